Context: an optimization exercise on an open-source flow, tuned for small area, a short achievable clock period and few clock cycles per item. The choices shown serve that exercise and are no tape-out recipe.
RTL that was checked went through simulation tests only; none was proved equivalent to the original.
The runs stand in the order in which they began. Some may have run side by side, so a run need not build on the results above it, and the first need not be the original design.
Not every run is shown, and edits may drop behaviour that the tests do not exercise.
For run 3, only the layout was checked, not whether the RTL still works.

<file path="design/flow/design.v">
package lzw_cam_pkg;
   typedef enum logic [1:0] {
      IDLE    = 2'd0,
      COMPARE = 2'd1,
      RESP    = 2'd2,
      CLEAR   = 2'd3
   } cam_state_t;
   localparam int KEY_MAX_CODE_W = 16;
   localparam int KEY_MAX_DATA_W = 16;
   typedef struct packed {
      logic [KEY_MAX_CODE_W-1:0] prefix;
      logic [KEY_MAX_DATA_W-1:0] sym;
   } cam_key_t;
   function automatic integer count_width(input integer n);
      count_width = $clog2(n + 1);
   endfunction
endpackage
module lzw_cam_entry (
   input  logic     clk,
   input  logic     rst,
   input  logic     we,
   input  logic     clr,
   input  lzw_cam_pkg::cam_key_t key,
   output logic     match
);
   logic     valid;
   lzw_cam_pkg::cam_key_t stored;
   always_ff @(posedge clk or posedge rst) begin
      if (rst) begin
         valid <= 1'b0;
      end else if (clr) begin
         valid <= 1'b0;
      end else if (we) begin
         valid <= 1'b1;
      end
   end
   always_ff @(posedge clk) begin
      if (we) begin
         stored <= key;
      end
   end
   assign match = valid && (stored == key);
endmodule
module lzw_dict_cam #(
   parameter int  DATA_W    = 8,
   parameter int  CODE_W    = 12,
   parameter int  NUM_ENTRY = 64,
   parameter int  BASE_CODE = 256,
   localparam int CNT_W     = lzw_cam_pkg::count_width(NUM_ENTRY)
) (
   input  logic                 clk,
   input  logic                 rst,
   input  logic                 req_valid,
   output logic                 req_ready,
   input  logic [CODE_W-1:0]    req_prefix,
   input  logic [DATA_W-1:0]    req_sym,
   input  logic                 req_insert,
   output logic                 rsp_valid,
   input  logic                 rsp_ready,
   output logic                 rsp_hit,
   output logic [CODE_W-1:0]    rsp_code,
   output logic                 rsp_inserted,
   output logic                 rsp_dict_reset,
   input  logic                 clear,
   output logic                 full,
   output logic [CNT_W-1:0]     count
);
   localparam int IDX_W = (NUM_ENTRY > 1) ? $clog2(NUM_ENTRY) : 1;
   if (BASE_CODE + NUM_ENTRY > (1 << CODE_W)) begin : g_code_range_check
      $error("lzw_dict_cam: BASE_CODE + NUM_ENTRY exceeds the code space");
   end
   if (CODE_W > lzw_cam_pkg::KEY_MAX_CODE_W || DATA_W > lzw_cam_pkg::KEY_MAX_DATA_W) begin : g_key_width_check
      $error("lzw_dict_cam: key wider than cam_key_t");
   end
   lzw_cam_pkg::cam_state_t           state;
   lzw_cam_pkg::cam_state_t           state_nxt;
   lzw_cam_pkg::cam_key_t             key_q;
   logic                 ins_q;
   logic                 clear_pend;
   logic [NUM_ENTRY-1:0] match;
   logic                 any_hit;
   logic [IDX_W-1:0]     hit_idx;
   logic                 accept;
   logic                 do_ins;
   logic                 clr_all;
   logic [CNT_W-1:0]     count_inc;
   logic                 rsp_hit_q;
   logic [CODE_W-1:0]    rsp_code_q;
   logic                 rsp_inserted_q;
   logic                 dict_reset_q;
   always_ff @(posedge clk or posedge rst) begin
      if (rst) begin
         state <= lzw_cam_pkg::IDLE;
      end else begin
         state <= state_nxt;
      end
   end
   always_comb begin
      state_nxt = state;
      unique case (state)
         lzw_cam_pkg::IDLE: begin
            if (clear || clear_pend) begin
               state_nxt = lzw_cam_pkg::CLEAR;
            end else if (req_valid) begin
               state_nxt = lzw_cam_pkg::COMPARE;
            end
         end
         lzw_cam_pkg::COMPARE: state_nxt = lzw_cam_pkg::RESP;
         lzw_cam_pkg::RESP: begin
            if (rsp_ready) begin
               state_nxt = (clear_pend || clear || dict_reset_q) ? lzw_cam_pkg::CLEAR : lzw_cam_pkg::IDLE;
            end
         end
         lzw_cam_pkg::CLEAR:   state_nxt = lzw_cam_pkg::IDLE;
         default: state_nxt = lzw_cam_pkg::IDLE;
      endcase
   end
   always_comb begin
      req_ready     = (state == lzw_cam_pkg::IDLE) && !clear_pend && !clear;
      rsp_valid     = (state == lzw_cam_pkg::RESP);
      accept        = req_ready && req_valid;
      do_ins        = (state == lzw_cam_pkg::COMPARE) && !any_hit && ins_q && !full;
      clr_all       = (state == lzw_cam_pkg::CLEAR);
   end
   assign rsp_hit        = rsp_hit_q;
   assign rsp_code       = rsp_code_q;
   assign rsp_inserted   = rsp_inserted_q;
   assign rsp_dict_reset = dict_reset_q;
   assign count_inc      = count + CNT_W'(1);
   always_ff @(posedge clk or posedge rst) begin
      if (rst) begin
         key_q <= '0;
         ins_q <= 1'b0;
      end else if (accept) begin
         key_q <= {lzw_cam_pkg::KEY_MAX_CODE_W'(req_prefix), lzw_cam_pkg::KEY_MAX_DATA_W'(req_sym)};
         ins_q <= req_insert;
      end
   end
   always_ff @(posedge clk or posedge rst) begin
      if (rst) begin
         clear_pend <= 1'b0;
      end else if (clr_all) begin
         clear_pend <= 1'b0;
      end else if (clear && state != lzw_cam_pkg::IDLE) begin
         clear_pend <= 1'b1;
      end
   end
   for (genvar i = 0; i < NUM_ENTRY; i++) begin : g_cell
      lzw_cam_entry u_cell (
         .clk   (clk),
         .rst   (rst),
         .we    (do_ins && (count == CNT_W'(i))),
         .clr   (clr_all),
         .key   (key_q),
         .match (match[i])
      );
   end
   always_comb begin
      any_hit = 1'b0;
      hit_idx = '0;
      for (int i = NUM_ENTRY - 1; i >= 0; i--) begin
         if (match[i]) begin
            any_hit = 1'b1;
            hit_idx = IDX_W'(i);
         end
      end
   end
   always_ff @(posedge clk or posedge rst) begin
      if (rst) begin
         count <= '0;
         full  <= 1'b0;
      end else if (clr_all) begin
         count <= '0;
         full  <= 1'b0;
      end else if (do_ins) begin
         count <= count_inc;
         full  <= (count_inc == CNT_W'(NUM_ENTRY));
      end
   end
   always_ff @(posedge clk or posedge rst) begin
      if (rst) begin
         rsp_hit_q      <= 1'b0;
         rsp_code_q     <= '0;
         rsp_inserted_q <= 1'b0;
      end else if (state == lzw_cam_pkg::COMPARE) begin
         rsp_hit_q      <= any_hit;
         rsp_inserted_q <= do_ins;
         if (any_hit) begin
            rsp_code_q <= CODE_W'(BASE_CODE) + CODE_W'(hit_idx);
         end else if (do_ins) begin
            rsp_code_q <= CODE_W'(BASE_CODE) + CODE_W'(count);
         end else begin
            rsp_code_q <= '0;
         end
      end
   end
   always_ff @(posedge clk or posedge rst) begin
      if (rst) begin
         dict_reset_q <= 1'b0;
      end else if (state == lzw_cam_pkg::COMPARE) begin
         dict_reset_q <= do_ins && (count_inc == CNT_W'(NUM_ENTRY));
      end
   end
endmodule
</file>
<file path="design/flow/run.sh">
#!/bin/bash
# synth_recipe.tcl (not shown) runs the flow's synth.tcl, then flattens the netlist and writes it again
# the make line also repeats each setting of config.mk as NAME=value (left out here)
make -C /OpenROAD-flow-scripts/flow DESIGN_CONFIG=/design/flow/config.mk WORK_HOME=/design/flow/orfs CLKGATE_MAP_FILE= SYNTH_SCRIPT=/design/flow/synth_recipe.tcl finish
</file>
<file path="design/flow/config.mk">
export PLATFORM = sky130hd
export DESIGN_NAME = lzw_dict_cam
export DESIGN_NICKNAME = lzw_dict_cam
export VERILOG_FILES = /design/flow/design.v
export SDC_FILE = /design/flow/constraint.sdc
export NUM_CORES = 4
export LEC_CHECK = 0
export CAP_MARGIN = 20
export CORE_MARGIN = 2
export CORE_UTILIZATION = 40
export PLACE_DENSITY = 0.6
export SLEW_MARGIN = 20
</file>
<file path="design/flow/constraint.sdc">
create_clock -name core_clock -period 6.0 [get_ports {clk}]
set_input_delay 1.2000 -clock core_clock [delete_from_list [all_inputs] [get_ports {clk}]]
set_output_delay 1.2000 -clock core_clock [all_outputs]
set_load 0.01 [all_outputs]
</file>
==> flow_summary_export.csv, run 1 <==
group,metric,value,unit
route,viasPerCell,5.16,
hold_path,whs_endpoint,"g_cell[31].u_cell.valid$_DFFE_PP0P_",
critical_path,ff2ff_setup_slack,0.53,ns
synth,synth_top_flop_cell,"edfxtp_1",
clock_tree,cts_max_level,4,
synth,synth_area,0.0593,sq mm
timing,maxSlewViolCount,0,
synth,syn_inst,3695,
route,first_pass_iters,6,
placed_design,dpl.hpwl,84.6,mm
die,die_h,389,microns
die,fp.coreArea,0.147,sq mm
clock_tree,post_cts_buffers,0,
synth,ys_seq_elements,1387,
critical_path,cp-end-kind,"flip-flop",
critical_path,r2r-start,"key_q[20]$_DFFE_PP0P_",
layout,design_area,0.0676,sq mm
grt,overflow,0,
synth,synth_seq_area_share,69.4,%
clock_tree,cts_buffers,145,
hold_path,hold_path_startpoint,"g_cell[31].u_cell.valid$_DFFE_PP0P_",
run,maxCapViolations,0,
route,routed_wl,141,mm
timing,hold_viol,0,
synth,synth.top_cell.area_share,64.8,%
timing,period_needed,5.47,ns
layout,syn_to_final_growth,14.1,%
placed_design,routabilityCongestion,0.842,
synth,synthArstFlopShare,7.71,%
critical_path,crit_path_max_fanout,30,
die,rows,141,
critical_path,cp.arrival,5.92,ns
grt,antenna_found_initial,0,
timing,tightestPinTransition,0.863,ns
grt,grt_start_max_net_pins,59,
synth,ys_warn_count,2,
critical_path,cpMostUsedCell,"buf_4",
synth,synth_area_leader_cell,"edfxtp_1",
die,fp.dieW,389,microns
grt,grt_usage,18.8,%
critical_path,critical_path.cell_chain,"buf_4 > xnor2_1 > nand4_1 > nor4_1 > nand4_1 > nand2_1 > nor3_2 > nand4_2 > nor4_4 > buf_4 > nor2b_1 > nand3_1 > buf_4 > nor2_1 > buf_4",
critical_path,critPathSlowestCell,"dfrtp_4",
die,io_pins,51,
placed_design,place_ws,0.661,ns
route,vias,30882,
die,initial_core_util,40.2,%
synth,syn_area_per_cell,16.0,sq um
clock_tree,cts-root-buf,"clkbuf_16",
route,remaining_drc_errors,0,
route,drt_iter0_drc,2588,
layout,finalNetCount,3971,
layout,drive_gt1_share,13.0,%
route,avgRoutedWirePerCell,23.6,microns
synth,synth_edf_count,1280,
critical_path,slowest_delay,0.90,ns
placed_design,io_buffers,46,
critical_path,critical_path_class,"reg2reg",
route,ant_nets,0,
synth,yosys-top-cells-area,"edfxtp_1, xnor2_1, dfrtp_1",
placed_design,placed_cell_area,0.0631,sq mm
grt,grt_pass1_wl,211,mm
timing,setup_viol,0,
run_status,status,"no timing/DRC/antenna violations",
critical_path,required,6.45,ns
critical_path,reg2reg_to,"g_cell[50].u_cell.stored[4]$_DFFE_PP_",
critical_path,crit_start,"key_q[20]$_DFFE_PP0P_",
die,die-area,0.151,sq mm
clock_tree,clock_sinks,1387,
synth,ys_types,64,
clock_tree,postCtsHoldBufs,0,
layout,n_antenna_cell,0,
timing,fmax,0.183,GHz
critical_path,r2r_cells,15,
critical_path,startpoint_type,"flip-flop",
hold_path,hp-class,"reg2reg",
hold_path,hold_depth,1,
timing,finalClockSkew,0.0312,ns
clock_tree,clockBufferDepth,3,
timing,setup_slack,0.526,ns
timing,tns,0,ns
grt,first_global_vias,30917,
clock_tree,clk_latency,0.78,ns
clock_tree,cts-resized-gates,0,
timing,relSlewSlack,41.6,%
clock_tree,cts_tree,"built",
timing,rsz0062_at_grt,"false",
timing,finalCritPeriodShare,91.2,%
clock_tree,clk_pin_slew,0.06,ns
==> cell usage in the layout (no fill, tap or decap), drive strengths merged, types with 46 or more instances in the layout <==
master            n
edfxtp         1280
nor2             85
buf             218
clkbuf          204
o21a             66
xnor2           981
nor4            133
clkdlybuf4s50    46
nand2            65
dfrtp           107
nand3            80
nand4           257
xor2            301
==> sequential cells by signal, indices dropped and copies added (netlist names), 2 cells and up <==
name	count
count	7
g_cell.u_cell.stored	1280
g_cell.u_cell.valid	64
key_q	20
rsp_code_q	8
state	2
==> kinds of logic (layout without fill, tap and decap cells) <==
logic type	Yosys count	after routing	share of synthesized area, %
compound gates	148	148	1.79
xor+xnor	1282	1282	18.9
fa+ha+maj	5	5	0.106
buf+inv	184	543	2.84
flops	1387	1387	69.4
mux	23	23	0.433
other cells	1	4	0.00633
simple gates	665	665	6.53
==> critical path, delay by kind of cell, from the launching register on <==
kind,cells,cell delay (ns)
and+or+nand+nor,10,2.86
buffers and inverters,4,1.22
xor gates and xnor gates,1,0.10
DFF,1,0.90
==> cell usage after synthesis (9+ instances only) <==
library cell and number:
edfxtp_1 1280, xnor2_1 981, xor2_1 301, nand4_1 250
nor4_1 130, dfrtp_1 107, buf_6 81, nand3_1 78
nor2_1 75, o21a_1 66, nand2_1 64, buf_4 44
o21ai_0 25, mux2_2 21, clkbuf_1 20, inv_1 14
buf_8 13, a21oi_1 12, nor2_4 10, and2_1 9
==> routing by layer <==
metal / routed length (microns) / track usage [%] / share of wire [%]
met1: 65200 / 26.7 / 46
met2: 66700 / 30.1 / 47
met4: 3190 / 5.29 / 2.3
met5: 0 / 0 / 0
met3: 6120 / 2.74 / 4.3
==> through the flow <==
stage	cells	utilization [%]	hold WS [ns]
detailed placement	5723	42.8	0.477
floorplan	3698	-	0.456
global route	5987	45.9	0.502
finish	5987	45.9	0.490
global placement	5723	42.8	0.467
CTS	5987	45.9	0.491
==> layout make-up <==
cell class / instances / area, sq um
fillers: 12801 / 79800
flip-flops and latches: 1387 / 41200
multi-input cells: 2127 / 16600
clock buffers: 204 / 4100
repair buffers: 264 / 2820
well taps: 1930 / 2410
clock inverters: 60 / 460
inverters: 15 / 61.3
==> worst max path at each step <==
stage	depth (start not counted)	slack, ns	endpoint
final	15	0.53	g_cell[50].u_cell.stored[4]$_DFFE_PP_
after CTS	15	0.58	g_cell[50].u_cell.stored[4]$_DFFE_PP_
after floorplan	14	1.02	g_cell[16].u_cell.stored[0]$_DFFE_PP_
after global placement	15	0.70	g_cell[50].u_cell.stored[5]$_DFFE_PP_
after detailed placement	15	0.66	g_cell[50].u_cell.stored[5]$_DFFE_PP_
after global routing	15	0.26	g_cell[50].u_cell.stored[4]$_DFFE_PP_
Testbench counts, summed over its fixed seeds: cycles 96,407, items 32,000.
Power of run 1 is not shown: the default activity estimate is doubtful for this run.
==> inputs of run 2 (changes only) <==
==> design/flow/design.v (replaced) <==
package lzw_cam_pkg;
   function automatic integer count_width(input integer n);
      count_width = $clog2(n + 1);
   endfunction
endpackage
module lzw_cam_entry #(
   parameter int KEY_W = 20,
   parameter int GS    = 8,
   parameter int GI_W  = 3
) (
   input  logic             clk,
   input  logic [GS-1:0]    we,
   input  logic [GS-1:0]    valid,
   input  logic [KEY_W-1:0] key,
   output logic             ghit,
   output logic [GI_W-1:0]  gidx
);
   logic [KEY_W-1:0] stored [GS];
   logic [GS-1:0]    match;
   for (genvar i = 0; i < GS; i++) begin : g_e
      always_ff @(posedge clk) begin
         if (we[i]) begin
            stored[i] <= key;
         end
      end
      assign match[i] = valid[i] && (stored[i] == key);
   end
   always_comb begin
      ghit = |match;
      gidx = '0;
      for (int i = 0; i < GS; i++) begin
         if (match[i]) gidx = gidx | GI_W'(i);
      end
   end
endmodule
module lzw_dict_cam #(
   parameter int  DATA_W    = 8,
   parameter int  CODE_W    = 12,
   parameter int  NUM_ENTRY = 64,
   parameter int  BASE_CODE = 256,
   localparam int CNT_W     = lzw_cam_pkg::count_width(NUM_ENTRY)
) (
   input  logic                 clk,
   input  logic                 rst,
   input  logic                 req_valid,
   output logic                 req_ready,
   input  logic [CODE_W-1:0]    req_prefix,
   input  logic [DATA_W-1:0]    req_sym,
   input  logic                 req_insert,
   output logic                 rsp_valid,
   input  logic                 rsp_ready,
   output logic                 rsp_hit,
   output logic [CODE_W-1:0]    rsp_code,
   output logic                 rsp_inserted,
   output logic                 rsp_dict_reset,
   input  logic                 clear,
   output logic                 full,
   output logic [CNT_W-1:0]     count
);
   localparam int IDX_W = $clog2(NUM_ENTRY);
   localparam int KEY_W = CODE_W + DATA_W;
   localparam int GS    = 8;                   
   localparam int NG    = NUM_ENTRY / GS;
   localparam int GI_W  = $clog2(GS);
   localparam int GN_W  = IDX_W - GI_W;
   if (BASE_CODE + NUM_ENTRY > (1 << CODE_W)) begin : g_code_range_check
      $error("lzw_dict_cam: BASE_CODE + NUM_ENTRY exceeds the code space");
   end
   logic [IDX_W-1:0]  lvl;
   logic              rv;         
   logic              clr_p;      
   logic              r_ins;      
   logic [NG-1:0]     r_ghit;     
   logic [GI_W-1:0]   r_gidx [NG];
   logic              hit;
   logic [IDX_W-1:0]  hit_idx;
   logic              commit;
   logic              take;
   logic              accept;
   logic [IDX_W-1:0]  base;
   logic [IDX_W-1:0]  lvl_now;
   logic [IDX_W-1:0]  slot;
   logic [KEY_W-1:0]  key_in;
   logic [NUM_ENTRY-1:0] valid;
   logic [NUM_ENTRY-1:0] we;
   logic [NG-1:0]     ghit;
   logic [GI_W-1:0]   gidx [NG];
   always_comb begin
      hit     = |r_ghit;
      hit_idx = '0;
      for (int g = 0; g < NG; g++) begin
         if (r_ghit[g]) hit_idx = hit_idx | {GN_W'(g), GI_W'(0)};
         hit_idx = hit_idx | {GN_W'(0), r_gidx[g]};
      end
   end
   assign commit    = r_ins && !hit;
   assign take      = rv && rsp_ready;
   assign req_ready = !rv || rsp_ready;
   assign accept    = req_valid && req_ready;
   assign base    = (rv && clr_p) ? '0 : lvl;
   assign lvl_now = base + IDX_W'(rv && !clr_p && commit);
   assign slot    = clear ? '0 : lvl_now;
   assign key_in  = {req_prefix, req_sym};
   always_comb begin
      for (int i = 0; i < NUM_ENTRY; i++) begin
         valid[i] = !clear && (IDX_W'(i) < lvl_now);
         we[i]    = (slot == IDX_W'(i));
      end
   end
   for (genvar g = 0; g < NG; g++) begin : g_grp
      lzw_cam_entry #(.KEY_W(KEY_W), .GS(GS), .GI_W(GI_W)) u_grp (
         .clk   (clk),
         .we    (we[g*GS +: GS]),
         .valid (valid[g*GS +: GS]),
         .key   (key_in),
         .ghit  (ghit[g]),
         .gidx  (gidx[g])
      );
   end
   always_ff @(posedge clk or posedge rst) begin
      if (rst) begin
         rv    <= 1'b0;
         lvl   <= '0;
         clr_p <= 1'b0;
      end else begin
         rv <= accept || (rv && !take);
         if (rv && !take) begin
            clr_p <= clr_p || clear;
         end else begin
            clr_p <= 1'b0;
            lvl   <= clear ? '0 : lvl_now;
         end
      end
   end
   always_ff @(posedge clk) begin
      if (accept) begin
         r_ins  <= req_insert;
         r_ghit <= ghit;
         for (int g = 0; g < NG; g++) r_gidx[g] <= gidx[g];
      end
   end
   assign rsp_valid      = rv;
   assign rsp_hit        = hit;
   assign rsp_inserted   = commit;
   assign rsp_dict_reset = commit && (lvl == IDX_W'(NUM_ENTRY - 1));
   assign full           = rv && commit && (lvl == IDX_W'(NUM_ENTRY - 1));
   assign count          = {1'b0, lvl} + CNT_W'(rv && commit);
   always_comb begin
      rsp_code = '0;
      if (hit) begin
         rsp_code = CODE_W'(BASE_CODE) + CODE_W'(hit_idx);
      end else if (r_ins) begin
         rsp_code = CODE_W'(BASE_CODE) + CODE_W'(lvl);
      end
   end
endmodule
==> run 2 against run 1 <==
Sequential cell count decreased by 86. Die area decreased by 6.0%. Fmax decreased by 1.6%. First-iteration DRC count increased by 0.46%. Cell count decreased by 5.5%. Still clean on timing, DRC and antenna. Critical endpoint is now g_grp[7].u_grp.stored[0][2]$_DFFE_PN_. Critical path depth decreased by 3. Register-to-register slack got worse by 0.09 ns. Global-route usage increased by 1.2 points. Utilization increased by 0.39 points. Non-clock buffer count decreased by 2.
==> flow_summary_export.csv, run 2 <==
group,metric,value,unit
layout,regArea,0.0390,sq mm
synth,synth_top_flop_cell,"edfxtp_1",
route,first_pass_iters,6,
synth,ys_types,74,
grt,first_global_vias,29135,
clock_tree,cts-root-buf,"clkbuf_16",
critical_path,cp-end-kind,"flip-flop",
route,viasPerCell,5.23,
clock_tree,cts_buffers,136,
layout,layout_common_cells,"edfxtp_1, xnor2_1, xor2_1",
critical_path,required,6.44,ns
synth,yosys-top-cells-area,"edfxtp_1, xnor2_1, xor2_1",
run,maxCapViolations,0,
timing,hold_viol,0,
timing,setup_viol,0,
die,die_h,377,microns
route,ant_nets,0,
route,routed_wl,142,mm
layout,final_common_cell,"edfxtp_1",
clock_tree,cts_max_level,4,
critical_path,cp.arrival,6.00,ns
synth,ys_seq_elements,1301,
route,vias,29604,
placed_design,place_ws,0.511,ns
layout,syn_to_final_growth,14.5,%
clock_tree,clk_latency,0.77,ns
layout,drive_gt1_share,12.3,%
clock_tree,clk_pin_slew,0.06,ns
placed_design,dpl.hpwl,88.4,mm
die,rows,136,
timing,maxSlewViolCount,0,
timing,tightestPinTransition,1.19,ns
route,avgRoutedWirePerCell,25.0,microns
timing,period_needed,5.56,ns
placed_design,placed_cell_area,0.0596,sq mm
placed_design,io_buffers,45,
route,remaining_drc_errors,0,
layout,nFillCells,11976,
clock_tree,clockBufferDepth,3,
layout,largest_register_ffs,1260,
die,initial_core_util,40.4,%
timing,relSlewSlack,20.2,%
synth,syn_inst,3527,
layout,multi_input_area,0.0159,sq mm
run_status,status,"no timing/DRC/antenna violations",
hold_path,hp-class,"reg2reg",
timing,tns,0,ns
synth,syn_area_per_cell,15.8,sq um
layout,final_util,46.3,%
placed_design,routabilityCongestion,0.908,
critical_path,critical_path_class,"reg2reg",
route,drt_iter0_drc,2600,
grt,antenna_found_initial,0,
critical_path,startpoint_type,"flip-flop",
synth,synth_area_leader_cell,"edfxtp_1",
synth,synth_seq_area_share,70.1,%
timing,finalClockSkew,0.0360,ns
die,io_pins,51,
critical_path,crit_path_max_fanout,20,
grt,grt_start_max_net_pins,55,
timing,setup_slack,0.435,ns
grt,overflow,0,
layout,finalNetCount,3793,
layout,design_area,0.0638,sq mm
grt,grt_pass1_wl,206,mm
layout,largest_registers,"g_grp.u_grp.stored (1260), r_gidx (24), r_ghit (8)",
synth,yosys-top-cells-count,"edfxtp_1, xnor2_1, xor2_1",
synth,synthArstFlopShare,0.615,%
clock_tree,clock_sinks,1301,
die,fp.coreArea,0.138,sq mm
layout,top_register,"g_grp.u_grp.stored",
synth,synth_area,0.0557,sq mm
timing,rsz0062_at_grt,"false",
synth,ys_warn_count,6,
synth,yosysMostFrequentCell,"edfxtp_1",
synth,synth_edf_count,1293,
timing,finalCritPeriodShare,92.7,%
clock_tree,cts_tree,"built",
synth,synth.top_cell.area_share,69.7,%
grt,grt_usage,20.0,%
timing,fmax,0.180,GHz
die,fp.dieW,377,microns
die,die-area,0.142,sq mm
[run 2: cell types whose count changed after synthesis, sizes merged, moves of 11 or more]
cell | previous run | this run
edfxtp | 1280 | 1293
nand4 | 257 | 175
nor4 | 133 | 180
nand2 | 65 | 50
dfrtp | 107 | 8
nor3 | 8 | 59
xnor2 | 981 | 655
nand3 | 80 | 69
mux2 | 21 | 1
xor2 | 301 | 614
o21a | 66 | 1
[run 2: cell families after synthesis]
kind of cell             after synthesis  share of synthesized area [%]
AO/OA/AOI/OAI                        101                           1.35
XOR/XNOR                            1269                           20.0
adder cells (fa/ha/maj)                4                         0.0899
buffers and inverters                176                           1.68
flip-flops                          1301                           70.1
multiplexers                           2                         0.0449
other                                  1                        0.00673
AND/OR/NAND/NOR                      673                           6.81
[run 2: final cells by class]
cell class,instances,share of cell area [%]
clock inverter,66,0.846
sequential,1301,61.2
timing repair buffer,262,3.73
inverter,8,0.0471
multi-input combinational,2054,24.9
clock buffer,173,5.72
antenna,1,0.00393
tap,1794,3.52
[run 2: final timing paths]
kind                                     start                               endpoint  slack (ns)  depth (start not counted)
setup / recovery           r_ghit[7]$_DFFE_PP_  g_grp[7].u_grp.stored[0][2]$_DFFE_PN_        0.44                         12
hold reg to reg             lvl[0]$_DFFE_PP0N_                     lvl[0]$_DFFE_PP0N_        0.60                          2
setup reg to reg           r_ghit[7]$_DFFE_PP_  g_grp[7].u_grp.stored[0][2]$_DFFE_PN_        0.44                         12
max in group asynchronous                  rst                     lvl[3]$_DFFE_PP0N_        4.89                          2
hold / removal              lvl[0]$_DFFE_PP0N_                     lvl[0]$_DFFE_PP0N_        0.60                          2
min in group asynchronous                  rst                           rv$_DFF_PP0_        0.84                          2
[run 2: routing by layer]
layer  GRT usage [%]  part of all wire [%]  up-vias
met2            31.2                    46      783
met1            28.0                    45    15186
li1                -                     -    13435
met5               0                     0        -
met3            3.95                   5.8      200
met4            6.66                   2.9        0
[run 2: timing repair]
action                     4_1_cts  5_1_grt
hold buffers                     0        0
setup buffers                    0        0
gates resized for setup          0        1
setup endpoints to repair        0      195
[run 2: metrics by stage]
stage	cells	hold slack, ns
after CTS	5658	0.614
after global routing	5658	0.666
final	5659	0.598
after global placement	5419	0.561
after detailed placement	5419	0.600
after floorplan	3531	0.511
[run 2: critical path: stages, from the launching register on]
cell and delay (ns):
edfxtp_1 0.44, nor4_1 0.70, nand2_1 0.37, nor2_1 0.33, and2_1 0.21, nor2b_1 0.14
ha_1 0.30, nand2_2 0.15, or3_4 0.45, a21oi_2 0.75, nand3_1 0.65, nor3_2 0.41
buf_4 0.33
Testbench counts for the RTL of run 2, summed over its fixed seeds: cycles 32,008, items 32,000.
Power of run 2 is not shown: the default activity estimate is doubtful for this run.
==> inputs of run 3 (changes only) <==
--- a/design/flow/design.v
+++ b/design/flow/design.v
@@ -7,5 +7,6 @@
    parameter int KEY_W = 20,
    parameter int GS    = 8,
-   parameter int GI_W  = 3
+   parameter int GI_W  = 3,
+   localparam int GO_W = (GS == 1) ? 1 : GI_W
 ) (
    input  logic             clk,
@@ -14,5 +15,5 @@
    input  logic [KEY_W-1:0] key,
    output logic             ghit,
-   output logic [GI_W-1:0]  gidx
+   output logic [GO_W-1:0]  gidx
 );
    logic [KEY_W-1:0] stored [GS];
@@ -29,6 +30,8 @@
       ghit = |match;
       gidx = '0;
-      for (int i = 0; i < GS; i++) begin
-         if (match[i]) gidx = gidx | GI_W'(i);
+      if (GS > 1) begin
+         for (int i = 0; i < GS; i++) begin
+            if (match[i]) gidx = gidx | GO_W'(i);
+         end
       end
    end
@@ -60,8 +63,8 @@
    localparam int IDX_W = $clog2(NUM_ENTRY);
    localparam int KEY_W = CODE_W + DATA_W;
-   localparam int GS    = 8;                   
+   localparam int GS    = 1;                   
    localparam int NG    = NUM_ENTRY / GS;
-   localparam int GI_W  = $clog2(GS);
-   localparam int GN_W  = IDX_W - GI_W;
+   localparam int GI_W  = (GS > 1) ? $clog2(GS) : 1;
+   localparam int GN_W  = IDX_W - $clog2(GS);
    if (BASE_CODE + NUM_ENTRY > (1 << CODE_W)) begin : g_code_range_check
       $error("lzw_dict_cam: BASE_CODE + NUM_ENTRY exceeds the code space");
@@ -76,9 +79,8 @@
    logic [IDX_W-1:0]  hit_idx;
    logic              commit;
-   logic              take;
-   logic              accept;
-   logic [IDX_W-1:0]  base;
-   logic [IDX_W-1:0]  lvl_now;
-   logic [IDX_W-1:0]  slot;
+   logic              hold;
+   logic              clr_now;
+   logic [IDX_W-1:0]  lvl_p1;
+   logic [NUM_ENTRY-1:0] oh0, oh1, th0, th1;
    logic [KEY_W-1:0]  key_in;
    logic [NUM_ENTRY-1:0] valid;
@@ -90,20 +92,24 @@
       hit_idx = '0;
       for (int g = 0; g < NG; g++) begin
-         if (r_ghit[g]) hit_idx = hit_idx | {GN_W'(g), GI_W'(0)};
-         hit_idx = hit_idx | {GN_W'(0), r_gidx[g]};
+         if (r_ghit[g]) hit_idx = hit_idx | IDX_W'(g * GS);
+         if (GS > 1) hit_idx = hit_idx | IDX_W'(r_gidx[g]);
       end
    end
    assign commit    = r_ins && !hit;
-   assign take      = rv && rsp_ready;
-   assign req_ready = !rv || rsp_ready;
-   assign accept    = req_valid && req_ready;
-   assign base    = (rv && clr_p) ? '0 : lvl;
-   assign lvl_now = base + IDX_W'(rv && !clr_p && commit);
-   assign slot    = clear ? '0 : lvl_now;
-   assign key_in  = {req_prefix, req_sym};
+   assign hold      = rv && !rsp_ready;
+   assign req_ready = !hold;
+   assign clr_now   = clear || clr_p;
+   assign lvl_p1    = lvl + IDX_W'(1);
+   assign key_in    = {req_prefix, req_sym};
    always_comb begin
       for (int i = 0; i < NUM_ENTRY; i++) begin
-         valid[i] = !clear && (IDX_W'(i) < lvl_now);
-         we[i]    = (slot == IDX_W'(i));
+         oh0[i] = (lvl == IDX_W'(i));
+         oh1[i] = (lvl_p1 == IDX_W'(i));
+         th0[i] = (IDX_W'(i) < lvl);
+         th1[i] = (IDX_W'(i) < lvl_p1);
+      end
+      for (int i = 0; i < NUM_ENTRY; i++) begin
+         valid[i] = !clr_now && (commit ? th1[i] : th0[i]);
+         we[i]    = (commit ? oh1[i] : oh0[i]) || (i == 0 && clr_now);
       end
    end
@@ -121,19 +127,22 @@
       if (rst) begin
          rv    <= 1'b0;
+         r_ins <= 1'b0;
          lvl   <= '0;
          clr_p <= 1'b0;
       end else begin
-         rv <= accept || (rv && !take);
-         if (rv && !take) begin
+         rv <= req_valid || hold;
+         if (!hold) begin
+            r_ins <= req_valid && req_insert;
+         end
+         if (hold) begin
             clr_p <= clr_p || clear;
          end else begin
             clr_p <= 1'b0;
-            lvl   <= clear ? '0 : lvl_now;
+            lvl   <= clr_now ? '0 : commit ? lvl_p1 : lvl;
          end
       end
    end
    always_ff @(posedge clk) begin
-      if (accept) begin
-         r_ins  <= req_insert;
+      if (!hold) begin
          r_ghit <= ghit;
          for (int g = 0; g < NG; g++) r_gidx[g] <= gidx[g];
@@ -144,13 +153,10 @@
    assign rsp_inserted   = commit;
    assign rsp_dict_reset = commit && (lvl == IDX_W'(NUM_ENTRY - 1));
-   assign full           = rv && commit && (lvl == IDX_W'(NUM_ENTRY - 1));
-   assign count          = {1'b0, lvl} + CNT_W'(rv && commit);
+   assign full           = commit && (lvl == IDX_W'(NUM_ENTRY - 1));
+   assign count          = commit ? {lvl == IDX_W'(NUM_ENTRY - 1), lvl_p1} : {1'b0, lvl};
    always_comb begin
       rsp_code = '0;
-      if (hit) begin
-         rsp_code = CODE_W'(BASE_CODE) + CODE_W'(hit_idx);
-      end else if (r_ins) begin
-         rsp_code = CODE_W'(BASE_CODE) + CODE_W'(lvl);
-      end
+      rsp_code[$clog2(BASE_CODE)] = hit || r_ins;
+      rsp_code[IDX_W-1:0] = hit_idx | (lvl & {IDX_W{commit}});
    end
 endmodule
--- a/design/flow/config.mk
+++ b/design/flow/config.mk
@@ -6,7 +6,9 @@
 export NUM_CORES = 4
 export LEC_CHECK = 0
+export ABC_CLOCK_PERIOD_IN_PS = 2500
 export CAP_MARGIN = 20
 export CORE_MARGIN = 2
 export CORE_UTILIZATION = 40
 export PLACE_DENSITY = 0.6
+export SETUP_SLACK_MARGIN = 3.0
 export SLEW_MARGIN = 20
==> run 3 against run 2 <==
Critical path depth decreased by 4. Utilization increased by 5.0 points. Setup slack improved by 1.3 ns. Via count increased by 15%. Cell count increased by 10%. Synthesized cell count increased by 5.6%. Global-route usage increased by 2.6 points. Count of clock-buffer cells in the layout decreased by 1. Highest routed layer is now met5. Wire length increased by 21%. Sequential cell count increased by 31. Critical endpoint is now count[4]. Hold slack improved by 0.080 ns. Sequential share of layout area decreased by 6.7 points.
==> flow_summary_export.csv, run 3 <==
group,metric,value,unit
run_status,status,"no timing/DRC/antenna violations",
critical_path,cp-end-kind,"primary output",
placed_design,io_buffers,45,
timing,tns,0,ns
layout,drive_gt1_share,23.4,%
timing,period_needed,4.29,ns
synth,synth_area_leader_cell,"edfxtp_1",
layout,nFillCells,11638,
run,maxCapViolations,0,
die,fp.dieW,383,microns
synth,syn_inst,3724,
grt,grtUsageMet1,32.0,%
clock_tree,clockBufferDepth,3,
critical_path,r2r_cells,19,
critical_path,startpoint_type,"flip-flop",
timing,setup_viol,0,
die,die_h,383,microns
synth,synth.top_cell.area_share,69.1,%
route,vias,34167,
timing,relSlewSlack,20.8,%
placed_design,dp_cells,5631,
synth,ys_types,70,
critical_path,cp.arrival,3.09,ns
critical_path,crit_path_max_fanout,4,
route,routed_wl,171,mm
clock_tree,clock_sinks,1332,
die,rows,139,
timing,finalCritPeriodShare,71.4,%
layout,largest_registers,"g_grp.u_grp.stored (1260), r_ghit (63), lvl (6)",
synth,synth_edf_count,1323,
clock_tree,cts_buffers,140,
critical_path,critical_path_class,"reg2out",
layout,final_common_cell,"edfxtp_1",
die,fp.coreArea,0.143,sq mm
grt,grt_usage,22.6,%
route,viasPerCell,5.47,
timing,maxSlewViolCount,0,
placed_design,dpl.hpwl,92.8,mm
layout,n_antenna_cell,0,
placed_design,routabilityCongestion,0.944,
clock_tree,postCtsHoldBufs,0,
layout,layout_common_cells,"edfxtp_1, xnor2_1, xor2_1",
layout,stdcell_count,6251,
layout,finalNetCount,4269,
layout,syn_to_final_growth,27.5,%
route,ant_nets,0,
hold_path,hold_depth,3,
clock_tree,clk_latency,0.79,ns
synth,synth_top_flop_cell,"edfxtp_1",
route,first_pass_iters,5,
grt,busiest_layer,"met2",
critical_path,required,4.80,ns
synth,yosys-top-cells-area,"edfxtp_1, xnor2_1, xor2_1",
layout,top_register,"g_grp.u_grp.stored",
grt,first_global_vias,32741,
layout,final_util,51.2,%
synth,synth_seq_area_share,69.5,%
clock_tree,clk_pin_slew,0.06,ns
grt,grt_pass1_wl,241,mm
grt,grt_start_max_net_pins,70,
timing,finalClockSkew,0.0182,ns
timing,fmax,0.233,GHz
die,initial_core_util,40.2,%
clock_tree,cts_tree,"built",
timing,tightestPinTransition,1.18,ns
synth,yosysMostFrequentCell,"edfxtp_1",
synth,ys_seq_elements,1332,
synth,synth_area,0.0575,sq mm
route,avgRoutedWirePerCell,27.4,microns
grt,antenna_found_initial,2,
die,io_pins,51,
route,drt_iter0_drc,3483,
hold_path,hp-class,"reg2reg",
timing,rsz0062_at_grt,"true",
die,die-area,0.147,sq mm
clock_tree,cts_max_level,4,
synth,syn_area_per_cell,15.4,sq um
timing,hold_viol,0,
synth,yosys-top-cells-count,"edfxtp_1, xnor2_1, xor2_1",
timing,holdWs,0.677,ns
clock_tree,cts-root-buf,"clkbuf_16",
grt,overflow,0,
layout,largest_register_ffs,1260,
grt,use_met3,3.30,%
synth,ys_warn_count,6,
synth,synthArstFlopShare,0.676,%
route,remaining_drc_errors,0,
grt,gr-usage-met2,35.4,%
run 3: kinds of logic (layout without fill, tap and decap cells):
kind of cell	Yosys count	in the layout	synth area share [%]
flops	1332	1332	69.5
xor+xnor	1270	1270	19.3
simple gates	722	759	7.22
buf+inv	218	778	1.59
compound gates	171	194	2.16
fa+ha+maj	6	6	0.131
mux	4	4	0.0740
other cells	1	5	0.00652
run 3: cell type report:
cell class                      instances  area, sq um  area share [%]
Timing Repair inverter                  2         32.5          0.0444
Clock buffer                          172         3710            5.06
Multi-Input combinational cell       2238        19600            26.7
Sequential cell                      1332        40000            54.5
Tap cell                             1903         2380            3.25
Clock inverter                         81          722           0.984
Inverter                               14          110           0.150
Timing Repair Buffer                  509         6870            9.36
run 3: what timing repair did:
action | in CTS | in global routing
setup buffers | 138 | 109
endpoints found under the setup margin | 1345 | 1269
resized for setup | 490 | 204
pin swaps | 77 | 85
gates cloned | 74 | 46
run 3: worst max-delay path, stage by stage (launching register included):
cell,delay (ns)
edfxtp_1,0.43
nor4_2,0.34
nand4_1,0.21
nor4_4,0.39
buf_4,0.19
buf_12,0.14
nand3_4,0.13
xnor2_4,0.30
buf_6,0.15
run 3: path summary, 6_finish.rpt:
| path | start | to | slack (ns) |
|---|---|---|---|
| max | r_ghit[57]$_DFFE_PN_ | count[4] | 1.71 |
| max in group asynchronous | rst | lvl[5]$_DFFE_PP0P_ | 4.60 |
| max reg2reg | r_ghit[57]$_DFFE_PN_ | g_grp[15].u_grp.stored[0][0]$_DFFE_PP_ | 2.24 |
| min | g_grp[39].u_grp.stored[0][7]$_DFFE_PP_ | r_ghit[39]$_DFFE_PN_ | 0.68 |
| min reg2reg | g_grp[39].u_grp.stored[0][7]$_DFFE_PP_ | r_ghit[39]$_DFFE_PN_ | 0.68 |
| min in group asynchronous | rst | lvl[5]$_DFFE_PP0P_ | 0.88 |
run 3: layer usage:
metal	wire, microns	part of all wire [%]
met5	14	0.0082
met4	6430	3.7
met3	11200	6.5
met2	78600	46
met1	75200	44
run 3: per-stage QoR:
step           cell area, sq um  setup WS [ns]
3_5_place_dp              61400           1.37
4_1_cts                   70600           1.70
6_report                  73300           1.71
3_3_place_gp              61400           1.24
2_1_floorplan             58000           2.64
5_1_grt                   73300           1.66
Power of run 3 is not shown: the default activity estimate is doubtful for this run.
==> inputs of run 4 (changes only) <==
==> design/flow/design.v (replaced) <==
package lzw_cam_pkg;
   function automatic integer count_width(input integer n);
      count_width = $clog2(n + 1);
   endfunction
endpackage
module lzw_cam_entry #(
   parameter int KEY_W = 20
) (
   input  logic             clk,
   input  logic             we,
   input  logic             valid,
   input  logic [KEY_W-1:0] wkey,
   input  logic [KEY_W-1:0] key,
   output logic             match
);
   logic [KEY_W-1:0] stored;
   always_ff @(posedge clk) begin
      if (we) begin
         stored <= wkey;
      end
   end
   assign match = valid && (stored == key);
endmodule
module lzw_dict_cam #(
   parameter int  DATA_W    = 8,
   parameter int  CODE_W    = 12,
   parameter int  NUM_ENTRY = 64,
   parameter int  BASE_CODE = 256,
   localparam int CNT_W     = lzw_cam_pkg::count_width(NUM_ENTRY)
) (
   input  logic                 clk,
   input  logic                 rst,
   input  logic                 req_valid,
   output logic                 req_ready,
   input  logic [CODE_W-1:0]    req_prefix,
   input  logic [DATA_W-1:0]    req_sym,
   input  logic                 req_insert,
   output logic                 rsp_valid,
   input  logic                 rsp_ready,
   output logic                 rsp_hit,
   output logic [CODE_W-1:0]    rsp_code,
   output logic                 rsp_inserted,
   output logic                 rsp_dict_reset,
   input  logic                 clear,
   output logic                 full,
   output logic [CNT_W-1:0]     count
);
   localparam int IDX_W = $clog2(NUM_ENTRY);
   localparam int KEY_W = CODE_W + DATA_W;
   if (BASE_CODE + NUM_ENTRY > (1 << CODE_W)) begin : g_code_range_check
      $error("lzw_dict_cam: BASE_CODE + NUM_ENTRY exceeds the code space");
   end
   logic [IDX_W-1:0]     lvl;
   logic                 rv;         
   logic                 clr_p;      
   logic                 r_ins;      
   logic                 r_hit;      
   logic [IDX_W-1:0]     r_idx;      
   logic [KEY_W-1:0]     key_q;      
   logic                 commit;
   logic                 last;
   logic                 hold;
   logic                 clr_now;
   logic                 kill;
   logic                 bp;
   logic                 any_hit;
   logic [IDX_W-1:0]     idx;
   logic [IDX_W-1:0]     lvl_p1;
   logic [KEY_W-1:0]     key_in;
   logic [NUM_ENTRY-1:0] valid;
   logic [NUM_ENTRY-1:0] we;
   logic [NUM_ENTRY-1:0] match;
   assign commit    = r_ins && !r_hit;
   assign last      = (lvl == IDX_W'(NUM_ENTRY - 1));
   assign hold      = rv && !rsp_ready;
   assign req_ready = !hold;
   assign clr_now   = clear || clr_p;
   assign kill      = clr_now || (commit && last);
   assign lvl_p1    = lvl + IDX_W'(1);
   assign key_in    = {req_prefix, req_sym};
   always_comb begin
      for (int i = 0; i < NUM_ENTRY; i++) begin
         valid[i] = (IDX_W'(i) < lvl);
         we[i]    = (lvl == IDX_W'(i));
      end
   end
   for (genvar i = 0; i < NUM_ENTRY; i++) begin : g_cell
      lzw_cam_entry #(.KEY_W(KEY_W)) u_cell (
         .clk   (clk),
         .we    (we[i]),
         .valid (valid[i]),
         .wkey  (key_q),
         .key   (key_in),
         .match (match[i])
      );
   end
   assign bp = commit && (key_q == key_in);
   always_comb begin
      any_hit = bp;
      idx     = bp ? lvl : '0;
      for (int i = 0; i < NUM_ENTRY; i++) begin
         any_hit = any_hit | match[i];
         if (match[i]) idx = idx | IDX_W'(i);
      end
   end
   always_ff @(posedge clk or posedge rst) begin
      if (rst) begin
         rv    <= 1'b0;
         r_ins <= 1'b0;
         lvl   <= '0;
         clr_p <= 1'b0;
      end else begin
         rv <= req_valid || hold;
         if (hold) begin
            clr_p <= clr_p || clear;
         end else begin
            clr_p <= 1'b0;
            r_ins <= req_valid && req_insert;
            lvl   <= clr_now ? '0 : commit ? lvl_p1 : lvl;
         end
      end
   end
   always_ff @(posedge clk) begin
      if (!hold) begin
         r_hit <= any_hit && !kill;
         r_idx <= idx;
         key_q <= key_in;
      end
   end
   assign rsp_valid      = rv;
   assign rsp_hit        = r_hit;
   assign rsp_inserted   = commit;
   assign rsp_dict_reset = commit && last;
   assign full           = commit && last;
   assign count          = commit ? {last, lvl_p1} : {1'b0, lvl};
   always_comb begin
      rsp_code = '0;
      rsp_code[$clog2(BASE_CODE)] = r_hit || r_ins;
      rsp_code[IDX_W-1:0] = r_hit ? r_idx : r_ins ? lvl : '0;
   end
endmodule
--- a/design/flow/config.mk
+++ b/design/flow/config.mk
@@ -9,6 +9,8 @@
 export CAP_MARGIN = 20
 export CORE_MARGIN = 2
-export CORE_UTILIZATION = 40
-export PLACE_DENSITY = 0.6
-export SETUP_SLACK_MARGIN = 3.0
+export CORE_UTILIZATION = 50
+export CTS_BUF_LIST = sky130_fd_sc_hd__clkbuf_8 sky130_fd_sc_hd__clkbuf_4
+export CTS_CLUSTER_SIZE = 20
+export PLACE_DENSITY = 0.65
+export SETUP_SLACK_MARGIN = 2.8
 export SLEW_MARGIN = 20
==> run 4 against run 3 <==
Hold slack worse by 0.12 ns. Global-route usage rose by 8.5 points. Fmax up 20%. Sequential share of layout area grew 6.3 points. Final area down 13%. Count of clock-buffer cells in the layout increased by 132. Cell count decreased by 12%. Wire length up 2.8%. Critical endpoint is now count[5].
==> flow_summary_export.csv, run 4 <==
group,metric,value,unit
route,remaining_drc_errors,0,
synth,syn_area_per_cell,16.0,sq um
timing,rsz0062_at_grt,"true",
synth,synthArstFlopShare,0.694,%
hold_path,hp-class,"reg2reg",
grt,grt_usage,31.1,%
timing,fmax,0.280,GHz
layout,layout_common_cells,"edfxtp_1, xor2_1, xnor2_1",
critical_path,slowest_delay,0.43,ns
clock_tree,cts_tree,"built",
synth,ys_types,58,
timing,tightestPinTransition,1.23,ns
timing,setup_viol,0,
placed_design,io_buffers,45,
synth,ys_seq_elements,1296,
placed_design,dpl.hpwl,99.4,mm
synth,synth_area,0.0557,sq mm
die,initial_core_util,50.4,%
synth,synth_top_flop_cell,"edfxtp_1",
synth,synth_seq_area_share,69.8,%
timing,period_needed,3.57,ns
critical_path,critical_path.cell_chain,"buf_6 > clkinvlp_4 > nor2_4 > nand3_4 > nor2_4 > xor2_1 > buf_2",
route,drt_iter0_drc,4751,
timing,finalCritPeriodShare,59.5,%
critical_path,startpoint_type,"flip-flop",
critical_path,crit_path_max_fanout,4,
critical_path,endpoint,"count[5]",
route,vias,32851,
layout,stdcell_count,5485,
critical_path,ff2ff_setup_slack,2.63,ns
synth,synth_area_leader_cell,"edfxtp_1",
critical_path,cp.arrival,2.37,ns
placed_design,routabilityCongestion,0.923,
synth,yosys-top-cells-area,"edfxtp_1, xor2_1, xnor2_1",
clock_tree,cts_buffers,210,
critical_path,critPathSlowestCell,"dfrtp_2",
run_status,status,"no timing/DRC/antenna violations",
die,die_h,338,microns
route,avgRoutedWirePerCell,32.1,microns
die,io_pins,51,
layout,top_register,"g_cell.u_cell.stored",
grt,grt_start_max_net_pins,64,
synth,synth-adder-area-share,0.0674,%
layout,final_common_cell,"edfxtp_1",
die,die-area,0.114,sq mm
placed_design,placed_cell_area,0.0586,sq mm
critical_path,critical_path_class,"reg2out",
route,ant_nets,0,
run,maxCapViolations,0,
synth,synth.mux.area_fraction,0,%
grt,antenna_found_initial,9,
critical_path,crit_start,"lvl[0]$_DFFE_PP0P_",
synth,yosysMostFrequentCell,"edfxtp_1",
timing,maxSlewViolCount,0,
critical_path,r2r_cells,9,
critical_path,required,4.80,ns
synth,synth_comb_area_leader,"XOR/XNOR gates",
layout,drive_gt1_share,18.4,%
layout,largest_registers,"g_cell.u_cell.stored (1260), key_q (20)",
synth,syn_inst,3489,
timing,relSlewSlack,18.2,%
clock_tree,clockBufferDepth,3,
synth,yosys-top-cells-count,"edfxtp_1, xor2_1, xnor2_1",
layout,finalNetCount,3853,
clock_tree,clk_latency,0.92,ns
grt,first_global_vias,31547,
die,fp.dieW,338,microns
synth,synth_simple_gate_area_share,6.67,%
critical_path,cp-end-kind,"primary output",
placed_design,dp_cells,5040,
clock_tree,clock_sinks,1296,
layout,syn_to_final_growth,14.8,%
timing,finalClockSkew,0.0679,ns
timing,tns,0,ns
grt,overflow,0,
die,rows,122,
critical_path,r2r-start,"lvl[4]$_DFFE_PP0P_",
grt,grt_pass1_wl,246,mm
route,viasPerCell,5.99,
clock_tree,postCtsHoldBufs,0,
critical_path,cpMostUsedCell,"nor2_4",
synth,synth_edf_count,1287,
layout,largest_register_ffs,1260,
critical_path,reg2reg_to,"r_hit$_DFFE_PN_",
synth,ys_warn_count,2,
timing,hold_viol,0,
synth,synth_compound_area_share,1.02,%
synth,synth_xor_area_share,20.2,%
synth,synth.top_cell.area_share,69.3,%
clock_tree,cts-root-buf,"clkbuf_8",
die,fp.coreArea,0.111,sq mm
route,routed_wl,176,mm
layout,design_area,0.0640,sq mm
clock_tree,clk_pin_slew,0.06,ns
clock_tree,cts_max_level,4,
route,first_pass_iters,5,
[run 4: cell types whose count changed after synthesis, sizes merged, moves of 21 or more]
cell / before / now
nor3: 66 / 40
nand4: 203 / 169
nor2: 48 / 69
clkbuf: 99 / 13
xnor2: 733 / 549
nand3: 89 / 32
xor2: 537 / 736
edfxtp: 1323 / 1287
buf: 105 / 161
[run 4: timing repair]
item,in CTS,in global routing
endpoints found under the setup margin,93,44
setup buffers,40,19
pin swaps,11,12
resized for setup,207,68
[run 4: how the worst min path moves through the flow]
stage | start | to | slack, ns | cells past startpoint
2_1_floorplan | clr_p$_DFF_PP0_ | clr_p$_DFF_PP0_ | 0.48 | 2
4_1_cts | rst | r_ins$_DFFE_PP0N_ | 0.56 | 2
5_1_grt | key_q[17]$_DFFE_PN_ | g_cell[38].u_cell.stored[17]$_DFFE_PP_ | 0.58 | 0
3_5_place_dp | key_q[17]$_DFFE_PN_ | g_cell[38].u_cell.stored[17]$_DFFE_PP_ | 0.54 | 0
6_report | key_q[17]$_DFFE_PN_ | g_cell[38].u_cell.stored[17]$_DFFE_PP_ | 0.56 | 0
3_3_place_gp | clr_p$_DFF_PP0_ | clr_p$_DFF_PP0_ | 0.50 | 2
[run 4: logic make-up after synthesis]
logic type	Yosys count
buf+inv	180
fa+ha+maj	3
simple gates	645
compound gates	79
other cells	1
flops	1296
xor+xnor	1285
[run 4: stage by stage]
step	setup WS, ns	util, %	hold slack [ns]
3_5_place_dp	1.19	53.0	0.538
4_1_cts	2.46	57.4	0.560
6_report	2.43	57.8	0.559
2_1_floorplan	2.71	-	0.482
5_1_grt	2.38	57.8	0.576
3_3_place_gp	1.15	52.9	0.505
[run 4: per-layer routing]
metal | track usage, % | vias up | part of all wire [%]
met5 | 0 | - | 0.013
met4 | 10.6 | 4 | 3.4
met3 | 6.83 | 345 | 12
met2 | 47.7 | 2240 | 45
met1 | 44.1 | 16768 | 39
li1 | - | 13494 | -
[run 4: worst max-delay path, delay by kind of cell (launching register included)]
| kind | cells | cell delay, ns |
|---|---|---|
| buffers and inverters | 3 | 0.43 |
| DFF | 1 | 0.43 |
| and+or+nand+nor | 3 | 0.39 |
| xor gates and xnor gates | 1 | 0.20 |
[run 4: cell type report]
type                            count  area (sq um)
Antenna cell                        3          7.51
Clock buffer                      304          3600
Clock inverter                     78           483
Fill cell                        8432         46700
Inverter                            6          33.8
Multi-Input combinational cell   2017         16300
Sequential cell                  1296         38900
Tap cell                         1488          1860
Timing Repair Buffer              293          2800
Testbench counts for the RTL of run 4, summed over its fixed seeds: cycles 32,008, items 32,000.
Power of run 4 is not shown: the default activity estimate is doubtful for this run.
==> inputs of run 5 (changes only) <==
--- a/design/flow/config.mk
+++ b/design/flow/config.mk
@@ -10,6 +10,4 @@
 export CORE_MARGIN = 2
 export CORE_UTILIZATION = 50
-export CTS_BUF_LIST = sky130_fd_sc_hd__clkbuf_8 sky130_fd_sc_hd__clkbuf_4
-export CTS_CLUSTER_SIZE = 20
 export PLACE_DENSITY = 0.65
 export SETUP_SLACK_MARGIN = 2.8
==> run 5 against run 4 <==
Via count fell by 0.83%. Synthesized cell count did not move. Synthesized area did not move. Hold slack barely moved. Register-to-register slack improved by 0.15 ns. Setup slack improved by 0.17 ns. Count of clock-buffer cells in the layout fell by 127. Highest routed layer unchanged.
==> flow_summary_export.csv, run 5 <==
group,metric,value,unit
critical_path,critical_path.cell_chain,"buf_6 > clkinvlp_4 > nor2_4 > nand3_4 > nor2_4 > xor2_1 > buf_2",
critical_path,critPathSlowestCell,"dfrtp_2",
layout,largest_register_ffs,1260,
layout,top_register,"g_cell.u_cell.stored",
placed_design,dpl.hpwl,99.4,mm
critical_path,critPathBufInv,3,
die,rows,122,
route,drt_iter0_drc,4862,
synth,yosys-top-cells-count,"edfxtp_1, xor2_1, xnor2_1",
hold_path,hp-class,"reg2reg",
route,routed_wl,177,mm
critical_path,slowest_delay,0.39,ns
critical_path,required,4.80,ns
clock_tree,cts_tree,"built",
layout,final_common_cell,"edfxtp_1",
layout,largest_registers,"g_cell.u_cell.stored (1260), key_q (20)",
timing,period_needed,3.39,ns
critical_path,cp-end-kind,"primary output",
clock_tree,cts_max_level,4,
grt,first_global_vias,31017,
route,vias,32578,
clock_tree,clockBufferDepth,3,
synth,ys_warn_count,2,
synth,synth_top_flop_cell,"edfxtp_1",
layout,final_util,58.4,%
run,maxCapViolations,0,
grt,overflow,0,
synth,synth.top_cell.area_share,69.3,%
die,fp.coreArea,0.111,sq mm
timing,maxSlewViolCount,0,
die,initial_core_util,50.4,%
clock_tree,clk_latency,0.75,ns
synth,ys_seq_elements,1296,
critical_path,crit_path_max_fanout,3,
timing,fmax,0.295,GHz
critical_path,startpoint_type,"flip-flop",
layout,stdcell_count,5355,
synth,ys_types,58,
timing,tns,0,ns
die,fp.dieW,338,microns
die,die-area,0.114,sq mm
grt,grt_start_max_net_pins,64,
synth,yosysMostFrequentCell,"edfxtp_1",
layout,syn_to_final_growth,15.9,%
placed_design,routabilityCongestion,0.923,
clock_tree,clk_pin_slew,0.06,ns
timing,rsz0062_at_grt,"true",
route,ant_nets,0,
synth,synth_area,0.0557,sq mm
critical_path,cp.arrival,2.19,ns
route,avgRoutedWirePerCell,33.0,microns
layout,finalNetCount,3784,
grt,grt_pass1_wl,244,mm
grt,antenna_found_initial,10,
run_status,status,"no timing/DRC/antenna violations",
timing,tightestPinTransition,1.24,ns
placed_design,dp_cells,5040,
timing,setup_viol,0,
route,first_pass_iters,6,
die,die_h,338,microns
placed_design,io_buffers,45,
synth,syn_area_per_cell,16.0,sq um
synth,yosys-top-cells-area,"edfxtp_1, xor2_1, xnor2_1",
route,remaining_drc_errors,0,
timing,finalClockSkew,0.0352,ns
clock_tree,clock_sinks,1296,
grt,grt_usage,31.0,%
clock_tree,cts-root-buf,"clkbuf_16",
timing,finalCritPeriodShare,56.6,%
die,io_pins,51,
synth,synth_seq_area_share,69.8,%
critical_path,ff2ff_setup_slack,2.78,ns
critical_path,critical_path_class,"reg2out",
layout,layout_common_cells,"edfxtp_1, xor2_1, xnor2_1",
critical_path,cpMostUsedCell,"nor2_4",
synth,synthArstFlopShare,0.694,%
layout,drive_gt1_share,15.3,%
critical_path,critPathTopFamily,"simple AND/OR/NAND/NOR gates",
timing,holdWs,0.559,ns
synth,synth_area_leader_cell,"edfxtp_1",
synth,synth_edf_count,1287,
route,viasPerCell,6.08,
timing,relSlewSlack,17.3,%
clock_tree,cts_buffers,138,
synth,syn_inst,3489,
timing,hold_viol,0,
[run 5: changes by cell type in the layout (fill, tap and decap cells not counted), moves of 6 or more]
| cell | change |
|---|---|
| buf_6 | -9 |
| clkinv_2 | +7 |
| clkbuf_1 | +33 |
| clkbuf_16 | +144 |
| buf_4 | -6 |
| clkbuf_4 | -94 |
| clkbuf_8 | -208 |
| clkinv_1 | -13 |
| buf_16 | +11 |
[run 5: worst paths after layout]
check	from	end	cells past startpoint
setup / recovery	lvl[0]$_DFFE_PP0P_	count[5]	7
hold / removal	key_q[17]$_DFFE_PN_	g_cell[38].u_cell.stored[17]$_DFFE_PP_	0
min in group asynchronous	rst	lvl[5]$_DFFE_PP0P_	2
hold reg to reg	key_q[17]$_DFFE_PN_	g_cell[38].u_cell.stored[17]$_DFFE_PP_	0
max in group asynchronous	rst	lvl[4]$_DFFE_PP0P_	2
setup reg to reg	lvl[0]$_DFFE_PP0P_	r_hit$_DFFE_PN_	12
[run 5: area by class of cell]
type	count	area, sq um
clock buffer	177	3700
timing repair buffer	296	3070
inverter	6	38.8
clock inverter	72	539
sequential	1296	38900
antenna	3	7.51
tap	1488	1860
fill	8314	46100
multi-input combinational	2017	16500
[run 5: repair_timing]
item	CTS	global route
pin swaps	13	17
resized for setup	211	97
hold buffers	0	0
setup endpoints to repair	93	22
setup buffers	34	25
cloned	2	2
[run 5: kinds of logic after synthesis]
kind of cell    Yosys count  synth area share (%)
fa+ha+maj                 3                0.0674
buf+inv                 180                  2.29
xor+xnor               1285                  20.2
flops                  1296                  69.8
compound gates           79                  1.02
other cells               1               0.00673
simple gates            645                  6.67
[run 5: stage by stage]
stage / setup slack (ns) / cell area, sq um
after floorplan: 2.71 / 56000
after global placement: 1.15 / 58500
after detailed placement: 1.19 / 58600
after CTS: 2.57 / 63900
after global routing: 2.57 / 64600
final: 2.61 / 64600
[run 5: worst reg2reg max path, delay by kind of cell (launching register included)]
family          cells  cell delay [ns]
simple gates        4             1.24
buf+inv             5             0.81
compound gates      2             0.45
flops               1             0.39
fa+ha+maj           1             0.16
[run 5: metal layers]
layer  part of all wire (%)  track usage [%]  up-vias
li1                       -                -    13349
met1                     39             44.0    16784
met2                     45             47.6     2075
met3                     11             6.58      364
met4                    3.7             10.6        6
met5                  0.022                0        -
Power of run 5 is not shown: the default activity estimate is doubtful for this run.
==> inputs of run 6 (changes only) <==
--- a/design/flow/design.v
+++ b/design/flow/design.v
@@ -52,12 +52,12 @@
    end
    logic [IDX_W-1:0]     lvl;
+   logic [IDX_W-1:0]     lvl_p1;
+   logic                 last;
    logic                 rv;         
    logic                 clr_p;      
-   logic                 r_ins;      
+   logic                 r_commit;   
    logic                 r_hit;      
    logic [IDX_W-1:0]     r_idx;      
    logic [KEY_W-1:0]     key_q;      
-   logic                 commit;
-   logic                 last;
    logic                 hold;
    logic                 clr_now;
@@ -65,17 +65,14 @@
    logic                 bp;
    logic                 any_hit;
+   logic                 hit_ok;
    logic [IDX_W-1:0]     idx;
-   logic [IDX_W-1:0]     lvl_p1;
    logic [KEY_W-1:0]     key_in;
    logic [NUM_ENTRY-1:0] valid;
    logic [NUM_ENTRY-1:0] we;
    logic [NUM_ENTRY-1:0] match;
-   assign commit    = r_ins && !r_hit;
-   assign last      = (lvl == IDX_W'(NUM_ENTRY - 1));
    assign hold      = rv && !rsp_ready;
    assign req_ready = !hold;
    assign clr_now   = clear || clr_p;
-   assign kill      = clr_now || (commit && last);
-   assign lvl_p1    = lvl + IDX_W'(1);
+   assign kill      = clr_now || (r_commit && last);
    assign key_in    = {req_prefix, req_sym};
    always_comb begin
@@ -95,5 +92,5 @@
       );
    end
-   assign bp = commit && (key_q == key_in);
+   assign bp = r_commit && (key_q == key_in);
    always_comb begin
       any_hit = bp;
@@ -103,11 +100,14 @@
          if (match[i]) idx = idx | IDX_W'(i);
       end
+      hit_ok = any_hit && !kill;
    end
    always_ff @(posedge clk or posedge rst) begin
       if (rst) begin
-         rv    <= 1'b0;
-         r_ins <= 1'b0;
-         lvl   <= '0;
-         clr_p <= 1'b0;
+         rv       <= 1'b0;
+         r_commit <= 1'b0;
+         lvl      <= '0;
+         lvl_p1   <= IDX_W'(1);
+         last     <= 1'b0;
+         clr_p    <= 1'b0;
       end else begin
          rv <= req_valid || hold;
@@ -115,7 +115,15 @@
             clr_p <= clr_p || clear;
          end else begin
-            clr_p <= 1'b0;
-            r_ins <= req_valid && req_insert;
-            lvl   <= clr_now ? '0 : commit ? lvl_p1 : lvl;
+            clr_p    <= 1'b0;
+            r_commit <= req_valid && req_insert && !hit_ok;
+            if (clr_now) begin
+               lvl    <= '0;
+               lvl_p1 <= IDX_W'(1);
+               last   <= 1'b0;
+            end else if (r_commit) begin
+               lvl    <= lvl_p1;
+               lvl_p1 <= lvl_p1 + IDX_W'(1);
+               last   <= (lvl_p1 == IDX_W'(NUM_ENTRY - 1));
+            end
          end
       end
@@ -123,5 +131,5 @@
    always_ff @(posedge clk) begin
       if (!hold) begin
-         r_hit <= any_hit && !kill;
+         r_hit <= hit_ok;
          r_idx <= idx;
          key_q <= key_in;
@@ -130,12 +138,12 @@
    assign rsp_valid      = rv;
    assign rsp_hit        = r_hit;
-   assign rsp_inserted   = commit;
-   assign rsp_dict_reset = commit && last;
-   assign full           = commit && last;
-   assign count          = commit ? {last, lvl_p1} : {1'b0, lvl};
+   assign rsp_inserted   = r_commit;
+   assign rsp_dict_reset = r_commit && last;
+   assign full           = r_commit && last;
+   assign count          = r_commit ? {last, lvl_p1} : {1'b0, lvl};
    always_comb begin
       rsp_code = '0;
-      rsp_code[$clog2(BASE_CODE)] = r_hit || r_ins;
-      rsp_code[IDX_W-1:0] = r_hit ? r_idx : r_ins ? lvl : '0;
+      rsp_code[$clog2(BASE_CODE)] = r_hit || r_commit;
+      rsp_code[IDX_W-1:0] = (r_idx & {IDX_W{r_hit}}) | (lvl & {IDX_W{r_commit}});
    end
 endmodule
==> run 6 against run 5 <==
Cell count grew 2.0%. Final area grew 0.84%. Non-clock buffer count shrank 10. Critical path depth grew 2. Via count grew 3.7%.
==> flow_summary_export.csv, run 6 <==
group,metric,value,unit
layout,drive_gt1_share,14.0,%
synth,synth_edf_count,1287,
route,avgRoutedWirePerCell,33.5,microns
timing,hold_viol,0,
synth,yosys-top-cells-count,"edfxtp_1, xnor2_1, xor2_1",
synth,syn_area_per_cell,15.7,sq um
critical_path,r2r_cells,9,
die,die_h,341,microns
route,remaining_drc_errors,0,
die,die-area,0.116,sq mm
grt,grt_start_max_net_pins,64,
critical_path,cp-end-kind,"flip-flop",
synth,ys_types,78,
hold_path,hold_depth,1,
critical_path,cp.arrival,3.71,ns
grt,overflow,0,
timing,maxSlewViolCount,0,
clock_tree,clk_latency,0.75,ns
synth,synth_area_leader_cell,"edfxtp_1",
timing,fmax,0.306,GHz
layout,top_register,"g_cell.u_cell.stored",
timing,tightestPinTransition,1.23,ns
timing,finalClockSkew,0.0288,ns
placed_design,io_buffers,45,
die,fp.coreArea,0.112,sq mm
layout,final_common_cell,"edfxtp_1",
clock_tree,clock_sinks,1303,
synth,synth_seq_area_share,68.8,%
clock_tree,cts_tree,"built",
layout,nFillCells,8632,
grt,grt_usage,30.5,%
timing,rsz0062_at_grt,"true",
clock_tree,cts-root-buf,"clkbuf_16",
timing,tns,0,ns
layout,regArea,0.0391,sq mm
run_status,status,"no timing/DRC/antenna violations",
grt,antenna_found_initial,5,
synth,yosysMostFrequentCell,"edfxtp_1",
timing,period_needed,3.27,ns
synth,synth_top_flop_cell,"edfxtp_1",
synth,yosys-top-cells-area,"edfxtp_1, xnor2_1, xor2_1",
grt,first_global_vias,32316,
route,first_pass_iters,5,
critical_path,critical_path_class,"reg2reg",
grt,grt_pass1_wl,249,mm
clock_tree,clk_pin_slew,0.06,ns
layout,largest_registers,"g_cell.u_cell.stored (1260), key_q (20)",
placed_design,routabilityCongestion,0.945,
timing,setup_viol,0,
layout,multi_input_area,0.0168,sq mm
layout,largest_register_ffs,1260,
layout,syn_to_final_growth,14.7,%
run,maxCapViolations,0,
synth,syn_inst,3613,
critical_path,required,6.45,ns
route,drt_iter0_drc,5157,
critical_path,startpoint_type,"flip-flop",
hold_path,hp-class,"reg2reg",
critical_path,crit_path_max_fanout,12,
synth,ys_seq_elements,1303,
synth,ys_warn_count,2,
route,ant_nets,0,
timing,relSlewSlack,17.7,%
clock_tree,cts_max_level,4,
route,viasPerCell,6.18,
die,io_pins,51,
placed_design,dpl.hpwl,97.4,mm
timing,finalCritPeriodShare,54.4,%
layout,layout_common_cells,"edfxtp_1, xnor2_1, xor2_1",
synth,synth_area,0.0568,sq mm
route,routed_wl,183,mm
layout,finalNetCount,3887,
clock_tree,postCtsHoldBufs,0,
route,vias,33780,
die,rows,123,
die,fp.dieW,341,microns
clock_tree,clockBufferDepth,3,
synth,synthArstFlopShare,1.23,%
synth,synth.top_cell.area_share,68.1,%
die,initial_core_util,50.5,%
clock_tree,cts_buffers,136,
## run 6: cell count changes after synthesis, moves of 8 or more
cell / before / now
o21ai_0: 22 / 7
o211ai_1: 3 / 11
nand2_1: 50 / 60
a22oi_1: 0 / 14
xnor2_1: 549 / 898
nand4_1: 169 / 213
buf_2: 35 / 16
nand3_1: 31 / 63
xor2_1: 736 / 385
nor4_1: 203 / 133
buf_6: 27 / 43
a22o_1: 0 / 13
and2_1: 24 / 12
nor2_1: 69 / 107
## run 6: final cells by class
type / count / area share, %
clock buffer: 166 / 5.50
inverter: 3 / 0.0250
multi-input combinational: 2130 / 25.8
sequential: 1303 / 60.0
antenna: 4 / 0.0154
clock inverter: 71 / 0.851
tap: 1500 / 2.88
timing repair buffer: 286 / 4.93
## run 6: cell families after synthesis
| family | synth area share (%) |
|---|---|
| mux | 0.137 |
| compound gates | 1.45 |
| simple gates | 7.34 |
| flops | 68.8 |
| xor+xnor | 19.8 |
| fa+ha+maj | 0.0220 |
| other cells | 0.00660 |
| buf+inv | 2.49 |
## run 6: per-layer routing
layer | vias to the layer above | share of wire [%] | GRT usage (%)
met3 | 400 | 11 | 5.41
met2 | 2235 | 47 | 48.8
li1 | 13766 | - | -
met4 | 2 | 3.9 | 11.1
met5 | - | 0.0060 | 0
met1 | 17377 | 38 | 42.2
## run 6: metrics by stage
step,hold WS [ns],setup slack [ns],area [sq um],util [%],cells
after global routing,0.539,2.70,65100,57.9,5459
after floorplan,0.465,2.78,56800,-,3617
final,0.518,2.73,65100,57.9,5463
after global placement,0.495,1.18,59300,52.7,5158
after detailed placement,0.491,1.12,59300,52.7,5159
after CTS,0.513,2.68,64300,57.2,5436
## run 6: final timing paths
path                                  startpoint                      to  slack (ns)
setup reg to reg              lvl[1]$_DFFE_PP0P_  r_idx[1]$_SDFFCE_PP1N_        2.73
hold reg to reg            lvl_p1[0]$_DFFE_PP1P_   lvl_p1[0]$_DFFE_PP1P_        0.52
hold / removal             lvl_p1[0]$_DFFE_PP1P_   lvl_p1[0]$_DFFE_PP1P_        0.52
setup / recovery              lvl[1]$_DFFE_PP0P_  r_idx[1]$_SDFFCE_PP1N_        2.73
max in group asynchronous                    rst      lvl[5]$_DFFE_PP0P_        4.28
min in group asynchronous                    rst    r_commit$_DFFE_PP0N_        1.06
## run 6: timing repair
item                                    CTS  global route
endpoints found under the hold margin     0             0
gates resized for setup                 154            99
cloned                                    3            12
endpoints found under the setup margin   37            14
pin swaps                                 8            17
setup buffers                            37            10
## run 6: worst max-delay path, cell delays in order, from the launching register on
cell and delay (ns):
dfrtp_2 0.43, buf_12 0.18, and2_2 0.29, buf_6 0.22, nand2_2 0.28, a211oi_1 0.14, a22oi_2 0.31, nand3_1 0.29
a2111oi_2 0.59, nand4_1 0.20
Testbench counts for the RTL of run 6, summed over its fixed seeds: cycles 32,008, items 32,000.
Power of run 6 is not shown: the default activity estimate is doubtful for this run.
==> inputs of run 7 (changes only) <==
==> design/flow/flow/run.sh (new file) <==
#!/bin/bash
set -o pipefail
cp standard.sh standard_sh.log
cp config.mk config_mk.log
export BUFFER_PORTS_ARGS="-buffer_cell sky130_fd_sc_hd__buf_4"
bash standard.sh > standard_run.log 2>&1
==> design/flow/standard.sh (new file) <==
#!/bin/bash
# synth_recipe.tcl (not shown) runs the flow's synth.tcl, then flattens the netlist and writes it again
# the make line also repeats each setting of config.mk as NAME=value (left out here)
make -C /OpenROAD-flow-scripts/flow DESIGN_CONFIG=/design/flow/config.mk WORK_HOME=/design/flow/orfs CLKGATE_MAP_FILE= SYNTH_SCRIPT=/design/flow/synth_recipe.tcl "${@:-finish}"
removed: design/flow/run.sh
==> run 7 against run 6 <==
Synthesized area stayed put. Register-to-register slack better by 0.03 ns. Critical path depth is 3 higher. Highest routed layer unchanged. Sequential share of layout area is 0.19 points lower. Still clean on timing, DRC and antenna. Hold slack worse by 0.016 ns. Setup slack worse by 0.030 ns. Wire length is 2.0% lower. Synthesized cell count stayed put. Sequential cell count stayed put. Cell count hardly changed. First-iteration DRC count is 2.6% lower. Clock skew is 0.0026 ns lower.
==> flow_summary_export.csv, run 7 <==
group,metric,value,unit
critical_path,r2r-start,"lvl[5]$_DFFE_PP0P_",
die,initial_core_util,50.5,%
clock_tree,clk_latency,0.75,ns
route,ant_nets,0,
die,die-area,0.116,sq mm
timing,period_needed,3.30,ns
layout,finalNetCount,3881,
timing,tns,0,ns
synth,syn_area_per_cell,15.7,sq um
synth,yosys-top-cells-count,"edfxtp_1, xnor2_1, xor2_1",
critical_path,cp-end-kind,"flip-flop",
synth,synth_area_leader_cell,"edfxtp_1",
layout,largest_register_ffs,1260,
route,avgRoutedWirePerCell,32.8,microns
clock_tree,cts_buffers,136,
grt,grt_pass1_wl,248,mm
clock_tree,clock_sinks,1303,
route,first_pass_iters,5,
timing,tightestPinTransition,1.05,ns
layout,syn_to_final_growth,15.1,%
timing,finalCritPeriodShare,54.9,%
timing,finalClockSkew,0.0262,ns
critical_path,ff2ff_setup_slack,2.76,ns
synth,synth_area,0.0568,sq mm
critical_path,cp.arrival,3.95,ns
synth,synth.top_cell.area_share,68.1,%
run,maxCapViolations,0,
critical_path,r2r_cells,11,
timing,relSlewSlack,30.0,%
grt,antenna_found_initial,8,
placed_design,io_buffers,45,
synth,syn_inst,3613,
clock_tree,postCtsHoldBufs,0,
hold_path,hp-class,"reg2reg",
synth,synth_top_flop_cell,"edfxtp_1",
hold_path,whs_endpoint,"last$_DFFE_PP0P_",
route,remaining_drc_errors,0,
layout,layout_common_cells,"edfxtp_1, xnor2_1, xor2_1",
clock_tree,clockBufferDepth,3,
critical_path,required,6.65,ns
timing,hold_viol,0,
layout,largest_registers,"g_cell.u_cell.stored (1260), key_q (20)",
die,rows,123,
synth,ys_types,78,
run_status,status,"no timing/DRC/antenna violations",
timing,rsz0062_at_grt,"true",
timing,fmax,0.303,GHz
synth,synth_seq_area_share,68.8,%
hold_path,hold_depth,1,
layout,top_register,"g_cell.u_cell.stored",
die,fp.coreArea,0.112,sq mm
synth,yosysMostFrequentCell,"edfxtp_1",
grt,overflow,0,
placed_design,dpl.hpwl,99.2,mm
clock_tree,cts_tree,"built",
critical_path,reg2reg_to,"r_commit$_DFFE_PP0N_",
clock_tree,cts-root-buf,"clkbuf_16",
clock_tree,clk_pin_slew,0.06,ns
synth,ys_seq_elements,1303,
route,viasPerCell,6.12,
layout,stdcell_count,5464,
synth,ys_warn_count,2,
critical_path,crit_path_max_fanout,30,
die,fp.dieW,341,microns
grt,grt_start_max_net_pins,64,
synth,yosys-top-cells-area,"edfxtp_1, xnor2_1, xor2_1",
hold_path,hold_path_startpoint,"last$_DFFE_PP0P_",
layout,final_common_cell,"edfxtp_1",
route,vias,33419,
synth,synth_edf_count,1287,
synth,synthArstFlopShare,1.23,%
die,io_pins,51,
route,drt_iter0_drc,5021,
clock_tree,cts_max_level,4,
grt,grt_usage,30.5,%
critical_path,critical_path_class,"in2reg",
placed_design,dp_cells,5174,
critical_path,startpoint_type,"primary input",
die,die_h,341,microns
route,routed_wl,179,mm
timing,setup_viol,0,
placed_design,routabilityCongestion,0.942,
timing,maxSlewViolCount,0,
grt,first_global_vias,31766,
layout,drive_gt1_share,14.7,%
==> run 7: cell counts after synthesis <==
No cell type changed its count.
==> run 7: worst max path at each step <==
stage	depth (start not counted)	slack [ns]	startpoint	to
global route	10	2.71	req_sym[6]	r_hit$_DFFE_PN_
floorplan	10	2.78	req_prefix[1]	r_hit$_DFFE_PN_
finish	12	2.70	req_prefix[11]	r_commit$_DFFE_PP0N_
global placement	10	1.23	req_prefix[11]	r_commit$_DFFE_PP0N_
detailed placement	10	1.21	req_prefix[0]	r_commit$_DFFE_PP0N_
CTS	10	2.78	lvl[2]$_DFFE_PP0P_	r_commit$_DFFE_PP0N_
==> run 7: final cells by class <==
| cell class | count | area (sq um) |
|---|---|---|
| Antenna cell | 2 | 5.00 |
| Clock buffer | 166 | 3640 |
| Clock inverter | 80 | 896 |
| Fill cell | 8550 | 47200 |
| Inverter | 3 | 11.3 |
| Multi-Input combinational cell | 2130 | 16800 |
| Sequential cell | 1303 | 39100 |
| Tap cell | 1500 | 1880 |
| Timing Repair Buffer | 280 | 3020 |
==> run 7: logic make-up (layout without fill, tap and decap cells) <==
group	Yosys count	count (layout)	synth area share, %
DFF	1303	1303	68.8
xor gates and xnor gates	1283	1283	19.8
and+or+nand+nor	728	728	7.34
buffers and inverters	184	529	2.49
AOI/OAI and AO/OA	106	106	1.45
muxes	7	7	0.137
adders and majority gates	1	1	0.0220
other	1	7	0.00660
==> run 7: through the flow <==
stage	cell area [sq um]	setup WS [ns]	hold WS, ns	utilization [%]
6_report	65300	2.70	0.501	58.1
3_3_place_gp	59400	1.23	0.485	52.8
4_1_cts	64700	2.78	0.506	57.5
2_1_floorplan	56800	2.78	0.465	-
3_5_place_dp	59400	1.21	0.492	52.8
5_1_grt	65300	2.71	0.535	58.1
==> run 7: what timing repair did <==
| action | in CTS | in global routing |
|---|---|---|
| pin swaps | 6 | 7 |
| gates cloned | 5 | 5 |
| setup buffers | 11 | 20 |
| gates resized for setup | 123 | 59 |
| endpoints found under the setup margin | 30 | 6 |
==> run 7: routing by layer <==
layer  GRT usage (%)  up-vias  part of all wire (%)
met5               0        -                0.0072
met2            47.8     2208                    46
met1            42.5    17007                    39
met4            11.5        2                   4.3
li1                -    13777                     -
met3            5.79      425                    11
==> run 7: critical path, stage by stage <==
cell	delay, ns
buf_16	0.21
buf_8	0.25
buf_4	0.17
xnor2_1	0.13
nand4_1	0.11
nor4_2	0.06
buf_4	0.16
a22oi_2	0.31
nand4_1	0.37
nor4_4	0.42
a31oi_2	0.19
o31ai_2	0.20
Power of run 7 is not shown: the default activity estimate is doubtful for this run.
==> inputs of run 8 (changes only) <==
--- a/design/flow/config.mk
+++ b/design/flow/config.mk
@@ -11,4 +11,4 @@
 export CORE_UTILIZATION = 50
 export PLACE_DENSITY = 0.65
-export SETUP_SLACK_MARGIN = 2.8
+export SETUP_SLACK_MARGIN = 3.3
 export SLEW_MARGIN = 20
==> run 8 against run 7 <==
Die area unchanged. Global-route usage up 1.9 points. Count of clock-buffer cells in the layout up 14. Via count up 4.9%. Critical path depth down 1. Sequential share of layout area down 2.2 points. Utilization up 2.2 points. Fmax up 5.2%. Synthesized area unchanged. Non-clock buffer count up 94. Setup slack better by 0.16 ns. Cell count up 2.0%. Critical endpoint unchanged.
==> flow_summary_export.csv, run 8 <==
group,metric,value,unit
layout,largest_register_ffs,1260,
run_status,status,"no timing/DRC/antenna violations",
timing,maxSlewViolCount,0,
hold_path,whs_endpoint,"lvl_p1[0]$_DFFE_PP1P_",
hold_path,hp-class,"reg2reg",
run,maxCapViolations,0,
route,routed_wl,195,mm
die,die_h,341,microns
route,drt_iter0_drc,5398,
layout,top_register,"g_cell.u_cell.stored",
synth,synth_seq_area_share,68.8,%
synth,synth_xor_area_share,19.8,%
die,fp.coreArea,0.112,sq mm
clock_tree,clock_sinks,1303,
route,first_pass_iters,6,
die,io_pins,51,
hold_path,hold_path_startpoint,"lvl_p1[0]$_DFFE_PP1P_",
die,die-area,0.116,sq mm
placed_design,placed_cell_area,0.0593,sq mm
grt,grt_usage,32.3,%
grt,use_met3,6.91,%
synth,synth.mux.area_fraction,0.137,%
route,ant_nets,0,
grt,gr-usage-met2,50.0,%
placed_design,routabilityCongestion,0.909,
critical_path,reg2reg_to,"r_commit$_DFFE_PP0N_",
grt,busiest_layer,"met2",
synth,synth_area,0.0568,sq mm
timing,finalClockSkew,0.0408,ns
grt,antenna_found_initial,8,
route,remaining_drc_errors,0,
die,initial_core_util,50.5,%
synth,synth_area_leader_cell,"edfxtp_1",
critical_path,r2r_cells,11,
clock_tree,clockBufferDepth,3,
synth,synth_compound_area_share,1.45,%
critical_path,r2r-start,"lvl[3]$_DFFE_PP0P_",
synth,syn_inst,3613,
die,fp.dieW,341,microns
critical_path,cp.arrival,3.78,ns
clock_tree,clk_pin_slew,0.06,ns
synth,syn_area_per_cell,15.7,sq um
critical_path,crit_path_max_fanout,11,
layout,finalNetCount,3988,
grt,grt_pass1_wl,261,mm
route,vias,35072,
timing,fmax,0.319,GHz
timing,hold_viol,0,
clock_tree,postCtsHoldBufs,0,
layout,design_area,0.0678,sq mm
synth,synth.top_cell.area_share,68.1,%
critical_path,cp-end-kind,"flip-flop",
layout,final_common_cell,"edfxtp_1",
route,avgRoutedWirePerCell,35.1,microns
grt,overflow,0,
layout,drive_gt1_share,19.4,%
synth,yosys-top-cells-area,"edfxtp_1, xnor2_1, xor2_1",
hold_path,hold_depth,1,
placed_design,dpl.hpwl,97.8,mm
synth,synth_simple_gate_area_share,7.34,%
synth,synth_comb_area_leader,"XOR/XNOR gates",
critical_path,required,6.65,ns
critical_path,critical_path_class,"reg2reg",
placed_design,io_buffers,45,
synth,yosysMostFrequentCell,"edfxtp_1",
die,rows,123,
clock_tree,cts-root-buf,"clkbuf_16",
synth,synth_top_flop_cell,"edfxtp_1",
synth,ys_warn_count,2,
timing,finalCritPeriodShare,52.2,%
critical_path,ff2ff_setup_slack,2.87,ns
clock_tree,cts_buffers,139,
grt,grt_start_max_net_pins,64,
critical_path,startpoint_type,"flip-flop",
synth,synthArstFlopShare,1.23,%
grt,grtUsageMet1,44.0,%
layout,layout_common_cells,"edfxtp_1, xnor2_1, xor2_1",
timing,tns,0,ns
layout,syn_to_final_growth,19.4,%
layout,largest_registers,"g_cell.u_cell.stored (1260), key_q (20)",
timing,relSlewSlack,19.1,%
clock_tree,cts_max_level,4,
timing,setup_viol,0,
timing,rsz0062_at_grt,"true",
layout,final_util,60.3,%
timing,period_needed,3.13,ns
clock_tree,clk_latency,0.76,ns
grt,first_global_vias,32837,
synth,ys_seq_elements,1303,
synth,ys_types,78,
synth,yosys-top-cells-count,"edfxtp_1, xnor2_1, xor2_1",
route,viasPerCell,6.29,
synth,synth_edf_count,1287,
layout,nFillCells,8277,
synth,synth-adder-area-share,0.0220,%
timing,tightestPinTransition,1.21,ns
clock_tree,cts_tree,"built",
-- run 8: cells by family after synthesis --
family | after synthesis
compound gates | 106
xor+xnor | 1283
fa+ha+maj | 1
buf+inv | 184
flops | 1303
mux | 7
other cells | 1
simple gates | 728
-- run 8: critical path, cell delays in order, from the launching register on --
cell      delay [ns]
dfrtp_4         0.51
buf_12          0.16
buf_4           0.17
nand4b_2        0.19
nor2_4          0.16
buf_6           0.19
or4_1           0.17
o22ai_1         0.15
or4_4           0.52
nor4_4          0.41
a31oi_1         0.15
o31ai_2         0.23
-- run 8: metrics by stage --
step | hold slack, ns | worst slack [ns] | instances
floorplan | 0.465 | 2.86 | 3617
global placement | 0.500 | 1.31 | 5143
detailed placement | 0.490 | 1.33 | 5144
CTS | 0.507 | 2.89 | 5498
global route | 0.520 | 2.85 | 5571
finish | 0.510 | 2.87 | 5572
-- run 8: per-layer routing --
metal / vias up / wire length, microns
met4: 0 / 11200
met1: 17881 / 71300
li1: 14011 / -
met2: 2575 / 88300
met3: 605 / 24500
met5: - / 0
-- run 8: cell type report --
class	instances	area, sq um	share of cell area (%)
Clock inverter	71	662	0.976
Inverter	3	15.0	0.0221
Antenna cell	1	2.50	0.00369
Tap cell	1500	1880	2.77
Sequential cell	1303	39100	57.6
Timing Repair Buffer	374	4640	6.85
Clock buffer	180	3820	5.64
Multi-Input combinational cell	2140	17700	26.1
-- run 8: how the worst max path moves through the flow --
| stage | startpoint | endpoint | slack, ns | depth (start not counted) |
|---|---|---|---|---|
| after global placement | req_prefix[8] | r_hit$_DFFE_PN_ | 1.31 | 10 |
| after floorplan | req_prefix[0] | r_hit$_DFFE_PN_ | 2.86 | 11 |
| after detailed placement | req_prefix[1] | r_hit$_DFFE_PN_ | 1.33 | 10 |
| final | lvl[3]$_DFFE_PP0P_ | r_commit$_DFFE_PP0N_ | 2.87 | 11 |
| after global routing | lvl[3]$_DFFE_PP0P_ | r_commit$_DFFE_PP0N_ | 2.85 | 11 |
| after CTS | lvl[3]$_DFFE_PP0P_ | r_commit$_DFFE_PP0N_ | 2.89 | 11 |
-- run 8: timing repair --
action                                  CTS  global route
gates resized for setup                 284           119
gates cloned                             24            16
pin swaps                                51            64
endpoints found under the setup margin  524           332
setup buffers                            79            56
Power of run 8 is not shown: the default activity estimate is doubtful for this run.
==> inputs of run 9 (changes only) <==
--- a/design/flow/config.mk
+++ b/design/flow/config.mk
@@ -9,6 +9,6 @@
 export CAP_MARGIN = 20
 export CORE_MARGIN = 2
-export CORE_UTILIZATION = 50
-export PLACE_DENSITY = 0.65
-export SETUP_SLACK_MARGIN = 3.3
+export CORE_UTILIZATION = 65
+export PLACE_DENSITY = 0.75
+export SETUP_SLACK_MARGIN = 3.0
 export SLEW_MARGIN = 20
==> run 9 against run 8 <==
Count of clock-buffer cells in the layout up 6. Utilization up 15 points. Critical path depth down 1.
==> flow_summary_export.csv, run 9 <==
group,metric,value,unit
run_status,status,"no timing/DRC/antenna violations",
layout,largest_registers,"g_cell.u_cell.stored (1260), key_q (20)",
critical_path,reg2reg_to,"r_commit$_DFFE_PP0N_",
timing,tns,0,ns
route,ant_nets,0,
critical_path,critical_path_class,"in2reg",
clock_tree,cts_tree,"built",
critical_path,cp-end-kind,"flip-flop",
grt,overflow,0,
critical_path,startpoint_type,"primary input",
synth,synthArstFlopShare,1.23,%
hold_path,hp-class,"reg2reg",
critical_path,crit_path_max_fanout,11,
synth,syn_inst,3613,
layout,final_util,75.7,%
grt,grt_pass1_wl,255,mm
synth,synth.top_cell.area_share,68.1,%
placed_design,io_buffers,45,
run,maxCapViolations,0,
route,viasPerCell,6.88,
route,remaining_drc_errors,0,
critical_path,ff2ff_setup_slack,2.88,ns
critical_path,cp.arrival,3.78,ns
layout,final_common_cell,"edfxtp_1",
clock_tree,postCtsHoldBufs,0,
route,drt_iter0_drc,5891,
layout,regArea,0.0391,sq mm
critical_path,r2r_cells,10,
layout,multi_input_area,0.0170,sq mm
die,fp.dieW,300,microns
clock_tree,clockBufferDepth,3,
die,rows,108,
timing,period_needed,3.17,ns
hold_path,whs_endpoint,"lvl_p1[0]$_DFFE_PP1P_",
grt,grt_usage,41.2,%
critical_path,critical_path.cell_chain,"buf_6 > buf_4 > xnor2_1 > nand4_1 > nor4bb_1 > a22oi_1 > nand2_1 > nor2_1 > and4_1 > a41oi_2",
layout,top_register,"g_cell.u_cell.stored",
synth,synth_edf_count,1287,
timing,fmax,0.316,GHz
clock_tree,clk_pin_slew,0.06,ns
layout,finalNetCount,3903,
die,die_h,300,microns
hold_path,hold_path_startpoint,"lvl_p1[0]$_DFFE_PP1P_",
timing,relSlewSlack,15.4,%
timing,finalClockSkew,0.0419,ns
route,routed_wl,185,mm
clock_tree,clock_sinks,1303,
timing,hold_viol,0,
layout,largest_register_ffs,1260,
synth,synth_seq_area_share,68.8,%
synth,ys_warn_count,2,
synth,yosys-top-cells-area,"edfxtp_1, xnor2_1, xor2_1",
grt,grt_start_max_net_pins,65,
layout,syn_to_final_growth,15.5,%
hold_path,hold_depth,1,
route,vias,35363,
layout,drive_gt1_share,15.4,%
synth,synth_area_leader_cell,"edfxtp_1",
clock_tree,cts-root-buf,"clkbuf_16",
die,die-area,0.0897,sq mm
critical_path,required,6.61,ns
clock_tree,cts_max_level,4,
placed_design,routabilityCongestion,0.991,
route,avgRoutedWirePerCell,35.9,microns
die,io_pins,51,
die,fp.coreArea,0.0866,sq mm
layout,layout_common_cells,"edfxtp_1, xnor2_1, xor2_1",
synth,ys_types,78,
synth,syn_area_per_cell,15.7,sq um
synth,ys_seq_elements,1303,
critical_path,critPathBufInv,2,
synth,yosys-top-cells-count,"edfxtp_1, xnor2_1, xor2_1",
timing,holdWs,0.518,ns
clock_tree,cts_buffers,135,
grt,antenna_found_initial,13,
critical_path,r2r-start,"lvl[1]$_DFFE_PP0P_",
grt,first_global_vias,34800,
die,initial_core_util,65.6,%
timing,finalCritPeriodShare,52.8,%
critical_path,slowest_delay,0.59,ns
critical_path,critPathSlowestCell,"nor4bb_1",
placed_design,dpl.hpwl,93.6,mm
timing,setup_viol,0,
layout,nFillCells,4938,
synth,synth_area,0.0568,sq mm
critical_path,cp.depth,10,
route,first_pass_iters,7,
timing,maxSlewViolCount,0,
synth,synth_top_flop_cell,"edfxtp_1",
timing,tightestPinTransition,1.27,ns
timing,rsz0062_at_grt,"true",
synth,yosysMostFrequentCell,"edfxtp_1",
clock_tree,clk_latency,0.77,ns
critical_path,critPathTopFamily,"simple AND/OR/NAND/NOR gates",
## run 9: worst max path at each step
stage,start,to
2_1_floorplan,req_prefix[8],r_hit$_DFFE_PN_
3_3_place_gp,req_prefix[8],r_hit$_DFFE_PN_
3_5_place_dp,req_prefix[11],r_commit$_DFFE_PP0N_
4_1_cts,req_prefix[8],r_hit$_DFFE_PN_
5_1_grt,r_commit$_DFFE_PP0N_,count[1]
6_report,req_sym[4],r_hit$_DFFE_PN_
## run 9: final cells by class
type                       instances  share of cell area [%]
antenna                            3                  0.0114
inverter                           3                  0.0229
sequential                      1303                    59.6
multi-input combinational       2130                    25.9
tap                             1155                    2.20
timing repair buffer             302                    5.74
timing repair inverter             1                 0.00763
clock buffer                     186                    5.65
clock inverter                    58                   0.870
## run 9: cell families (layout without fill, tap and decap cells)
logic type | Yosys count | count (layout) | share of synthesized area (%)
XOR/XNOR | 1283 | 1283 | 19.8
multiplexers | 7 | 7 | 0.137
other | 1 | 8 | 0.00660
AO/OA/AOI/OAI | 106 | 106 | 1.45
buffers and inverters | 184 | 550 | 2.49
flip-flops | 1303 | 1303 | 68.8
adder cells (fa/ha/maj) | 1 | 1 | 0.0220
AND/OR/NAND/NOR | 728 | 728 | 7.34
## run 9: routing by layer
metal  GRT usage [%]  wire length [microns]
met5               0                    135
met3            11.7                  27500
met1            54.3                  61500
met2            62.3                  82900
met4            23.2                  12600
## run 9: metrics by stage
stage                     instances  setup slack, ns  instance area, sq um
after floorplan                3617             2.79                 57100
after global routing           5138             2.85                 65600
after detailed placement       4801             1.33                 58800
final                          5141             2.83                 65600
after CTS                      5127             2.87                 65200
after global placement         4800            0.953                 58800
## run 9: what timing repair did
item,in CTS,in global routing
resized for setup,230,46
pin swaps,24,16
cloned,18,4
setup buffers,64,7
endpoints found under the setup margin,66,24
Power of run 9 is not shown: the default activity estimate is doubtful for this run.
==> inputs of run 10 (changes only) <==
--- a/design/flow/config.mk
+++ b/design/flow/config.mk
@@ -11,4 +11,4 @@
 export CORE_UTILIZATION = 65
 export PLACE_DENSITY = 0.75
-export SETUP_SLACK_MARGIN = 3.0
+export SETUP_SLACK_MARGIN = 3.3
 export SLEW_MARGIN = 20
==> run 10 against run 9 <==
Critical path depth grew 1. Largest cell class unchanged. Wire length grew 1.7%. Highest routed layer unchanged. First-iteration DRC count grew 5.8%. Still clean.
==> flow_summary_export.csv, run 10 <==
group,metric,value,unit
run_status,status,"no timing/DRC/antenna violations",
synth,syn_area_per_cell,15.7,sq um
critical_path,cp-end-kind,"flip-flop",
grt,first_global_vias,34516,
synth,synth_compound_area_share,1.45,%
timing,setup_slack,2.84,ns
placed_design,io_buffers,45,
run,maxCapViolations,0,
route,drt_iter0_drc,6230,
synth,synth_xor_area_share,19.8,%
layout,largest_register_ffs,1260,
critical_path,critPathSlowestCell,"or4b_4",
grt,antenna_found_initial,12,
layout,syn_to_final_growth,17.2,%
synth,synth_simple_gate_area_share,7.34,%
critical_path,critPathTopFamily,"simple AND/OR/NAND/NOR gates",
die,initial_core_util,65.6,%
grt,overflow,0,
placed_design,place_ws,1.35,ns
timing,setup_viol,0,
clock_tree,cts_max_level,4,
grt,grtUsageMet1,52.7,%
layout,multi_input_area,0.0176,sq mm
critical_path,cp.arrival,3.65,ns
synth,synth_top_flop_cell,"edfxtp_1",
clock_tree,clk_pin_slew,0.06,ns
grt,grt_usage,41.1,%
route,viasPerCell,6.89,
critical_path,cpMostUsedCell,"buf_6",
synth,yosys-top-cells-count,"edfxtp_1, xnor2_1, xor2_1",
placed_design,routabilityCongestion,0.982,
synth,yosys-top-cells-area,"edfxtp_1, xnor2_1, xor2_1",
layout,nFillCells,4768,
synth,synth_seq_area_share,68.8,%
die,io_pins,51,
route,first_pass_iters,8,
synth,synth_edf_count,1287,
layout,layout_common_cells,"edfxtp_1, xnor2_1, xor2_1",
grt,grt_pass1_wl,256,mm
clock_tree,clockBufferDepth,3,
timing,holdWs,0.516,ns
synth,ys_types,78,
synth,synth_area_leader_cell,"edfxtp_1",
placed_design,dpl.hpwl,96.7,mm
critical_path,critPathBufInv,3,
layout,finalNetCount,3979,
synth,syn_inst,3613,
clock_tree,clk_latency,0.75,ns
layout,top_register,"g_cell.u_cell.stored",
synth,synth.mux.area_fraction,0.137,%
die,rows,108,
critical_path,slowest_delay,0.59,ns
clock_tree,cts_tree,"built",
route,ant_nets,0,
timing,rsz0062_at_grt,"true",
die,die-area,0.0897,sq mm
layout,final_common_cell,"edfxtp_1",
timing,tns,0,ns
hold_path,hp-class,"reg2reg",
clock_tree,postCtsHoldBufs,0,
die,die_h,300,microns
clock_tree,cts_buffers,133,
timing,hold_viol,0,
layout,regArea,0.0391,sq mm
timing,finalClockSkew,0.0392,ns
route,remaining_drc_errors,0,
critical_path,critical_path.cell_chain,"buf_12 > buf_6 > or4b_4 > buf_6 > o211ai_1 > nor2_2 > a22oi_2 > nand2_2 > nor2_4 > and4_1 > a41oi_2",
grt,grt_start_max_net_pins,65,
synth,yosysMostFrequentCell,"edfxtp_1",
critical_path,required,6.49,ns
timing,tightestPinTransition,1.29,ns
die,fp.dieW,300,microns
die,fp.coreArea,0.0866,sq mm
timing,finalCritPeriodShare,52.7,%
layout,drive_gt1_share,18.3,%
timing,maxSlewViolCount,0,
timing,period_needed,3.16,ns
synth,ys_seq_elements,1303,
grt,use_met3,12.1,%
grt,busiest_layer,"met2",
clock_tree,cts-root-buf,"clkbuf_16",
layout,largest_registers,"g_cell.u_cell.stored (1260), key_q (20)",
critical_path,startpoint_type,"flip-flop",
synth,ys_warn_count,2,
synth,synthArstFlopShare,1.23,%
synth,synth.top_cell.area_share,68.1,%
clock_tree,clock_sinks,1303,
route,routed_wl,188,mm
synth,synth-adder-area-share,0.0220,%
critical_path,crit_path_max_fanout,12,
route,vias,35907,
timing,relSlewSlack,13.8,%
route,avgRoutedWirePerCell,36.0,microns
timing,fmax,0.316,GHz
synth,synth_comb_area_leader,"XOR/XNOR gates",
critical_path,critical_path_class,"reg2reg",
synth,synth_area,0.0568,sq mm
grt,gr-usage-met2,62.2,%
layout,final_util,76.8,%
==> run 10: cell type report <==
class                      count  share of cell area, %
antenna                        8                 0.0301
clock buffer                 177                   5.44
clock inverter                54                  0.630
inverter                       3                 0.0226
multi-input combinational   2145                   26.5
sequential                  1303                   58.7
tap                         1155                   2.17
timing repair buffer         366                   6.51
==> run 10: path summary, 6_finish.rpt <==
check                                        start                 end  slack (ns)  cells after the start
worst max-delay path            lvl[5]$_DFFE_PP0P_     r_hit$_DFFE_PN_        2.84                     11
worst min-delay path              last$_DFFE_PP0P_    last$_DFFE_PP0P_        0.52                      1
worst max register to register  lvl[5]$_DFFE_PP0P_     r_hit$_DFFE_PN_        2.84                     11
worst min register to register    last$_DFFE_PP0P_    last$_DFFE_PP0P_        0.52                      1
max in group asynchronous                      rst  lvl[4]$_DFFE_PP0P_        4.88                      2
min in group asynchronous                      rst  lvl[5]$_DFFE_PP0P_        0.58                      2
==> run 10: logic make-up (layout without fill, tap and decap cells) <==
logic type	after synthesis	after routing
flops	1303	1303
other cells	1	13
xor+xnor	1283	1283
compound gates	106	106
buf+inv	184	600
simple gates	728	743
mux	7	7
fa+ha+maj	1	1
==> run 10: timing repair <==
item                                   CTS  global route
gates resized for setup                311            82
setup endpoints to repair              714           449
setup buffers                           93            36
cloned                                  15            19
endpoints found under the hold margin    0             0
pin swaps                               45            44
==> run 10: per-stage QoR <==
stage | cell area [sq um] | instances
finish | 66500 | 5211
detailed placement | 58900 | 4809
floorplan | 57600 | 3617
global placement | 58800 | 4807
CTS | 65600 | 5148
global route | 66500 | 5203
==> run 10: metal layers <==
layer / routed length [microns] / up-vias
li1: - / 13983
met1: 62800 / 17836
met2: 83300 / 3199
met3: 27100 / 879
met4: 14500 / 10
met5: 69 / -
Power of run 10 is not shown: the default activity estimate is doubtful for this run.
==> inputs of run 11 (changes only) <==
--- a/design/flow/config.mk
+++ b/design/flow/config.mk
@@ -10,5 +10,7 @@
 export CORE_MARGIN = 2
 export CORE_UTILIZATION = 65
+export CTS_CLUSTER_DIAMETER = 100
+export CTS_CLUSTER_SIZE = 30
 export PLACE_DENSITY = 0.75
-export SETUP_SLACK_MARGIN = 3.3
+export SETUP_SLACK_MARGIN = 3.0
 export SLEW_MARGIN = 20
==> run 11 against run 10 <==
Still clean. Synthesized area unchanged. Via count fell by 3.7%. First-iteration DRC count fell by 9.4%. Wire length down 3.3%. Register-to-register slack about the same. Hold slack improved by 0.011 ns. Synthesized cell count stayed put. Critical path type is now in2reg. Critical endpoint unchanged. Highest routed layer unchanged.
==> flow_summary_export.csv, run 11 <==
group,metric,value,unit
run_status,status,"no timing/DRC/antenna violations",
critical_path,cp-end-kind,"flip-flop",
timing,maxSlewViolCount,0,
synth,synth.top_cell.area_share,68.1,%
synth,synthArstFlopShare,1.23,%
clock_tree,postCtsHoldBufs,0,
die,fp.coreArea,0.0866,sq mm
clock_tree,clock_sinks,1303,
layout,layout_common_cells,"edfxtp_1, xnor2_1, xor2_1",
critical_path,critPathTopFamily,"simple AND/OR/NAND/NOR gates",
critical_path,critPathSlowestCell,"or4_4",
route,avgRoutedWirePerCell,36.2,microns
timing,period_needed,3.20,ns
critical_path,r2r_cells,9,
timing,finalCritPeriodShare,53.4,%
placed_design,io_buffers,45,
clock_tree,cts_max_level,2,
grt,grt_pass1_wl,248,mm
grt,first_global_vias,33315,
clock_tree,clockBufferDepth,3,
critical_path,ff2ff_setup_slack,2.85,ns
die,rows,108,
layout,final_common_cell,"edfxtp_1",
clock_tree,cts_tree,"built",
route,ant_nets,0,
synth,syn_area_per_cell,15.7,sq um
timing,tightestPinTransition,1.25,ns
synth,ys_types,78,
critical_path,required,6.52,ns
critical_path,endpoint,"r_hit$_DFFE_PN_",
timing,tns,0,ns
route,routed_wl,182,mm
grt,grt_usage,39.7,%
layout,drive_gt1_share,14.1,%
route,first_pass_iters,6,
synth,ys_seq_elements,1303,
critical_path,cpMostUsedCell,"buf_16",
grt,antenna_found_initial,4,
critical_path,r2r-start,"lvl[5]$_DFFE_PP0P_",
die,die_h,300,microns
route,drt_iter0_drc,5645,
timing,rsz0062_at_grt,"true",
die,die-area,0.0897,sq mm
critical_path,startpoint_type,"primary input",
grt,overflow,0,
critical_path,cp.depth,10,
critical_path,critical_path.cell_chain,"buf_16 > buf_16 > xor2_1 > nor4_2 > nand2_1 > or4_4 > o211ai_1 > and4b_1 > and4_1 > a41oi_2",
die,fp.dieW,300,microns
synth,yosysMostFrequentCell,"edfxtp_1",
layout,multi_input_area,0.0170,sq mm
route,remaining_drc_errors,0,
die,io_pins,51,
timing,fmax,0.312,GHz
synth,synth_seq_area_share,68.8,%
timing,setup_viol,0,
clock_tree,clk_latency,0.67,ns
critical_path,slowest_delay,0.53,ns
run,maxCapViolations,0,
placed_design,routabilityCongestion,0.991,
synth,yosys-top-cells-count,"edfxtp_1, xnor2_1, xor2_1",
synth,synth_area,0.0568,sq mm
synth,synth_edf_count,1287,
clock_tree,cts_buffers,49,
timing,finalClockSkew,0.0236,ns
layout,largest_registers,"g_cell.u_cell.stored (1260), key_q (20)",
timing,relSlewSlack,16.7,%
route,vias,34577,
critical_path,cp.arrival,3.72,ns
synth,synth_area_leader_cell,"edfxtp_1",
critical_path,critical_path_class,"in2reg",
route,viasPerCell,6.89,
placed_design,dpl.hpwl,93.6,mm
synth,syn_inst,3613,
grt,grt_start_max_net_pins,65,
critical_path,crit_path_max_fanout,29,
critical_path,critPathBufInv,2,
layout,top_register,"g_cell.u_cell.stored",
synth,yosys-top-cells-area,"edfxtp_1, xnor2_1, xor2_1",
critical_path,crit_start,"req_sym[1]",
layout,regArea,0.0391,sq mm
hold_path,hp-class,"reg2reg",
synth,synth_top_flop_cell,"edfxtp_1",
layout,syn_to_final_growth,11.4,%
timing,hold_viol,0,
layout,largest_register_ffs,1260,
layout,finalNetCount,3867,
layout,nFillCells,5291,
synth,ys_warn_count,2,
clock_tree,clk_pin_slew,0.12,ns
clock_tree,cts-root-buf,"clkbuf_16",
critical_path,reg2reg_to,"r_hit$_DFFE_PN_",
die,initial_core_util,65.6,%
[run 11: cell counts after synthesis]
Identical to the previous run, type by type.
[run 11: final cells by class]
class                   count  share of cell area (%)
diodes                      3                  0.0119
clock buffers              68                    2.08
clock inverters             2                  0.0257
inverters                   3                  0.0237
multi-input cells        2130                    27.0
flip-flops and latches   1303                    61.8
well taps                1155                    2.29
repair buffers            352                    6.82
repair inverters            1                 0.00791
[run 11: cells by family (layout without fill, tap and decap cells)]
logic type	count (synthesis)	count (layout)	share of synthesized area, %
mux	7	7	0.137
simple gates	728	728	7.34
xor+xnor	1283	1283	19.8
buf+inv	184	426	2.49
fa+ha+maj	1	1	0.0220
compound gates	106	106	1.45
flops	1303	1303	68.8
other cells	1	8	0.00660
[run 11: metrics by stage]
step	utilization, %	area [sq um]	hold WS [ns]	cells	setup WS, ns
after floorplan	-	57100	0.465	3617	2.79
after global placement	67.8	58800	0.482	4800	0.953
after detailed placement	67.9	58800	0.502	4801	1.33
after CTS	71.5	61900	0.522	4938	2.88
after global routing	73.0	63200	0.535	5014	2.81
final	73.0	63200	0.526	5017	2.80
[run 11: layer usage]
layer | up-vias | GRT usage [%] | routed length [microns] | part of all wire [%]
met1 | 17310 | 53.0 | 61100 | 34
li1 | 13634 | - | - | -
met2 | 2921 | 61.0 | 82000 | 45
met4 | 8 | 21.6 | 12300 | 6.8
met3 | 704 | 9.41 | 26100 | 14
met5 | - | 0 | 56 | 0.031
[run 11: how the worst min path moves through the flow]
stage,from,to,slack [ns],cells after the start
global placement,last$_DFFE_PP0P_,last$_DFFE_PP0P_,0.48,1
detailed placement,last$_DFFE_PP0P_,last$_DFFE_PP0P_,0.50,1
floorplan,last$_DFFE_PP0P_,last$_DFFE_PP0P_,0.47,1
global route,lvl_p1[0]$_DFFE_PP1P_,lvl_p1[0]$_DFFE_PP1P_,0.54,1
CTS,lvl_p1[0]$_DFFE_PP1P_,lvl_p1[0]$_DFFE_PP1P_,0.52,1
finish,lvl_p1[0]$_DFFE_PP1P_,lvl_p1[0]$_DFFE_PP1P_,0.53,1
[run 11: what timing repair did]
action,CTS,global route
gates resized for setup,199,94
gates cloned,15,10
pin swaps,13,25
setup buffers,52,64
endpoints found under the setup margin,65,43
Power of run 11 is not shown: the default activity estimate is doubtful for this run.
==> inputs of run 12 (changes only) <==
==> design/flow/run.sh (new file) <==
#!/bin/bash
# synth_recipe.tcl (not shown) runs the flow's synth.tcl, then flattens the netlist and writes it again
# the make line also repeats each setting of config.mk as NAME=value (left out here)
make -C /OpenROAD-flow-scripts/flow DESIGN_CONFIG=/design/flow/config.mk WORK_HOME=/design/flow/orfs CLKGATE_MAP_FILE= SYNTH_SCRIPT=/design/flow/synth_recipe.tcl finish
--- a/design/flow/config.mk
+++ b/design/flow/config.mk
@@ -11,5 +11,5 @@
 export CORE_UTILIZATION = 65
 export CTS_CLUSTER_DIAMETER = 100
-export CTS_CLUSTER_SIZE = 30
+export CTS_CLUSTER_SIZE = 24
 export PLACE_DENSITY = 0.75
 export SETUP_SLACK_MARGIN = 3.0
removed: design/flow/flow/run.sh
removed: design/flow/standard.sh
==> run 12 against run 11 <==
Still clean. Sequential cell count is the same. Final area up 1.6%. Fmax is 1.9% higher. Critical endpoint is now r_commit$_DFFE_PP0N_.
==> flow_summary_export.csv, run 12 <==
group,metric,value,unit
hold_path,hold_depth,1,
placed_design,io_buffers,45,
synth,syn_inst,3613,
critical_path,required,6.60,ns
timing,finalClockSkew,0.0255,ns
synth,synth_top_flop_cell,"edfxtp_1",
clock_tree,clk_pin_slew,0.11,ns
timing,relSlewSlack,17.8,%
layout,largest_register_ffs,1260,
synth,synth_seq_area_share,68.8,%
grt,first_global_vias,33855,
die,die-area,0.0897,sq mm
layout,regArea,0.0391,sq mm
critical_path,reg2reg_to,"r_commit$_DFFE_PP0N_",
grt,busiest_layer,"met2",
placed_design,place_ws,1.20,ns
timing,maxSlewViolCount,0,
run,maxCapViolations,0,
clock_tree,clockBufferDepth,3,
die,io_pins,51,
clock_tree,cts_tree,"built",
route,vias,34777,
synth,yosys-top-cells-count,"edfxtp_1, xnor2_1, xor2_1",
layout,layout_common_cells,"edfxtp_1, xnor2_1, xor2_1",
synth,syn_area_per_cell,15.7,sq um
layout,finalNetCount,3943,
die,die_h,300,microns
route,ant_nets,0,
clock_tree,cts-root-buf,"clkbuf_16",
route,remaining_drc_errors,0,
synth,synth.mux.area_fraction,0.137,%
die,fp.dieW,300,microns
timing,finalCritPeriodShare,52.4,%
layout,nFillCells,5177,
timing,tightestPinTransition,1.23,ns
synth,synth.top_cell.area_share,68.1,%
layout,final_common_cell,"edfxtp_1",
grt,grt_usage,41.0,%
critical_path,ff2ff_setup_slack,2.86,ns
route,routed_wl,185,mm
run_status,status,"no timing/DRC/antenna violations",
critical_path,critical_path.cell_chain,"buf_4 > buf_4 > or2_4 > or2_4 > nand2_1 > nor4_2 > or4_4 > nor4_4 > a31oi_4 > o31ai_2",
timing,fmax,0.318,GHz
synth,synthArstFlopShare,1.23,%
placed_design,dpl.hpwl,99.8,mm
grt,grt_start_max_net_pins,64,
clock_tree,clock_sinks,1303,
synth,yosys-top-cells-area,"edfxtp_1, xnor2_1, xor2_1",
critical_path,startpoint_type,"flip-flop",
grt,overflow,0,
synth,synth_area_leader_cell,"edfxtp_1",
layout,multi_input_area,0.0171,sq mm
critical_path,slowest_delay,0.61,ns
critical_path,cp-end-kind,"flip-flop",
critical_path,critPathTopFamily,"simple AND/OR/NAND/NOR gates",
timing,hold_viol,0,
hold_path,whs_endpoint,"last$_DFFE_PP0P_",
critical_path,critical_path_class,"reg2reg",
critical_path,r2r-start,"lvl[3]$_DFFE_PP0P_",
timing,rsz0062_at_grt,"true",
hold_path,hold_path_startpoint,"last$_DFFE_PP0P_",
route,first_pass_iters,9,
timing,period_needed,3.14,ns
synth,ys_warn_count,2,
timing,tns,0,ns
clock_tree,clk_latency,0.69,ns
layout,syn_to_final_growth,13.1,%
synth,synth_compound_area_share,1.45,%
layout,largest_registers,"g_cell.u_cell.stored (1260), key_q (20)",
synth,synth_area,0.0568,sq mm
clock_tree,cts_max_level,2,
grt,grtUsageMet1,53.0,%
grt,gr-usage-met2,62.7,%
grt,use_met3,11.8,%
synth,synth_simple_gate_area_share,7.34,%
synth,synth_comb_area_leader,"XOR/XNOR gates",
critical_path,r2r_cells,10,
synth,ys_seq_elements,1303,
critical_path,critPathSlowestCell,"or4_4",
layout,top_register,"g_cell.u_cell.stored",
die,initial_core_util,65.6,%
timing,setup_slack,2.86,ns
route,viasPerCell,6.82,
critical_path,cp.arrival,3.74,ns
synth,synth_xor_area_share,19.8,%
synth,yosysMostFrequentCell,"edfxtp_1",
route,avgRoutedWirePerCell,36.3,microns
critical_path,critPathBufInv,2,
placed_design,routabilityCongestion,1.01,
grt,grt_pass1_wl,255,mm
hold_path,hp-class,"reg2reg",
die,rows,108,
timing,setup_viol,0,
layout,drive_gt1_share,15.5,%
route,drt_iter0_drc,5681,
critical_path,crit_path_max_fanout,4,
grt,antenna_found_initial,7,
synth,ys_types,78,
die,fp.coreArea,0.0866,sq mm
layout,final_util,74.2,%
clock_tree,cts_buffers,60,
synth,synth-adder-area-share,0.0220,%
clock_tree,postCtsHoldBufs,0,
synth,synth_edf_count,1287,
## run 12: worst max path at each step
stage / startpoint / to / slack (ns) / depth (start not counted)
2_1_floorplan: req_prefix[8] / r_hit$_DFFE_PN_ / 2.79 / 9
3_5_place_dp: req_prefix[7] / r_hit$_DFFE_PN_ / 1.20 / 11
5_1_grt: lvl[4]$_DFFE_PP0P_ / r_commit$_DFFE_PP0N_ / 2.81 / 13
4_1_cts: r_commit$_DFFE_PP0N_ / rsp_code[1] / 2.88 / 4
3_3_place_gp: req_prefix[7] / r_hit$_DFFE_PN_ / 1.21 / 11
6_report: lvl[3]$_DFFE_PP0P_ / r_commit$_DFFE_PP0N_ / 2.86 / 10
## run 12: metrics by stage
step,cell area (sq um),hold WS [ns],instances
after floorplan,57100,0.465,3617
after global placement,59100,0.486,4839
after detailed placement,59100,0.496,4840
after CTS,63300,0.520,5032
after global routing,64200,0.527,5098
final,64200,0.517,5099
## run 12: area by class of cell
cell class / instances / area share [%]
Sequential cell: 1303 / 60.8
Multi-Input combinational cell: 2130 / 26.6
Timing Repair Buffer: 417 / 7.73
Clock buffer: 88 / 2.53
Tap cell: 1155 / 2.25
Clock inverter: 1 / 0.0253
Inverter: 3 / 0.0234
Timing Repair inverter: 1 / 0.00779
Antenna cell: 1 / 0.00390
## run 12: repair_timing
item,4_1_cts,5_1_grt
pin swaps,29,41
endpoints found under the hold margin,0,0
endpoints found under the setup margin,60,21
gates cloned,21,4
resized for setup,312,74
setup buffers,82,62
## run 12: cells by family (layout without fill, tap and decap cells)
kind of cell / count (synthesis) / in the layout
buffers and inverters: 184 / 510
AND/OR/NAND/NOR: 728 / 728
XOR/XNOR: 1283 / 1283
adder cells (fa/ha/maj): 1 / 1
other: 1 / 6
flip-flops: 1303 / 1303
AO/OA/AOI/OAI: 106 / 106
multiplexers: 7 / 7
## run 12: metal layers
metal	vias to the layer above	share of wire [%]	routed length [microns]
li1	13795	-	-
met3	711	14	26500
met5	-	0.036	67
met1	17358	33	61600
met4	10	7.5	13800
met2	2903	45	83300
Power of run 12 is not shown: the default activity estimate is doubtful for this run.
==> inputs of run 13 (changes only) <==
--- a/design/flow/config.mk
+++ b/design/flow/config.mk
@@ -9,8 +9,8 @@
 export CAP_MARGIN = 20
 export CORE_MARGIN = 2
-export CORE_UTILIZATION = 65
+export CORE_UTILIZATION = 72
 export CTS_CLUSTER_DIAMETER = 100
 export CTS_CLUSTER_SIZE = 24
-export PLACE_DENSITY = 0.75
+export PLACE_DENSITY = 0.82
 export SETUP_SLACK_MARGIN = 3.0
 export SLEW_MARGIN = 20
==> run 13 against run 12 <==
Still clean on timing, DRC and antenna. Synthesized cell count stayed put. Sequential cell count is the same. First-iteration DRC count grew 20%. Non-clock buffer count down 91. Die area fell by 9.6%. Critical path depth is the same. Via count increased by 1.3%. Sequential share of layout area grew 0.78 points. Clock skew is 0.0033 ns lower. Hold slack worse by 0.00060 ns. Wire length fell by 3.6%. Cell count decreased by 4.1%. Critical path type is now in2reg.
==> flow_summary_export.csv, run 13 <==
group,metric,value,unit
synth,synth_top_flop_cell,"edfxtp_1",
synth,syn_area_per_cell,15.7,sq um
timing,setup_slack,2.71,ns
die,fp.coreArea,0.0777,sq mm
synth,synthArstFlopShare,1.23,%
synth,synth_seq_area_share,68.8,%
die,fp.dieW,285,microns
layout,stdcell_count,4892,
clock_tree,clock_sinks,1303,
timing,fmax,0.304,GHz
clock_tree,clockBufferDepth,3,
die,io_pins,51,
timing,maxSlewViolCount,0,
synth,synth_area_leader_cell,"edfxtp_1",
timing,hold_viol,0,
route,maxUsedRoutingLayer,"met5",
hold_path,hp-class,"reg2reg",
layout,largest_registers,"g_cell.u_cell.stored (1260), key_q (20)",
route,vias,35222,
critical_path,ff2ff_setup_slack,2.88,ns
layout,top_register,"g_cell.u_cell.stored",
die,initial_core_util,73.1,%
synth,ys_warn_count,2,
critical_path,required,6.57,ns
die,die_h,285,microns
critical_path,critical_path_class,"in2reg",
critical_path,slowest_delay,0.64,ns
critical_path,cp-end-kind,"flip-flop",
synth,synth.top_cell.area_share,68.1,%
grt,first_global_vias,33815,
timing,setup_viol,0,
timing,relSlewSlack,15.8,%
placed_design,io_buffers,45,
placed_design,dpl.hpwl,89.4,mm
timing,tightestPinTransition,1.26,ns
die,die-area,0.0811,sq mm
layout,layout_common_cells,"edfxtp_1, xnor2_1, xor2_1",
synth,yosysMostFrequentCell,"edfxtp_1",
route,avgRoutedWirePerCell,36.5,microns
synth,synth_area,0.0568,sq mm
critical_path,startpoint_type,"primary input",
placed_design,placed_cell_area,0.0586,sq mm
layout,regArea,0.0391,sq mm
critical_path,cp.arrival,3.86,ns
layout,syn_to_final_growth,11.7,%
die,rows,102,
layout,finalNetCount,3851,
grt,overflow,0,
layout,final_common_cell,"edfxtp_1",
route,ant_nets,0,
layout,design_area,0.0634,sq mm
layout,multi_input_area,0.0171,sq mm
grt,antenna_found_initial,4,
route,dr_wl_met2,78.9,mm
route,remaining_drc_errors,0,
critical_path,critical_path.cell_chain,"buf_16 > bufbuf_16 > xnor2_1 > nand4_1 > a211oi_1 > a22oi_1 > and4_1 > and3_1 > a31oi_1 > o31ai_2",
synth,yosys-top-cells-count,"edfxtp_1, xnor2_1, xor2_1",
grt,grt_start_max_net_pins,65,
clock_tree,cts_max_level,2,
critical_path,critPathSlowestCell,"a211oi_1",
layout,drive_gt1_share,13.6,%
run_status,status,"no timing/DRC/antenna violations",
placed_design,place_ws,1.08,ns
route,first_pass_iters,6,
synth,synth_edf_count,1287,
timing,finalCritPeriodShare,54.9,%
grt,grt_usage,42.5,%
route,drt-met1-wl,56.3,mm
route,viasPerCell,7.20,
critical_path,crit_path_max_fanout,14,
clock_tree,cts_tree,"built",
clock_tree,cts_buffers,60,
layout,nFillCells,3745,
timing,period_needed,3.29,ns
synth,yosys-top-cells-area,"edfxtp_1, xnor2_1, xor2_1",
timing,tns,0,ns
placed_design,dp_cells,4682,
route,drt_iter0_drc,6812,
synth,syn_inst,3613,
layout,largest_register_ffs,1260,
clock_tree,clk_pin_slew,0.10,ns
route,wl_met3,30.1,mm
clock_tree,cts-root-buf,"clkbuf_16",
clock_tree,clk_latency,0.69,ns
grt,grt_pass1_wl,242,mm
route,routed_wl,179,mm
placed_design,routabilityCongestion,0.978,
timing,rsz0062_at_grt,"true",
synth,ys_seq_elements,1303,
synth,ys_types,78,
timing,finalClockSkew,0.0221,ns
run,maxCapViolations,0,
[run 13: cell type report]
type	instances	area share (%)
antenna	2	0.00789
clock buffer	86	2.56
clock inverter	2	0.0335
inverter	3	0.0237
multi-input combinational	2130	27.0
sequential	1303	61.6
tap	1040	2.05
timing repair buffer	326	6.69
[run 13: metal layers]
layer	up-vias	global-route usage, %
met5	-	0
met4	6	23.5
met3	881	11.0
met2	3543	64.7
met1	17181	56.7
li1	13611	-
[run 13: final timing paths]
check | end | from | cells after the start
setup reg to reg | r_hit$_DFFE_PN_ | lvl[0]$_DFFE_PP0P_ | 11
hold reg to reg | last$_DFFE_PP0P_ | last$_DFFE_PP0P_ | 1
setup / recovery | r_commit$_DFFE_PP0N_ | req_sym[3] | 10
min in group asynchronous | r_commit$_DFFE_PP0N_ | rst | 2
hold / removal | last$_DFFE_PP0P_ | last$_DFFE_PP0P_ | 1
max in group asynchronous | r_commit$_DFFE_PP0N_ | rst | 2
[run 13: repair_timing]
item | in CTS | in global routing
setup endpoints to repair | 27 | 26
hold buffers | 0 | 0
cloned | 13 | 18
resized for setup | 274 | 129
pin swaps | 15 | 32
setup buffers | 36 | 52
[run 13: critical path, delay by kind of cell]
| family | cells | cell delay (ns) |
|---|---|---|
| compound gates | 4 | 1.29 |
| xor+xnor | 1 | 0.14 |
| buf+inv | 2 | 0.57 |
| simple gates | 3 | 0.60 |
[run 13: metrics by stage]
| step | util, % | hold WS [ns] |
|---|---|---|
| 2_1_floorplan | - | 0.465 |
| 3_3_place_gp | 75.4 | 0.485 |
| 3_5_place_dp | 75.4 | 0.491 |
| 4_1_cts | 79.7 | 0.521 |
| 5_1_grt | 81.6 | 0.532 |
| 6_report | 81.6 | 0.516 |
[run 13: kinds of logic (layout without fill, tap and decap cells)]
group	after synthesis	in the layout	synth area share, %
flops	1303	1303	68.8
xor+xnor	1283	1283	19.8
simple gates	728	728	7.34
buf+inv	184	417	2.49
compound gates	106	106	1.45
mux	7	7	0.137
fa+ha+maj	1	1	0.0220
other cells	1	7	0.00660
Power of run 13 is not shown: the default activity estimate is doubtful for this run.
==> inputs of run 14 (changes only) <==
--- a/design/flow/config.mk
+++ b/design/flow/config.mk
@@ -9,8 +9,8 @@
 export CAP_MARGIN = 20
 export CORE_MARGIN = 2
-export CORE_UTILIZATION = 72
+export CORE_UTILIZATION = 78
 export CTS_CLUSTER_DIAMETER = 100
 export CTS_CLUSTER_SIZE = 24
-export PLACE_DENSITY = 0.82
+export PLACE_DENSITY = 0.88
 export SETUP_SLACK_MARGIN = 3.0
 export SLEW_MARGIN = 20
==> run 14 against run 13 <==
Sequential cell count unchanged. Count of clock-buffer cells in the layout down 11. Sequential share of layout area up 0.44 points. Synthesized cell count unchanged. Fmax down 3.7%. Global-route usage up 6.6 points. Final area down 0.70%. First-iteration DRC count up 13%. Non-clock buffer count down 6. Synthesized area unchanged. Clock skew up 0.013 ns. Hold slack better by 0.0098 ns. Critical endpoint is now r_idx[0]$_SDFFCE_PP1N_. Largest cell class unchanged.
==> flow_summary_export.csv, run 14 <==
group,metric,value,unit
timing,tns,0,ns
die,fp.coreArea,0.0717,sq mm
placed_design,place_ws,1.40,ns
timing,rsz0062_at_grt,"true",
route,routed_wl,193,mm
clock_tree,cts_max_level,2,
grt,overflow,0,
die,io_pins,51,
layout,layout_common_cells,"edfxtp_1, xnor2_1, xor2_1",
timing,finalCritPeriodShare,57.0,%
route,remaining_drc_errors,0,
critical_path,ff2ff_setup_slack,2.76,ns
synth,synth_area_leader_cell,"edfxtp_1",
die,die-area,0.0750,sq mm
critical_path,required,6.43,ns
layout,nFillCells,2754,
synth,syn_inst,3613,
timing,hold_viol,0,
clock_tree,cts_tree,"built",
timing,setup_slack,2.58,ns
critical_path,cp.arrival,3.85,ns
grt,antenna_found_initial,17,
layout,largest_register_ffs,1260,
synth,synth_edf_count,1287,
grt,grt_usage,49.1,%
clock_tree,clk_pin_slew,0.10,ns
grt,grt_pass1_wl,254,mm
route,drt_iter0_drc,7703,
clock_tree,clock_sinks,1303,
critical_path,crit_path_max_fanout,18,
synth,ys_seq_elements,1303,
run_status,status,"no timing/DRC/antenna violations",
timing,period_needed,3.42,ns
route,viasPerCell,7.74,
clock_tree,cts_buffers,60,
grt,grt_start_max_net_pins,65,
clock_tree,clk_latency,0.73,ns
critical_path,startpoint_type,"primary input",
synth,synth_top_flop_cell,"edfxtp_1",
placed_design,dpl.hpwl,98.4,mm
die,die_h,274,microns
timing,fmax,0.292,GHz
grt,first_global_vias,35703,
clock_tree,postCtsHoldBufs,0,
layout,largest_registers,"g_cell.u_cell.stored (1260), key_q (20)",
die,fp.dieW,274,microns
layout,drive_gt1_share,13.8,%
placed_design,routabilityCongestion,0.987,
hold_path,hp-class,"reg2reg",
layout,top_register,"g_cell.u_cell.stored",
route,vias,37055,
timing,relSlewSlack,11.5,%
clock_tree,clockBufferDepth,3,
layout,syn_to_final_growth,10.9,%
synth,yosys-top-cells-count,"edfxtp_1, xnor2_1, xor2_1",
run,maxCapViolations,0,
synth,yosysMostFrequentCell,"edfxtp_1",
clock_tree,cts-root-buf,"clkbuf_16",
timing,tightestPinTransition,1.33,ns
synth,ys_warn_count,2,
synth,synth_area,0.0568,sq mm
placed_design,io_buffers,45,
die,rows,98,
layout,finalNetCount,3846,
route,ant_nets,0,
critical_path,cp-end-kind,"flip-flop",
synth,syn_area_per_cell,15.7,sq um
synth,ys_types,78,
layout,final_common_cell,"edfxtp_1",
timing,maxSlewViolCount,0,
route,first_pass_iters,9,
synth,synth.top_cell.area_share,68.1,%
timing,finalClockSkew,0.0350,ns
route,avgRoutedWirePerCell,40.3,microns
synth,synthArstFlopShare,1.23,%
die,initial_core_util,79.2,%
synth,synth_seq_area_share,68.8,%
timing,setup_viol,0,
critical_path,critical_path_class,"in2reg",
synth,yosys-top-cells-area,"edfxtp_1, xnor2_1, xor2_1",
[run 14: cell families (layout without fill, tap and decap cells)]
| group | count (synthesis) | count (layout) | synth area share, % |
|---|---|---|---|
| other | 1 | 9 | 0.00660 |
| AND/OR/NAND/NOR | 728 | 729 | 7.34 |
| buffers and inverters | 184 | 401 | 2.49 |
| AO/OA/AOI/OAI | 106 | 106 | 1.45 |
| XOR/XNOR | 1283 | 1283 | 19.8 |
| adder cells (fa/ha/maj) | 1 | 1 | 0.0220 |
| flip-flops | 1303 | 1303 | 68.8 |
| multiplexers | 7 | 7 | 0.137 |
[run 14: final cells by class]
cell class,instances,area [sq um],share of cell area (%)
repair buffers,320,3850,6.12
clock inverters,3,33.8,0.0537
well taps,950,1190,1.89
flip-flops and latches,1303,39100,62.0
clock buffers,75,1580,2.51
diodes,4,10.0,0.0159
multi-input cells,2131,17200,27.3
inverters,3,15.0,0.0238
[run 14: what timing repair did]
action,in CTS,in global routing
setup buffers,44,30
pin swaps,15,30
resized for setup,296,112
endpoints found under the setup margin,47,19
gates cloned,12,6
[run 14: metal layers]
metal / track usage (%) / share of wire (%)
met1: 61.2 / 28
met2: 72.1 / 43
met3: 16.6 / 19
met4: 36.1 / 10
met5: 0 / 0.090
[run 14: per-stage QoR]
stage               instances  instance area [sq um]  utilization (%)  hold slack (ns)
detailed placement       4615                  58700             81.8            0.502
global placement         4613                  58600             81.7            0.486
floorplan                3617                  57100                -            0.465
finish                   4789                  63000             87.8            0.526
global route             4786                  63000             87.8            0.543
CTS                      4749                  62000             86.5            0.518
[run 14: final timing paths]
kind                                       start                endpoint  cells past startpoint
setup reg to reg              lvl[4]$_DFFE_PP0P_  r_idx[0]$_SDFFCE_PP1N_                      9
hold / removal             lvl_p1[0]$_DFFE_PP1P_   lvl_p1[0]$_DFFE_PP1P_                      1
min in group asynchronous                    rst         clr_p$_DFF_PP0_                      2
max in group asynchronous                    rst    r_commit$_DFFE_PP0N_                      2
hold reg to reg            lvl_p1[0]$_DFFE_PP1P_   lvl_p1[0]$_DFFE_PP1P_                      1
setup / recovery                   req_prefix[3]  r_idx[0]$_SDFFCE_PP1N_                      9
[run 14: critical path: stages]
cell	delay, ns
buf_12	0.25
buf_16	0.27
xor2_1	0.29
nor2_1	0.10
nor4b_2	0.19
nand2_1	0.52
nand4_1	0.29
nor4_4	0.52
nand3_1	0.16
Power of run 14 is not shown: the default activity estimate is doubtful for this run.
==> inputs of run 15 (changes only) <==
--- a/design/flow/config.mk
+++ b/design/flow/config.mk
@@ -9,8 +9,9 @@
 export CAP_MARGIN = 20
 export CORE_MARGIN = 2
-export CORE_UTILIZATION = 78
+export CORE_UTILIZATION = 65
 export CTS_CLUSTER_DIAMETER = 100
 export CTS_CLUSTER_SIZE = 24
-export PLACE_DENSITY = 0.88
+export PLACE_DENSITY = 0.75
 export SETUP_SLACK_MARGIN = 3.0
 export SLEW_MARGIN = 20
+export TNS_END_PERCENT = 30
==> run 15 against run 14 <==
Still clean on timing, DRC and antenna. Synthesized cell count stayed put. Wire length is 5.3% lower. Non-clock buffer count is 25 higher. Die area is 20% higher. Global-route usage is 8.4 points lower. Via count is 6.3% lower. Final area is 0.28% higher. Synthesized area stayed put. Count of clock-buffer cells in the layout stayed put. Critical path type unchanged. Largest cell class unchanged. Highest routed layer unchanged.
==> flow_summary_export.csv, run 15 <==
group,metric,value,unit
run_status,status,"no timing/DRC/antenna violations",
layout,top_register,"g_cell.u_cell.stored",
timing,setup_viol,0,
die,initial_core_util,65.6,%
critical_path,r2r_cells,9,
timing,maxSlewViolCount,0,
run,maxCapViolations,0,
synth,synth_area_leader_cell,"edfxtp_1",
grt,grt_start_max_net_pins,65,
synth,synth_top_flop_cell,"edfxtp_1",
route,vias,34716,
synth,synth_seq_area_share,68.8,%
layout,largest_register_ffs,1260,
critical_path,endpoint,"r_idx[1]$_SDFFCE_PP1N_",
synth,synth.top_cell.area_share,68.1,%
clock_tree,cts_max_level,2,
layout,multi_input_area,0.0170,sq mm
synth,syn_area_per_cell,15.7,sq um
synth,synth_edf_count,1287,
clock_tree,cts_tree,"built",
synth,ys_warn_count,2,
synth,yosys-top-cells-count,"edfxtp_1, xnor2_1, xor2_1",
grt,grt_usage,40.7,%
layout,drive_gt1_share,13.7,%
synth,yosys-top-cells-area,"edfxtp_1, xnor2_1, xor2_1",
placed_design,dpl.hpwl,98.6,mm
die,rows,108,
layout,regArea,0.0391,sq mm
timing,hold_viol,0,
clock_tree,clk_pin_slew,0.10,ns
route,viasPerCell,6.91,
clock_tree,cts_buffers,60,
route,first_pass_iters,8,
hold_path,hold_path_startpoint,"lvl_p1[0]$_DFFE_PP1P_",
synth,ys_types,78,
clock_tree,clockBufferDepth,3,
placed_design,placed_cell_area,0.0589,sq mm
layout,design_area,0.0631,sq mm
timing,rsz0062_at_grt,"true",
layout,final_util,72.9,%
layout,nFillCells,5322,
die,fp.coreArea,0.0866,sq mm
timing,tns,0,ns
synth,synth_area,0.0568,sq mm
layout,largest_registers,"g_cell.u_cell.stored (1260), key_q (20)",
critical_path,reg2reg_to,"r_idx[1]$_SDFFCE_PP1N_",
critical_path,cp-end-kind,"flip-flop",
layout,layout_common_cells,"edfxtp_1, xnor2_1, xor2_1",
clock_tree,cts-root-buf,"clkbuf_16",
synth,syn_inst,3613,
route,avgRoutedWirePerCell,36.4,microns
hold_path,hp-class,"reg2reg",
timing,finalClockSkew,0.0358,ns
critical_path,crit_path_max_fanout,18,
route,routed_wl,183,mm
route,remaining_drc_errors,0,
layout,finalNetCount,3871,
clock_tree,postCtsHoldBufs,0,
timing,tightestPinTransition,1.31,ns
grt,first_global_vias,33738,
critical_path,crit_start,"req_prefix[10]",
timing,fmax,0.314,GHz
die,die_h,300,microns
route,ant_nets,0,
clock_tree,clk_latency,0.70,ns
grt,overflow,0,
die,io_pins,51,
synth,yosysMostFrequentCell,"edfxtp_1",
placed_design,io_buffers,45,
grt,grt_pass1_wl,253,mm
critical_path,ff2ff_setup_slack,2.88,ns
die,fp.dieW,300,microns
grt,antenna_found_initial,8,
layout,syn_to_final_growth,11.2,%
synth,ys_seq_elements,1303,
timing,relSlewSlack,12.7,%
critical_path,startpoint_type,"primary input",
critical_path,required,6.41,ns
placed_design,routabilityCongestion,0.985,
timing,period_needed,3.18,ns
critical_path,critical_path_class,"in2reg",
critical_path,r2r-start,"lvl[1]$_DFFE_PP0P_",
route,drt_iter0_drc,6038,
clock_tree,clock_sinks,1303,
die,die-area,0.0897,sq mm
layout,final_common_cell,"edfxtp_1",
synth,synthArstFlopShare,1.23,%
critical_path,cp.arrival,3.59,ns
timing,finalCritPeriodShare,53.0,%
==> run 15: cell counts after synthesis <==
No cell type changed its count.
==> run 15: what timing repair did <==
action	CTS	global route
pin swaps	33	12
resized for setup	317	33
cloned	15	2
setup endpoints to repair	121	22
setup buffers	86	6
==> run 15: per-layer routing <==
| layer | global-route usage [%] | vias up | share of wire, % |
|---|---|---|---|
| met2 | 61.8 | 2923 | 45 |
| met4 | 20.3 | 6 | 6.1 |
| li1 | - | 13651 | - |
| met5 | 0 | - | 0.019 |
| met3 | 9.49 | 632 | 15 |
| met1 | 55.9 | 17504 | 34 |
==> run 15: kinds of logic (layout without fill, tap and decap cells) <==
logic type               count (synthesis)  count (layout)  share of synthesized area (%)
other                                    1              13                        0.00660
AO/OA/AOI/OAI                          106             106                           1.45
buffers and inverters                  184             425                           2.49
flip-flops                            1303            1303                           68.8
AND/OR/NAND/NOR                        728             729                           7.34
multiplexers                             7               7                          0.137
adder cells (fa/ha/maj)                  1               1                         0.0220
XOR/XNOR                              1283            1283                           19.8
==> run 15: worst max-delay path: stages <==
cell and delay, ns:
buf_8 0.27, buf_16 0.21, buf_4 0.21, xnor2_1 0.09, nand4_1 0.09, nor3_1 0.07
a22oi_2 0.38, nand3_1 0.23, a2111oi_0 0.60, nand4_1 0.19
==> run 15: through the flow <==
step	hold slack [ns]	setup WS, ns	cells
floorplan	0.465	2.67	3617
detailed placement	0.496	1.41	4827
global placement	0.497	1.27	4826
finish	0.517	2.82	5022
global route	0.528	2.89	5015
CTS	0.520	2.89	5005
==> run 15: cell type report <==
class,instances,share of cell area [%]
Sequential cell,1303,61.9
Multi-Input combinational cell,2131,26.9
Timing Repair Buffer,345,6.27
Clock buffer,75,2.53
Tap cell,1155,2.29
Clock inverter,2,0.0575
Antenna cell,8,0.0317
Inverter,3,0.0218
==> run 15: worst min-delay path by stage <==
stage               cells after the start                     to  slack [ns]
floorplan                               1       last$_DFFE_PP0P_        0.47
global placement                        1  lvl_p1[0]$_DFFE_PP1P_        0.50
detailed placement                      1       last$_DFFE_PP0P_        0.50
CTS                                     1  lvl_p1[0]$_DFFE_PP1P_        0.52
global route                            1       last$_DFFE_PP0P_        0.53
finish                                  1  lvl_p1[0]$_DFFE_PP1P_        0.52
Power of run 15 is not shown: the default activity estimate is doubtful for this run.
==> inputs of run 16 (changes only) <==
--- a/design/flow/config.mk
+++ b/design/flow/config.mk
@@ -15,3 +15,3 @@
 export SETUP_SLACK_MARGIN = 3.0
 export SLEW_MARGIN = 20
-export TNS_END_PERCENT = 30
+export TNS_END_PERCENT = 10
==> run 16 against run 15 <==
Sequential cell count unchanged. Utilization fell by 0.14 points. Final area decreased by 0.19%. Count of clock-buffer cells in the layout unchanged. Cell count is 0.12% lower. Register-to-register slack lost 0.03 ns. Fmax grew 0.73%. Clock skew is 0.0031 ns lower. Via count shrank 0.25%. Sequential share of layout area is 0.12 points higher. First-iteration DRC count fell by 2.3%. Critical path type unchanged. Largest cell class unchanged.
==> flow_summary_export.csv, run 16 <==
group,metric,value,unit
grt,grt_start_max_net_pins,65,
route,remaining_drc_errors,0,
synth,synth_edf_count,1287,
critical_path,reg2reg_to,"r_commit$_DFFE_PP0N_",
route,avgRoutedWirePerCell,36.4,microns
die,rows,108,
critical_path,ff2ff_setup_slack,2.85,ns
clock_tree,postCtsHoldBufs,0,
layout,design_area,0.0630,sq mm
critical_path,startpoint_type,"primary input",
layout,final_common_cell,"edfxtp_1",
grt,grt_usage,40.7,%
synth,synth_seq_area_share,68.8,%
critical_path,r2r-start,"lvl[3]$_DFFE_PP0P_",
synth,yosysMostFrequentCell,"edfxtp_1",
synth,ys_seq_elements,1303,
layout,layout_common_cells,"edfxtp_1, xnor2_1, xor2_1",
die,io_pins,51,
critical_path,cp.depth,11,
layout,regArea,0.0391,sq mm
grt,grt_pass1_wl,253,mm
timing,finalCritPeriodShare,52.6,%
synth,synth_top_flop_cell,"edfxtp_1",
timing,finalClockSkew,0.0327,ns
critical_path,cp.arrival,3.75,ns
synth,synthArstFlopShare,1.23,%
die,fp.coreArea,0.0866,sq mm
synth,yosys-top-cells-count,"edfxtp_1, xnor2_1, xor2_1",
synth,synth_area,0.0568,sq mm
grt,overflow,0,
route,drt_iter0_drc,5901,
timing,fmax,0.317,GHz
synth,synth_area_leader_cell,"edfxtp_1",
layout,finalNetCount,3870,
clock_tree,clk_latency,0.70,ns
clock_tree,cts-root-buf,"clkbuf_16",
timing,rsz0062_at_grt,"true",
layout,nFillCells,5333,
grt,antenna_found_initial,9,
timing,tns,0,ns
critical_path,critical_path.cell_chain,"buf_12 > buf_8 > buf_4 > xnor2_1 > nand4_1 > nor4_1 > a32oi_1 > and4_1 > and3_1 > a31oi_1 > o31ai_2",
placed_design,routabilityCongestion,0.985,
clock_tree,clk_pin_slew,0.11,ns
critical_path,required,6.59,ns
route,viasPerCell,6.90,
layout,largest_registers,"g_cell.u_cell.stored (1260), key_q (20)",
placed_design,placed_cell_area,0.0589,sq mm
timing,setup_viol,0,
route,first_pass_iters,6,
synth,syn_area_per_cell,15.7,sq um
route,ant_nets,0,
synth,ys_warn_count,2,
die,die_h,300,microns
run,maxCapViolations,0,
hold_path,hp-class,"reg2reg",
critical_path,slowest_delay,0.54,ns
critical_path,crit_path_max_fanout,21,
die,initial_core_util,65.6,%
timing,maxSlewViolCount,0,
synth,syn_inst,3613,
placed_design,io_buffers,45,
clock_tree,cts_buffers,60,
layout,largest_register_ffs,1260,
clock_tree,cts_max_level,2,
clock_tree,clockBufferDepth,3,
layout,multi_input_area,0.0169,sq mm
layout,syn_to_final_growth,11.0,%
run_status,status,"no timing/DRC/antenna violations",
placed_design,dpl.hpwl,98.6,mm
critical_path,critPathBufInv,3,
timing,tightestPinTransition,1.30,ns
die,die-area,0.0897,sq mm
critical_path,critPathSlowestCell,"nor4_1",
critical_path,critical_path_class,"in2reg",
grt,first_global_vias,33702,
timing,period_needed,3.16,ns
timing,relSlewSlack,13.3,%
timing,hold_viol,0,
route,routed_wl,183,mm
critical_path,critPathTopFamily,"simple AND/OR/NAND/NOR gates",
clock_tree,cts_tree,"built",
clock_tree,clock_sinks,1303,
synth,ys_types,78,
critical_path,crit_start,"req_prefix[11]",
critical_path,endpoint,"r_commit$_DFFE_PP0N_",
layout,drive_gt1_share,13.5,%
route,vias,34629,
layout,top_register,"g_cell.u_cell.stored",
critical_path,cp-end-kind,"flip-flop",
synth,synth.top_cell.area_share,68.1,%
synth,yosys-top-cells-area,"edfxtp_1, xnor2_1, xor2_1",
critical_path,r2r_cells,11,
die,fp.dieW,300,microns
==> run 16: cell counts after synthesis <==
Identical to the previous run, type by type.
==> run 16: layout make-up <==
class                      count  share of cell area [%]
multi-input combinational   2131                    26.9
antenna                        3                  0.0119
tap                         1155                    2.29
inverter                       3                  0.0218
timing repair buffer         344                    6.20
clock inverter                 2                  0.0576
sequential                  1303                    62.0
clock buffer                  75                    2.54
==> run 16: what timing repair did <==
action,4_1_cts,5_1_grt
gates cloned,15,2
pin swaps,32,10
gates resized for setup,297,24
setup buffers,85,6
setup endpoints to repair,121,26
==> run 16: cells by family (layout without fill, tap and decap cells) <==
group                      after synthesis  after routing  synth area share, %
AOI/OAI and AO/OA                      106            106                 1.45
xor gates and xnor gates              1283           1283                 19.8
adders and majority gates                1              1               0.0220
buffers and inverters                  184            424                 2.49
DFF                                   1303           1303                 68.8
muxes                                    7              7                0.137
other                                    1              8              0.00660
and+or+nand+nor                        728            729                 7.34
==> run 16: worst min-delay path by stage <==
stage / startpoint / end / slack [ns] / cells past startpoint
floorplan: last$_DFFE_PP0P_ / last$_DFFE_PP0P_ / 0.47 / 1
global placement: lvl_p1[0]$_DFFE_PP1P_ / lvl_p1[0]$_DFFE_PP1P_ / 0.50 / 1
detailed placement: last$_DFFE_PP0P_ / last$_DFFE_PP0P_ / 0.50 / 1
CTS: lvl_p1[0]$_DFFE_PP1P_ / lvl_p1[0]$_DFFE_PP1P_ / 0.52 / 1
global route: last$_DFFE_PP0P_ / last$_DFFE_PP0P_ / 0.53 / 1
finish: lvl_p1[0]$_DFFE_PP1P_ / lvl_p1[0]$_DFFE_PP1P_ / 0.52 / 1
==> run 16: layer usage <==
layer  vias to the layer above  GRT usage, %  routed length [microns]
li1                      13647             -                        -
met1                     17442          55.8                    63200
met2                      2893          61.9                    81900
met3                       641          9.70                    26100
met4                         6          19.9                    11400
met5                         -             0                       41
==> run 16: through the flow <==
step | util (%) | hold slack [ns] | std cells | setup WS, ns
after floorplan | - | 0.465 | 3617 | 2.67
after global placement | 68.0 | 0.497 | 4826 | 1.27
after detailed placement | 68.0 | 0.496 | 4827 | 1.41
after CTS | 72.5 | 0.520 | 5004 | 2.89
after global routing | 72.7 | 0.528 | 5014 | 2.88
final | 72.8 | 0.517 | 5016 | 2.84
Power of run 16 is not shown: the default activity estimate is doubtful for this run.
==> inputs of run 17 (changes only) <==
--- a/design/flow/config.mk
+++ b/design/flow/config.mk
@@ -15,3 +15,3 @@
 export SETUP_SLACK_MARGIN = 3.0
 export SLEW_MARGIN = 20
-export TNS_END_PERCENT = 10
+export TNS_END_PERCENT = 3
==> run 17 against run 16 <==
Sequential share of layout area decreased by 0.41 points. Via count is 0.77% higher. Non-clock buffer count is the same. Global-route usage increased by 0.34 points. First-iteration DRC count rose by 3.2%. Synthesized area stayed put. Critical path type unchanged. Largest cell class unchanged. Highest routed layer unchanged.
==> flow_summary_export.csv, run 17 <==
group,metric,value,unit
placed_design,routabilityCongestion,0.970,
timing,period_needed,3.37,ns
route,routed_wl,183,mm
synth,synth_simple_gate_area_share,7.34,%
critical_path,critPathBufInv,2,
timing,relSlewSlack,14.0,%
layout,layout_common_cells,"edfxtp_1, xnor2_1, xor2_1",
timing,maxSlewViolCount,0,
clock_tree,cts_max_level,2,
layout,top_register,"g_cell.u_cell.stored",
grt,grt_pass1_wl,256,mm
critical_path,ff2ff_setup_slack,2.65,ns
timing,rsz0062_at_grt,"true",
synth,yosysMostFrequentCell,"edfxtp_1",
route,ant_nets,0,
synth,synth.mux.area_fraction,0.137,%
critical_path,crit_path_max_fanout,15,
grt,antenna_found_initial,9,
timing,finalCritPeriodShare,56.1,%
layout,drive_gt1_share,13.2,%
synth,synthArstFlopShare,1.23,%
layout,largest_registers,"g_cell.u_cell.stored (1260), key_q (20)",
clock_tree,clk_pin_slew,0.10,ns
critical_path,startpoint_type,"primary input",
grt,first_global_vias,34081,
clock_tree,cts_tree,"built",
critical_path,critical_path.cell_chain,"buf_12 > bufbuf_16 > xor2_1 > nor3_1 > a22oi_2 > nand4_1 > nor4_4 > a31oi_4 > o31ai_2",
critical_path,required,6.59,ns
synth,synth_comb_area_leader,"XOR/XNOR gates",
clock_tree,clockBufferDepth,3,
critical_path,critPathTopFamily,"simple AND/OR/NAND/NOR gates",
route,vias,34896,
layout,syn_to_final_growth,11.7,%
die,fp.coreArea,0.0866,sq mm
critical_path,cp.arrival,3.96,ns
clock_tree,clock_sinks,1303,
placed_design,dpl.hpwl,95.3,mm
grt,grtUsageMet1,56.0,%
die,die-area,0.0897,sq mm
synth,synth_compound_area_share,1.45,%
clock_tree,clk_latency,0.70,ns
die,die_h,300,microns
grt,busiest_layer,"met2",
grt,grt_usage,41.0,%
synth,synth_edf_count,1287,
critical_path,cp-end-kind,"flip-flop",
route,viasPerCell,6.94,
die,fp.dieW,300,microns
route,avgRoutedWirePerCell,36.4,microns
timing,fmax,0.297,GHz
die,io_pins,51,
grt,grt_start_max_net_pins,64,
synth,ys_types,78,
run,maxCapViolations,0,
synth,synth_xor_area_share,19.8,%
layout,finalNetCount,3869,
timing,tns,0,ns
synth,synth-adder-area-share,0.0220,%
critical_path,slowest_delay,0.52,ns
synth,syn_inst,3613,
timing,setup_viol,0,
synth,ys_seq_elements,1303,
critical_path,critPathSlowestCell,"nor4_4",
synth,synth_area_leader_cell,"edfxtp_1",
run_status,status,"no timing/DRC/antenna violations",
clock_tree,cts-root-buf,"clkbuf_16",
die,rows,108,
hold_path,hp-class,"reg2reg",
timing,hold_viol,0,
timing,finalClockSkew,0.0457,ns
layout,final_common_cell,"edfxtp_1",
synth,syn_area_per_cell,15.7,sq um
route,drt_iter0_drc,6092,
grt,use_met3,10.9,%
synth,synth_seq_area_share,68.8,%
synth,synth.top_cell.area_share,68.1,%
route,remaining_drc_errors,0,
clock_tree,cts_buffers,60,
synth,ys_warn_count,2,
grt,overflow,0,
route,first_pass_iters,7,
synth,synth_area,0.0568,sq mm
critical_path,critical_path_class,"in2reg",
grt,gr-usage-met2,61.8,%
timing,tightestPinTransition,1.29,ns
synth,yosys-top-cells-count,"edfxtp_1, xnor2_1, xor2_1",
layout,largest_register_ffs,1260,
synth,yosys-top-cells-area,"edfxtp_1, xnor2_1, xor2_1",
die,initial_core_util,65.6,%
synth,synth_top_flop_cell,"edfxtp_1",
placed_design,io_buffers,45,
run 17: cell types whose count changed in the layout (fill, tap and decap cells not counted), sizes merged:
| cell | delta |
|---|---|
| dlymetal6s2s | -1 |
| diode | -1 |
| buf | -19 |
| clkdlybuf4s50 | +4 |
| inv | +1 |
| bufbuf | +9 |
| clkbuf | +11 |
| clkdlybuf4s15 | -1 |
| dlygate4sd2 | +9 |
| nor2 | -1 |
run 17: timing repair:
item,CTS,global route
setup endpoints to repair,67,47
gates resized for setup,261,24
setup buffers,82,13
pin swaps,25,16
hold buffers,0,0
hold endpoints to repair,0,0
gates cloned,21,2
run 17: kinds of logic (layout without fill, tap and decap cells):
group | count (synthesis) | in the layout
AND/OR/NAND/NOR | 728 | 728
buffers and inverters | 184 | 437
other | 1 | 7
flip-flops | 1303 | 1303
XOR/XNOR | 1283 | 1283
adder cells (fa/ha/maj) | 1 | 1
multiplexers | 7 | 7
AO/OA/AOI/OAI | 106 | 106
run 17: final cells by class:
type                    count  area (sq um)
diodes                      2          5.00
clock buffers              87          1650
clock inverters             3          36.3
fillers                  5328         23200
inverters                   3          13.8
multi-input cells        2130         17000
flip-flops and latches   1303         39100
well taps                1155          1450
repair buffers            344          4270
run 17: worst paths after layout:
| check | from | end | cells past startpoint |
|---|---|---|---|
| max | req_sym[3] | r_commit$_DFFE_PP0N_ | 9 |
| min | lvl_p1[0]$_DFFE_PP1P_ | lvl_p1[0]$_DFFE_PP1P_ | 1 |
| max reg2reg | lvl[5]$_DFFE_PP0P_ | r_commit$_DFFE_PP0N_ | 10 |
| min reg2reg | lvl_p1[0]$_DFFE_PP1P_ | lvl_p1[0]$_DFFE_PP1P_ | 1 |
| max in group asynchronous | rst | lvl[2]$_DFFE_PP0P_ | 2 |
| min in group asynchronous | rst | clr_p$_DFF_PP0_ | 2 |
run 17: per-stage QoR:
stage	util, %	setup WS (ns)	instance area (sq um)	hold slack (ns)	std cells
2_1_floorplan	-	2.67	56800	0.465	3617
3_3_place_gp	68.0	1.11	58900	0.492	4814
3_5_place_dp	68.0	1.29	58900	0.492	4816
4_1_cts	72.9	2.80	63200	0.515	5009
5_1_grt	73.2	2.67	63400	0.532	5025
6_report	73.2	2.63	63400	0.510	5027
run 17: worst reg2reg max path, stage by stage (launching register included):
cell     delay, ns
dfrtp_4       0.57
buf_12        0.17
or4b_4        0.55
buf_4         0.19
nand4_1       0.09
nor4_2        0.09
a22oi_2       0.31
nand4_1       0.34
nor4_4        0.52
a31oi_4       0.18
o31ai_2       0.27
run 17: routing by layer:
metal / part of all wire (%) / routed length (microns) / vias up
li1: - / - / 13653
met1: 34 / 62500 / 17523
met4: 6.2 / 11400 / 8
met3: 15 / 27300 / 668
met5: 0.026 / 47 / -
met2: 45 / 81500 / 3044
Power of run 17 is not shown: the default activity estimate is doubtful for this run.

## what the ideal ports hide
How much do the figures lean on ideal ports? The routed layouts below were timed once more, with nothing changed but the port constraints.
Step 1 (the two cells are an assumption about what drives the block):
set clk [get_ports {clk}]
set_driving_cell -lib_cell sky130_fd_sc_hd__clkbuf_16 $clk
set_driving_cell -lib_cell sky130_fd_sc_hd__buf_2 [delete_from_list [all_inputs] $clk]
Step 2 also shifts input and output timing later by t, the mid clock arrival at the registers, as if the neighbouring blocks saw the same clock.
Three values: no drivers, after step 1, after step 2; two values: the first two.
run	t (ns)	setup WS [ns]	hold slack, ns	worst setup path at the end	worst data-port slew with drivers (ns)
run 1	0.835	0.526 / 0.526 / 0.526	0.490 / 0.490 / 0.490	register to register	0.04
run 2	0.819	0.435 / 0.435 / 0.435	0.598 / 0.598 / 0.598	register to register	0.08
run 3	0.865	1.714 / 1.633 / 1.972	0.677 / 0.677 / 0.677	input to register	0.06
run 4	0.954	2.431 / 2.360 / 1.714	0.559 / 0.559 / 0.559	input to register	0.07
run 5	0.799	2.605 / 2.536 / 1.859	0.559 / 0.559 / 0.559	input to register	0.38
run 6	0.810	2.733 / 2.628 / 1.818	0.518 / 0.518 / 0.518	input to register	0.32
run 7	0.804	2.703 / 2.641 / 1.837	0.501 / 0.501 / 0.501	input to register	0.29
run 8	0.815	2.867 / 2.752 / 1.938	0.510 / 0.510 / 0.510	input to register	0.35
run 9	0.823	2.833 / 2.791 / 2.011	0.518 / 0.518 / 0.518	input to register	0.25
run 10	0.810	2.839 / 2.696 / 1.886	0.516 / 0.516 / 0.516	input to register	0.38
run 11	0.732	2.797 / 2.698 / 1.967	0.526 / 0.526 / 0.526	input to register	0.32
run 12	0.742	2.858 / 2.656 / 1.914	0.517 / 0.517 / 0.517	input to register	0.40
run 13	0.752	2.708 / 2.559 / 1.806	0.516 / 0.516 / 0.516	input to register	0.34
run 14	0.784	2.581 / 2.504 / 1.720	0.526 / 0.526 / 0.526	input to register	0.48
run 15	0.756	2.819 / 2.741 / 1.985	0.517 / 0.517 / 0.517	input to register	0.24
run 16	0.756	2.842 / 2.767 / 2.012	0.517 / 0.517 / 0.517	input to register	0.24
run 17	0.754	2.633 / 2.604 / 1.850	0.510 / 0.510 / 0.510	input to register	0.31
After both steps every run listed still meets setup and hold. The setup slack of run 10, which loses most, moves by -0.143 ns with the drivers and by -0.953 ns with both steps.
